This design comes from an exercise in tuning for small area on the open sky130 flow, not from production work. At most, simulation tests tie the RTL to the original design; equivalence was not proved. The runs stand in the order in which they began. Some may have run side by side, so a run need not build on the results above it, and the first need not be the original design. Not every run is shown, and edits may drop behaviour that the tests do not exercise. No functional check of the RTL was part of runs 3 to 5. No activity file was given, so power comes from the tool's default toggle rates.

File: flow/config.mk
export PLATFORM = sky130hd
export DESIGN_NAME = imem_loader
export DESIGN_NICKNAME = imem_loader
export VERILOG_FILES = /design/flow/design.v
export SDC_FILE = /design/flow/constraint.sdc
export NUM_CORES = 4
export LEC_CHECK = 0
export CAP_MARGIN = 20
export CORE_MARGIN = 2
export CORE_UTILIZATION = 30
export PLACE_DENSITY = 0.4
export SLEW_MARGIN = 20
File: flow/constraint.sdc
create_clock -name core_clock -period 12.0 [get_ports {clk}]
set_input_delay 2.4000 -clock core_clock [delete_from_list [all_inputs] [get_ports {clk}]]
set_output_delay 2.4000 -clock core_clock [all_outputs]
set_load 0.01 [all_outputs]
File: flow/design.v
package imem_loader_pkg;
  localparam int unsigned LEN_W          = 16;   
  localparam int unsigned BYTE_W         = 8;    
  localparam int unsigned WORD_W         = 32;   
  localparam int unsigned BYTE_IDX_W     = 2;    
  typedef enum logic [2:0] {
    HDR0,
    HDR1,
    PAYLOAD,
    CSUM,
    DONE,
    ERR
  } load_state_e;
endpackage
module imem_array
#(
  parameter int unsigned ADDR_W     = 6,
  parameter logic [31:0] RESET_WORD = 32'h0000_0000
) (
  input  logic              clk,
  input  logic              rst,
  input  logic              we,
  input  logic [ADDR_W-1:0] waddr,
  input  logic [imem_loader_pkg::WORD_W-1:0] wdata,
  input  logic [ADDR_W-1:0] raddr,
  output logic [imem_loader_pkg::WORD_W-1:0] rdata_c
);
  localparam int unsigned DEPTH = 1 << ADDR_W;
  logic [imem_loader_pkg::WORD_W-1:0] mem [DEPTH];
  always_ff @(posedge clk or posedge rst) begin
    if (rst) begin
      for (int i = 0; i < int'(DEPTH); i++) begin
        mem[i] <= RESET_WORD;
      end
    end else if (we) begin
      mem[waddr] <= wdata;
    end
  end
  assign rdata_c = mem[raddr];
endmodule
module imem_loader
#(
  parameter int unsigned ADDR_W     = 6,
  parameter logic [31:0] RESET_WORD = 32'h0000_0000
) (
  input  logic              clk,
  input  logic              rst,
  input  logic              in_valid,
  input  logic [imem_loader_pkg::BYTE_W-1:0] in_data,
  output logic              in_ready,
  input  logic [31:0]       pc,
  output logic [imem_loader_pkg::WORD_W-1:0] instruction,
  output logic              cpu_rst,
  output logic              load_done,
  output logic              load_error,
  output logic [ADDR_W:0]   words_loaded
);
  localparam int unsigned CNT_W = ADDR_W + 1;
  localparam int unsigned DEPTH = 1 << ADDR_W;
  imem_loader_pkg::load_state_e state_q;
  imem_loader_pkg::load_state_e state_d;
  logic [imem_loader_pkg::BYTE_W-1:0]       len_hi_q, len_hi_d;
  logic [imem_loader_pkg::LEN_W-1:0]        len_q, len_d;
  logic [imem_loader_pkg::BYTE_IDX_W-1:0]   byte_idx_q, byte_idx_d;
  logic [imem_loader_pkg::WORD_W-9:0]       word_q, word_d;
  logic [imem_loader_pkg::BYTE_W-1:0]       csum_q, csum_d;
  logic [CNT_W-1:0]        words_q, words_d;
  logic                    ready_q, done_q, err_q, cpu_rst_q;
  logic                    xfer_c;
  logic [imem_loader_pkg::LEN_W-1:0]        len_c;
  logic                    we_c;
  logic [imem_loader_pkg::WORD_W-1:0]       wdata_c;
  logic                    pc_unused;
  assign xfer_c    = in_valid && ready_q;
  assign len_c     = {len_hi_q, in_data};
  assign pc_unused = ^{pc[31:ADDR_W+2], pc[1:0]};
  always_ff @(posedge clk or posedge rst) begin
    if (rst) begin
      state_q    <= imem_loader_pkg::HDR0;
      len_hi_q   <= '0;
      len_q      <= '0;
      byte_idx_q <= '0;
      word_q     <= '0;
      csum_q     <= '0;
      words_q    <= '0;
      ready_q    <= 1'b0;
      done_q     <= 1'b0;
      err_q      <= 1'b0;
      cpu_rst_q  <= 1'b1;
    end else begin
      state_q    <= state_d;
      len_hi_q   <= len_hi_d;
      len_q      <= len_d;
      byte_idx_q <= byte_idx_d;
      word_q     <= word_d;
      csum_q     <= csum_d;
      words_q    <= words_d;
      ready_q    <= (state_d == imem_loader_pkg::HDR0) || (state_d == imem_loader_pkg::HDR1) ||
                    (state_d == imem_loader_pkg::PAYLOAD) || (state_d == imem_loader_pkg::CSUM);
      done_q     <= (state_d == imem_loader_pkg::DONE);
      err_q      <= (state_d == imem_loader_pkg::ERR);
      cpu_rst_q  <= (state_q != imem_loader_pkg::DONE);
    end
  end
  always_comb begin
    state_d    = state_q;
    len_hi_d   = len_hi_q;
    len_d      = len_q;
    byte_idx_d = byte_idx_q;
    word_d     = word_q;
    csum_d     = csum_q;
    words_d    = words_q;
    we_c       = 1'b0;
    wdata_c    = {word_q, in_data};
    case (state_q)
      imem_loader_pkg::HDR0: begin
        if (xfer_c) begin
          len_hi_d = in_data;
          state_d  = imem_loader_pkg::HDR1;
        end
      end
      imem_loader_pkg::HDR1: begin
        if (xfer_c) begin
          len_d = len_c;
          if (32'(len_c) > DEPTH) begin
            state_d = imem_loader_pkg::ERR;
          end else if (len_c == '0) begin
            state_d = imem_loader_pkg::CSUM;
          end else begin
            state_d = imem_loader_pkg::PAYLOAD;
          end
        end
      end
      imem_loader_pkg::PAYLOAD: begin
        if (xfer_c) begin
          csum_d     = csum_q ^ in_data;
          byte_idx_d = byte_idx_q + 2'd1;
          word_d     = {word_q[imem_loader_pkg::WORD_W-17:0], in_data};
          if (byte_idx_q == 2'd3) begin
            we_c    = 1'b1;
            words_d = words_q + CNT_W'(1);
            if (32'(words_q) + 32'd1 == 32'(len_q)) begin
              state_d = imem_loader_pkg::CSUM;
            end
          end
        end
      end
      imem_loader_pkg::CSUM: begin
        if (xfer_c) begin
          state_d = (in_data == csum_q) ? imem_loader_pkg::DONE : imem_loader_pkg::ERR;
        end
      end
      imem_loader_pkg::DONE: state_d = imem_loader_pkg::DONE;
      imem_loader_pkg::ERR:  state_d = imem_loader_pkg::ERR;
      default: state_d = imem_loader_pkg::ERR;
    endcase
  end
  imem_array #(
    .ADDR_W     (ADDR_W),
    .RESET_WORD (RESET_WORD)
  ) u_imem_array (
    .clk     (clk),
    .rst     (rst),
    .we      (we_c),
    .waddr   (words_q[ADDR_W-1:0]),
    .wdata   (wdata_c),
    .raddr   (pc[ADDR_W+1:2]),
    .rdata_c (instruction)
  );
  assign in_ready     = ready_q;
  assign cpu_rst      = cpu_rst_q;
  assign load_done    = done_q;
  assign load_error   = err_q;
  assign words_loaded = words_q;
endmodule
File: flow/run.sh
#!/bin/bash
# synth_recipe.tcl (not shown) runs the flow's synth.tcl, then flattens the netlist and writes it again
# the make line also repeats each setting of config.mk as NAME=value (left out here)
make -C /OpenROAD-flow-scripts/flow DESIGN_CONFIG=/design/flow/config.mk WORK_HOME=/design/flow/orfs CLKGATE_MAP_FILE= SYNTH_SCRIPT=/design/flow/synth_recipe.tcl finish
==> results.yml, run 1 <==
worst_setup_path:
  required_ns: 9.60
  startpoint: "pc[3]"
  start_kind: "input port"
  path_max_fanout: 30
  path_buf_inv: 4
  arrival_ns: 7.49
  regToRegEndpoint: "u_imem_array.mem[8][16]$_DFFE_PP0P_"
  path_class: "in -> out"
  cp_common_cell: "buf_4"
  slowest_stage: "and2_2"
  crit_end: "instruction[20]"
  crit_chain: "buf_2, nor4bb_4, buf_4, and2_2, buf_4, a22oi_1, nand4_1, nor4_1, a31oi_1, clkdlybuf4s50_1"
  endpoint_kind: "output port"
  reg2reg_slack_ns: 6.73
  path_depth: 10
  crit_family: "buffers and inverters"
  slowest_delay_ns: 1.12
  rr_startpoint: "state_q[2]$_DFF_PP0_"
  r2r_cells: 9
synthesis:
  yosys-top-cells-area: "dfrtp_1, mux2_2, a22oi_1"
  avgSynthCellArea_sq_um: 13.6
  yosysTopAreaCell: "dfrtp_1"
  ys.flop_type: "dfrtp_1"
  syn_area_sq_um: 93400
  yosys.area_share.xor_xnor_pct: 0.319
  syn_nets: 6927
  synth_comb_area_leader: "multiplexers"
  synthMuxAreaShare_pct: 25.4
  ys_warn_count: 3
  yosysUniqueCellTypes: 77
  yosys.area_share.simple_pct: 5.55
  synth-compound-area-share_pct: 8.21
  synthAdderAreaFrac_pct: 0.0670
  synth_seq_cells: 2120
  synth_edf_count: 0
  async_reset_ff_share_pct: 100
  synthCells: 6879
  synth.top_cell.area_share_pct: 56.7
  ys_seq_area_share_pct: 56.8
power_and_ir_drop:
  p_int_mw: 11.9
  clkPwrFrac_pct: 50.8
  p_per_area_nw_per_um2: 145
  combPwrFrac_pct: 3.1
  swShare_pct: 24.0
  p_switching_mw: 3.75
  irDropWorstVdd_uv: 85.5
  seq_power_share_pct: 46.1
  leakage_nw: 51.5
cells_and_area:
  nFillCells: 30200
  seqCellArea_sq_um: 53100
  layout.nets: 6870
  final_cell_mix: "dfrtp_1, mux2_2, a22oi_1"
  drive_gt1_share_pct: 40.6
  syn2layout_area_growth_pct: 15.1
  final_common_cell: "dfrtp_1"
  multi_input_area_sq_um: 37700
  design_area_sq_um: 108000
die:
  die_x_um: 562
  io_pins: 86
  fp-row-count: 204
  core_area_sq_um: 309000
  start_util_pct: 30.2
  dieArea_sq_um: 316000
  die_h_um: 562
drt:
  drc: 0
  ant_nets: 0
  vias_per_cell: 5.92
  drt-wirelength-per-cell_um: 43.1
  dr_total_vias: 66100
  drtIter0Drc: 7405
  drtPass1Iterations: 6
  wl_um: 481000
sta:
  maxSlewViolCount: 0
  rsz0062_at_grt: "no"
  tightest_slew_ns: 1.29
  setup_tns_ns: 0
  max_freq_mhz: 101
  fin_crit_sh_pct: 82.4
  setup_violations: 0
  period_minus_slack_ns: 9.89
  report.final.hold_viol_count: 0
  slew_headroom_pct: 14.0
  fin_skew_ns: 0.0638
placement:
  port_buffers: 59
  gp_congestion: 0.825
  hpwl_um: 281000
  dpl-instance-area_sq_um: 99100
clocking:
  post_cts_buffers: 0
  path_clk_slew_ns: 0.06
  clk_latency_ns: 0.92
  cts-resized-gates: 0
  cts_hold_buf: 0
  ctsRootBufferMaster: "clkbuf_16"
  cts_tree: "done"
  cts-buffers-inserted: 263
  clock_sinks: 2120
  cts_htree_levels: 5
  clock_path_buffers: 4
global_route:
  grt_pass1_vias: 65000
  grt_use_total_pct: 29.8
  antenna_found_initial: 61
  grt_start_max_net_pins: 178
  grt_remaining_overflow: 0
  grt_pass1_wl_um: 634000
status:
  outcome: "timing/DRC/antenna clean"
min_path:
  hp-class: "reg -> reg"
flow_run:
  cap_violations: 0
## metal layers
layer	GRT usage (%)	part of all wire, %	vias to the layer above
met1	40.9	44	37000
li1	-	-	25400
met4	11.6	4.1	8
met2	47.5	46	2887
met3	4.20	6.0	731
met5	0	0.011	-
## worst min path at each step
stage,end,from,cells after the start
2_1_floorplan,u_imem_array.mem[15][23]$_DFFE_PP0P_,u_imem_array.mem[15][23]$_DFFE_PP0P_,1
3_3_place_gp,u_imem_array.mem[51][12]$_DFFE_PP0P_,u_imem_array.mem[51][12]$_DFFE_PP0P_,1
3_5_place_dp,u_imem_array.mem[44][0]$_DFFE_PP0P_,u_imem_array.mem[44][0]$_DFFE_PP0P_,1
4_1_cts,u_imem_array.mem[51][26]$_DFFE_PP0P_,u_imem_array.mem[51][26]$_DFFE_PP0P_,1
5_1_grt,byte_idx_q[0]$_DFFE_PP0P_,byte_idx_q[0]$_DFFE_PP0P_,1
6_report,u_imem_array.mem[28][15]$_DFFE_PP0P_,u_imem_array.mem[28][15]$_DFFE_PP0P_,1
## final cells by class
type,instances,share of cell area [%]
Antenna cell,17,0.0395
Timing Repair Buffer,357,3.01
Tap cell,4120,4.79
Clock inverter,58,0.614
Clock buffer,397,7.17
Multi-Input combinational cell,4073,35.0
Inverter,7,0.0279
Sequential cell,2120,49.4
## kinds of logic (layout without fill, tap and decap cells)
group | Yosys count | count (layout)
multiplexers | 2106 | 2106
AND/OR/NAND/NOR | 909 | 909
adder cells (fa/ha/maj) | 5 | 5
AO/OA/AOI/OAI | 1019 | 1019
buffers and inverters | 686 | 819
XOR/XNOR | 34 | 34
other | 0 | 17
flip-flops | 2120 | 2120
## sequential cells by signal, summed over array words and instances, names as in the netlist
| signal | cells |
|---|---|
| u_imem_array.mem | 2048 |
| word_q | 24 |
| len_q | 16 |
| csum_q | 8 |
| len_hi_q | 8 |
| words_q | 7 |
| state_q | 3 |
| byte_idx_q | 2 |
| cpu_rst_q | 1 |
| done_q | 1 |
| err_q | 1 |
| ready_q | 1 |
## metrics by stage
stage	setup slack [ns]	hold WS (ns)	power (mW)	instances	utilization, %
2_1_floorplan	-19.84	0.449	7.61	6879	-
3_3_place_gp	2.14	0.459	7.81	10700	32.0
3_5_place_dp	2.11	0.466	7.81	10700	32.0
4_1_cts	2.12	0.479	15.7	11100	34.7
5_1_grt	2.12	0.491	16.1	11100	34.8
6_report	2.11	0.478	15.6	11100	34.8
## power groups by stage
stage | Clock, mW | Combinational (mW) | Sequential [mW]
after floorplan | 0 | 0.246 | 7.36
after global placement | 0 | 0.476 | 7.33
after detailed placement | 0 | 0.480 | 7.33
after CTS | 8.06 | 0.481 | 7.20
after global routing | 8.35 | 0.512 | 7.20
final | 7.94 | 0.481 | 7.20
## synth_stat cells, types with 5 or more instances
library cell	count
o32a_1	5
nor3_1	45
nand3_2	6
a221oi_1	5
nand3_1	85
mux2_2	1958
mux2_1	127
nor2_1	96
buf_2	159
nor4_1	56
and2_1	14
xnor2_1	24
a32oi_1	10
buf_1	16
a2111oi_0	49
nand2_1	185
nand2b_1	7
nor2_4	15
ha_1	5
a222oi_1	17
a21oi_1	53
xor2_1	10
and3_1	151
clkbuf_1	350
buf_4	118
mux2i_1	21
nor2_8	7
a22o_1	32
a22oi_1	791
dfrtp_1	2119
o211ai_1	6
nand4_1	130
nor2_2	51
inv_1	7
nor2b_1	10
buf_6	35
a31oi_1	27
==> run 2, diff against run 1 <==
==> flow/design.v (replaced) <==
package imem_loader_pkg;
  localparam int unsigned BYTE_W         = 8;    
  localparam int unsigned WORD_W         = 32;   
  localparam int unsigned BYTE_IDX_W     = 2;    
  typedef enum logic [2:0] {
    HDR0,
    HDR1,
    PAYLOAD,
    CSUM,
    DONE,
    ERR
  } load_state_e;
endpackage
module imem_array
#(
  parameter int unsigned ADDR_W     = 6,
  parameter logic [31:0] RESET_WORD = 32'h0000_0000
) (
  input  logic              clk,
  input  logic              rst,
  input  logic              wr,
  input  logic [1:0]        wlane,
  input  logic [ADDR_W:0]   wcnt,
  input  logic [7:0]        wbyte,
  input  logic [ADDR_W-1:0] raddr,
  output logic [imem_loader_pkg::WORD_W-1:0] rdata_c
);
  localparam int unsigned RB = ADDR_W - 3;   
  localparam int unsigned R  = 1 << RB;      
  localparam int unsigned L  = 8;            
  logic [7:0] ring_q [4][R][L];
  logic [7:0] stg_q  [4][2];
  logic       pend_q [4][2];
  logic [2:0] cnt_q;
  logic [ADDR_W:0] cnt_m1, cnt_m2;
  logic            ins_c [4][R];
  assign cnt_m1 = wcnt - 1'b1;
  assign cnt_m2 = wcnt - 2'd2;
  always_comb begin
    for (int j = 0; j < 4; j++) begin
      logic [ADDR_W:0] w1, w0, a;
      w1 = (2'(j) < wlane) ? wcnt : cnt_m1;
      w0 = (2'(j) < wlane) ? cnt_m1 : cnt_m2;
      for (int r = 0; r < int'(R); r++) begin
        a = (w1[0] == 1'(r)) ? w1 : w0;
        ins_c[j][r] = pend_q[j][r % 2] && (a[RB-1:0] == RB'(r)) &&
                      (a[ADDR_W-1:RB] == cnt_q + 3'd1);
      end
    end
  end
  always_ff @(posedge clk) begin
    for (int j = 0; j < 4; j++) begin
      for (int r = 0; r < int'(R); r++) begin
        ring_q[j][r][0] <= ins_c[j][r] ? stg_q[j][r % 2] : ring_q[j][r][L-1];
        for (int k = 1; k < int'(L); k++) begin
          ring_q[j][r][k] <= ring_q[j][r][k-1];
        end
      end
    end
  end
  always_ff @(posedge clk) begin
    if (wr) begin
      stg_q[wlane][wcnt[0]] <= wbyte;
    end
  end
  always_ff @(posedge clk or posedge rst) begin
    if (rst) begin
      cnt_q <= '0;
      for (int j = 0; j < 4; j++) begin
        pend_q[j][0] <= 1'b0;
        pend_q[j][1] <= 1'b0;
      end
    end else begin
      cnt_q <= cnt_q + 3'd1;
      for (int j = 0; j < 4; j++) begin
        for (int p = 0; p < 2; p++) begin
          logic clr;
          clr = 1'b0;
          for (int r = p; r < int'(R); r += 2) clr = clr | ins_c[j][r];
          if (wr && wlane == 2'(j) && wcnt[0] == 1'(p)) pend_q[j][p] <= 1'b1;
          else if (clr)                                   pend_q[j][p] <= 1'b0;
        end
      end
    end
  end
  always_comb begin
    logic            valid;
    logic            e0, e1;
    logic [2:0]      pos;
    logic [ADDR_W:0] ra;
    ra    = {1'b0, raddr};
    valid = ra < wcnt;
    e0    = (ra == cnt_m1);
    e1    = (ra == cnt_m2);
    pos   = cnt_q - raddr[ADDR_W-1:RB];
    for (int j = 0; j < 4; j++) begin
      logic hit;
      hit = pend_q[j][raddr[0]] && (e0 || (e1 && !(2'(j) < wlane)));
      if (!valid)   rdata_c[31-8*j -: 8] = RESET_WORD[31-8*j -: 8];
      else if (hit) rdata_c[31-8*j -: 8] = stg_q[j][raddr[0]];
      else          rdata_c[31-8*j -: 8] = ring_q[j][raddr[RB-1:0]][pos];
    end
  end
endmodule
module imem_loader
#(
  parameter int unsigned ADDR_W     = 6,
  parameter logic [31:0] RESET_WORD = 32'h0000_0000
) (
  input  logic              clk,
  input  logic              rst,
  input  logic              in_valid,
  input  logic [imem_loader_pkg::BYTE_W-1:0] in_data,
  output logic              in_ready,
  input  logic [31:0]       pc,
  output logic [imem_loader_pkg::WORD_W-1:0] instruction,
  output logic              cpu_rst,
  output logic              load_done,
  output logic              load_error,
  output logic [ADDR_W:0]   words_loaded
);
  localparam int unsigned CNT_W = ADDR_W + 1;
  localparam int unsigned DEPTH = 1 << ADDR_W;
  imem_loader_pkg::load_state_e state_q;
  imem_loader_pkg::load_state_e state_d;
  logic                    hi_nz_q, hi_nz_d;    
  logic [ADDR_W-1:0]       last_q, last_d;      
  logic [imem_loader_pkg::BYTE_IDX_W-1:0]   byte_idx_q, byte_idx_d;
  logic [imem_loader_pkg::BYTE_W-1:0]       csum_q, csum_d;
  logic [CNT_W-1:0]        words_q, words_d;
  logic                    ready_q, done_q, err_q, cpu_rst_q;
  logic                    xfer_c;
  logic                    wr_c;
  logic                    pc_unused;
  assign xfer_c    = in_valid && ready_q;
  assign pc_unused = ^{pc[31:ADDR_W+2], pc[1:0]};
  always_ff @(posedge clk or posedge rst) begin
    if (rst) begin
      state_q    <= imem_loader_pkg::HDR0;
      hi_nz_q    <= 1'b0;
      last_q     <= '0;
      byte_idx_q <= '0;
      csum_q     <= '0;
      words_q    <= '0;
      ready_q    <= 1'b0;
      done_q     <= 1'b0;
      err_q      <= 1'b0;
      cpu_rst_q  <= 1'b1;
    end else begin
      state_q    <= state_d;
      hi_nz_q    <= hi_nz_d;
      last_q     <= last_d;
      byte_idx_q <= byte_idx_d;
      csum_q     <= csum_d;
      words_q    <= words_d;
      ready_q    <= (state_d == imem_loader_pkg::HDR0) || (state_d == imem_loader_pkg::HDR1) ||
                    (state_d == imem_loader_pkg::PAYLOAD) || (state_d == imem_loader_pkg::CSUM);
      done_q     <= (state_d == imem_loader_pkg::DONE);
      err_q      <= (state_d == imem_loader_pkg::ERR);
      cpu_rst_q  <= (state_q != imem_loader_pkg::DONE);
    end
  end
  always_comb begin
    state_d    = state_q;
    hi_nz_d    = hi_nz_q;
    last_d     = last_q;
    byte_idx_d = byte_idx_q;
    csum_d     = csum_q;
    words_d    = words_q;
    wr_c       = 1'b0;
    case (state_q)
      imem_loader_pkg::HDR0: begin
        if (xfer_c) begin
          hi_nz_d = (in_data != '0);
          state_d = imem_loader_pkg::HDR1;
        end
      end
      imem_loader_pkg::HDR1: begin
        if (xfer_c) begin
          last_d = ADDR_W'(in_data - 8'd1);
          if (hi_nz_q || (32'(in_data) > DEPTH)) begin
            state_d = imem_loader_pkg::ERR;
          end else if (in_data == '0) begin
            state_d = imem_loader_pkg::CSUM;
          end else begin
            state_d = imem_loader_pkg::PAYLOAD;
          end
        end
      end
      imem_loader_pkg::PAYLOAD: begin
        if (xfer_c) begin
          wr_c       = 1'b1;
          csum_d     = csum_q ^ in_data;
          byte_idx_d = byte_idx_q + 2'd1;
          if (byte_idx_q == 2'd3) begin
            words_d = words_q + CNT_W'(1);
            if (words_q[ADDR_W-1:0] == last_q) begin
              state_d = imem_loader_pkg::CSUM;
            end
          end
        end
      end
      imem_loader_pkg::CSUM: begin
        if (xfer_c) begin
          state_d = (in_data == csum_q) ? imem_loader_pkg::DONE : imem_loader_pkg::ERR;
        end
      end
      imem_loader_pkg::DONE: state_d = imem_loader_pkg::DONE;
      imem_loader_pkg::ERR:  state_d = imem_loader_pkg::ERR;
      default: state_d = imem_loader_pkg::ERR;
    endcase
  end
  imem_array #(
    .ADDR_W     (ADDR_W),
    .RESET_WORD (RESET_WORD)
  ) u_imem_array (
    .clk     (clk),
    .rst     (rst),
    .wr      (wr_c),
    .wlane   (byte_idx_q),
    .wcnt    (words_q),
    .wbyte   (in_data),
    .raddr   (pc[ADDR_W+1:2]),
    .rdata_c (instruction)
  );
  assign in_ready     = ready_q;
  assign cpu_rst      = cpu_rst_q;
  assign load_done    = done_q;
  assign load_error   = err_q;
  assign words_loaded = words_q;
endmodule
==> run 2 against run 1 <==
Sequential power about the same. Area after synthesis down 30%. Highest routed layer unchanged. Largest cell class unchanged. Largest power group is now sequential cells. First-iteration DRC count down 27%. Still clean on timing, DRC and antenna. Final cell count down 25%. Via count down 28%. Critical path type unchanged. Sequential share of layout area up 6.9 points.
==> results.yml, run 2 <==
clocking:
  cts-buffers-inserted: 221
  cts_tree: "done"
  path_clk_slew_ns: 0.06
  clock_path_buffers: 3
  cts-resized-gates: 0
  cts_hold_buf: 0
  clock_sinks: 2154
  ctsRootBufferMaster: "clkbuf_16"
  cts_htree_levels: 4
  clk_latency_ns: 0.90
  post_cts_buffers: 0
die:
  die_x_um: 472
  start_util_pct: 30.2
  die_h_um: 472
  io_pins: 86
  dieArea_sq_um: 222000
  core_area_sq_um: 217000
  fp-row-count: 171
drt:
  dr_total_vias: 47600
  drt-wirelength-per-cell_um: 37.0
  drtIter0Drc: 5411
  wl_um: 311000
  vias_per_cell: 5.66
  drc: 0
  ant_nets: 0
  drtPass1Iterations: 6
power_and_ir_drop:
  p_per_area_nw_per_um2: 191
  leakage_nw: 28.8
  clkPwrFrac_pct: 47.4
  irDropWorstVdd_uv: 160
  seq_power_share_pct: 48.4
  p_int_mw: 11.4
  p_switching_mw: 3.51
  swShare_pct: 23.6
  combPwrFrac_pct: 4.2
cells_and_area:
  layout.nets: 5428
  syn2layout_area_growth_pct: 19.2
  final_util_pct: 36.0
  largest_register_ffs: 2048
  max_flop_register: "u_imem_array.ring_q"
  final_cell_mix: "dfxtp_1, a22oi_1, mux2_2"
  drive_gt1_share_pct: 18.9
  final_common_cell: "dfxtp_1"
global_route:
  grt_pass1_wl_um: 416000
  antenna_found_initial: 31
  grt_start_max_net_pins: 73
  grt_use_total_pct: 27.2
  grt_pass1_vias: 47100
  grt_remaining_overflow: 0
sta:
  whs_ns: 0.298
  setup_ws_ns: 1.31
  fin_skew_ns: 0.0687
  fin_crit_sh_pct: 89.1
  max_freq_mhz: 93.6
  slew_headroom_pct: 17.4
  maxSlewViolCount: 0
  setup_violations: 0
  report.final.hold_viol_count: 0
  rsz0062_at_grt: "no"
  tightest_slew_ns: 1.24
  period_minus_slack_ns: 10.69
  setup_tns_ns: 0
synthesis:
  async_reset_ff_share_pct: 1.95
  synthCells: 5182
  ys_warn_count: 5
  syn_nets: 5250
  ys_seq_area_share_pct: 67.0
  syn_area_sq_um: 65600
  synth_edf_count: 64
  yosysUniqueCellTypes: 104
  yosysTopAreaCell: "dfxtp_1"
  ys.flop_type: "dfxtp_1"
  synth.top_cell.area_share_pct: 62.5
  synth.most_common_cell: "dfxtp_1"
  avgSynthCellArea_sq_um: 12.7
  yosys-top-cells-area: "dfxtp_1, mux2_2, a22oi_1"
  ys_top_cells_by_count: "dfxtp_1, a22oi_1, mux2_2"
  synth_seq_cells: 2154
placement:
  gp_congestion: 0.853
  hpwl_um: 195000
  pre_cts_slack_ns: 1.40
  port_buffers: 59
worst_setup_path:
  required_ns: 9.60
  start_kind: "input port"
  path_class: "in -> out"
  arrival_ns: 8.29
  crit_chain: "clkdlybuf4s50_1, ha_2, inv_1, fa_2, nand3_1, buf_4, nor3_2, buf_4, a22oi_1, nand4_1, a2111oi_0, a31oi_1, buf_4, clkdlybuf4s50_1"
  slowest_delay_ns: 0.88
  endpoint_kind: "output port"
  slowest_stage: "fa_2"
  cp_common_cell: "buf_4"
  path_max_fanout: 15
min_path:
  hp-class: "reg -> reg"
flow_run:
  cap_violations: 0
status:
  outcome: "timing/DRC/antenna clean"
==> run 2: cell count changes after synthesis, sizes merged, moves of 120 or more <==
| cell | previous run | this run |
|---|---|---|
| dfrtp | 2119 | 41 |
| a22oi | 791 | 425 |
| a221oi | 5 | 143 |
| o21ai | 4 | 124 |
| dfxtp | 0 | 2048 |
| buf | 328 | 192 |
| mux2 | 2085 | 317 |
| clkbuf | 351 | 137 |
==> run 2: worst max-delay path: cells and delay by family <==
| kind | cells | cell delay (ns) |
|---|---|---|
| adders and majority gates | 2 | 1.08 |
| buffers and inverters | 6 | 2.43 |
| AOI/OAI and AO/OA | 3 | 0.76 |
| and+or+nand+nor | 3 | 1.52 |
==> run 2: final timing paths <==
check | slack (ns) | startpoint | depth (start not counted) | endpoint
max in group asynchronous | 9.42 | rst | 2 | words_q[0]$_DFFE_PP0P_
max reg2reg | 7.24 | byte_idx_q[1]$_DFFE_PP0P_ | 9 | u_imem_array.ring_q[0][4]$_DFF_P_
min | 0.30 | u_imem_array.ring_q[251][6]$_DFF_P_ | 0 | u_imem_array.ring_q[252][6]$_DFF_P_
max | 1.31 | pc[5] | 14 | instruction[14]
min in group asynchronous | 2.01 | rst | 2 | byte_idx_q[0]$_DFFE_PP0P_
min reg2reg | 0.30 | u_imem_array.ring_q[251][6]$_DFF_P_ | 0 | u_imem_array.ring_q[252][6]$_DFF_P_
==> run 2: routing by layer <==
metal / GRT usage (%) / part of all wire, %
met2: 42.1 / 44
met3: 5.14 / 7.3
met4: 10.5 / 4.1
met1: 37.3 / 44
met5: 0 / 0.018
==> run 2: logic make-up after synthesis <==
family,count (synthesis),share of synthesized area [%]
AOI/OAI and AO/OA,1371,15.5
DFF,2154,67.0
xor gates and xnor gates,65,0.959
and+or+nand+nor,812,6.81
buffers and inverters,358,2.46
adders and majority gates,25,0.488
muxes,397,6.72
==> run 2: cell type report <==
cell class	count	area [sq um]
Fill cell	21200	139000
Sequential cell	2154	44000
Multi-Input combinational cell	2670	20500
Clock buffer	320	6450
Tap cell	2854	3570
Timing Repair Buffer	284	2540
Clock inverter	88	1010
Inverter	29	118
Antenna cell	13	32.5
==> run 2: power groups by stage <==
| stage | clock, mW | combinational, mW | sequential (mW) |
|---|---|---|---|
| after global placement | 0 | 0.618 | 7.38 |
| after detailed placement | 0 | 0.618 | 7.38 |
| after floorplan | 0 | 0.255 | 7.38 |
| final | 7.06 | 0.627 | 7.22 |
| after global routing | 7.43 | 0.636 | 7.22 |
| after CTS | 7.12 | 0.620 | 7.22 |
==> run 2: stage by stage <==
stage	power (mW)	instances	area (sq um)
finish	14.9	8412	78200
global route	15.3	8400	78200
CTS	15.0	8399	78200
detailed placement	7.99	7991	70700
global placement	7.99	7989	70700
floorplan	7.63	5182	65600
==> run 3, diff against run 2 <==
--- a/flow/design.v
+++ b/flow/design.v
@@ -83,24 +83,65 @@
       end
     end
   end
-  always_comb begin
-    logic            valid;
-    logic            e0, e1;
-    logic [2:0]      pos;
-    logic [ADDR_W:0] ra;
-    ra    = {1'b0, raddr};
-    valid = ra < wcnt;
-    e0    = (ra == cnt_m1);
-    e1    = (ra == cnt_m2);
-    pos   = cnt_q - raddr[ADDR_W-1:RB];
+  localparam int unsigned NPOS = R * L;        
+  localparam int unsigned NGRP = NPOS / 3;     
+  logic [R-1:0]    rsel_c;
+  logic [L-1:0]    psel_c;
+  logic [NPOS-1:0] sel_c;
+  logic            valid_c, e0_c, e1_c;
+  logic [2:0]      pos_c;
+  logic [7:0]      rbyte_c [4][NPOS];
+  logic [7:0]      grp_n_c [4][NGRP];
+  assign valid_c = {1'b0, raddr} < wcnt;
+  assign e0_c    = ({1'b0, raddr} == cnt_m1);
+  assign e1_c    = ({1'b0, raddr} == cnt_m2);
+  assign pos_c   = cnt_q - raddr[ADDR_W-1:RB];
+  always_comb begin
+    for (int r = 0; r < int'(R); r++) rsel_c[r] = (raddr[RB-1:0] == RB'(r));
+    for (int k = 0; k < int'(L); k++) psel_c[k] = (pos_c == 3'(k));
+    for (int r = 0; r < int'(R); r++) begin
+      for (int k = 0; k < int'(L); k++) begin
+        sel_c[r*L+k] = valid_c && rsel_c[r] && psel_c[k];
+        for (int j = 0; j < 4; j++) rbyte_c[j][r*L+k] = ring_q[j][r][k];
+      end
+    end
+  end
+  for (genvar j = 0; j < 4; j++) begin : g_lane
+    for (genvar g = 0; g < int'(NGRP); g++) begin : g_grp
+      for (genvar b = 0; b < 8; b++) begin : g_bit
+        imem_sel3 u_sel3 (
+          .s0  (sel_c[3*g]),     .d0 (rbyte_c[j][3*g][b]),
+          .s1  (sel_c[3*g+1]),   .d1 (rbyte_c[j][3*g+1][b]),
+          .s2  (sel_c[3*g+2]),   .d2 (rbyte_c[j][3*g+2][b]),
+          .y_n (grp_n_c[j][g][b])
+        );
+      end
+    end
+  end
+  always_comb begin
     for (int j = 0; j < 4; j++) begin
-      logic hit;
-      hit = pend_q[j][raddr[0]] && (e0 || (e1 && !(2'(j) < wlane)));
-      if (!valid)   rdata_c[31-8*j -: 8] = RESET_WORD[31-8*j -: 8];
-      else if (hit) rdata_c[31-8*j -: 8] = stg_q[j][raddr[0]];
-      else          rdata_c[31-8*j -: 8] = ring_q[j][raddr[RB-1:0]][pos];
-    end
-  end
+      logic       hit;
+      logic [7:0] acc;
+      hit = pend_q[j][raddr[0]] && (e0_c || (e1_c && !(2'(j) < wlane)));
+      acc = 8'h00;
+      for (int g = 0; g < int'(NGRP); g++) acc = acc | ~grp_n_c[j][g];
+      for (int i = 3 * int'(NGRP); i < int'(NPOS); i++) acc = acc | ({8{sel_c[i]}} & rbyte_c[j][i]);
+      if (!valid_c)  rdata_c[31-8*j -: 8] = RESET_WORD[31-8*j -: 8];
+      else if (hit)  rdata_c[31-8*j -: 8] = stg_q[j][raddr[0]];
+      else           rdata_c[31-8*j -: 8] = acc;
+    end
+  end
+endmodule
+module imem_sel3 (
+  input  logic s0,
+  input  logic d0,
+  input  logic s1,
+  input  logic d1,
+  input  logic s2,
+  input  logic d2,
+  output logic y_n
+);
+  assign y_n = ~((s0 & d0) | (s1 & d1) | (s2 & d2));
 endmodule
 module imem_loader
 #(
--- a/flow/config.mk
+++ b/flow/config.mk
@@ -7,6 +7,7 @@
 export LEC_CHECK = 0
 export CAP_MARGIN = 20
 export CORE_MARGIN = 2
-export CORE_UTILIZATION = 30
-export PLACE_DENSITY = 0.4
+export CORE_UTILIZATION = 55
+export PLACE_DENSITY = 0.65
 export SLEW_MARGIN = 20
+export SYNTH_HIERARCHICAL = 1
==> run 3 against run 2 <==
Critical endpoint is now instruction[31]. Hold slack better by 0.036 ns. Die area down 50%. Largest cell class unchanged. Largest power group unchanged. Area after synthesis down 9.4%. Clock power decreased by 12%. Register-to-register slack barely moved. Synthesized cell count is 23% lower. Global-route usage grew 6.1 points. Sequential cell count is the same. First-iteration DRC count is 43% higher. Clock-buffer cell count down 38.
==> results.yml, run 3 <==
status:
  outcome: "timing/DRC/antenna clean"
sta:
  setup_violations: 0
  maxSlewViolCount: 0
  slew_headroom_pct: 16.9
  max_freq_mhz: 88.8
  whs_ns: 0.334
  report.final.hold_viol_count: 0
  rsz0062_at_grt: "no"
  fin_skew_ns: 0.0260
  period_minus_slack_ns: 11.26
  setup_tns_ns: 0
  setup_ws_ns: 0.745
  tightest_slew_ns: 1.24
  fin_crit_sh_pct: 93.8
clocking:
  path_clk_slew_ns: 0.07
  post_cts_buffers: 0
  clk_latency_ns: 0.80
  cts-resized-gates: 0
  clock_sinks: 2154
  cts-buffers-inserted: 192
  ctsRootBufferMaster: "clkbuf_16"
  cts_htree_levels: 4
  cts_tree: "done"
  cts_hold_buf: 0
  clock_path_buffers: 3
cells_and_area:
  syn2layout_area_growth_pct: 17.3
  layout.nets: 4389
  largest_register_ffs: 2048
  multi_input_area_sq_um: 15600
  nFillCells: 7899
  seqCellArea_sq_um: 44000
  max_flop_register: "u_imem_array.ring_q"
  final_common_cell: "dfxtp_1"
  instances_no_fill: 5887
  drive_gt1_share_pct: 18.3
  final_cell_mix: "dfxtp_1, a222oi_1, mux2_2"
synthesis:
  syn_area_sq_um: 59500
  ys_top_cells_by_count: "dfxtp_1, a222oi_1, mux2_2"
  avgSynthCellArea_sq_um: 14.9
  synth_seq_cells: 2154
  ys_seq_area_share_pct: 73.9
  synth.most_common_cell: "dfxtp_1"
  yosysTopAreaCell: "dfxtp_1"
  synth.top_cell.area_share_pct: 68.9
  yosys-top-cells-area: "dfxtp_1, a222oi_1, mux2_2"
  synth_edf_count: 64
  yosysUniqueCellTypes: 98
  syn_nets: 4055
  synthCells: 3991
  ys.flop_type: "dfxtp_1"
  async_reset_ff_share_pct: 1.95
  ys_warn_count: 17
drt:
  wl_um: 190000
  drt-wirelength-per-cell_um: 32.2
  drtPass1Iterations: 10
  drc: 0
  vias_per_cell: 6.69
  ant_nets: 0
  drtIter0Drc: 7717
  dr_total_vias: 39400
global_route:
  grt_use_total_pct: 33.2
  grt_pass1_vias: 38100
  antenna_found_initial: 6
  grt_start_max_net_pins: 40
  grt_remaining_overflow: 0
  grt_pass1_wl_um: 267000
placement:
  gp_congestion: 0.904
  hpwl_um: 119000
  port_buffers: 59
  dp_cells: 5534
  pre_cts_slack_ns: 1.01
worst_setup_path:
  crit_family: "simple AND/OR/NAND/NOR gates"
  slowest_stage: "nor2_4"
  path_buf_inv: 5
  slowest_delay_ns: 1.04
  start_kind: "input port"
  path_max_fanout: 30
  path_class: "in -> out"
  crit_chain: "clkdlybuf4s50_1, inv_2, ha_1, nor2b_1, o2111ai_1, a21oi_1, or2_2, or4_1, nor2_4, buf_4, a222oi_1, nand4_1, nor4_1, buf_4, nand2_1, a21oi_1, a221oi_1, clkdlybuf4s50_1"
  arrival_ns: 8.86
  endpoint_kind: "output port"
  required_ns: 9.60
die:
  dieArea_sq_um: 111000
  core_area_sq_um: 107000
  io_pins: 86
  die_x_um: 333
  start_util_pct: 55.5
  fp-row-count: 120
  die_h_um: 333
power_and_ir_drop:
  p_per_area_nw_per_um2: 195
  leakage_nw: 26.2
  power_mw: 13.6
  irDropWorstVdd_uv: 158
min_path:
  hp-class: "reg -> reg"
flow_run:
  cap_violations: 0
## run 3: Yosys stat by module, one instance, submodules excluded, a selection
module,cell area (sq um),flops+latches,cells,times used
imem_loader,1520,31,145,1
imem_sel3,10.0,0,1,672
## run 3: area by class of cell
| cell class | instances | share of cell area (%) |
|---|---|---|
| inverter | 21 | 0.113 |
| clock buffer | 282 | 8.15 |
| clock inverter | 70 | 1.17 |
| antenna | 1 | 0.00359 |
| multi-input combinational | 1761 | 22.4 |
| sequential | 2154 | 63.0 |
| tap | 1403 | 2.52 |
| timing repair buffer | 195 | 2.59 |
## run 3: routing by layer
layer | global-route usage [%] | vias to the layer above | share of wire (%)
li1 | - | 16800 | -
met1 | 45.8 | 19800 | 41
met2 | 50.3 | 2351 | 44
met3 | 8.38 | 389 | 11
met4 | 13.0 | 2 | 3.6
met5 | 0.738 | - | 0.061
## run 3: kinds of logic (layout without fill, tap and decap cells)
group,after synthesis,count (layout),share of synthesized area (%)
buffers and inverters,76,568,0.558
xor gates and xnor gates,65,65,1.05
AOI/OAI and AO/OA,869,869,13.6
other,0,1,0
and+or+nand+nor,542,542,5.32
DFF,2154,2154,73.9
adders and majority gates,22,22,0.471
muxes,263,263,5.03
## run 3: path summary, 6_finish.rpt
path / to / cells past startpoint / slack (ns) / from
max: instruction[31] / 18 / 0.74 / pc[2]
min: u_imem_array.ring_q[79][1]$_DFF_P_ / 0 / 0.33 / u_imem_array.ring_q[78][1]$_DFF_P_
max reg2reg: u_imem_array.ring_q[168][5]$_DFF_P_ / 9 / 7.25 / words_q[0]$_DFFE_PP0P_
min reg2reg: u_imem_array.ring_q[79][1]$_DFF_P_ / 0 / 0.33 / u_imem_array.ring_q[78][1]$_DFF_P_
max in group asynchronous: u_imem_array.pend_q[3]$_DFFE_PP0P_ / 2 / 9.22 / rst
min in group asynchronous: csum_q[5]$_DFFE_PP0P_ / 3 / 2.31 / rst
## run 3: worst reg2reg max path, stage by stage (launching register included)
cell      delay (ns)
dfrtp_1         0.32
buf_4           0.40
clkinv_1        0.54
ha_1            0.58
xor2_1          0.46
nor2_1          0.10
a21oi_1         0.73
nand3_1         0.19
nor2_2          0.89
mux2_2          0.43
## run 3: power by group
part,total (mW),switching [mW],internal (mW)
clock,6.24,2.67,3.58
sequential,7.22,0.0174,7.21
combinational,0.144,0.0988,0.0457
## run 3: through the flow
step / util [%] / cell area, sq um
after global placement: 58.9 / 63200
after floorplan: - / 59500
final: 65.1 / 69800
after global routing: 65.1 / 69800
after CTS: 65.1 / 69800
after detailed placement: 59.0 / 63300
==> run 4, diff against run 3 <==
--- a/flow/config.mk
+++ b/flow/config.mk
@@ -8,6 +8,9 @@
 export CAP_MARGIN = 20
 export CORE_MARGIN = 2
 export CORE_UTILIZATION = 55
+export CTS_BUF_LIST = sky130_fd_sc_hd__clkbuf_8
+export CTS_CLUSTER_DIAMETER = 50
+export CTS_CLUSTER_SIZE = 20
 export PLACE_DENSITY = 0.65
 export SLEW_MARGIN = 20
 export SYNTH_HIERARCHICAL = 1
==> run 4 against run 3 <==
Still clean. Hold slack lost 0.022 ns. Clock power shrank 38%. Critical path depth is the same. Combinational power is essentially flat. Non-clock buffer count grew 1. Critical endpoint unchanged. Highest routed layer unchanged.
==> results.yml, run 4 <==
status:
  outcome: "timing/DRC/antenna clean"
worst_setup_path:
  r2r_cells: 9
  endpoint_kind: "output port"
  rr_startpoint: "words_q[0]$_DFFE_PP0P_"
  start_kind: "input port"
  arrival_ns: 8.82
  reg2reg_slack_ns: 7.29
  path_max_fanout: 30
  regToRegEndpoint: "u_imem_array.ring_q[168][5]$_DFF_P_"
  path_class: "in -> out"
  required_ns: 9.60
die:
  die_h_um: 333
  start_util_pct: 55.5
  fp-row-count: 120
  core_area_sq_um: 107000
  die_x_um: 333
  io_pins: 86
  dieArea_sq_um: 111000
sta:
  maxSlewViolCount: 0
  setup_violations: 0
  setup_ws_ns: 0.779
  fin_crit_sh_pct: 93.5
  period_minus_slack_ns: 11.22
  setup_tns_ns: 0
  report.final.hold_viol_count: 0
  tightest_slew_ns: 1.23
  slew_headroom_pct: 17.6
  fin_skew_ns: 0.0438
  rsz0062_at_grt: "no"
  max_freq_mhz: 89.1
clocking:
  cts_tree: "done"
  cts-buffers-inserted: 148
  ctsRootBufferMaster: "clkbuf_8"
  cts_htree_levels: 4
  cts_hold_buf: 0
  clock_sinks: 2154
  clk_latency_ns: 0.91
  clock_path_buffers: 3
  path_clk_slew_ns: 0.11
  cts-resized-gates: 0
  post_cts_buffers: 0
cells_and_area:
  final_common_cell: "dfxtp_1"
  max_flop_register: "u_imem_array.ring_q"
  seqCellArea_sq_um: 44000
  final_cell_mix: "dfxtp_1, a222oi_1, mux2_2"
  design_area_sq_um: 66400
  nFillCells: 8274
  syn2layout_area_growth_pct: 11.7
  instances_no_fill: 5791
  layout.nets: 4346
  drive_gt1_share_pct: 17.2
  largest_register_ffs: 2048
  multi_input_area_sq_um: 15600
min_path:
  whs_path_depth: 0
  holdPathEnd: "u_imem_array.ring_q[108][2]$_DFF_P_"
  hp-class: "reg -> reg"
  holdCritStartpoint: "u_imem_array.ring_q[107][2]$_DFF_P_"
placement:
  dp_cells: 5534
  gp_congestion: 0.904
  dpl-instance-area_sq_um: 63300
  port_buffers: 59
  pre_cts_slack_ns: 1.01
  hpwl_um: 119000
synthesis:
  ys.flop_type: "dfxtp_1"
  syn_area_sq_um: 59500
  synth.top_cell.area_share_pct: 68.9
  yosysTopAreaCell: "dfxtp_1"
  async_reset_ff_share_pct: 1.95
  yosysUniqueCellTypes: 98
  syn_nets: 4055
  avgSynthCellArea_sq_um: 14.9
  synthCells: 3991
  ys_warn_count: 17
  synth_seq_cells: 2154
  synth.most_common_cell: "dfxtp_1"
  yosys-top-cells-area: "dfxtp_1, a222oi_1, mux2_2"
  ys_top_cells_by_count: "dfxtp_1, a222oi_1, mux2_2"
  synth_edf_count: 64
  ys_seq_area_share_pct: 73.9
drt:
  drc: 0
  vias_per_cell: 6.69
  drtPass1Iterations: 10
  ant_nets: 0
  dr_total_vias: 38800
  drtIter0Drc: 7651
  drt-wirelength-per-cell_um: 32.1
  wl_um: 186000
power_and_ir_drop:
  irDropWorstVdd_uv: 110
  p_per_area_nw_per_um2: 169
  leakage_nw: 24.7
global_route:
  grt_use_total_pct: 32.7
  grt_pass1_vias: 37100
  grt_pass1_wl_um: 261000
  grt_start_max_net_pins: 40
  antenna_found_initial: 11
  grt_remaining_overflow: 0
flow_run:
  cap_violations: 0
run 4: where the power goes:
part / internal [mW] / leakage (nW) / total [mW] / switching [mW]
sequential: 7.20 / 17.6 / 7.22 / 0.0169
combinational: 0.0458 / 5.44 / 0.144 / 0.0985
clock: 1.50 / 1.65 / 3.88 / 2.38
total: 8.75 / 24.7 / 11.2 / 2.50
run 4: metrics by stage:
| step | hold WS (ns) | util [%] | power, mW |
|---|---|---|---|
| after floorplan | 0.330 | - | 7.44 |
| after global placement | 0.331 | 58.9 | 7.52 |
| after detailed placement | 0.335 | 59.0 | 7.52 |
| after CTS | 0.315 | 61.9 | 11.3 |
| after global routing | 0.323 | 62.0 | 11.6 |
| final | 0.312 | 62.0 | 11.2 |
run 4: Yosys stat by module (local to each module, per instance), excerpt:
module	area [sq um]	copies in the design	cells	flip-flops and latches
imem_loader	1520	1	145	31
imem_sel3	10.0	672	1	0
run 4: critical path, cell delays in order:
cell and delay, ns:
clkdlybuf4s50_1 0.61, inv_2 0.35, ha_1 0.23, nor2b_1 0.05
o2111ai_1 0.19, a21oi_1 0.19, or2_2 0.75, or4_1 0.91
nor2_4 1.01, buf_4 0.33, a222oi_1 0.15, nand4_1 0.21
nor4_1 0.07, buf_4 0.15, nand2_1 0.05, a21oi_1 0.04
a221oi_1 0.43, clkdlybuf4s50_1 0.66
run 4: kinds of logic after synthesis:
logic type,share of synthesized area [%]
and+or+nand+nor,5.32
DFF,73.9
xor gates and xnor gates,1.05
AOI/OAI and AO/OA,13.6
buffers and inverters,0.558
adders and majority gates,0.471
muxes,5.03
run 4: routing by layer:
| layer | up-vias | track usage [%] | share of wire (%) |
|---|---|---|---|
| li1 | 16700 | - | - |
| met1 | 19400 | 45.7 | 41 |
| met2 | 2246 | 49.1 | 43 |
| met3 | 388 | 8.07 | 11 |
| met4 | 4 | 12.3 | 3.8 |
| met5 | - | 0 | 0.036 |
run 4: cell type report:
type | instances | share of cell area, %
Antenna cell | 1 | 0.00377
Clock buffer | 164 | 3.40
Clock inverter | 91 | 1.34
Inverter | 21 | 0.119
Multi-Input combinational cell | 1761 | 23.5
Sequential cell | 2154 | 66.2
Tap cell | 1403 | 2.64
Timing Repair Buffer | 196 | 2.76
run 4: how the worst max path moves through the flow:
| stage | slack [ns] | depth (start not counted) | start | end |
|---|---|---|---|---|
| global route | 0.66 | 16 | pc[2] | instruction[19] |
| CTS | 0.99 | 17 | pc[5] | instruction[31] |
| finish | 0.78 | 18 | pc[2] | instruction[31] |
| floorplan | 3.12 | 13 | pc[5] | instruction[22] |
| global placement | 1.08 | 18 | pc[2] | instruction[31] |
| detailed placement | 1.01 | 17 | pc[5] | instruction[31] |
==> run 5, diff against run 4 <==
--- a/flow/design.v
+++ b/flow/design.v
@@ -32,6 +32,7 @@
   logic [7:0] stg_q  [4][2];
   logic       pend_q [4][2];
   logic [2:0] cnt_q;
+  logic       clr_q;       
   logic [ADDR_W:0] cnt_m1, cnt_m2;
   logic            ins_c [4][R];
   assign cnt_m1 = wcnt - 1'b1;
@@ -48,10 +49,22 @@
       end
     end
   end
+  logic [7:0] ring_in_c [4][R];
+  for (genvar j = 0; j < 4; j++) begin : g_ins_lane
+    for (genvar r = 0; r < int'(R); r++) begin : g_ins_ring
+      for (genvar b = 0; b < 8; b++) begin : g_ins_bit
+        imem_ao22 u_ao22 (
+          .a1 (ins_c[j][r]), .a2 (stg_q[j][r % 2][b]),
+          .b1 (!clr_q),      .b2 (ring_q[j][r][L-1][b]),
+          .y  (ring_in_c[j][r][b])
+        );
+      end
+    end
+  end
   always_ff @(posedge clk) begin
     for (int j = 0; j < 4; j++) begin
       for (int r = 0; r < int'(R); r++) begin
-        ring_q[j][r][0] <= ins_c[j][r] ? stg_q[j][r % 2] : ring_q[j][r][L-1];
+        ring_q[j][r][0] <= ring_in_c[j][r];
         for (int k = 1; k < int'(L); k++) begin
           ring_q[j][r][k] <= ring_q[j][r][k-1];
         end
@@ -66,12 +79,14 @@
   always_ff @(posedge clk or posedge rst) begin
     if (rst) begin
       cnt_q <= '0;
+      clr_q <= 1'b1;
       for (int j = 0; j < 4; j++) begin
         pend_q[j][0] <= 1'b0;
         pend_q[j][1] <= 1'b0;
       end
     end else begin
       cnt_q <= cnt_q + 3'd1;
+      if (cnt_q == 3'd7) clr_q <= 1'b0;
       for (int j = 0; j < 4; j++) begin
         for (int p = 0; p < 2; p++) begin
           logic clr;
@@ -142,6 +157,15 @@
   output logic y_n
 );
   assign y_n = ~((s0 & d0) | (s1 & d1) | (s2 & d2));
+endmodule
+module imem_ao22 (
+  input  logic a1,
+  input  logic a2,
+  input  logic b1,
+  input  logic b2,
+  output logic y
+);
+  assign y = (a1 & a2) | (b1 & b2);
 endmodule
 module imem_loader
 #(
==> flow/flow/run.sh (new file) <==
#!/bin/bash
# Standard layout with two changes: the clock tree uses clkbuf_8 sink buffers
# in larger clusters and no dummy loads, and the port buffers are buf_1.
set -euo pipefail
export CTS_ARGS="-sink_clustering_enable -repair_clock_nets -dont_use_dummy_load -buf_list sky130_fd_sc_hd__clkbuf_8 -sink_clustering_size 20 -sink_clustering_max_diameter 50"
export BUFFER_PORTS_ARGS="-buffer_cell sky130_fd_sc_hd__buf_1"
bash standard.sh > standard_make.log 2>&1
==> flow/standard.sh (new file) <==
#!/bin/bash
# synth_recipe.tcl (not shown) runs the flow's synth.tcl, then flattens the netlist and writes it again
# the make line also repeats each setting of config.mk as NAME=value (left out here)
make -C /OpenROAD-flow-scripts/flow DESIGN_CONFIG=/design/flow/config.mk WORK_HOME=/design/flow/orfs CLKGATE_MAP_FILE= SYNTH_SCRIPT=/design/flow/synth_recipe.tcl "${@:-finish}"
--- a/flow/config.mk
+++ b/flow/config.mk
@@ -8,9 +8,6 @@
 export CAP_MARGIN = 20
 export CORE_MARGIN = 2
 export CORE_UTILIZATION = 55
-export CTS_BUF_LIST = sky130_fd_sc_hd__clkbuf_8
-export CTS_CLUSTER_DIAMETER = 50
-export CTS_CLUSTER_SIZE = 20
 export PLACE_DENSITY = 0.65
 export SLEW_MARGIN = 20
 export SYNTH_HIERARCHICAL = 1
removed: flow/run.sh
==> run 5 against run 4 <==
Still clean on timing, DRC and antenna. Global-route usage rose by 2.6 points. Clock-buffer cell count is 19 lower. Sequential cell count rose by 1. Cell area fell by 4.4%. Sequential power about the same. Final cell count decreased by 2.8%. Wire length up 5.3%. Clock skew is 0.052 ns higher. Largest cell class unchanged. Largest power group unchanged.
==> results.yml, run 5 <==
clocking:
  cts_htree_levels: 4
  post_cts_buffers: 0
  ctsRootBufferMaster: "clkbuf_8"
  cts_tree: "done"
  clk_latency_ns: 0.90
  clock_sinks: 2155
  path_clk_slew_ns: 0.11
  clock_path_buffers: 3
  cts-buffers-inserted: 145
  cts_hold_buf: 0
  cts-resized-gates: 0
worst_setup_path:
  path_class: "in -> out"
  required_ns: 9.60
  arrival_ns: 8.24
  start_kind: "input port"
  endpoint_kind: "output port"
  path_max_fanout: 21
synthesis:
  yosys-top-cells-area: "dfxtp_1, a222oi_1, a22o_1"
  yosysUniqueCellTypes: 79
  syn_area_sq_um: 58400
  ys_top_cells_by_count: "dfxtp_1, a222oi_1, a22o_1"
  synth_edf_count: 64
  ys.flop_type: "dfxtp_1"
  ys_warn_count: 18
  async_reset_ff_share_pct: 2.00
  synthCells: 3961
  yosysTopAreaCell: "dfxtp_1"
  syn_nets: 4025
  synth_seq_cells: 2155
  synth.top_cell.area_share_pct: 70.2
  avgSynthCellArea_sq_um: 14.7
  synth.most_common_cell: "dfxtp_1"
  ys_seq_area_share_pct: 75.4
drt:
  dr_total_vias: 39500
  wl_um: 196000
  drtIter0Drc: 8208
  drtPass1Iterations: 10
  vias_per_cell: 7.02
  ant_nets: 0
  drt-wirelength-per-cell_um: 34.7
  drc: 0
placement:
  dpl-instance-area_sq_um: 61500
  gp_congestion: 0.953
  pre_cts_slack_ns: 1.68
  dp_cells: 5476
  hpwl_um: 116000
  port_buffers: 59
power_and_ir_drop:
  swShare_pct: 21.2
  combPwrFrac_pct: 1.4
  p_switching_mw: 2.23
  leakage_nw: 23.1
  irDropWorstVdd_uv: 113
  clkPwrFrac_pct: 30.3
  seq_power_share_pct: 68.4
  power_mw: 10.6
  p_per_area_nw_per_um2: 166
  p_int_mw: 8.33
cells_and_area:
  largest_register_ffs: 2048
  max_flop_register: "u_imem_array.ring_q"
  drive_gt1_share_pct: 8.79
  instances_no_fill: 5627
  final_common_cell: "dfxtp_1"
  syn2layout_area_growth_pct: 8.80
  final_util_pct: 60.3
  multi_input_area_sq_um: 14700
  nFillCells: 8237
  design_area_sq_um: 63500
  layout.nets: 4297
  seqCellArea_sq_um: 44000
  final_cell_mix: "dfxtp_1, a222oi_1, a22o_1"
die:
  die_h_um: 330
  fp-row-count: 119
  start_util_pct: 55.5
  dieArea_sq_um: 109000
  die_x_um: 330
  core_area_sq_um: 105000
  io_pins: 86
min_path:
  hp-class: "reg -> reg"
sta:
  setup_violations: 0
  max_freq_mhz: 94.0
  period_minus_slack_ns: 10.64
  setup_tns_ns: 0
  whs_ns: 0.270
  fin_skew_ns: 0.0959
  tightest_slew_ns: 1.29
  report.final.hold_viol_count: 0
  setup_ws_ns: 1.36
  slew_headroom_pct: 13.6
  fin_crit_sh_pct: 88.7
  rsz0062_at_grt: "no"
  maxSlewViolCount: 0
global_route:
  grt_remaining_overflow: 0
  antenna_found_initial: 11
  grt_use_total_pct: 35.2
  grt_pass1_wl_um: 272000
  grt_pass1_vias: 37400
  grt_start_max_net_pins: 104
flow_run:
  cap_violations: 0
status:
  outcome: "timing/DRC/antenna clean"
-- run 5: critical path, cell delays in order --
cell	delay, ns
buf_1	0.45
clkinv_1	0.51
ha_1	0.34
nor2b_1	0.11
o21a_1	0.11
o21ai_0	0.13
a221oi_4	0.28
buf_4	0.33
nor2_1	0.13
nand3_1	0.68
nor2_4	0.31
buf_4	0.39
a222oi_1	0.42
nand4_1	0.17
nor4_1	0.86
nand2_1	0.11
o31a_1	0.31
buf_1	0.14
-- run 5: Yosys stat by module (local to each module, per instance), a selection --
| module | area, sq um | times used | cells inside | flip-flops and latches |
|---|---|---|---|---|
| imem_loader | 1520 | 1 | 144 | 31 |
| imem_sel3 | 10.0 | 672 | 1 | 0 |
| imem_ao22 | 8.76 | 256 | 1 | 0 |
-- run 5: kinds of logic after synthesis --
family / share of synthesized area (%)
multiplexers: 0.135
AND/OR/NAND/NOR: 4.97
adder cells (fa/ha/maj): 0.463
AO/OA/AOI/OAI: 17.6
buffers and inverters: 0.482
flip-flops: 75.4
XOR/XNOR: 1.01
-- run 5: final cells by class --
type / count / share of cell area [%]
Multi-Input combinational cell: 1742 / 23.1
Clock buffer: 145 / 3.14
Inverter: 27 / 0.171
Sequential cell: 2155 / 69.3
Antenna cell: 5 / 0.0197
Tap cell: 1391 / 2.74
Timing Repair Buffer: 162 / 1.60
-- run 5: layer usage --
metal / up-vias / GRT usage (%) / wire length, um
met4: 12 / 16.4 / 9430
met3: 492 / 8.81 / 23100
met1: 19800 / 47.4 / 76600
met2: 2594 / 53.8 / 86200
met5: - / 0.609 / 154
li1: 16600 / - / -
-- run 5: worst paths after layout --
| check | slack (ns) | endpoint | from | depth (start not counted) |
|---|---|---|---|---|
| max | 1.36 | instruction[31] | pc[2] | 18 |
| min | 0.27 | u_imem_array.ring_q[127][1]$_DFF_P_ | u_imem_array.ring_q[126][1]$_DFF_P_ | 0 |
| max reg2reg | 7.49 | u_imem_array.ring_q[40][4]$_DFF_P_ | words_q[0]$_DFFE_PP0P_ | 11 |
| min reg2reg | 0.27 | u_imem_array.ring_q[127][1]$_DFF_P_ | u_imem_array.ring_q[126][1]$_DFF_P_ | 0 |
| max in group asynchronous | 9.80 | u_imem_array.cnt_q[2]$_DFF_PP0_ | rst | 2 |
| min in group asynchronous | 1.74 | u_imem_array.pend_q[3]$_DFFE_PP0P_ | rst | 2 |
-- run 5: power groups by stage --
| stage | clock, mW | sequential (mW) | combinational, mW |
|---|---|---|---|
| floorplan | 0 | 7.38 | 0.0647 |
| global placement | 0 | 7.39 | 0.137 |
| detailed placement | 0 | 7.39 | 0.138 |
| CTS | 3.21 | 7.22 | 0.139 |
| global route | 3.46 | 7.23 | 0.148 |
| finish | 3.20 | 7.22 | 0.143 |
==> run 6, diff against run 5 <==
==> flow/design.v (replaced) <==
package imem_loader_pkg;
  localparam int unsigned BYTE_W         = 8;    
  localparam int unsigned WORD_W         = 32;   
  localparam int unsigned BYTE_IDX_W     = 2;    
  typedef enum logic [2:0] {
    IDLE     = 3'b000,
    HDR0     = 3'b001,
    HDR1     = 3'b010,
    HDR1_BIG = 3'b011,
    PAYLOAD  = 3'b100,
    CSUM     = 3'b101,
    DONE     = 3'b110,
    ERR      = 3'b111
  } load_state_e;
endpackage
module imem_array
#(
  parameter int unsigned ADDR_W     = 6,
  parameter logic [31:0] RESET_WORD = 32'h0000_0000
) (
  input  logic              clk,
  input  logic              rst,
  input  logic              wr,
  input  logic [1:0]        wlane,
  input  logic [ADDR_W:0]   wcnt,
  input  logic [7:0]        wbyte,
  input  logic [ADDR_W-1:0] raddr,
  output logic [imem_loader_pkg::WORD_W-1:0] rdata_c
);
  localparam int unsigned RB   = ADDR_W - 3;   
  localparam int unsigned R    = 1 << RB;      
  localparam int unsigned L    = 8;            
  localparam int unsigned NPOS = R * L;        
  localparam int unsigned NGRP = NPOS / 3;     
  logic [7:0] ring_q [4][R][L];
  logic [7:0] stg_q  [4][2];
  logic [2:0] cnt_q;
  logic       clr_q;       
  logic [ADDR_W:0] cnt_m1, cnt_m2;
  logic            ins_c [4][R];
  logic [7:0]      ring_in_c [4][R];
  assign cnt_m1 = wcnt - 1'b1;
  assign cnt_m2 = wcnt - 2'd2;
  always_comb begin
    for (int j = 0; j < 4; j++) begin
      logic [ADDR_W:0] w1, w0, a;
      w1 = (2'(j) < wlane) ? wcnt : cnt_m1;
      w0 = (2'(j) < wlane) ? cnt_m1 : cnt_m2;
      for (int r = 0; r < int'(R); r++) begin
        a = (w1[0] == 1'(r)) ? w1 : w0;
        ins_c[j][r] = !a[ADDR_W] && (a[RB-1:0] == RB'(r)) &&
                      (a[ADDR_W-1:RB] == cnt_q);
      end
    end
  end
  for (genvar j = 0; j < 4; j++) begin : g_ins_lane
    for (genvar r = 0; r < int'(R); r++) begin : g_ins_ring
      for (genvar b = 0; b < 8; b++) begin : g_ins_bit
        imem_ao22 u_ao22 (
          .a1 (ins_c[j][r]), .a2 (stg_q[j][r % 2][b]),
          .b1 (!clr_q),      .b2 (ring_q[j][r][L-1][b]),
          .y  (ring_in_c[j][r][b])
        );
      end
    end
  end
  always_ff @(posedge clk) begin
    for (int j = 0; j < 4; j++) begin
      for (int r = 0; r < int'(R); r++) begin
        ring_q[j][r][0] <= ring_in_c[j][r];
        for (int k = 1; k < int'(L); k++) begin
          ring_q[j][r][k] <= ring_q[j][r][k-1];
        end
      end
    end
  end
  always_ff @(posedge clk) begin
    if (wr) begin
      stg_q[wlane][wcnt[0]] <= wbyte;
    end
  end
  always_ff @(posedge clk or posedge rst) begin
    if (rst) begin
      cnt_q <= '0;
      clr_q <= 1'b1;
    end else begin
      cnt_q <= cnt_q + 3'd1;
      if (cnt_q == 3'd7) clr_q <= 1'b0;
    end
  end
  logic [R-1:0]    rsel_c;
  logic [L-1:0]    psel_c;
  logic [NPOS-1:0] sel_c;
  logic            valid_c, e0_c, e1_c;
  logic [2:0]      pos_c;
  logic [1:0]      hsel_c  [4];
  logic [7:0]      rbyte_c [4][NPOS+2];
  logic [NPOS+1:0] lsel_c  [4];
  logic [7:0]      grp_n_c [4][NGRP+1];
  assign valid_c = {1'b0, raddr} < wcnt;
  assign e0_c    = ({1'b0, raddr} == cnt_m1);
  assign e1_c    = ({1'b0, raddr} == cnt_m2);
  assign pos_c   = cnt_q - raddr[ADDR_W-1:RB] - 3'd1;
  always_comb begin
    for (int r = 0; r < int'(R); r++) rsel_c[r] = (raddr[RB-1:0] == RB'(r));
    for (int k = 0; k < int'(L); k++) psel_c[k] = (pos_c == 3'(k));
    for (int r = 0; r < int'(R); r++) begin
      for (int k = 0; k < int'(L); k++) begin
        sel_c[r*L+k] = valid_c && rsel_c[r] && psel_c[k];
        for (int j = 0; j < 4; j++) rbyte_c[j][r*L+k] = ring_q[j][r][k];
      end
    end
    for (int j = 0; j < 4; j++) begin
      logic hit;
      hit          = e0_c || (e1_c && !(2'(j) < wlane));
      hsel_c[j][0] = hit && !raddr[0];
      hsel_c[j][1] = hit && raddr[0];
      rbyte_c[j][NPOS]   = stg_q[j][0];
      rbyte_c[j][NPOS+1] = stg_q[j][1];
      lsel_c[j]          = {hsel_c[j], sel_c};
    end
  end
  for (genvar j = 0; j < 4; j++) begin : g_lane
    for (genvar g = 0; g < int'(NGRP) + 1; g++) begin : g_grp
      for (genvar b = 0; b < 8; b++) begin : g_bit
        imem_sel3 u_sel3 (
          .s0  (lsel_c[j][3*g]),     .d0 (rbyte_c[j][3*g][b]),
          .s1  (lsel_c[j][3*g+1]),   .d1 (rbyte_c[j][3*g+1][b]),
          .s2  (lsel_c[j][3*g+2]),   .d2 (rbyte_c[j][3*g+2][b]),
          .y_n (grp_n_c[j][g][b])
        );
      end
    end
  end
  always_comb begin
    for (int j = 0; j < 4; j++) begin
      logic [7:0] acc;
      acc = RESET_WORD[31-8*j -: 8] & {8{!valid_c}};
      for (int g = 0; g < int'(NGRP) + 1; g++) acc = acc | ~grp_n_c[j][g];
      rdata_c[31-8*j -: 8] = acc;
    end
  end
endmodule
module imem_sel3 (
  input  logic s0,
  input  logic d0,
  input  logic s1,
  input  logic d1,
  input  logic s2,
  input  logic d2,
  output logic y_n
);
  assign y_n = ~((s0 & d0) | (s1 & d1) | (s2 & d2));
endmodule
module imem_ao22 (
  input  logic a1,
  input  logic a2,
  input  logic b1,
  input  logic b2,
  output logic y
);
  assign y = (a1 & a2) | (b1 & b2);
endmodule
module imem_loader
#(
  parameter int unsigned ADDR_W     = 6,
  parameter logic [31:0] RESET_WORD = 32'h0000_0000
) (
  input  logic              clk,
  input  logic              rst,
  input  logic              in_valid,
  input  logic [imem_loader_pkg::BYTE_W-1:0] in_data,
  output logic              in_ready,
  input  logic [31:0]       pc,
  output logic [imem_loader_pkg::WORD_W-1:0] instruction,
  output logic              cpu_rst,
  output logic              load_done,
  output logic              load_error,
  output logic [ADDR_W:0]   words_loaded
);
  localparam int unsigned CNT_W = ADDR_W + 1;
  localparam int unsigned DEPTH = 1 << ADDR_W;
  imem_loader_pkg::load_state_e state_q;
  imem_loader_pkg::load_state_e state_d;
  logic [ADDR_W-1:0]       len_q;               
  logic [imem_loader_pkg::BYTE_IDX_W-1:0]   byte_idx_q, byte_idx_d;
  logic [imem_loader_pkg::BYTE_W-1:0]       csum_q, csum_d;
  logic [CNT_W-1:0]        words_q, words_d;
  logic                    cpu_rst_q;
  logic                    ready_c;
  logic                    xfer_c;
  logic                    wr_c;
  logic                    pc_unused;
  assign ready_c   = (state_q != imem_loader_pkg::IDLE) && (state_q != imem_loader_pkg::DONE) &&
                     (state_q != imem_loader_pkg::ERR);
  assign xfer_c    = in_valid && ready_c;
  assign pc_unused = ^{pc[31:ADDR_W+2], pc[1:0]};
  always_ff @(posedge clk or posedge rst) begin
    if (rst) begin
      state_q    <= imem_loader_pkg::IDLE;
      byte_idx_q <= '0;
      csum_q     <= '0;
      words_q    <= '0;
      cpu_rst_q  <= 1'b1;
    end else begin
      state_q    <= state_d;
      byte_idx_q <= byte_idx_d;
      csum_q     <= csum_d;
      words_q    <= words_d;
      cpu_rst_q  <= (state_q != imem_loader_pkg::DONE);
    end
  end
  always_ff @(posedge clk) begin
    if (state_q == imem_loader_pkg::HDR1 && xfer_c) begin
      len_q <= in_data[ADDR_W-1:0];
    end
  end
  always_comb begin
    state_d    = state_q;
    byte_idx_d = byte_idx_q;
    csum_d     = csum_q;
    words_d    = words_q;
    wr_c       = 1'b0;
    case (state_q)
      imem_loader_pkg::IDLE: state_d = imem_loader_pkg::HDR0;
      imem_loader_pkg::HDR0: begin
        if (xfer_c) begin
          state_d = (in_data != '0) ? imem_loader_pkg::HDR1_BIG : imem_loader_pkg::HDR1;
        end
      end
      imem_loader_pkg::HDR1: begin
        if (xfer_c) begin
          if (32'(in_data) > DEPTH) begin
            state_d = imem_loader_pkg::ERR;
          end else if (in_data == '0) begin
            state_d = imem_loader_pkg::CSUM;
          end else begin
            state_d = imem_loader_pkg::PAYLOAD;
          end
        end
      end
      imem_loader_pkg::HDR1_BIG: begin
        if (xfer_c) begin
          state_d = imem_loader_pkg::ERR;
        end
      end
      imem_loader_pkg::PAYLOAD: begin
        if (xfer_c) begin
          wr_c       = 1'b1;
          csum_d     = csum_q ^ in_data;
          byte_idx_d = byte_idx_q + 2'd1;
          if (byte_idx_q == 2'd3) begin
            words_d = words_q + CNT_W'(1);
            if (words_d[ADDR_W-1:0] == len_q) begin
              state_d = imem_loader_pkg::CSUM;
            end
          end
        end
      end
      imem_loader_pkg::CSUM: begin
        if (xfer_c) begin
          csum_d  = csum_q ^ in_data;
          state_d = (csum_d == '0) ? imem_loader_pkg::DONE : imem_loader_pkg::ERR;
        end
      end
      default: state_d = state_q;
    endcase
  end
  imem_array #(
    .ADDR_W     (ADDR_W),
    .RESET_WORD (RESET_WORD)
  ) u_imem_array (
    .clk     (clk),
    .rst     (rst),
    .wr      (wr_c),
    .wlane   (byte_idx_q),
    .wcnt    (words_q),
    .wbyte   (in_data),
    .raddr   (pc[ADDR_W+1:2]),
    .rdata_c (instruction)
  );
  assign in_ready     = ready_c;
  assign cpu_rst      = cpu_rst_q;
  assign load_done    = (state_q == imem_loader_pkg::DONE);
  assign load_error   = (state_q == imem_loader_pkg::ERR);
  assign words_loaded = words_q;
endmodule
==> flow/run.sh (new file) <==
#!/bin/bash
# synth_recipe.tcl (not shown) runs the flow's synth.tcl, then flattens the netlist and writes it again
# the make line also repeats each setting of config.mk as NAME=value (left out here)
make -C /OpenROAD-flow-scripts/flow DESIGN_CONFIG=/design/flow/config.mk WORK_HOME=/design/flow/orfs CLKGATE_MAP_FILE= SYNTH_SCRIPT=/design/flow/synth_recipe.tcl finish
--- a/flow/config.mk
+++ b/flow/config.mk
@@ -7,7 +7,10 @@
 export LEC_CHECK = 0
 export CAP_MARGIN = 20
 export CORE_MARGIN = 2
-export CORE_UTILIZATION = 55
-export PLACE_DENSITY = 0.65
+export CORE_UTILIZATION = 62
+export CTS_BUF_LIST = sky130_fd_sc_hd__clkbuf_8
+export CTS_CLUSTER_DIAMETER = 40
+export CTS_CLUSTER_SIZE = 16
+export PLACE_DENSITY = 0.72
 export SLEW_MARGIN = 20
 export SYNTH_HIERARCHICAL = 1
removed: flow/flow/run.sh
removed: flow/standard.sh
==> run 6 against run 5 <==
Power is 14% higher. Register-to-register slack lost 0.14 ns. Final cell count down 1.0%. Via count grew 0.72%. Synthesized cell count is 2.3% lower. Combinational power is 52% higher. Hold slack better by 0.049 ns. Wire length shrank 4.6%. Area after synthesis shrank 1.1%. Non-clock buffer count rose by 8. Clock power grew 38%. Critical path type unchanged.
==> results.yml, run 6 <==
synthesis:
  yosysUniqueCellTypes: 72
  synth_edf_count: 70
  yosysTopAreaCell: "dfxtp_1"
  synth.top_cell.area_share_pct: 71.0
  ys_seq_area_share_pct: 75.7
  ys_top_cells_by_count: "dfxtp_1, a222oi_1, a22o_1"
  ys.flop_type: "dfxtp_1"
  synth_seq_cells: 2143
  syn_area_sq_um: 57700
  async_reset_ff_share_pct: 1.17
  synth.most_common_cell: "dfxtp_1"
  avgSynthCellArea_sq_um: 14.9
  syn_nets: 3933
  synthCells: 3871
  ys_warn_count: 20
  yosys-top-cells-area: "dfxtp_1, a222oi_1, a22o_1"
cells_and_area:
  seqCellArea_sq_um: 43700
  largest_register_ffs: 2048
  final_common_cell: "dfxtp_1"
  final_cell_mix: "dfxtp_1, a222oi_1, a22o_1"
  instances_no_fill: 5568
  syn2layout_area_growth_pct: 13.0
  multi_input_area_sq_um: 14400
  drive_gt1_share_pct: 11.9
  nFillCells: 6310
  layout.nets: 4248
  max_flop_register: "u_imem_array.ring_q"
sta:
  setup_violations: 0
  fin_crit_sh_pct: 85.7
  maxSlewViolCount: 0
  rsz0062_at_grt: "no"
  setup_tns_ns: 0
  period_minus_slack_ns: 10.28
  slew_headroom_pct: 10.2
  report.final.hold_viol_count: 0
  fin_skew_ns: 0.0508
  max_freq_mhz: 97.2
  tightest_slew_ns: 1.34
  setup_ws_ns: 1.72
power_and_ir_drop:
  combPwrFrac_pct: 1.8
  swShare_pct: 22.2
  irDropWorstVdd_uv: 133
  seq_power_share_pct: 61.3
  p_switching_mw: 2.66
  clkPwrFrac_pct: 36.9
  p_per_area_nw_per_um2: 184
  leakage_nw: 23.8
  p_int_mw: 9.35
placement:
  hpwl_um: 111000
  pre_cts_slack_ns: 1.86
  port_buffers: 59
  gp_congestion: 1.00
  dp_cells: 5243
clocking:
  cts-resized-gates: 0
  path_clk_slew_ns: 0.10
  cts-buffers-inserted: 181
  cts_hold_buf: 0
  clock_sinks: 2143
  post_cts_buffers: 0
  clk_latency_ns: 0.92
  cts_tree: "done"
  ctsRootBufferMaster: "clkbuf_8"
  cts_htree_levels: 4
  clock_path_buffers: 3
die:
  dieArea_sq_um: 95600
  core_area_sq_um: 91900
  fp-row-count: 111
  io_pins: 86
  die_h_um: 309
  die_x_um: 309
  start_util_pct: 62.8
worst_setup_path:
  path_class: "in -> out"
  arrival_ns: 7.88
  start_kind: "input port"
  startpoint: "pc[5]"
  path_max_fanout: 22
  endpoint_kind: "output port"
  rr_startpoint: "words_q[2]$_DFFE_PP0P_"
  required_ns: 9.60
drt:
  dr_total_vias: 39800
  wl_um: 187000
  drc: 0
  drt-wirelength-per-cell_um: 33.5
  drtIter0Drc: 9499
  ant_nets: 0
  drtPass1Iterations: 16
  vias_per_cell: 7.14
flow_run:
  cap_violations: 0
min_path:
  holdCritStartpoint: "u_imem_array.ring_q[44][3]$_DFF_P_"
  hp-class: "reg -> reg"
global_route:
  antenna_found_initial: 7
  grt_pass1_vias: 38100
  grt_pass1_wl_um: 261000
  grt_use_total_pct: 38.3
  grt_remaining_overflow: 0
  grt_start_max_net_pins: 114
status:
  outcome: "timing/DRC/antenna clean"
## run 6: changes by cell type in the layout (fill, tap and decap cells not counted), moves of 32 or more
cell,previous run,this run
a222oi_1,672,705
buf_1,59,0
clkbuf_8,145,204
clkdlybuf4s50_1,0,58
nand2_1,98,58
nand4_1,132,169
o22ai_1,35,3
## run 6: cell families (layout without fill, tap and decap cells)
family	count (synthesis)	after routing	synth area share, %
multiplexers	5	5	0.0910
other	0	3	0
adder cells (fa/ha/maj)	21	21	0.459
AND/OR/NAND/NOR	515	515	5.02
flip-flops	2143	2143	75.7
XOR/XNOR	62	62	0.940
AO/OA/AOI/OAI	1061	1061	17.3
buffers and inverters	64	515	0.459
## run 6: path summary, 6_finish.rpt
kind / slack, ns / endpoint / cells past startpoint
min reg2reg: 0.32 / u_imem_array.ring_q[45][3]$_DFF_P_ / 0
max reg2reg: 7.35 / u_imem_array.ring_q[136][0]$_DFF_P_ / 10
max: 1.72 / instruction[3] / 14
min in group asynchronous: 1.88 / u_imem_array.cnt_q[1]$_DFF_PP0_ / 2
max in group asynchronous: 9.20 / byte_idx_q[0]$_DFFE_PP0P_ / 2
min: 0.32 / u_imem_array.ring_q[45][3]$_DFF_P_ / 0
## run 6: metal layers
layer / wire length (um) / up-vias / global-route usage [%]
met2: 80400 / 2889 / 56.3
met3: 25600 / 547 / 12.1
met5: 40 / - / 0
met1: 71700 / 19700 / 51.4
li1: - / 16600 / -
met4: 8900 / 6 / 18.6
## run 6: cell type report
| type | instances | share of cell area [%] |
|---|---|---|
| antenna | 3 | 0.0115 |
| clock buffer | 204 | 4.30 |
| clock inverter | 115 | 1.81 |
| inverter | 26 | 0.161 |
| multi-input combinational | 1664 | 22.1 |
| sequential | 2143 | 67.0 |
| tap | 1243 | 2.38 |
| timing repair buffer | 170 | 2.26 |
## run 6: worst max-delay path, stage by stage
cell and delay (ns):
clkdlybuf4s50_1 0.77, inv_1 0.11, ha_1 0.21, inv_1 0.06, fa_1 0.52, inv_1 0.17, nand3_2 0.71, nor2_4 1.30
buf_4 0.42, a222oi_1 0.15, nand4_1 0.13, nor4_1 0.08, nand4_1 0.22, clkdlybuf4s50_1 0.59
## run 6: power by group through the flow
stage / clock, mW / combinational, mW / sequential [mW]
global route: 4.73 / 0.231 / 7.38
finish: 4.43 / 0.217 / 7.37
CTS: 4.45 / 0.209 / 7.36
floorplan: 0 / 0.123 / 7.50
detailed placement: 0 / 0.208 / 7.53
global placement: 0 / 0.204 / 7.52
## run 6: through the flow
step / hold WS (ns) / area, sq um / total power, mW / util, %
detailed placement: 0.335 / 61200 / 7.74 / 66.6
finish: 0.319 / 65300 / 12.0 / 71.0
global placement: 0.331 / 61200 / 7.73 / 66.5
global route: 0.328 / 65300 / 12.3 / 71.0
CTS: 0.316 / 65200 / 12.0 / 70.9
floorplan: 0.330 / 57700 / 7.62 / -
## run 6: modules after synthesis (local to each module, per instance), a selection
module	flops+latches	cells
imem_loader	27	129
imem_ao22	0	1
imem_sel3	0	1
==> run 7, diff against run 6 <==
==> flow/flow/run.sh (new file) <==
#!/bin/bash
# The standard layout (standard.sh) with two changes: the clock tree uses
# clkbuf_8 sink buffers in clusters of up to 16 sinks and no dummy loads, and
# the port buffers are buf_1. make's output goes to standard_make.log; ORFS
# keeps each step's log under orfs/logs.
set -euo pipefail
export CTS_ARGS="-sink_clustering_enable -repair_clock_nets -dont_use_dummy_load -buf_list sky130_fd_sc_hd__clkbuf_8 -sink_clustering_size 16 -sink_clustering_max_diameter 50"
export BUFFER_PORTS_ARGS="-buffer_cell sky130_fd_sc_hd__buf_1"
bash standard.sh > standard_make.log 2>&1
==> flow/standard.sh (new file) <==
#!/bin/bash
# synth_recipe.tcl (not shown) runs the flow's synth.tcl, then flattens the netlist and writes it again
# the make line also repeats each setting of config.mk as NAME=value (left out here)
make -C /OpenROAD-flow-scripts/flow DESIGN_CONFIG=/design/flow/config.mk WORK_HOME=/design/flow/orfs CLKGATE_MAP_FILE= SYNTH_SCRIPT=/design/flow/synth_recipe.tcl "${@:-finish}"
==> flow/config.mk (replaced) <==
export PLATFORM = sky130hd
export DESIGN_NAME = imem_loader
export DESIGN_NICKNAME = imem_loader
export VERILOG_FILES = /design/flow/design.v
export SDC_FILE = /design/flow/constraint.sdc
export NUM_CORES = 4
export LEC_CHECK = 0
export CAP_MARGIN = 20
export CORE_MARGIN = 2
export CORE_UTILIZATION = 55
export PLACE_DENSITY = 0.65
export SLEW_MARGIN = 20
export SYNTH_HIERARCHICAL = 1
removed: flow/run.sh
==> run 7 against run 6 <==
Still clean. Area after synthesis unchanged. Wire length down 2.1%. Cell area down 3.1%. First-iteration DRC count down 14%. Synthesized cell count unchanged. Combinational power down 9%. Power down 9.3%. Final cell count down 0.31%. Sequential power about the same. Sequential cell count unchanged. Largest cell class unchanged. Highest routed layer unchanged.
==> results.yml, run 7 <==
status:
  outcome: "timing/DRC/antenna clean"
die:
  core_area_sq_um: 104000
  die_h_um: 328
  io_pins: 86
  start_util_pct: 55.6
  dieArea_sq_um: 108000
  die_x_um: 328
  fp-row-count: 118
worst_setup_path:
  endpoint_kind: "output port"
  slowest_delay_ns: 1.06
  path_max_fanout: 18
  start_kind: "input port"
  path_class: "in -> out"
  cp_common_cell: "inv_1"
  crit_chain: "buf_1, inv_1, ha_1, inv_1, fa_1, inv_1, nand3_2, nor2_4, buf_4, a222oi_1, nand4_1, nor4_1, nand4_1, buf_1"
  required_ns: 9.60
  slowest_stage: "nor2_4"
  crit_family: "simple AND/OR/NAND/NOR gates"
  path_buf_inv: 6
  arrival_ns: 7.04
min_path:
  hp-class: "reg -> reg"
clocking:
  clk_latency_ns: 0.90
  cts_htree_levels: 4
  path_clk_slew_ns: 0.10
  cts-resized-gates: 0
  ctsRootBufferMaster: "clkbuf_8"
  clock_sinks: 2143
  post_cts_buffers: 0
  cts_hold_buf: 0
  cts-buffers-inserted: 163
  clock_path_buffers: 3
  cts_tree: "done"
cells_and_area:
  layout.nets: 4227
  syn2layout_area_growth_pct: 9.47
  max_flop_register: "u_imem_array.ring_q"
  largest_register_ffs: 2048
  final_util_pct: 60.9
  nFillCells: 8016
  final_cell_mix: "dfxtp_1, a222oi_1, a22o_1"
  drive_gt1_share_pct: 9.08
  design_area_sq_um: 63200
  final_common_cell: "dfxtp_1"
sta:
  fin_crit_sh_pct: 78.7
  maxSlewViolCount: 0
  setup_violations: 0
  fin_skew_ns: 0.0938
  report.final.hold_viol_count: 0
  period_minus_slack_ns: 9.44
  rsz0062_at_grt: "no"
  setup_tns_ns: 0
  slew_headroom_pct: 18.8
  tightest_slew_ns: 1.21
  max_freq_mhz: 106
  whs_ns: 0.267
synthesis:
  synth_edf_count: 70
  yosysUniqueCellTypes: 72
  yosys.area_share.xor_xnor_pct: 0.940
  synthCells: 3871
  yosys.area_share.simple_pct: 5.02
  synth.most_common_cell: "dfxtp_1"
  synth_comb_area_leader: "compound AO/OA/AOI/OAI gates"
  synth.top_cell.area_share_pct: 71.0
  ys_warn_count: 20
  ys_seq_area_share_pct: 75.7
  ys_top_cells_by_count: "dfxtp_1, a222oi_1, a22o_1"
  syn_area_sq_um: 57700
  avgSynthCellArea_sq_um: 14.9
  yosysTopAreaCell: "dfxtp_1"
  synth_seq_cells: 2143
  synthMuxAreaShare_pct: 0.0910
  syn_nets: 3933
  synthAdderAreaFrac_pct: 0.459
  ys.flop_type: "dfxtp_1"
  synth-compound-area-share_pct: 17.3
  async_reset_ff_share_pct: 1.17
  yosys-top-cells-area: "dfxtp_1, a222oi_1, a22o_1"
drt:
  drt-wirelength-per-cell_um: 32.9
  drtIter0Drc: 8173
  ant_nets: 0
  drtPass1Iterations: 9
  wl_um: 183000
  dr_total_vias: 38700
  drc: 0
  vias_per_cell: 6.97
power_and_ir_drop:
  leakage_nw: 22.7
  irDropWorstVdd_uv: 123
  p_per_area_nw_per_um2: 172
  power_mw: 10.9
flow_run:
  cap_violations: 0
global_route:
  grt_start_max_net_pins: 130
  antenna_found_initial: 10
  grt_pass1_vias: 36700
  grt_remaining_overflow: 0
  grt_pass1_wl_um: 256000
  grt_use_total_pct: 33.0
placement:
  gp_congestion: 1.00
  hpwl_um: 108000
  dpl-instance-area_sq_um: 60900
  port_buffers: 59
-- run 7: cell counts after synthesis --
No cell type changed its count.
-- run 7: worst paths after layout --
path / slack, ns / from / cells past startpoint / to
setup / recovery: 2.56 / pc[5] / 14 / instruction[5]
hold / removal: 0.27 / u_imem_array.ring_q[187][6]$_DFF_P_ / 0 / u_imem_array.ring_q[188][6]$_DFF_P_
setup reg to reg: 7.19 / words_q[0]$_DFFE_PP0P_ / 11 / u_imem_array.ring_q[32][3]$_DFF_P_
hold reg to reg: 0.27 / u_imem_array.ring_q[187][6]$_DFF_P_ / 0 / u_imem_array.ring_q[188][6]$_DFF_P_
max in group asynchronous: 9.43 / rst / 2 / byte_idx_q[1]$_DFFE_PP0P_
min in group asynchronous: 1.62 / rst / 2 / u_imem_array.cnt_q[1]$_DFF_PP0_
-- run 7: through the flow --
stage / cells / worst slack, ns
after floorplan: 3871 / 2.98
after global placement: 5378 / 1.97
after detailed placement: 5378 / 1.80
after CTS: 5541 / 1.78
after global routing: 5546 / 2.47
final: 5551 / 2.56
-- run 7: final cells by class --
| type | instances | area (sq um) | share of cell area, % |
|---|---|---|---|
| repair buffers | 167 | 1050 | 1.66 |
| multi-input cells | 1664 | 14300 | 22.7 |
| well taps | 1380 | 1730 | 2.73 |
| flip-flops and latches | 2143 | 43700 | 69.2 |
| clock buffers | 163 | 2240 | 3.55 |
| diodes | 8 | 20.0 | 0.0317 |
| inverters | 26 | 105 | 0.166 |
-- run 7: logic make-up after synthesis --
logic type | after synthesis
buffers and inverters | 64
XOR/XNOR | 62
AND/OR/NAND/NOR | 515
flip-flops | 2143
adder cells (fa/ha/maj) | 21
AO/OA/AOI/OAI | 1061
multiplexers | 5
-- run 7: metal layers --
layer / track usage (%) / share of wire, % / vias up
met2: 49.0 / 43 / 2393
met5: 0 / 0.016 / -
met3: 6.77 / 11 / 390
met4: 13.2 / 3.9 / 4
met1: 47.2 / 42 / 19500
li1: - / - / 16500
-- run 7: worst register-to-register path: stages (launching register included) --
cell	delay [ns]
dfrtp_1	0.42
buf_4	0.29
inv_1	0.47
ha_1	0.82
o21ai_0	0.26
a21oi_2	0.21
xnor2_1	0.10
o31a_1	0.26
or4_4	0.56
nor3_1	0.85
buf_4	0.32
a22o_1	0.19
-- run 7: report_power, final --
group | total, mW | switching [mW] | internal [mW]
clock network | 3.33 | 2.11 | 1.22
registers | 7.37 | 0.0825 | 7.29
logic | 0.198 | 0.134 | 0.0644
total | 10.9 | 2.33 | 8.57
-- run 7: per-module statistics from Yosys, one instance, submodules excluded, excerpt --
module / flops+latches / cell area [sq um]
imem_ao22: 0 / 8.76
imem_sel3: 0 / 10.0
imem_loader: 27 / 1400
==> run 8, diff against run 7 <==
--- a/flow/design.v
+++ b/flow/design.v
@@ -36,20 +36,17 @@
   logic [7:0] stg_q  [4][2];
   logic [2:0] cnt_q;
   logic       clr_q;       
-  logic [ADDR_W:0] cnt_m1, cnt_m2;
   logic            ins_c [4][R];
   logic [7:0]      ring_in_c [4][R];
-  assign cnt_m1 = wcnt - 1'b1;
-  assign cnt_m2 = wcnt - 2'd2;
-  always_comb begin
-    for (int j = 0; j < 4; j++) begin
-      logic [ADDR_W:0] w1, w0, a;
-      w1 = (2'(j) < wlane) ? wcnt : cnt_m1;
-      w0 = (2'(j) < wlane) ? cnt_m1 : cnt_m2;
+  logic [ADDR_W:0] dist_c;
+  logic [R+1:0]    near_c;      
+  assign dist_c = wcnt - {1'b0, cnt_q, RB'(0)};
+  always_comb begin
+    for (int k = 0; k < int'(R) + 2; k++) near_c[k] = (dist_c == (ADDR_W+1)'(k));
+    for (int j = 0; j < 4; j++) begin
       for (int r = 0; r < int'(R); r++) begin
-        a = (w1[0] == 1'(r)) ? w1 : w0;
-        ins_c[j][r] = !a[ADDR_W] && (a[RB-1:0] == RB'(r)) &&
-                      (a[ADDR_W-1:RB] == cnt_q);
+        ins_c[j][r] = (2'(j) < wlane) ? (near_c[r] || near_c[r+1]) :
+                                        (near_c[r+1] || near_c[r+2]);
       end
     end
   end
@@ -97,9 +94,11 @@
   logic [7:0]      rbyte_c [4][NPOS+2];
   logic [NPOS+1:0] lsel_c  [4];
   logic [7:0]      grp_n_c [4][NGRP+1];
-  assign valid_c = {1'b0, raddr} < wcnt;
-  assign e0_c    = ({1'b0, raddr} == cnt_m1);
-  assign e1_c    = ({1'b0, raddr} == cnt_m2);
+  logic [ADDR_W+1:0] age_c;    
+  assign age_c   = {1'b0, wcnt} - {2'b00, raddr};
+  assign valid_c = !age_c[ADDR_W+1] && (age_c != '0);
+  assign e0_c    = (age_c == (ADDR_W+2)'(1));
+  assign e1_c    = (age_c == (ADDR_W+2)'(2));
   assign pos_c   = cnt_q - raddr[ADDR_W-1:RB] - 3'd1;
   always_comb begin
     for (int r = 0; r < int'(R); r++) rsel_c[r] = (raddr[RB-1:0] == RB'(r));
==> flow/config.mk (replaced) <==
export PLATFORM = sky130hd
export DESIGN_NAME = imem_loader
export DESIGN_NICKNAME = imem_loader
export VERILOG_FILES = /design/flow/design.v
export SDC_FILE = /design/flow/constraint.sdc
export NUM_CORES = 4
export LEC_CHECK = 0
export CAP_MARGIN = 5
export CORE_MARGIN = 2
export CORE_UTILIZATION = 62
export PLACE_DENSITY = 0.72
export SLEW_MARGIN = 5
export SYNTH_HIERARCHICAL = 1
==> run 8 against run 7 <==
Still clean. Global-route usage increased by 4.3 points. Final cell count decreased by 4.9%. Setup slack got worse by 1.0 ns. Sequential power decreased by 2%. Clock skew decreased by 0.029 ns. Maximum frequency decreased by 9.7%. Synthesized cell count decreased by 2.7%. Clock power decreased by 2%. Power decreased by 2.8%. Largest cell class unchanged. Highest routed layer unchanged.
==> results.yml, run 8 <==
status:
  outcome: "timing/DRC/antenna clean"
worst_setup_path:
  crit_chain: "buf_1, ha_1, inv_1, fa_1, a21o_1, a211o_1, o2111a_1, a31o_4, buf_4, nor4_2, buf_4, a222oi_1, and4_1, nand4_1, buf_1"
  slowest_stage: "nor4_2"
  path_class: "in -> out"
  required_ns: 9.60
  reg2reg_slack_ns: 7.90
  start_kind: "input port"
  endpoint_kind: "output port"
  arrival_ns: 8.05
  path_max_fanout: 39
  slowest_delay_ns: 1.08
sta:
  slew_headroom_pct: 7.24
  fin_skew_ns: 0.0653
  maxSlewViolCount: 0
  tightest_slew_ns: 1.39
  max_freq_mhz: 95.7
  rsz0062_at_grt: "no"
  period_minus_slack_ns: 10.45
  setup_tns_ns: 0
  report.final.hold_viol_count: 0
  fin_crit_sh_pct: 87.1
  setup_violations: 0
placement:
  gp_congestion: 0.900
  hpwl_um: 106000
  port_buffers: 59
synthesis:
  yosysTopAreaCell: "dfxtp_1"
  synthCells: 3766
  yosysUniqueCellTypes: 61
  ys.flop_type: "dfxtp_1"
  ys_warn_count: 20
  yosys-top-cells-area: "dfxtp_1, a222oi_1, a22o_1"
  async_reset_ff_share_pct: 1.17
  syn_area_sq_um: 57100
  ys_seq_area_share_pct: 76.6
  ys_top_cells_by_count: "dfxtp_1, a222oi_1, a22o_1"
  syn_nets: 3826
  avgSynthCellArea_sq_um: 15.2
  synth.most_common_cell: "dfxtp_1"
  synth.top_cell.area_share_pct: 71.8
  synth_seq_cells: 2143
  synth_edf_count: 70
global_route:
  grt_use_total_pct: 37.3
  grt_remaining_overflow: 0
  grt_pass1_wl_um: 254000
  grt_pass1_vias: 37200
  grt_start_max_net_pins: 116
  antenna_found_initial: 8
cells_and_area:
  drive_gt1_share_pct: 9.32
  nFillCells: 6380
  final_common_cell: "dfxtp_1"
  syn2layout_area_growth_pct: 9.15
  seqCellArea_sq_um: 43700
  final_util_pct: 68.1
  final_cell_mix: "dfxtp_1, a222oi_1, a22o_1"
  multi_input_area_sq_um: 13500
  largest_register_ffs: 2048
  max_flop_register: "u_imem_array.ring_q"
  layout.nets: 4149
clocking:
  cts-resized-gates: 0
  cts_tree: "done"
  cts_htree_levels: 4
  path_clk_slew_ns: 0.10
  cts-buffers-inserted: 159
  clk_latency_ns: 0.87
  clock_sinks: 2143
  cts_hold_buf: 0
  clock_path_buffers: 3
  post_cts_buffers: 0
  ctsRootBufferMaster: "clkbuf_8"
power_and_ir_drop:
  irDropWorstVdd_uv: 116
  power_mw: 10.6
  leakage_nw: 22.5
  p_per_area_nw_per_um2: 170
die:
  io_pins: 86
  start_util_pct: 62.4
  die_h_um: 308
  die_x_um: 308
  fp-row-count: 111
  core_area_sq_um: 91500
  dieArea_sq_um: 94600
flow_run:
  cap_violations: 0
drt:
  drtIter0Drc: 8997
  vias_per_cell: 7.34
  ant_nets: 0
  dr_total_vias: 38700
  wl_um: 181000
  drt-wirelength-per-cell_um: 34.3
  drc: 0
  drtPass1Iterations: 10
min_path:
  hp-class: "reg -> reg"
[run 8: cell types whose count changed after synthesis, sizes merged, moves of 5 or more]
cell   before  now
nor4       48   67
nand3      19   39
xor2       22   15
nor3b       7    2
o21ai      25    5
xnor2      40   28
nor2      105   83
nand2      59   33
and2        9    1
[run 8: layout make-up]
class	count	area share [%]
Antenna cell	4	0.0161
Multi-Input combinational cell	1559	21.7
Timing Repair Buffer	199	2.04
Tap cell	1186	2.38
Sequential cell	2143	70.1
Clock buffer	159	3.51
Inverter	27	0.175
[run 8: metal layers]
layer  vias to the layer above  track usage [%]  part of all wire (%)
met5                         -                0                 0.018
met4                         4             14.8                   4.1
met2                      2828             54.7                    43
met3                       471             10.8                    14
li1                      16100                -                     -
met1                     19300             52.3                    39
[run 8: Yosys stat by module (local to each module, per instance), excerpt]
module,area (sq um),flops+latches,cells inside,copies in the design
imem_loader,1400,27,129,1
imem_sel3,10.0,0,1,704
imem_ao22,8.76,0,1,256
[run 8: power by group]
group | switching (mW) | internal (mW) | total, mW
combinational | 0.0734 | 0.0326 | 0.106
sequential | 0.0299 | 7.17 | 7.20
clock | 2.09 | 1.19 | 3.28
[run 8: path summary, 6_finish.rpt]
check                                                         start                                  end  cells after the start
worst min register to register  u_imem_array.ring_q[227][1]$_DFF_P_  u_imem_array.ring_q[228][1]$_DFF_P_                      0
worst min-delay path            u_imem_array.ring_q[227][1]$_DFF_P_  u_imem_array.ring_q[228][1]$_DFF_P_                      0
min in group asynchronous                                       rst      u_imem_array.cnt_q[0]$_DFF_PP0_                      2
worst max register to register               words_q[4]$_DFFE_PP0P_  u_imem_array.ring_q[152][0]$_DFF_P_                      7
worst max-delay path                                          pc[2]                      instruction[19]                     15
max in group asynchronous                                       rst               state_q[2]$_DFFE_PP0P_                      2
[run 8: cells by family (layout without fill, tap and decap cells)]
family,count (synthesis),count (layout),share of synthesized area [%]
AOI/OAI and AO/OA,1003,1003,16.8
xor gates and xnor gates,43,43,0.659
adders and majority gates,17,17,0.412
buffers and inverters,64,385,0.499
DFF,2143,2143,76.6
muxes,9,9,0.162
other,0,4,0
and+or+nand+nor,487,487,4.90
[run 8: worst max-delay path, delay by kind of cell]
kind | cells | cell delay, ns
buffers and inverters | 5 | 1.89
adder cells (fa/ha/maj) | 2 | 0.75
AO/OA/AOI/OAI | 5 | 1.34
AND/OR/NAND/NOR | 3 | 1.62
[run 8: stage by stage]
step | hold slack [ns] | cells | worst slack, ns | area, sq um
final | 0.298 | 5277 | 1.55 | 62300
after global routing | 0.306 | 5275 | 1.45 | 62300
after CTS | 0.295 | 5273 | 1.77 | 62300
after detailed placement | 0.335 | 5114 | 1.79 | 60100
after global placement | 0.331 | 5114 | 1.83 | 60100
after floorplan | 0.330 | 3766 | 2.18 | 57100
==> run 9, diff against run 8 <==
--- a/flow/config.mk
+++ b/flow/config.mk
@@ -7,7 +7,7 @@
 export LEC_CHECK = 0
 export CAP_MARGIN = 5
 export CORE_MARGIN = 2
-export CORE_UTILIZATION = 62
-export PLACE_DENSITY = 0.72
+export CORE_UTILIZATION = 70
+export PLACE_DENSITY = 0.8
 export SLEW_MARGIN = 5
 export SYNTH_HIERARCHICAL = 1
==> run 9 against run 8 <==
The layout now fails its checks (max-capacitance violations, max-slew violations). Power down 0.42%. Clock-buffer cell count down 4. Wire length fell by 0.76%. Maximum frequency grew 2.8%. Setup slack improved by 0.28 ns. Cell area shrank 0.40%. Utilization up 8.8 points. Critical endpoint is now instruction[3]. Largest cell class unchanged. Highest routed layer unchanged.
==> results.yml, run 9 <==
clocking:
  clock_sinks: 2143
  post_cts_buffers: 0
  ctsRootBufferMaster: "clkbuf_8"
  cts_hold_buf: 0
  clk_latency_ns: 0.86
  path_clk_slew_ns: 0.09
  clock_path_buffers: 3
  cts-buffers-inserted: 155
  cts-resized-gates: 0
  cts_htree_levels: 4
  cts_tree: "done"
drt:
  drtPass1Iterations: 11
  ant_nets: 0
  vias_per_cell: 7.66
  drt-wirelength-per-cell_um: 34.9
  drc: 0
  dr_total_vias: 39400
  drtIter0Drc: 9302
  wl_um: 179000
sta:
  fin_crit_sh_pct: 84.7
  maxSlewViolCount: 9
  setup_ws_ns: 1.83
  tightest_slew_ns: 1.57
  slew_headroom_pct: -5.30
  period_minus_slack_ns: 10.17
  setup_tns_ns: 0
  max_freq_mhz: 98.3
  setup_violations: 0
  report.final.hold_viol_count: 0
  fin_skew_ns: 0.0835
  rsz0062_at_grt: "no"
worst_setup_path:
  required_ns: 9.60
  arrival_ns: 7.77
  start_kind: "input port"
  endpoint_kind: "output port"
  path_class: "in -> out"
  r2r_cells: 7
  path_max_fanout: 36
die:
  start_util_pct: 70.8
  dieArea_sq_um: 83900
  fp-row-count: 104
  io_pins: 86
  die_h_um: 290
  die_x_um: 290
  core_area_sq_um: 80700
synthesis:
  ys.flop_type: "dfxtp_1"
  synth.top_cell.area_share_pct: 71.8
  yosys-top-cells-area: "dfxtp_1, a222oi_1, a22o_1"
  yosysUniqueCellTypes: 61
  synthCells: 3766
  synth.most_common_cell: "dfxtp_1"
  ys_warn_count: 20
  yosys.area_share.xor_xnor_pct: 0.659
  synth_edf_count: 70
  syn_nets: 3826
  yosys.area_share.simple_pct: 4.90
  synthMuxAreaShare_pct: 0.162
  avgSynthCellArea_sq_um: 15.2
  synth-compound-area-share_pct: 16.8
  syn_area_sq_um: 57100
  async_reset_ff_share_pct: 1.17
  synth_seq_cells: 2143
  synthAdderAreaFrac_pct: 0.412
  ys_seq_area_share_pct: 76.6
  yosysTopAreaCell: "dfxtp_1"
  synth_comb_area_leader: "compound AO/OA/AOI/OAI gates"
  ys_top_cells_by_count: "dfxtp_1, a222oi_1, a22o_1"
min_path:
  hp-class: "reg -> reg"
  whs_path_depth: 0
cells_and_area:
  largest_register_ffs: 2048
  max_flop_register: "u_imem_array.ring_q"
  final_common_cell: "dfxtp_1"
  syn2layout_area_growth_pct: 8.71
  layout.nets: 4139
  final_cell_mix: "dfxtp_1, a222oi_1, a22o_1"
  drive_gt1_share_pct: 9.12
global_route:
  use_met3_pct: 12.8
  antenna_found_initial: 5
  grt_use_met2_pct: 60.9
  grt_pass1_wl_um: 254000
  grt_use_total_pct: 42.0
  grt_use_met1_pct: 56.0
  grt_start_max_net_pins: 102
  grt_pass1_vias: 38200
  grt-busiest-layer: "met2"
  grt_remaining_overflow: 0
status:
  outcome: "failed layout checks"
  violatedChecks: "max-capacitance violations, max-slew violations"
placement:
  hpwl_um: 109000
  port_buffers: 59
  gp_congestion: 1.01
  pre_cts_slack_ns: 2.04
power_and_ir_drop:
  clkPwrFrac_pct: 30.7
  swShare_pct: 20.6
  leakage_nw: 22.4
  p_switching_mw: 2.18
  p_per_area_nw_per_um2: 170
  irDropWorstVdd_uv: 117
  p_int_mw: 8.37
  seq_power_share_pct: 68.3
  combPwrFrac_pct: 1.0
flow_run:
  cap_violations: 1
## run 9: path summary, 6_finish.rpt
check,startpoint,end,slack [ns]
min in group asynchronous,rst,u_imem_array.cnt_q[0]$_DFF_PP0_,1.65
setup / recovery,pc[2],instruction[3],1.83
max in group asynchronous,rst,csum_q[1]$_DFFE_PP0P_,9.35
setup reg to reg,words_q[4]$_DFFE_PP0P_,u_imem_array.ring_q[80][7]$_DFF_P_,7.76
hold / removal,u_imem_array.ring_q[122][6]$_DFF_P_,u_imem_array.ring_q[123][6]$_DFF_P_,0.28
hold reg to reg,u_imem_array.ring_q[122][6]$_DFF_P_,u_imem_array.ring_q[123][6]$_DFF_P_,0.28
## run 9: modules after synthesis, one instance, submodules excluded, a selection
module       copies in the design  area (sq um)  flip-flops and latches
imem_ao22                     256          8.76                       0
imem_sel3                     704          10.0                       0
imem_loader                     1          1400                      27
## run 9: cell type report
| class | count | area [sq um] |
|---|---|---|
| multi-input cells | 1559 | 13600 |
| fillers | 4890 | 18600 |
| inverters | 27 | 109 |
| flip-flops and latches | 2143 | 43700 |
| clock buffers | 155 | 2130 |
| diodes | 2 | 5.00 |
| well taps | 1060 | 1330 |
| repair buffers | 193 | 1230 |
## run 9: cell families (layout without fill, tap and decap cells)
| group | count (synthesis) | in the layout |
|---|---|---|
| AO/OA/AOI/OAI | 1003 | 1003 |
| XOR/XNOR | 43 | 43 |
| adder cells (fa/ha/maj) | 17 | 17 |
| buffers and inverters | 64 | 375 |
| flip-flops | 2143 | 2143 |
| multiplexers | 9 | 9 |
| other | 0 | 2 |
| AND/OR/NAND/NOR | 487 | 487 |
## run 9: power groups by stage
stage          registers [mW]  clock network, mW  logic, mW
2_1_floorplan            7.36                  0     0.0633
3_3_place_gp             7.37                  0     0.0961
3_5_place_dp             7.37                  0     0.0980
4_1_cts                  7.20               3.23     0.0987
5_1_grt                  7.21               3.49      0.109
6_report                 7.21               3.24      0.103
## run 9: routing by layer
| layer | share of wire, % | vias up |
|---|---|---|
| li1 | - | 16100 |
| met1 | 36 | 19300 |
| met2 | 42 | 3300 |
| met3 | 15 | 616 |
| met4 | 6.4 | 4 |
| met5 | 0.011 | - |
## run 9: per-stage QoR
step	hold slack (ns)	utilization, %	cell area (sq um)	power [mW]	std cells
global placement	0.330	74.3	59900	7.46	4981
global route	0.293	77.0	62100	10.8	5138
CTS	0.270	77.0	62100	10.5	5137
floorplan	0.330	-	57100	7.42	3766
detailed placement	0.335	74.3	59900	7.47	4982
finish	0.279	77.0	62100	10.5	5139
## run 9: critical path, cell delays in order
cell and delay [ns]:
buf_1 0.48, ha_1 0.32, inv_1 0.07, fa_1 0.42, or3_1 0.44, a32oi_2 0.30, a31o_4 0.81, buf_4 0.44
nor4_2 0.08, buf_4 0.31, a222oi_1 0.42, nand4_1 0.27, nor4_1 0.61, nand4_1 0.17, buf_1 0.16
==> run 10, diff against run 9 <==
--- a/flow/design.v
+++ b/flow/design.v
@@ -31,7 +31,8 @@
   localparam int unsigned R    = 1 << RB;      
   localparam int unsigned L    = 8;            
   localparam int unsigned NPOS = R * L;        
-  localparam int unsigned NGRP = NPOS / 3;     
+  localparam int unsigned NIN  = NPOS + 2;     
+  localparam int unsigned NGRP = (NIN + 2) / 3;  
   logic [7:0] ring_q [4][R][L];
   logic [7:0] stg_q  [4][2];
   logic [2:0] cnt_q;
@@ -91,9 +92,9 @@
   logic            valid_c, e0_c, e1_c;
   logic [2:0]      pos_c;
   logic [1:0]      hsel_c  [4];
-  logic [7:0]      rbyte_c [4][NPOS+2];
-  logic [NPOS+1:0] lsel_c  [4];
-  logic [7:0]      grp_n_c [4][NGRP+1];
+  logic [7:0]      rbyte_c [4][3*NGRP];
+  logic [3*NGRP-1:0] lsel_c [4];
+  logic [7:0]      grp_n_c [4][NGRP];
   logic [ADDR_W+1:0] age_c;    
   assign age_c   = {1'b0, wcnt} - {2'b00, raddr};
   assign valid_c = !age_c[ADDR_W+1] && (age_c != '0);
@@ -116,11 +117,12 @@
       hsel_c[j][1] = hit && raddr[0];
       rbyte_c[j][NPOS]   = stg_q[j][0];
       rbyte_c[j][NPOS+1] = stg_q[j][1];
-      lsel_c[j]          = {hsel_c[j], sel_c};
+      for (int i = NIN; i < 3 * int'(NGRP); i++) rbyte_c[j][i] = 8'h00;
+      lsel_c[j]          = (3*NGRP)'({hsel_c[j], sel_c});
     end
   end
   for (genvar j = 0; j < 4; j++) begin : g_lane
-    for (genvar g = 0; g < int'(NGRP) + 1; g++) begin : g_grp
+    for (genvar g = 0; g < int'(NGRP); g++) begin : g_grp
       for (genvar b = 0; b < 8; b++) begin : g_bit
         imem_sel3 u_sel3 (
           .s0  (lsel_c[j][3*g]),     .d0 (rbyte_c[j][3*g][b]),
@@ -135,7 +137,7 @@
     for (int j = 0; j < 4; j++) begin
       logic [7:0] acc;
       acc = RESET_WORD[31-8*j -: 8] & {8{!valid_c}};
-      for (int g = 0; g < int'(NGRP) + 1; g++) acc = acc | ~grp_n_c[j][g];
+      for (int g = 0; g < int'(NGRP); g++) acc = acc | ~grp_n_c[j][g];
       rdata_c[31-8*j -: 8] = acc;
     end
   end
@@ -182,6 +184,9 @@
   imem_loader_pkg::load_state_e state_q;
   imem_loader_pkg::load_state_e state_d;
   logic [ADDR_W-1:0]       len_q;               
+  localparam bit           WIDE_LEN = (ADDR_W >= 8);
+  logic [7:0]              len_hi_q;
+  logic [15:0]             len_c;               
   logic [imem_loader_pkg::BYTE_IDX_W-1:0]   byte_idx_q, byte_idx_d;
   logic [imem_loader_pkg::BYTE_W-1:0]       csum_q, csum_d;
   logic [CNT_W-1:0]        words_q, words_d;
@@ -193,6 +198,7 @@
   assign ready_c   = (state_q != imem_loader_pkg::IDLE) && (state_q != imem_loader_pkg::DONE) &&
                      (state_q != imem_loader_pkg::ERR);
   assign xfer_c    = in_valid && ready_c;
+  assign len_c     = {WIDE_LEN ? len_hi_q : 8'h00, in_data};
   assign pc_unused = ^{pc[31:ADDR_W+2], pc[1:0]};
   always_ff @(posedge clk or posedge rst) begin
     if (rst) begin
@@ -210,8 +216,11 @@
     end
   end
   always_ff @(posedge clk) begin
+    if (WIDE_LEN && state_q == imem_loader_pkg::HDR0 && xfer_c) begin
+      len_hi_q <= in_data;
+    end
     if (state_q == imem_loader_pkg::HDR1 && xfer_c) begin
-      len_q <= in_data[ADDR_W-1:0];
+      len_q <= len_c[ADDR_W-1:0];
     end
   end
   always_comb begin
@@ -224,14 +233,15 @@
       imem_loader_pkg::IDLE: state_d = imem_loader_pkg::HDR0;
       imem_loader_pkg::HDR0: begin
         if (xfer_c) begin
-          state_d = (in_data != '0) ? imem_loader_pkg::HDR1_BIG : imem_loader_pkg::HDR1;
+          state_d = (!WIDE_LEN && in_data != '0) ? imem_loader_pkg::HDR1_BIG :
+                                                   imem_loader_pkg::HDR1;
         end
       end
       imem_loader_pkg::HDR1: begin
         if (xfer_c) begin
-          if (32'(in_data) > DEPTH) begin
+          if (32'(len_c) > DEPTH) begin
             state_d = imem_loader_pkg::ERR;
-          end else if (in_data == '0) begin
+          end else if (len_c == '0) begin
             state_d = imem_loader_pkg::CSUM;
           end else begin
             state_d = imem_loader_pkg::PAYLOAD;
==> flow/flow/run.sh (replaced) <==
#!/bin/bash
# The standard layout (standard.sh) with two changes: the clock tree uses
# clkbuf_8 sink buffers in clusters of up to 18 sinks and no dummy loads, and
# the port buffers are buf_1. make's output goes to standard_make.log; ORFS
# keeps each step's log under orfs/logs.
set -euo pipefail
export CTS_ARGS="-sink_clustering_enable -repair_clock_nets -dont_use_dummy_load -buf_list sky130_fd_sc_hd__clkbuf_8 -sink_clustering_size 18 -sink_clustering_max_diameter 50"
export BUFFER_PORTS_ARGS="-buffer_cell sky130_fd_sc_hd__buf_1"
bash standard.sh > standard_make.log 2>&1
--- a/flow/config.mk
+++ b/flow/config.mk
@@ -7,7 +7,7 @@
 export LEC_CHECK = 0
 export CAP_MARGIN = 5
 export CORE_MARGIN = 2
-export CORE_UTILIZATION = 70
-export PLACE_DENSITY = 0.8
+export CORE_UTILIZATION = 62
+export PLACE_DENSITY = 0.72
 export SLEW_MARGIN = 5
 export SYNTH_HIERARCHICAL = 1
==> run 10 against run 9 <==
The run now finishes clean. Register-to-register slack gained 0.04 ns. Area after synthesis is essentially flat. Global-route usage shrank 6.2 points. Synthesized cell count is essentially flat. Clock skew is essentially flat. Clock-buffer cell count shrank 10. Utilization shrank 9.1 points. Wire length shrank 3.2%. Critical endpoint is now instruction[20].
==> results.yml, run 10 <==
synthesis:
  avgSynthCellArea_sq_um: 15.2
  synth_comb_area_leader: "compound AO/OA/AOI/OAI gates"
  yosysUniqueCellTypes: 60
  synth_edf_count: 70
  synth.top_cell.area_share_pct: 71.7
  synthMuxAreaShare_pct: 0.180
  async_reset_ff_share_pct: 1.17
  yosysTopAreaCell: "dfxtp_1"
  syn_area_sq_um: 57100
  synthCells: 3767
  yosys.area_share.simple_pct: 4.85
  synth_seq_cells: 2143
  yosys-top-cells-area: "dfxtp_1, a222oi_1, a22o_1"
  synthAdderAreaFrac_pct: 0.412
  ys_top_cells_by_count: "dfxtp_1, a222oi_1, a22o_1"
  yosys.area_share.xor_xnor_pct: 0.674
  ys_warn_count: 20
  ys_seq_area_share_pct: 76.5
  synth.most_common_cell: "dfxtp_1"
  syn_nets: 3827
  ys.flop_type: "dfxtp_1"
  synth-compound-area-share_pct: 16.9
drt:
  drtIter0Drc: 8720
  dr_total_vias: 38200
  wl_um: 174000
  ant_nets: 0
  wl_met1_um: 68800
  drc: 0
  drtPass1Iterations: 11
  highest_layer: "met5"
  wl_met2_um: 72300
  wl_met3_um: 23600
  drt-wirelength-per-cell_um: 33.1
  vias_per_cell: 7.28
sta:
  setup_violations: 0
  maxSlewViolCount: 0
  period_minus_slack_ns: 10.18
  max_freq_mhz: 98.2
  tightest_slew_ns: 1.35
  slew_headroom_pct: 9.84
  report.final.hold_viol_count: 0
  fin_skew_ns: 0.0838
  rsz0062_at_grt: "no"
  setup_tns_ns: 0
  fin_crit_sh_pct: 84.8
cells_and_area:
  instances_no_fill: 5249
  layout.nets: 4122
  drive_gt1_share_pct: 8.84
  final_cell_mix: "dfxtp_1, a222oi_1, a22o_1"
  max_flop_register: "u_imem_array.ring_q"
  final_util_pct: 67.9
  design_area_sq_um: 62100
  syn2layout_area_growth_pct: 8.67
  final_common_cell: "dfxtp_1"
  largest_register_ffs: 2048
worst_setup_path:
  path_max_fanout: 41
  arrival_ns: 7.78
  required_ns: 9.60
  path_class: "in -> out"
  start_kind: "input port"
  endpoint_kind: "output port"
global_route:
  grt_pass1_vias: 36900
  grt_pass1_wl_um: 245000
  grt_start_max_net_pins: 119
  grt_use_total_pct: 35.8
  grt_remaining_overflow: 0
  antenna_found_initial: 7
clocking:
  cts-resized-gates: 0
  clock_path_buffers: 3
  cts-buffers-inserted: 145
  post_cts_buffers: 0
  clock_sinks: 2143
  path_clk_slew_ns: 0.10
  clk_latency_ns: 0.87
  cts_hold_buf: 0
  ctsRootBufferMaster: "clkbuf_8"
  cts_tree: "done"
  cts_htree_levels: 4
placement:
  gp_congestion: 0.968
  port_buffers: 59
  dp_cells: 5101
  dpl-instance-area_sq_um: 60100
  hpwl_um: 105000
die:
  dieArea_sq_um: 94600
  fp-row-count: 111
  die_h_um: 308
  start_util_pct: 62.4
  core_area_sq_um: 91500
  io_pins: 86
  die_x_um: 308
flow_run:
  cap_violations: 0
min_path:
  hp-class: "reg -> reg"
status:
  outcome: "timing/DRC/antenna clean"
[run 10: changes by cell type after synthesis, sizes merged, moves of 2 or more]
cell	previous run	this run
a211o	4	2
a21oi	14	19
nand4	172	170
nor2	83	80
nor2b	10	8
or3	2	4
xor2	15	17
[run 10: area by class of cell]
cell class                      instances  area (sq um)
Timing Repair Buffer                  185          1180
Sequential cell                      2143         43700
Inverter                               27           109
Antenna cell                            3          7.51
Tap cell                             1186          1480
Clock buffer                          145          2000
Fill cell                            6388         29400
Multi-Input combinational cell       1560         13600
[run 10: through the flow]
step                worst slack [ns]  hold WS, ns
finish                          1.82        0.285
global route                    1.66        0.293
CTS                             1.96        0.284
detailed placement              1.99        0.335
global placement                2.05        0.330
floorplan                       2.18        0.330
[run 10: cells by family after synthesis]
kind of cell | count (synthesis)
AOI/OAI and AO/OA | 1010
xor gates and xnor gates | 44
adders and majority gates | 17
buffers and inverters | 64
DFF | 2143
muxes | 10
and+or+nand+nor | 479
[run 10: path summary, 6_finish.rpt]
kind	from	end	slack [ns]	cells past startpoint
setup / recovery	pc[2]	instruction[20]	1.82	15
hold / removal	u_imem_array.ring_q[50][1]$_DFF_P_	u_imem_array.ring_q[51][1]$_DFF_P_	0.29	0
setup reg to reg	words_q[3]$_DFFE_PP0P_	u_imem_array.ring_q[0][2]$_DFF_P_	7.80	9
hold reg to reg	u_imem_array.ring_q[50][1]$_DFF_P_	u_imem_array.ring_q[51][1]$_DFF_P_	0.29	0
max in group asynchronous	rst	csum_q[5]$_DFFE_PP0P_	9.36	2
min in group asynchronous	rst	u_imem_array.cnt_q[0]$_DFF_PP0_	1.68	2
[run 10: per-module statistics from Yosys, one instance, submodules excluded, a selection]
module,flops+latches,cells inside
imem_sel3,0,1
imem_loader,27,130
imem_ao22,0,1
[run 10: layer usage]
layer / track usage, % / vias up
met5: 0.982 / -
met3: 10.6 / 460
li1: - / 16100
met2: 51.0 / 2686
met1: 49.9 / 19000
met4: 17.2 / 4
[run 10: worst max-delay path, cell delays in order]
cell and delay, ns:
buf_1 0.54, ha_1 0.31, inv_1 0.06, fa_1 0.42, or3_1 0.44, a32oi_2 0.31
a31o_4 0.79, buf_12 0.34, nor2_4 0.17, buf_4 0.31, a222oi_1 0.51, nand4_1 0.16
nor4_1 0.48, nand4_1 0.26, buf_1 0.19
Power of run 10 is not shown: the default activity estimate is doubtful for this run.
==> run 11, diff against run 10 <==
--- a/flow/design.v
+++ b/flow/design.v
@@ -88,7 +88,7 @@
   end
   logic [R-1:0]    rsel_c;
   logic [L-1:0]    psel_c;
-  logic [NPOS-1:0] sel_c;
+  logic [NPOS-1:0] sel_c [2];   
   logic            valid_c, e0_c, e1_c;
   logic [2:0]      pos_c;
   logic [1:0]      hsel_c  [4];
@@ -106,7 +106,6 @@
     for (int k = 0; k < int'(L); k++) psel_c[k] = (pos_c == 3'(k));
     for (int r = 0; r < int'(R); r++) begin
       for (int k = 0; k < int'(L); k++) begin
-        sel_c[r*L+k] = valid_c && rsel_c[r] && psel_c[k];
         for (int j = 0; j < 4; j++) rbyte_c[j][r*L+k] = ring_q[j][r][k];
       end
     end
@@ -118,9 +117,17 @@
       rbyte_c[j][NPOS]   = stg_q[j][0];
       rbyte_c[j][NPOS+1] = stg_q[j][1];
       for (int i = NIN; i < 3 * int'(NGRP); i++) rbyte_c[j][i] = 8'h00;
-      lsel_c[j]          = (3*NGRP)'({hsel_c[j], sel_c});
+      lsel_c[j]          = (3*NGRP)'({hsel_c[j], sel_c[j/2]});
     end
   end
+  for (genvar h = 0; h < 2; h++) begin : g_dec
+    imem_dec #(.R(R), .L(L)) u_dec (
+      .valid (valid_c),
+      .rsel  (rsel_c),
+      .psel  (psel_c),
+      .sel   (sel_c[h])
+    );
+  end
   for (genvar j = 0; j < 4; j++) begin : g_lane
     for (genvar g = 0; g < int'(NGRP); g++) begin : g_grp
       for (genvar b = 0; b < 8; b++) begin : g_bit
@@ -162,6 +169,23 @@
 );
   assign y = (a1 & a2) | (b1 & b2);
 endmodule
+module imem_dec #(
+  parameter int unsigned R = 8,
+  parameter int unsigned L = 8
+) (
+  input  logic           valid,
+  input  logic [R-1:0]   rsel,
+  input  logic [L-1:0]   psel,
+  output logic [R*L-1:0] sel
+);
+  always_comb begin
+    for (int r = 0; r < int'(R); r++) begin
+      for (int k = 0; k < int'(L); k++) begin
+        sel[r*L+k] = valid && rsel[r] && psel[k];
+      end
+    end
+  end
+endmodule
 module imem_loader
 #(
   parameter int unsigned ADDR_W     = 6,
==> run 11 against run 10 <==
Clock-buffer cell count is 1 lower. Sequential share of layout area is 1.0 points higher. Critical endpoint is now instruction[12]. Highest routed layer is now met4. Still clean. Critical path depth is 1 higher. Cell area is 1.4% lower. Largest cell class unchanged. Synthesized cell count is 0.13% lower. Final cell count is 1.7% lower. Setup slack worse by 0.98 ns.
==> results.yml, run 11 <==
synthesis:
  synth_edf_count: 70
  avgSynthCellArea_sq_um: 15.2
  synth_comb_area_leader: "compound AO/OA/AOI/OAI gates"
  ys.flop_type: "dfxtp_1"
  syn_nets: 3822
  yosys.area_share.xor_xnor_pct: 0.641
  synth_seq_cells: 2143
  synth-compound-area-share_pct: 16.9
  ys_warn_count: 22
  yosysTopAreaCell: "dfxtp_1"
  async_reset_ff_share_pct: 1.17
  syn_area_sq_um: 57400
  ys_top_cells_by_count: "dfxtp_1, a222oi_1, a22o_1"
  synth.most_common_cell: "dfxtp_1"
  synthAdderAreaFrac_pct: 0.410
  ys_seq_area_share_pct: 76.2
  synthMuxAreaShare_pct: 0.109
  synth.top_cell.area_share_pct: 71.5
  yosys.area_share.simple_pct: 5.30
  yosys-top-cells-area: "dfxtp_1, a222oi_1, a22o_1"
  synthCells: 3762
  yosysUniqueCellTypes: 61
drt:
  wl_met1_um: 59600
  wl_met3_um: 13500
  vias_per_cell: 7.21
  drc: 0
  drtIter0Drc: 7032
  drtPass1Iterations: 10
  drt-wirelength-per-cell_um: 31.0
  ant_nets: 0
  wl_met2_um: 75700
  dr_total_vias: 37200
  wl_um: 160000
  highest_layer: "met4"
worst_setup_path:
  slowest_stage: "nor4_1"
  slowest_delay_ns: 1.05
  path_max_fanout: 65
  required_ns: 9.60
  endpoint_kind: "output port"
  start_kind: "input port"
  arrival_ns: 8.76
  crit_chain: "buf_1, ha_1, inv_1, fa_1, a21o_1, a21oi_2, xnor2_1, a2111o_1, o41a_2, buf_4, and3_1, a222oi_1, nand4_1, nor4_1, nand4_1, buf_1"
  path_class: "in -> out"
clocking:
  clock_path_buffers: 3
  cts_htree_levels: 4
  clk_latency_ns: 0.86
  clock_sinks: 2143
  cts-resized-gates: 0
  post_cts_buffers: 0
  ctsRootBufferMaster: "clkbuf_8"
  cts_hold_buf: 0
  cts-buffers-inserted: 144
  path_clk_slew_ns: 0.10
  cts_tree: "done"
cells_and_area:
  max_flop_register: "u_imem_array.ring_q"
  layout.nets: 4034
  nFillCells: 6545
  final_common_cell: "dfxtp_1"
  final_cell_mix: "dfxtp_1, a222oi_1, a22o_1"
  syn2layout_area_growth_pct: 6.76
  drive_gt1_share_pct: 5.97
  final_util_pct: 66.8
  largest_register_ffs: 2048
global_route:
  grt_pass1_vias: 35900
  grt_remaining_overflow: 0
  grt_use_total_pct: 32.8
  grt_pass1_wl_um: 230000
  antenna_found_initial: 4
  grt_start_max_net_pins: 106
status:
  outcome: "timing/DRC/antenna clean"
die:
  start_util_pct: 62.6
  io_pins: 86
  dieArea_sq_um: 95000
  fp-row-count: 111
  die_h_um: 308
  die_x_um: 308
  core_area_sq_um: 91700
sta:
  setup_violations: 0
  max_freq_mhz: 89.6
  fin_skew_ns: 0.0678
  slew_headroom_pct: 13.3
  period_minus_slack_ns: 11.16
  report.final.hold_viol_count: 0
  setup_ws_ns: 0.840
  maxSlewViolCount: 0
  fin_crit_sh_pct: 93.0
  tightest_slew_ns: 1.30
  rsz0062_at_grt: "no"
  whs_ns: 0.293
  setup_tns_ns: 0
placement:
  hpwl_um: 106000
  port_buffers: 59
  gp_congestion: 0.908
  pre_cts_slack_ns: 1.19
min_path:
  hp-class: "reg -> reg"
flow_run:
  cap_violations: 0
## run 11: logic make-up after synthesis
logic type                 count (synthesis)
muxes                                      6
buffers and inverters                     53
xor gates and xnor gates                  42
DFF                                     2143
AOI/OAI and AO/OA                       1018
adders and majority gates                 17
and+or+nand+nor                          483
## run 11: per-stage QoR
stage	std cells	instance area [sq um]
final	5160	61200
after global routing	5159	61200
after CTS	5158	61200
after detailed placement	5014	59200
after global placement	5014	59200
after floorplan	3762	57400
## run 11: layout make-up
type / instances / area [sq um] / area share (%)
Antenna cell: 2 / 5.00 / 0.00817
Multi-Input combinational cell: 1566 / 13400 / 22.0
Tap cell: 1186 / 1480 / 2.42
Inverter: 25 / 101 / 0.166
Clock buffer: 144 / 1980 / 3.24
Timing Repair Buffer: 94 / 484 / 0.791
Sequential cell: 2143 / 43700 / 71.4
## run 11: worst paths after layout
check | start | to | slack [ns] | cells after the start
setup reg to reg | words_q[3]$_DFFE_PP0P_ | u_imem_array.ring_q[144][1]$_DFF_P_ | 7.50 | 8
hold reg to reg | u_imem_array.ring_q[144][6]$_DFF_P_ | u_imem_array.ring_q[145][6]$_DFF_P_ | 0.29 | 0
hold / removal | u_imem_array.ring_q[144][6]$_DFF_P_ | u_imem_array.ring_q[145][6]$_DFF_P_ | 0.29 | 0
setup / recovery | pc[2] | instruction[12] | 0.84 | 16
max in group asynchronous | rst | state_q[2]$_DFFE_PP0P_ | 9.69 | 2
min in group asynchronous | rst | u_imem_array.cnt_q[2]$_DFF_PP0_ | 1.46 | 2
## run 11: modules after synthesis, one instance, submodules excluded, excerpt
module / copies in the design / cells
imem_sel3: 704 / 1
imem_ao22: 256 / 1
imem_loader: 1 / 130
## run 11: worst max-delay path: cells and delay by family
family / cells / cell delay (ns)
AOI/OAI and AO/OA: 5 / 2.20
xor gates and xnor gates: 1 / 0.08
adders and majority gates: 2 / 0.72
buffers and inverters: 4 / 1.18
and+or+nand+nor: 4 / 2.15
## run 11: per-layer routing
layer | up-vias | track usage (%)
met2 | 2233 | 53.5
met5 | - | 0
met3 | 488 | 4.49
met1 | 18600 | 41.0
li1 | 16000 | -
met4 | 0 | 21.5
Power of run 11 is not shown: the default activity estimate is doubtful for this run.
==> run 12, diff against run 11 <==
==> flow/flow/run.sh (replaced) <==
#!/bin/bash
# The standard layout (standard.sh) with two changes: the clock tree uses
# clkbuf_8 sink buffers in clusters of up to 16 sinks and no dummy loads, and
# the port buffers are buf_1. make's output goes to standard_make.log; ORFS
# keeps each step's log under orfs/logs.
set -euo pipefail
export CTS_ARGS="-sink_clustering_enable -repair_clock_nets -dont_use_dummy_load -buf_list sky130_fd_sc_hd__clkbuf_8 -sink_clustering_size 16 -sink_clustering_max_diameter 50"
export BUFFER_PORTS_ARGS="-buffer_cell sky130_fd_sc_hd__buf_1"
bash standard.sh > standard_make.log 2>&1
==> run 12 against run 11 <==
Synthesized cell count is the same. Clock skew down 0.022 ns. Critical path depth stayed put. Largest cell class unchanged. Global-route usage about the same. Final cell count grew 0.23%. Wire length about the same. Maximum frequency is 0.59% higher. Clock-buffer cell count up 10.
==> results.yml, run 12 <==
clocking:
  cts-resized-gates: 0
  path_clk_slew_ns: 0.09
  ctsRootBufferMaster: "clkbuf_8"
  cts_hold_buf: 0
  cts-buffers-inserted: 154
  clock_path_buffers: 3
  cts_tree: "done"
  clock_sinks: 2143
  cts_htree_levels: 4
  post_cts_buffers: 0
  clk_latency_ns: 0.84
synthesis:
  yosysUniqueCellTypes: 61
  syn_area_sq_um: 57400
  syn_nets: 3822
  synth.top_cell.area_share_pct: 71.5
  synth_edf_count: 70
  synth_seq_cells: 2143
  ys_top_cells_by_count: "dfxtp_1, a222oi_1, a22o_1"
  avgSynthCellArea_sq_um: 15.2
  ys.flop_type: "dfxtp_1"
  synth.most_common_cell: "dfxtp_1"
  ys_seq_area_share_pct: 76.2
  synthCells: 3762
  async_reset_ff_share_pct: 1.17
  yosys-top-cells-area: "dfxtp_1, a222oi_1, a22o_1"
  yosysTopAreaCell: "dfxtp_1"
  ys_warn_count: 22
sta:
  rsz0062_at_grt: "no"
  fin_crit_sh_pct: 92.5
  setup_violations: 0
  slew_headroom_pct: 13.9
  setup_tns_ns: 0
  report.final.hold_viol_count: 0
  fin_skew_ns: 0.0461
  period_minus_slack_ns: 11.09
  max_freq_mhz: 90.1
  tightest_slew_ns: 1.29
  maxSlewViolCount: 0
global_route:
  grt_pass1_vias: 35900
  grt_start_max_net_pins: 106
  grt_pass1_wl_um: 229000
  grt_remaining_overflow: 0
  grt_use_total_pct: 32.8
  antenna_found_initial: 5
cells_and_area:
  drive_gt1_share_pct: 6.20
  final_common_cell: "dfxtp_1"
  final_cell_mix: "dfxtp_1, a222oi_1, a22o_1"
  max_flop_register: "u_imem_array.ring_q"
  syn2layout_area_growth_pct: 7.01
  layout.nets: 4044
  largest_register_ffs: 2048
worst_setup_path:
  crit_chain: "buf_1, ha_1, inv_1, fa_1, a21o_1, a21oi_2, xnor2_1, a2111o_1, o41a_2, buf_4, and3_1, a222oi_1, nand4_1, nor4_1, nand4_1, buf_1"
  start_kind: "input port"
  r2r_cells: 8
  path_max_fanout: 65
  required_ns: 9.60
  reg2reg_slack_ns: 7.48
  endpoint_kind: "output port"
  arrival_ns: 8.69
  slowest_stage: "nor4_1"
  rr_startpoint: "words_q[3]$_DFFE_PP0P_"
  path_class: "in -> out"
  regToRegEndpoint: "u_imem_array.ring_q[144][1]$_DFF_P_"
  slowest_delay_ns: 1.05
die:
  dieArea_sq_um: 95000
  die_h_um: 308
  core_area_sq_um: 91700
  io_pins: 86
  fp-row-count: 111
  die_x_um: 308
  start_util_pct: 62.6
placement:
  port_buffers: 59
  gp_congestion: 0.908
  hpwl_um: 106000
min_path:
  whs_path_depth: 0
  holdCritStartpoint: "u_imem_array.ring_q[61][0]$_DFF_P_"
  holdPathEnd: "u_imem_array.ring_q[62][0]$_DFF_P_"
  hp-class: "reg -> reg"
flow_run:
  cap_violations: 0
drt:
  dr_total_vias: 37100
  drtPass1Iterations: 9
  drtIter0Drc: 7210
  wl_um: 160000
  vias_per_cell: 7.17
  drc: 0
  drt-wirelength-per-cell_um: 31.0
  ant_nets: 0
status:
  outcome: "timing/DRC/antenna clean"
==> run 12: cell types whose count changed in the layout (fill, tap and decap cells not counted), sizes merged <==
cell and delta:
clkbuf +10, diode +2
==> run 12: final cells by class <==
type | count | area [sq um]
timing repair buffer | 94 | 484
sequential | 2143 | 43700
clock buffer | 154 | 2120
multi-input combinational | 1566 | 13400
tap | 1186 | 1480
inverter | 25 | 101
fill | 6534 | 30300
antenna | 4 | 10.0
==> run 12: Yosys stat by module, one instance, submodules excluded, a selection <==
module,flops+latches,cells inside
imem_loader,27,130
imem_ao22,0,1
imem_sel3,0,1
==> run 12: per-layer routing <==
layer  up-vias  wire length [um]  GRT usage, %
met5         -                 0             0
met4         0             11400          21.5
met3       510             13200          4.73
met2      2154             75800          53.5
met1     18400             59900          40.8
li1      16000                 -             -
==> run 12: worst max path at each step <==
stage	from	endpoint	cells past startpoint
6_report	pc[2]	instruction[12]	16
5_1_grt	pc[2]	instruction[12]	16
4_1_cts	pc[2]	instruction[14]	16
3_5_place_dp	pc[2]	instruction[14]	16
3_3_place_gp	pc[2]	instruction[5]	16
2_1_floorplan	pc[2]	instruction[0]	15
==> run 12: logic make-up (layout without fill, tap and decap cells) <==
logic type               Yosys count  in the layout  share of synthesized area (%)
AO/OA/AOI/OAI                   1018           1018                           16.9
adder cells (fa/ha/maj)           17             17                          0.410
flip-flops                      2143           2143                           76.2
AND/OR/NAND/NOR                  483            483                           5.30
buffers and inverters             53            273                          0.401
other                              0              4                              0
multiplexers                       6              6                          0.109
XOR/XNOR                          42             42                          0.641
==> run 12: metrics by stage <==
step / setup slack (ns) / hold WS, ns / std cells / util, % / area (sq um)
floorplan: 3.85 / 0.330 / 3762 / - / 57400
global placement: 1.23 / 0.331 / 5014 / 64.6 / 59200
detailed placement: 1.19 / 0.335 / 5014 / 64.6 / 59200
CTS: 1.18 / 0.317 / 5168 / 66.9 / 61400
global route: 0.599 / 0.324 / 5170 / 67.0 / 61400
finish: 0.905 / 0.318 / 5172 / 67.0 / 61400
==> run 12: critical path, delay by kind of cell <==
| family | cells | cell delay [ns] |
|---|---|---|
| AO/OA/AOI/OAI | 5 | 2.18 |
| XOR/XNOR | 1 | 0.08 |
| adder cells (fa/ha/maj) | 2 | 0.72 |
| buffers and inverters | 4 | 1.19 |
| AND/OR/NAND/NOR | 4 | 2.12 |
Power of run 12 is not shown: the default activity estimate is doubtful for this run.
==> run 13, diff against run 12 <==
--- a/flow/config.mk
+++ b/flow/config.mk
@@ -7,7 +7,7 @@
 export LEC_CHECK = 0
 export CAP_MARGIN = 5
 export CORE_MARGIN = 2
-export CORE_UTILIZATION = 62
-export PLACE_DENSITY = 0.72
+export CORE_UTILIZATION = 68
+export PLACE_DENSITY = 0.78
 export SLEW_MARGIN = 5
 export SYNTH_HIERARCHICAL = 1
==> run 13 against run 12 <==
Utilization grew 6.4 points. Hold slack got worse by 0.018 ns. Wire length down 2.7%. Maximum frequency grew 0.91%. Final cell count down 2.0%. Die area decreased by 8.7%. Setup slack better by 0.10 ns. Critical path depth unchanged. Critical endpoint unchanged. Highest routed layer is now met5.
==> results.yml, run 13 <==
synthesis:
  syn_nets: 3822
  ys.flop_type: "dfxtp_1"
  avgSynthCellArea_sq_um: 15.2
  yosysTopAreaCell: "dfxtp_1"
  yosys-top-cells-area: "dfxtp_1, a222oi_1, a22o_1"
  syn_area_sq_um: 57400
  ys_top_cells_by_count: "dfxtp_1, a222oi_1, a22o_1"
  ys_warn_count: 22
  yosysUniqueCellTypes: 61
  async_reset_ff_share_pct: 1.17
  synth_seq_cells: 2143
  synthCells: 3762
  synth_edf_count: 70
  synth.most_common_cell: "dfxtp_1"
  synth.top_cell.area_share_pct: 71.5
  ys_seq_area_share_pct: 76.2
clocking:
  post_cts_buffers: 0
  clk_latency_ns: 0.85
  cts_tree: "done"
  cts-resized-gates: 0
  cts-buffers-inserted: 154
  ctsRootBufferMaster: "clkbuf_8"
  clock_sinks: 2143
  clock_path_buffers: 3
  cts_htree_levels: 4
  cts_hold_buf: 0
  path_clk_slew_ns: 0.10
cells_and_area:
  layout.nets: 4047
  final_cell_mix: "dfxtp_1, a222oi_1, a22o_1"
  max_flop_register: "u_imem_array.ring_q"
  largest_register_ffs: 2048
  syn2layout_area_growth_pct: 6.81
  instances_no_fill: 5067
  drive_gt1_share_pct: 6.27
  final_common_cell: "dfxtp_1"
sta:
  setup_violations: 0
  tightest_slew_ns: 1.39
  period_minus_slack_ns: 11.00
  rsz0062_at_grt: "no"
  maxSlewViolCount: 0
  whs_ns: 0.300
  slew_headroom_pct: 6.98
  setup_tns_ns: 0
  setup_ws_ns: 1.00
  max_freq_mhz: 90.9
  report.final.hold_viol_count: 0
  fin_skew_ns: 0.0538
  fin_crit_sh_pct: 91.6
min_path:
  whs_path_depth: 0
  hp-class: "reg -> reg"
worst_setup_path:
  required_ns: 9.60
  path_max_fanout: 65
  endpoint_kind: "output port"
  arrival_ns: 8.60
  r2r_cells: 8
  start_kind: "input port"
  path_class: "in -> out"
  crit_chain: "buf_1, ha_1, inv_1, fa_1, a21o_1, a21oi_2, xnor2_1, a2111o_1, o41a_2, buf_4, and3_1, a222oi_1, nand4_1, nor4_1, nand4_1, buf_1"
  slowest_stage: "nor4_1"
  slowest_delay_ns: 0.89
drt:
  ant_nets: 0
  dr_total_vias: 37100
  wl_um: 156000
  drtIter0Drc: 7009
  drtPass1Iterations: 10
  drc: 0
  vias_per_cell: 7.32
  drt-wirelength-per-cell_um: 30.8
die:
  dieArea_sq_um: 86700
  die_x_um: 294
  core_area_sq_um: 83600
  io_pins: 86
  start_util_pct: 68.6
  die_h_um: 294
  fp-row-count: 106
global_route:
  grt_remaining_overflow: 0
  grt_start_max_net_pins: 99
  antenna_found_initial: 4
  grt_use_total_pct: 35.5
  grt_pass1_vias: 36800
  grt_pass1_wl_um: 229000
placement:
  pre_cts_slack_ns: 1.24
  port_buffers: 59
  hpwl_um: 105000
  dp_cells: 4911
  gp_congestion: 0.900
flow_run:
  cap_violations: 0
status:
  outcome: "timing/DRC/antenna clean"
run 13: changes by cell type in the layout (fill, tap and decap cells not counted), sizes merged:
cell,before,now
diode,4,2
buf,94,97
run 13: metrics by stage:
stage / util, % / area [sq um]
3_3_place_gp: 70.8 / 59100
2_1_floorplan: - / 57400
3_5_place_dp: 70.8 / 59100
6_report: 73.3 / 61300
4_1_cts: 73.3 / 61300
5_1_grt: 73.3 / 61300
run 13: Yosys stat by module, one instance, submodules excluded, a selection:
module       times used  flops+latches  area, sq um  cells inside
imem_sel3           704              0         10.0             1
imem_loader           1             27         1440           130
imem_ao22           256              0         8.76             1
run 13: routing by layer:
metal,part of all wire (%),wire (um),global-route usage (%),up-vias
met2,47,73000,56.8,2239
met3,8.2,12700,5.25,550
met4,8.7,13500,28.5,2
met1,36,56500,43.2,18300
li1,-,-,-,16000
met5,0.0051,8,0,-
run 13: cell families after synthesis:
logic type,share of synthesized area (%)
adders and majority gates,0.410
muxes,0.109
buffers and inverters,0.401
xor gates and xnor gates,0.641
DFF,76.2
AOI/OAI and AO/OA,16.9
and+or+nand+nor,5.30
run 13: cell type report:
cell class | instances | area, sq um
sequential | 2143 | 43700
timing repair buffer | 97 | 507
antenna | 2 | 5.00
clock buffer | 154 | 2120
inverter | 25 | 101
tap | 1080 | 1350
fill | 5349 | 22300
multi-input combinational | 1566 | 13500
run 13: worst max-delay path, delay by kind of cell:
kind	cells	cell delay (ns)
AOI/OAI and AO/OA	5	2.30
adders and majority gates	2	0.74
xor gates and xnor gates	1	0.07
buffers and inverters	4	1.18
and+or+nand+nor	4	1.88
run 13: final timing paths:
path	start	end	slack, ns
max	pc[2]	instruction[12]	1.00
min	u_imem_array.ring_q[156][7]$_DFF_P_	u_imem_array.ring_q[157][7]$_DFF_P_	0.30
max reg2reg	words_q[3]$_DFFE_PP0P_	u_imem_array.ring_q[144][0]$_DFF_P_	7.59
min reg2reg	u_imem_array.ring_q[156][7]$_DFF_P_	u_imem_array.ring_q[157][7]$_DFF_P_	0.30
max in group asynchronous	rst	state_q[2]$_DFFE_PP0P_	9.69
min in group asynchronous	rst	u_imem_array.cnt_q[1]$_DFF_PP0_	1.45
Power of run 13 is not shown: the default activity estimate is doubtful for this run.
==> run 14, diff against run 13 <==
==> flow/run.sh (new file) <==
#!/bin/bash
# synth_recipe.tcl (not shown) runs the flow's synth.tcl, then flattens the netlist and writes it again
# the make line also repeats each setting of config.mk as NAME=value (left out here)
make -C /OpenROAD-flow-scripts/flow DESIGN_CONFIG=/design/flow/config.mk WORK_HOME=/design/flow/orfs CLKGATE_MAP_FILE= SYNTH_SCRIPT=/design/flow/synth_recipe.tcl finish
--- a/flow/config.mk
+++ b/flow/config.mk
@@ -7,7 +7,10 @@
 export LEC_CHECK = 0
 export CAP_MARGIN = 5
 export CORE_MARGIN = 2
-export CORE_UTILIZATION = 68
-export PLACE_DENSITY = 0.78
+export CORE_UTILIZATION = 62
+export CTS_BUF_LIST = sky130_fd_sc_hd__clkbuf_8
+export CTS_CLUSTER_DIAMETER = 40
+export CTS_CLUSTER_SIZE = 16
+export PLACE_DENSITY = 0.72
 export SLEW_MARGIN = 5
 export SYNTH_HIERARCHICAL = 1
removed: flow/flow/run.sh
removed: flow/standard.sh
==> run 14 against run 13 <==
Sequential share of layout area fell by 2.6 points. Final cell count rose by 5.6%. Area after synthesis did not move. Global-route usage fell by 2.5 points. Highest routed layer unchanged.
==> results.yml, run 14 <==
synthesis:
  yosysUniqueCellTypes: 61
  yosysTopAreaCell: "dfxtp_1"
  ys_top_cells_by_count: "dfxtp_1, a222oi_1, a22o_1"
  synth.top_cell.area_share_pct: 71.5
  ys_seq_area_share_pct: 76.2
  ys_warn_count: 22
  synth_edf_count: 70
  async_reset_ff_share_pct: 1.17
  syn_area_sq_um: 57400
  synth_seq_cells: 2143
  synth.most_common_cell: "dfxtp_1"
  syn_nets: 3822
  synthCells: 3762
  ys.flop_type: "dfxtp_1"
  avgSynthCellArea_sq_um: 15.2
  yosys-top-cells-area: "dfxtp_1, a222oi_1, a22o_1"
sta:
  tightest_slew_ns: 1.31
  setup_violations: 0
  rsz0062_at_grt: "no"
  slew_headroom_pct: 12.2
  setup_tns_ns: 0
  fin_skew_ns: 0.0268
  maxSlewViolCount: 0
  period_minus_slack_ns: 11.16
  fin_crit_sh_pct: 93.0
  max_freq_mhz: 89.6
  report.final.hold_viol_count: 0
clocking:
  cts-buffers-inserted: 176
  post_cts_buffers: 0
  clk_latency_ns: 0.87
  cts-resized-gates: 0
  cts_tree: "done"
  ctsRootBufferMaster: "clkbuf_8"
  cts_htree_levels: 4
  clock_sinks: 2143
  clock_path_buffers: 3
  path_clk_slew_ns: 0.10
  cts_hold_buf: 0
cells_and_area:
  final_common_cell: "dfxtp_1"
  drive_gt1_share_pct: 9.61
  largest_register_ffs: 2048
  syn2layout_area_growth_pct: 10.9
  final_cell_mix: "dfxtp_1, a222oi_1, a22o_1"
  layout.nets: 4104
  max_flop_register: "u_imem_array.ring_q"
worst_setup_path:
  start_kind: "input port"
  path_class: "in -> out"
  required_ns: 9.60
  arrival_ns: 8.76
  r2r_cells: 8
  reg2reg_slack_ns: 7.54
  rr_startpoint: "words_q[3]$_DFFE_PP0P_"
  path_max_fanout: 54
  endpoint_kind: "output port"
  startpoint: "pc[2]"
  regToRegEndpoint: "u_imem_array.ring_q[144][4]$_DFF_P_"
  crit_end: "instruction[23]"
drt:
  drt-wirelength-per-cell_um: 29.8
  drc: 0
  vias_per_cell: 6.99
  dr_total_vias: 37400
  drtPass1Iterations: 10
  drtIter0Drc: 6808
  ant_nets: 0
  wl_um: 160000
global_route:
  grt_start_max_net_pins: 93
  grt_pass1_wl_um: 233000
  grt_remaining_overflow: 0
  grt_use_total_pct: 33.0
  grt_pass1_vias: 37100
  antenna_found_initial: 4
die:
  die_h_um: 308
  dieArea_sq_um: 95000
  io_pins: 86
  fp-row-count: 111
  die_x_um: 308
  start_util_pct: 62.6
  core_area_sq_um: 91700
placement:
  hpwl_um: 108000
  gp_congestion: 0.895
  port_buffers: 59
min_path:
  holdCritStartpoint: "u_imem_array.ring_q[13][1]$_DFF_P_"
  hp-class: "reg -> reg"
status:
  outcome: "timing/DRC/antenna clean"
flow_run:
  cap_violations: 0
[run 14: how the worst min path moves through the flow]
stage,to,slack [ns],cells past startpoint
after floorplan,u_imem_array.ring_q[101][0]$_DFF_P_,0.33,0
after global placement,u_imem_array.ring_q[247][6]$_DFF_P_,0.33,0
after detailed placement,u_imem_array.ring_q[151][6]$_DFF_P_,0.33,0
after CTS,u_imem_array.ring_q[111][7]$_DFF_P_,0.33,0
after global routing,u_imem_array.ring_q[235][3]$_DFF_P_,0.34,0
final,u_imem_array.ring_q[14][1]$_DFF_P_,0.34,0
[run 14: through the flow]
stage                     utilization (%)  cells  area [sq um]  setup slack, ns  hold slack [ns]
after floorplan                         -   3762         57400             3.85            0.330
after global placement               65.4   5052         59900             1.02            0.330
after detailed placement             65.4   5052         59900            0.950            0.335
after CTS                            69.4   5350         63600            0.934            0.332
after global routing                 69.4   5351         63600            0.645            0.336
final                                69.4   5351         63600            0.842            0.340
[run 14: logic make-up after synthesis]
| logic type | synth area share [%] |
|---|---|
| AOI/OAI and AO/OA | 16.9 |
| xor gates and xnor gates | 0.641 |
| adders and majority gates | 0.410 |
| buffers and inverters | 0.401 |
| DFF | 76.2 |
| muxes | 0.109 |
| and+or+nand+nor | 5.30 |
[run 14: final cells by class]
cell class	count	area [sq um]
clock inverter	103	1020
multi-input combinational	1566	13500
timing repair buffer	132	1140
clock buffer	195	2680
antenna	1	2.50
fill	6293	28000
inverter	25	101
tap	1186	1480
sequential	2143	43700
[run 14: worst max-delay path: stages]
cell	delay (ns)
clkdlybuf4s50_1	0.46
buf_4	0.19
ha_1	0.21
inv_1	0.06
fa_1	0.43
a21o_1	0.20
a21oi_2	0.14
xnor2_1	0.08
a2111o_1	0.58
o41a_2	0.75
buf_4	0.39
and3_1	0.39
a222oi_1	0.52
nand4_1	0.28
nor4_1	0.77
nand4_1	0.30
clkdlybuf4s50_1	0.55
[run 14: layer usage]
metal  GRT usage, %  vias to the layer above  wire length (um)
li1               -                    16200                 -
met1           40.6                    18500             59400
met2           53.4                     2105             75500
met3           4.18                      538             11900
met4           24.9                        2             12900
met5              0                        -                17
[run 14: per-module statistics from Yosys, one instance, submodules excluded, a selection]
| module | copies in the design | area (sq um) | cells |
|---|---|---|---|
| imem_ao22 | 256 | 8.76 | 1 |
| imem_loader | 1 | 1440 | 130 |
| imem_sel3 | 704 | 10.0 | 1 |
Power of run 14 is not shown: the default activity estimate is doubtful for this run.

-- separate check: timing with driven ports --
The results above use ideal ports. As a check the final layouts listed here were re-extracted and re-timed, cells and wires unchanged. Step 1, drivers: a clkbuf_16 drives clk and a buf_2 each remaining input, both assumed. Step 2 times the ports against the registers' clock, not the clock port: input delays grow and output delays shrink by t, the midpoint of the rising clock arrivals with the driver on. a / b / c = no drivers / after step 1 / after step 2; a / b = the first two.
run	t, ns	slack for setup (ns)	slew at the worst register clock pin (ns)	worst slew at a driven data input, ns
run 1	0.993	2.110 / 1.934 / 1.934	0.06 / 0.06	0.17
run 2	0.955	1.313 / 1.290 / 1.290	0.07 / 0.07	0.05
run 3	0.861	0.745 / 0.718 / 0.718	0.07 / 0.07	0.04
run 4	0.954	0.779 / 0.750 / 0.750	0.12 / 0.12	0.04
run 5	0.905	1.360 / 1.209 / 1.209	0.12 / 0.12	0.15
run 6	0.963	1.716 / 1.657 / 1.657	0.10 / 0.10	0.17
run 7	0.912	2.556 / 2.398 / 2.398	0.10 / 0.10	0.16
run 8	0.905	1.546 / 1.516 / 1.516	0.10 / 0.10	0.09
run 9	0.870	1.831 / 1.702 / 1.702	0.10 / 0.10	0.14
run 10	0.889	1.822 / 1.717 / 1.717	0.11 / 0.11	0.13
run 11	0.897	0.840 / 0.689 / 0.689	0.11 / 0.11	0.15
run 12	0.889	0.905 / 0.748 / 0.748	0.11 / 0.11	0.16
run 13	0.889	1.005 / 0.854 / 0.854	0.10 / 0.10	0.16
run 14	0.926	0.842 / 0.675 / 0.675	0.10 / 0.10	0.16
The setup slack of run 1, which loses most, moves by -0.176 ns with the drivers and by -0.176 ns with both steps.
